This design comes from an exercise in tuning for small area, a short achievable clock period and few clock cycles per item on the open sky130 flow, not from production work. In this exercise RTL edits were held to simulation tests only and were not proved equivalent to the original. The runs stand in the order in which they began. Some may have run side by side, so a run need not build on the results above it, and the first need not be the original design. Not every run is shown, and edits may drop behaviour that the tests do not exercise. Power is estimated from default activity; no workload was simulated.

`flow/config.mk`:
```
export PLATFORM = sky130hd
export DESIGN_NAME = key_value_table
export DESIGN_NICKNAME = key_value_table
export VERILOG_FILES = /design/flow/design.v
export SDC_FILE = /design/flow/constraint.sdc
export NUM_CORES = 4
export LEC_CHECK = 0
export CAP_MARGIN = 20
export CORE_MARGIN = 2
export CORE_UTILIZATION = 40
export SLEW_MARGIN = 20
```
`flow/constraint.sdc`:
```
create_clock -name core_clock -period 4.0 [get_ports {i_clk}]
set_input_delay 0.8000 -clock core_clock [delete_from_list [all_inputs] [get_ports {i_clk}]]
set_output_delay 0.8000 -clock core_clock [all_outputs]
set_load 0.01 [all_outputs]
```
`flow/design.v`:
```
package kvt_pkg;
    localparam int ENTRIES = 16;
    localparam int KEY_W   = 32;
    localparam int VAL_W   = 32;
    localparam int OP_W    = 2;
    localparam logic [OP_W-1:0] OP_DEFINE = 2'd0;
    localparam logic [OP_W-1:0] OP_LOOKUP = 2'd1;
    localparam logic [OP_W-1:0] OP_DELETE = 2'd2;
    localparam logic [OP_W-1:0] OP_UNUSED = 2'd3;
endpackage
module kvt_cell
(
    input  logic                      i_clk,
    input  logic                      i_rst_n,
    input  logic [kvt_pkg::KEY_W-1:0] i_key,
    input  logic [kvt_pkg::VAL_W-1:0] i_value,
    input  logic                      i_upd,     
    input  logic                      i_del,     
    input  logic                      i_ins,     
    output logic                      o_valid,
    output logic                      o_match,
    output logic [kvt_pkg::VAL_W-1:0] o_value
);
    logic                      r_valid;
    logic [kvt_pkg::KEY_W-1:0] r_key;
    logic [kvt_pkg::VAL_W-1:0] r_value;
    assign o_match = r_valid && (r_key == i_key);
    always_ff @(posedge i_clk) begin
        if (!i_rst_n) begin
            r_valid <= 1'b0;
        end else if (i_ins) begin
            r_valid <= 1'b1;
        end else if (i_del && o_match) begin
            r_valid <= 1'b0;
        end
    end
    always_ff @(posedge i_clk) begin
        if (!r_valid) begin
            r_key <= i_key;
        end
        if (!r_valid || (i_upd && o_match)) begin
            r_value <= i_value;
        end
    end
    assign o_valid = r_valid;
    assign o_value = r_value;
endmodule
module key_value_table
(
    input  logic        i_clk,
    input  logic        i_rst_n,
    input  logic        i_s_axis_tvalid,
    output logic        o_s_axis_tready,
    input  logic [63:0] i_s_axis_tdata,    
    input  logic [1:0]  i_s_axis_tuser,    
    output logic        o_m_axis_tvalid,
    input  logic        i_m_axis_tready,
    output logic [31:0] o_m_axis_tdata,    
    output logic [1:0]  o_m_axis_tuser     
);
    localparam int N = kvt_pkg::ENTRIES;
    logic                      r_req_valid;
    logic [kvt_pkg::OP_W-1:0]  r_op;
    logic [kvt_pkg::KEY_W-1:0] r_key;
    logic [kvt_pkg::VAL_W-1:0] r_value;
    logic                      r_out_valid;
    logic                      r_found;
    logic                      r_full;
    logic [kvt_pkg::VAL_W-1:0] r_value_out;
    logic                      w_advance;
    logic                      w_exec;
    logic                      w_define;
    logic                      w_delete;
    logic                      w_hit;
    logic                      w_full;
    logic [N-1:0]              w_valid;
    logic [N-1:0]              w_match;
    logic [N-1:0]              w_free;
    logic [N-1:0]              w_ins;
    logic [kvt_pkg::VAL_W-1:0] w_value [N];
    logic [kvt_pkg::VAL_W-1:0] w_read;
    assign w_advance       = !r_out_valid || i_m_axis_tready;
    assign w_exec          = r_req_valid && w_advance;
    assign o_s_axis_tready = !r_req_valid || w_advance;
    assign w_define = w_exec && (r_op == kvt_pkg::OP_DEFINE);
    assign w_delete = w_exec && (r_op == kvt_pkg::OP_DELETE);
    for (genvar g = 0; g < N; g++) begin : g_cell
        kvt_cell u_cell (
            .i_clk   (i_clk),
            .i_rst_n (i_rst_n),
            .i_key   (r_key),
            .i_value (r_value),
            .i_upd   (w_define),
            .i_del   (w_delete),
            .i_ins   (w_ins[g]),
            .o_valid (w_valid[g]),
            .o_match (w_match[g]),
            .o_value (w_value[g])
        );
    end
    always_comb begin
        logic seen;
        seen = 1'b0;
        for (int i = 0; i < N; i++) begin
            w_free[i] = !w_valid[i] && !seen;
            seen      = seen || !w_valid[i];
        end
    end
    assign w_hit  = |w_match;
    assign w_full = &w_valid;
    assign w_ins  = (w_define && !w_hit) ? w_free : '0;
    always_comb begin
        w_read = '0;
        for (int i = 0; i < N; i++) begin
            w_read = w_read | (w_match[i] ? w_value[i] : '0);
        end
    end
    always_ff @(posedge i_clk) begin
        if (!i_rst_n) begin
            r_req_valid <= 1'b0;
            r_out_valid <= 1'b0;
        end else begin
            if (o_s_axis_tready) begin
                r_req_valid <= i_s_axis_tvalid;
            end
            if (w_advance) begin
                r_out_valid <= r_req_valid;
            end
        end
    end
    always_ff @(posedge i_clk) begin
        if (o_s_axis_tready) begin
            r_op    <= i_s_axis_tuser;
            r_key   <= i_s_axis_tdata[31:0];
            r_value <= i_s_axis_tdata[63:32];
        end
        if (w_advance) begin
            r_found     <= w_hit && (r_op != kvt_pkg::OP_UNUSED);
            r_full      <= (r_op == kvt_pkg::OP_DEFINE) && !w_hit && w_full;
            r_value_out <= (r_op == kvt_pkg::OP_LOOKUP) ? w_read : '0;
        end
    end
    assign o_m_axis_tvalid = r_out_valid;
    assign o_m_axis_tdata  = r_value_out;
    assign o_m_axis_tuser  = {r_full, r_found};
endmodule
```
`flow/run.sh`:
```
#!/bin/bash
# synth_recipe.tcl (not shown) runs the flow's synth.tcl, then flattens the netlist and writes it again
# the make line also repeats each setting of config.mk as NAME=value (left out here)
make -C /OpenROAD-flow-scripts/flow DESIGN_CONFIG=/design/flow/config.mk WORK_HOME=/design/flow/orfs CLKGATE_MAP_FILE= SYNTH_SCRIPT=/design/flow/synth_recipe.tcl finish
```
==> results of run 1 <==
==> flip-flops by register name (all words and copies together), names as in the netlist <==
| register | cells |
|---|---|
| r_value_out | 32 |
| r_req_valid | 1 |
| g_cell.u_cell.r_value | 512 |
| r_found | 1 |
| r_full | 1 |
| r_out_valid | 1 |
| g_cell.u_cell.r_key | 512 |
| g_cell.u_cell.r_valid | 16 |
| r_op | 2 |
| r_value | 32 |
| r_key | 32 |
==> power by group <==
| part | switching, mW | internal [mW] |
|---|---|---|
| Combinational | 0.823 | 0.509 |
| Clock | 4.55 | 5.69 |
| Sequential | 0.338 | 13.8 |
| Total | 5.72 | 20.0 |
==> synth_stat cells (3+ instances only) <==
library cell / count
a2111oi_0: 4
a221oi_1: 123
a22o_1: 123
a22oi_1: 10
a31oi_1: 5
a41oi_1: 27
and3_1: 6
and4b_1: 3
buf_2: 32
buf_4: 28
buf_6: 51
clkbuf_1: 14
dfxtp_1: 18
edfxtp_1: 1124
inv_1: 28
nand2_1: 87
nand2b_1: 24
nand3_1: 47
nand4_1: 59
nand4b_1: 21
nor2_1: 26
nor2b_1: 4
nor3_1: 29
nor3_2: 7
nor4_1: 178
nor4_4: 6
nor4b_1: 6
o2111ai_1: 6
o31ai_1: 9
o41ai_1: 5
or3_1: 4
or4_1: 3
xnor2_1: 103
xor2_1: 397
==> worst max path at each step <==
| stage | slack, ps | cells past startpoint | endpoint |
|---|---|---|---|
| CTS | 480 | 11 | g_cell[5].u_cell.r_valid |
| finish | 420 | 9 | g_cell[5].u_cell.r_valid |
| floorplan | 660 | 9 | g_cell[8].u_cell.r_value[0] |
| global placement | 20 | 7 | g_cell[13].u_cell.r_value[22] |
| detailed placement | 370 | 7 | g_cell[13].u_cell.r_value[22] |
| global route | 240 | 11 | g_cell[5].u_cell.r_valid |
==> through the flow <==
step | hold slack (ps) | setup slack [ps]
2_1_floorplan | 477 | 659
3_3_place_gp | 549 | 23.2
3_5_place_dp | 556 | 365
4_1_cts | 565 | 475
5_1_grt | 594 | 237
6_report | 570 | 425
==> tightest hold or removal path, delay by kind of cell (launching register included) <==
| kind | cells | cell delay [ps] |
|---|---|---|
| AO/OA/AOI/OAI | 1 | 70 |
| flip-flops | 1 | 360 |
| AND/OR/NAND/NOR | 1 | 80 |
==> per-layer routing <==
layer / GRT usage [%] / wire, um / up-vias
li1: - / - / 11000
met1: 28.5 / 50500 / 13000
met2: 32.3 / 55300 / 1264
met3: 4.06 / 10400 / 247
met4: 7.25 / 4200 / 2
met5: 1.14 / 189 / -
==> cell families (layout without fill, tap and decap cells) <==
family	count (synthesis)	after routing	synth area share (%)
other cells	0	1	0
flops	1142	1142	75.0
compound gates	320	320	6.05
simple gates	520	520	6.85
xor+xnor	500	500	9.63
buf+inv	154	491	2.43
==> final cells by class <==
cell class / count / area, um^2
fill: 9549 / 60000
sequential: 1142 / 34100
multi-input combinational: 1340 / 10400
clock buffer: 146 / 3060
timing repair buffer: 244 / 2620
tap: 1500 / 1880
clock inverter: 73 / 566
inverter: 28 / 105
antenna: 1 / 2.50
==> summary.txt, run 1 <==
Power and ir drop
  – Power Density: 488 nW/um^2
  – Leak pwr: about 18 nW
  – VDD IR max: between 0.0004 and 0.0005 V
  – Total Power: roughly 26 mW

Placed design
  – GPL Wtd Cong: between 0.8 and 0.9
  – IO Port Bufs: approximately 110
  – Placed Instances: roughly 4300
  – Post-DP HPWL: 67300 um
  – Cell Area, Placed: between 40000 and 50000 um^2

Setup path
  – Critical path's slowest cell: a2111oi_0
  – Startpoint types: flop
  – WS Path Type: flop to flop
  – CP cell instances: buf_4 > buf_4 > xor2_1 > nor4_1 > and4b_1 > a2111oi_0 > and4_1 > nand3_2 > o41ai_1
  – Worst setup startpoint: r_key[4]
  – Req. time, crit path: 4580 ps
  – FF-to-FF path depth: 9
  – Worst-path fanout max: 21
  – R2R Setup Slk: 420 ps
  – Critical R2R Capture: g_cell[5].u_cell.r_valid
  – CP delay by family, top: compound AO/OA/AOI/OAI gates
  – Reg-to-Reg Start: r_key[4]
  – CP bufs+invs: 2
  – Data arrival time of the critical path: approximately 4200 ps
  – Crit path capture type: flop
  – Critical Path Max Stage Delay: around 700 ps
  – Critical Path Most Common Cell: buf_4

Logic synthesis
  – Area share of the largest cell type after synthesis: about three quarters
  – Ys Warns: 3
  – Largest cells by area after synthesis: edfxtp_1 74%, xor2_1 7.6%, nor4_1 2.4%, a221oi_1 2.4%, a22o_1 2.4%
  – Share of flip-flops with an asynchronous set or reset: 0%
  – Synth area leader: edfxtp_1
  – Synth Cell Area: around 45000 um^2
  – Syn nets: 2706
  – Top_reg_cell synth: edfxtp_1
  – Seq/Total Area, Yosys: about three quarters
  – Syn Inst Count: roughly 2600
  – Yosys cell types: 50
  – Synth Register Bits: between 1000 and 1500
  – Syn avg cell area: between 15 and 20 um^2
  – Post-synth EDFFs: 1124

Clock tree
  – Sink Count: 1142
  – Hold buffers post-CTS: 0
  – H-tree depth: 3
  – CTS tree: done
  – CTS Buf Count: 116
  – Clock latency (worst-skew pair): approximately 730 ps
  – Post-CTS sizing: 0
  – Post CTS Setup Buffer Count: 0
  – Longest Clk Path Bufs: 3
  – Worst-path clk slew: ~60 ps
  – Root Driver: clkbuf_16

Timing
  – Final setup viols: 0
  – Min Tclk post-route: 3580 ps
  – Final Hold Vio Count: 0
  – Total negative slack: 0 ps
  – Skew final: 50.5 ps
  – RSZ-0062 raised after global routing: false
  – Final Max Slew Viols: 0
  – Worst slew pin tran: between 800 and 900 ps
  – Slew HR: 45.6%
  – Fin crit share: 89.4%
  – FMAX: 280 MHz

Global route
  – Gr ovfl total: 0
  – Overall routing resource usage: 20.6%
  – Largest net degree at the start of global routing: 39
  – Vias in the first global route: 25700
  – Initial antenna violation count: 2
  – First-pass GRT wire length: ~170000 um

Hold path
  – Worst Hold Class: flop to flop
  – HP Start: g_cell[4].u_cell.r_valid
  – Hold path endpoint: g_cell[4].u_cell.r_valid
  – Min-Delay Path Depth: 2

Layout
  – Design Area, Final: around 53000 um^2
  – Commonest non-fill, non-tap cell in the layout: edfxtp_1
  – Non-Filler Instances: approximately 4500
  – Commonest cells after routing, fill and taps aside: 1124 x edfxtp_1, 397 x xor2_1, 178 x nor4_1
  – Area growth, synth to finish: 15.9%
  – Fraction of layout cells with a size suffix above 1: around 11%
  – Post-Route Utilization: ~47%
  – Layout Nets: between 2000 and 3000

Floorplan
  – Core outline area: between 100000 and 150000 um^2
  – Die area: between 100000 and 150000 um^2
  – I/O pins: about 110
  – Die Height: ~340 um
  – Row Count: 123
  – Die Wd: roughly 340 um
  – Starting Density: between 40% and 50%

Routing
  – Total Wirelength: 121000 um
  – Drt pass-1 iters: 7
  – Routed wire per std cell: about 27 um
  – Post-detailed-route via-to-cell ratio: roughly 5.7
  – DRT antenna net count: 0
  – Vias: between 20000 and 30000
  – DR DRC count: 0
  – Drt first-iter violations: 2719

Job
  – Max-capacitance violation count: 0

Run status
  – Outcome: complete, no violations
Testbench counts, summed over its fixed seeds: cycles 9,616, items 9,600.
==> inputs of run 2 (changes only) <==
--- a/flow/design.v
+++ b/flow/design.v
@@ -60,8 +60,7 @@
 );
     localparam int N = kvt_pkg::ENTRIES;
-    logic                      r_req_valid;
-    logic [kvt_pkg::OP_W-1:0]  r_op;
-    logic [kvt_pkg::KEY_W-1:0] r_key;
-    logic [kvt_pkg::VAL_W-1:0] r_value;
+    logic [kvt_pkg::OP_W-1:0]  w_op;
+    logic [kvt_pkg::KEY_W-1:0] w_key;
+    logic [kvt_pkg::VAL_W-1:0] w_value_in;
     logic                      r_out_valid;
     logic                      r_found;
@@ -80,15 +79,18 @@
     logic [kvt_pkg::VAL_W-1:0] w_value [N];
     logic [kvt_pkg::VAL_W-1:0] w_read;
+    assign w_op            = i_s_axis_tuser;
+    assign w_key           = i_s_axis_tdata[31:0];
+    assign w_value_in      = i_s_axis_tdata[63:32];
     assign w_advance       = !r_out_valid || i_m_axis_tready;
-    assign w_exec          = r_req_valid && w_advance;
-    assign o_s_axis_tready = !r_req_valid || w_advance;
-    assign w_define = w_exec && (r_op == kvt_pkg::OP_DEFINE);
-    assign w_delete = w_exec && (r_op == kvt_pkg::OP_DELETE);
+    assign w_exec          = i_s_axis_tvalid && w_advance;
+    assign o_s_axis_tready = w_advance;
+    assign w_define = w_exec && (w_op == kvt_pkg::OP_DEFINE);
+    assign w_delete = w_exec && (w_op == kvt_pkg::OP_DELETE);
     for (genvar g = 0; g < N; g++) begin : g_cell
         kvt_cell u_cell (
             .i_clk   (i_clk),
             .i_rst_n (i_rst_n),
-            .i_key   (r_key),
-            .i_value (r_value),
+            .i_key   (w_key),
+            .i_value (w_value_in),
             .i_upd   (w_define),
             .i_del   (w_delete),
@@ -118,25 +120,16 @@
     always_ff @(posedge i_clk) begin
         if (!i_rst_n) begin
-            r_req_valid <= 1'b0;
             r_out_valid <= 1'b0;
         end else begin
-            if (o_s_axis_tready) begin
-                r_req_valid <= i_s_axis_tvalid;
-            end
             if (w_advance) begin
-                r_out_valid <= r_req_valid;
+                r_out_valid <= i_s_axis_tvalid;
             end
         end
     end
     always_ff @(posedge i_clk) begin
-        if (o_s_axis_tready) begin
-            r_op    <= i_s_axis_tuser;
-            r_key   <= i_s_axis_tdata[31:0];
-            r_value <= i_s_axis_tdata[63:32];
-        end
         if (w_advance) begin
-            r_found     <= w_hit && (r_op != kvt_pkg::OP_UNUSED);
-            r_full      <= (r_op == kvt_pkg::OP_DEFINE) && !w_hit && w_full;
-            r_value_out <= (r_op == kvt_pkg::OP_LOOKUP) ? w_read : '0;
+            r_found     <= w_hit && (w_op != kvt_pkg::OP_UNUSED);
+            r_full      <= (w_op == kvt_pkg::OP_DEFINE) && !w_hit && w_full;
+            r_value_out <= (w_op == kvt_pkg::OP_LOOKUP) ? w_read : '0;
         end
     end
==> run 2 against run 1 <==
Net effect:
- still clean on timing, DRC and antenna
- synthesized area is 7.4% lower
- clock-buffer cell count is 1 higher
- via count is 11% lower
- largest power group unchanged
- highest routed layer unchanged
==> summary.txt, run 2 <==
Logic synthesis
  – Ys Warns: 3 (unchanged)
  – Synth Register Bits: 1075 (-5.9%)
  – Count leader, synth: edfxtp_1
  – Share of flip-flops with an asynchronous set or reset: 0% (unchanged)
  – Syn Inst Count: 2320 (-12%)
  – Syn avg cell area: 18.2 um^2 (+5.2%)
  – Synth area leader: edfxtp_1
  – Area share of the largest cell type after synthesis: 75.4% (+1.2 points)
  – Syn nets: 2390 (-12%)
  – Seq/Total Area, Yosys: 76.3% (+1.2 points)
  – Post-synth EDFFs: 1058 (-5.9%)
  – Synth Cell Area: 42100 um^2 (-7.4%)
  – Post-synth top cells: 1058 x edfxtp_1, 492 x xor2_1, 126 x a221oi_1, 126 x a22o_1, 116 x nor4_1
  – Top_reg_cell synth: edfxtp_1
  – Largest cells by area after synthesis: edfxtp_1 75%, xor2_1 10%, a221oi_1 2.6%, a22o_1 2.6%, nor4_1 1.7%
  – Yosys cell types: 39 (-22%)

Timing
  – Final Max Slew Viols: 0 (unchanged)
  – Slew HR: 31.3% (-14 points)
  – Skew final: 40.6 ps (-9.94 ps)
  – FMAX: 311 MHz (+11%)
  – Final setup viols: 0 (unchanged)
  – RSZ-0062 raised after global routing: false
  – Min Tclk post-route: 3220 ps (-359 ps)
  – Total negative slack: 0 ps (unchanged)
  – Worst slew pin tran: 1030 ps (+221 ps)
  – Final Hold Vio Count: 0 (unchanged)
  – Fin crit share: 80.4% (-9.0 points)

Clock tree
  – Sink Count: 1075 (-5.9%)
  – Post-CTS sizing: 0 (unchanged)
  – Hold buffers post-CTS: 0 (unchanged)
  – CTS tree: done
  – CTS Buf Count: 108 (-6.9%)
  – Root Driver: clkbuf_16
  – Clock latency (worst-skew pair): 710 ps (-20 ps)
  – H-tree depth: 3 (unchanged)
  – Post CTS Setup Buffer Count: 0 (unchanged)
  – Longest Clk Path Bufs: 3 (unchanged)
  – Worst-path clk slew: 60 ps (about the same)

Placed design
  – Cell Area, Placed: 45700 um^2 (-6.8%)
  – Post-DP HPWL: 63700 um (-5.4%)
  – GPL Wtd Cong: 0.790 (-2.6%)
  – Placed Instances: 3852 (-9.4%)
  – IO Port Bufs: 105 (unchanged)

Hold path
  – Min-Delay Path Depth: 1 (-1)
  – Worst Hold Class: primary input to flop

Layout
  – Fraction of layout cells with a size suffix above 1: 14.7% (+3.3 points)
  – Commonest cells after routing, fill and taps aside: 1058 x edfxtp_1, 492 x xor2_1, 126 x a22o_1, 126 x a221oi_1, 116 x nor4_1
  – Commonest non-fill, non-tap cell in the layout: edfxtp_1
  – Layout Nets: 2641 (-10%)
  – Biggest regs: g_cell.u_cell.r_key: 512 flops, g_cell.u_cell.r_value: 512 flops, r_value_out: 32 flops
  – Non-Filler Instances: 4056 (-9.3%)
  – Design Area, Final: 49200 um^2 (-6.6%)
  – Area growth, synth to finish: 16.9%

Routing
  – DRT antenna net count: 0 (unchanged)
  – Vias: 22700 (-11%)
  – Drt pass-1 iters: 5 (-2)
  – Total Wirelength: 112000 um (-7.2%)
  – DR DRC count: 0 (unchanged)
  – Drt first-iter violations: 2535 (-6.8%)
  – Post-detailed-route via-to-cell ratio: 5.59 (-1.9%)
  – Routed wire per std cell: 27.6 um (+2.3%)

Global route
  – Initial antenna violation count: 8 (+6)
  – Overall routing resource usage: 20.7% (+0.17 points)
  – Vias in the first global route: 23100 (-10%)
  – Gr ovfl total: 0 (unchanged)
  – First-pass GRT wire length: 162000 um (-7.1%)
  – Largest net degree at the start of global routing: 36 (-7.7%)

Setup path
  – Data arrival time of the critical path: 3780 ps (-380 ps)
  – Startpoint types: primary input
  – Worst-path fanout max: 27 (+29%)
  – Crit path capture type: flop
  – FF-to-FF path depth: 8 (-1)
  – Req. time, crit path: 4570 ps (about the same)
  – WS Path Type: primary input to flop

Power and ir drop
  – Leak pwr: 17.6 nW (-3.4%)
  – Power Density: 490 nW/um^2 (+0.38%)
  – VDD IR max: 0.000375 V (-24%)

Job
  – Max-capacitance violation count: 0 (unchanged)

Floorplan
  – Die Height: 328 um (-3.7%)
  – Row Count: 119 (-3.3%)
  – Core outline area: 105000 um^2 (-7.0%)
  – Die area: 108000 um^2 (-7.3%)
  – Starting Density: 40.2% (-0.18 points)
  – Die Wd: 328 um (-3.7%)
  – I/O pins: 106 (unchanged)

Run status
  – Outcome: complete, no violations
==> run 2: kinds of logic after synthesis <==
group | Yosys count | share of synthesized area [%]
xor gates and xnor gates | 511 | 10.6
AOI/OAI and AO/OA | 309 | 6.45
buffers and inverters | 143 | 2.63
and+or+nand+nor | 282 | 4.04
DFF | 1075 | 76.3
==> run 2: final timing paths <==
kind	startpoint	endpoint	slack [ps]
worst min register to register	g_cell[3].u_cell.r_valid	g_cell[3].u_cell.r_valid	590
worst max-delay path	i_s_axis_tdata[30]	g_cell[13].u_cell.r_valid	780
worst min-delay path	i_s_axis_tdata[7]	g_cell[3].u_cell.r_key[7]	490
worst max register to register	g_cell[2].u_cell.r_key[12]	g_cell[2].u_cell.r_value[19]	1000
==> run 2: critical path: stages <==
cell and delay [ps]:
buf_2 470, buf_4 400, xor2_1 240, nor4_1 90, nand3_1 130, nor3_4 60, buf_12 180, nor4_1 350
and4_4 330, nand3_4 230, o41ai_1 420
==> run 2: stage by stage <==
stage          hold WS [ps]  total power [mW]  utilization (%)  setup slack, ps
6_report                488              24.1             46.9              784
5_1_grt                 469              24.8             46.9              680
4_1_cts                 446              24.3             46.9              819
3_5_place_dp            574              14.5             43.6             96.9
3_3_place_gp            566              14.4             43.6              104
2_1_floorplan           483              13.9                -              570
==> run 2: cell type report <==
class / instances / area [um^2]
fill: 8838 / 55600
sequential: 1075 / 32100
multi-input combinational: 1102 / 8960
clock buffer: 147 / 2970
timing repair buffer: 266 / 2840
tap: 1391 / 1740
clock inverter: 55 / 517
inverter: 18 / 67.6
antenna: 2 / 5.00
==> run 2: metal layers <==
metal,track usage [%],vias to the layer above,wire length (um)
li1,-,9682,-
met2,33.8,1030,53500
met4,6.56,6,3180
met3,4.03,212,8740
met1,28.1,11700,46500
met5,0,-,37
==> run 2: power breakdown <==
part	internal (mW)	total, mW	leakage, nW	switching (mW)
Sequential	13.0	13.2	11.4	0.211
Clock	5.61	9.87	1.70	4.26
Combinational	0.413	1.09	4.56	0.674
Total	19.0	24.1	17.6	5.15
Testbench counts for the RTL of run 2, summed over its fixed seeds: cycles 9,608, items 9,600.
==> inputs of run 3 (changes only) <==
--- a/flow/config.mk
+++ b/flow/config.mk
@@ -9,3 +9,4 @@
 export CORE_MARGIN = 2
 export CORE_UTILIZATION = 40
+export SETUP_SLACK_MARGIN = 2.0
 export SLEW_MARGIN = 20
==> run 3 against run 2 <==
Net effect:
- design area increased by 15%
- highest routed layer unchanged
- sequential share of layout area is 8.6 points lower
- clock power barely moved
- still clean on timing, DRC and antenna
- synthesized cell count stayed put
- fmax increased by 19%
- global-route usage is 5.4 points higher
- routed wire length grew 35%
- register-to-register slack better by 330 ps
==> summary.txt, run 3 <==
Run status
  – Outcome: complete, no violations

Setup path
  – Critical Path Max Stage Delay: 310 ps (-160 ps)
  – Startpoint types: primary input
  – FF-to-FF path depth: 11 (+3)
  – Reg-to-Reg Start: g_cell[13].u_cell.r_key[17]
  – Critical R2R Capture: r_value_out[6]
  – CP delay by family, top: buffers and inverters
  – WS Path Type: primary input to flop
  – CP bufs+invs: 6 (+3)
  – Critical path's slowest cell: a41oi_1
  – Data arrival time of the critical path: 3220 ps (-560 ps)
  – Worst-path fanout max: 8 (-70%)
  – CP cell instances: buf_12 > buf_12 > buf_8 > xor2_1 > nor4_2 > nand4_1 > nor3_4 > buf_12 > buf_12 > buf_16 > a22o_1 > a221oi_1 > a41oi_1
  – R2R Setup Slk: 1330 ps (+330 ps)
  – Critical Path Most Common Cell: buf_12
  – Req. time, crit path: 4520 ps (-50 ps)
  – Crit path capture type: flop

Placed design
  – GPL Wtd Cong: 0.781 (-1.2%)
  – Post-DP HPWL: 61600 um (-3.3%)
  – IO Port Bufs: 105 (unchanged)
  – Worst slack at placement: 122 ps (+24.8 ps)
  – Cell Area, Placed: 45800 um^2 (+0.16%)

Layout
  – Biggest regs: g_cell.u_cell.r_key: 512 flops, g_cell.u_cell.r_value: 512 flops, r_value_out: 32 flops
  – Area growth, synth to finish: 34.8%
  – Design Area, Final: 56800 um^2 (+15%)
  – Layout Nets: 2973 (+13%)
  – Post-Route Utilization: 54.1% (+7.2 points)
  – Fraction of layout cells with a size suffix above 1: 33.0% (+18 points)
  – Commonest cells after routing, fill and taps aside: 1058 x edfxtp_1, 457 x xor2_1, 185 x buf_4
  – Commonest non-fill, non-tap cell in the layout: edfxtp_1
  – # fillers: 7982 (-9.7%)

Clock tree
  – CTS tree: done
  – Clock latency (worst-skew pair): 720 ps (about the same)
  – H-tree depth: 3 (unchanged)
  – CTS Buf Count: 107 (-0.93%)
  – Longest Clk Path Bufs: 3 (unchanged)
  – Root Driver: clkbuf_16
  – Worst-path clk slew: 70 ps (about the same)
  – Sink Count: 1075 (unchanged)

Power and ir drop
  – Int Power: 19.1 mW (+0.51%)
  – Sequential power share: 53.5% (-1.1 points)
  – Total Power: 24.6 mW (+2.1%)
  – Comb pwr share: 6.5% (+2.0 points)
  – VDD IR max: 0.000325 V (-13%)
  – Leak pwr: 20.8 nW (+18%)
  – Clock Power Share: 40.0% (-0.9 points)
  – Switching power of the nets: 5.56 mW (+8.0%)
  – Sw Ratio: 22.6% (+1.2 points)
  – Power Density: 434 nW/um^2 (-11%)

Logic synthesis
  – Post-synth top cells: 1058 x edfxtp_1, 492 x xor2_1, 126 x a221oi_1, 126 x a22o_1, 116 x nor4_1
  – Largest cells by area after synthesis: edfxtp_1 75%, xor2_1 10%, a221oi_1 2.6%, a22o_1 2.6%, nor4_1 1.7%
  – Seq/Total Area, Yosys: 76.3% (unchanged)
  – Top_reg_cell synth: edfxtp_1
  – Syn avg cell area: 18.2 um^2 (unchanged)
  – Synth area leader: edfxtp_1
  – Share of flip-flops with an asynchronous set or reset: 0% (unchanged)
  – Synth Register Bits: 1075 (unchanged)
  – Synth Cell Area: 42100 um^2 (unchanged)
  – Syn Inst Count: 2320 (unchanged)
  – Yosys cell types: 39 (unchanged)
  – Area share of the largest cell type after synthesis: 75.4% (unchanged)
  – Syn nets: 2390 (unchanged)
  – Ys Warns: 3 (unchanged)
  – Count leader, synth: edfxtp_1
  – Post-synth EDFFs: 1058 (unchanged)

Global route
  – GR peak layer: met2
  – Initial antenna violation count: 11 (+3)
  – Vias in the first global route: 24600 (+6.7%)
  – Gr ovfl total: 0 (unchanged)
  – Met2 Use GR: 39.6% (+5.8 points)
  – Met1 Use GR: 35.8% (+7.6 points)
  – Met3 GRT Util: 6.89% (+2.9 points)
  – Overall routing resource usage: 26.2% (+5.4 points)
  – First-pass GRT wire length: 196000 um (+21%)
  – Largest net degree at the start of global routing: 35 (-2.8%)

Floorplan
  – Starting Density: 40.2% (unchanged)
  – Die Wd: 328 um (unchanged)
  – Row Count: 119 (unchanged)
  – Die area: 108000 um^2 (unchanged)
  – I/O pins: 106 (unchanged)
  – Die Height: 328 um (unchanged)
  – Core outline area: 105000 um^2 (unchanged)

Routing
  – DR DRC count: 0 (unchanged)
  – Total Wirelength: 151000 um (+35%)
  – Post-detailed-route via-to-cell ratio: 6.02 (+7.8%)
  – Vias: 26400 (+17%)
  – Drt first-iter violations: 4043 (+59%)
  – Drt pass-1 iters: 6 (+1)
  – Routed wire per std cell: 34.5 um (+25%)
  – DRT antenna net count: 0 (unchanged)

Timing
  – Final Max Slew Viols: 0 (unchanged)
  – Total negative slack: 0 ps (unchanged)
  – Min Tclk post-route: 2700 ps (-518 ps)
  – RSZ-0062 raised after global routing: true
  – Final worst slack: 1300 ps (+518 ps)
  – FMAX: 371 MHz (+19%)
  – Slew HR: 47.4% (+16 points)
  – Skew final: 37.2 ps (-3.34 ps)
  – Final Hold Vio Count: 0 (unchanged)
  – Worst slew pin tran: 788 ps (-243 ps)
  – Final setup viols: 0 (unchanged)
  – Fin crit share: 67.5% (-13 points)

Job
  – Max-capacitance violation count: 0 (unchanged)

Hold path
  – Min-Delay Path Depth: 1 (unchanged)
  – Worst Hold Class: primary input to flop
  – Hold path endpoint: g_cell[13].u_cell.r_key[26]
  – HP Start: i_s_axis_tdata[26]
==> run 3: cell count changes in the layout (fill, tap and decap cells not counted), sizes merged <==
cell / before / now
buf: 193 / 498
bufbuf: 0 / 16
clkbuf: 147 / 143
clkdlybuf4s15: 0 / 1
clkdlybuf4s50: 73 / 35
clkinv: 47 / 58
clkinvlp: 2 / 12
diode: 2 / 5
dlygate4sd2: 0 / 1
inv: 18 / 13
nand2: 51 / 86
nand3: 51 / 52
==> run 3: how the worst max path moves through the flow <==
stage / startpoint / to / slack [ps] / cells past startpoint
after floorplan: i_s_axis_tdata[2] / g_cell[11].u_cell.r_value[0] / 1220 / 10
after global placement: i_s_axis_tdata[24] / r_value_out[30] / 120 / 10
after detailed placement: i_s_axis_tdata[24] / r_value_out[30] / 120 / 10
after CTS: g_cell[14].u_cell.r_key[20] / r_found / 1370 / 11
after global routing: g_cell[13].u_cell.r_key[17] / r_value_out[6] / 1240 / 11
final: i_s_axis_tdata[15] / r_value_out[6] / 1300 / 13
==> run 3: metal layers <==
layer | wire (um) | up-vias
met3 | 19100 | 422
met1 | 56200 | 13600
met5 | 47 | -
met4 | 7940 | 6
li1 | - | 10400
met2 | 68100 | 1980
==> run 3: area by class of cell <==
| type | instances | area, um^2 | area share (%) |
|---|---|---|---|
| Timing Repair inverter | 2 | 12.5 | 0.0220 |
| Clock inverter | 69 | 577 | 1.02 |
| Clock buffer | 133 | 2840 | 5.00 |
| Inverter | 18 | 90.1 | 0.159 |
| Antenna cell | 5 | 12.5 | 0.0220 |
| Multi-Input combinational cell | 1138 | 11500 | 20.2 |
| Tap cell | 1391 | 1740 | 3.07 |
| Sequential cell | 1075 | 32100 | 56.6 |
| Timing Repair Buffer | 561 | 7870 | 13.9 |
==> run 3: kinds of logic after synthesis <==
family	share of synthesized area [%]
buffers and inverters	2.63
xor gates and xnor gates	10.6
DFF	76.3
and+or+nand+nor	4.04
AOI/OAI and AO/OA	6.45
==> run 3: stage by stage <==
stage               hold WS [ps]  std cells
floorplan                    524       2320
global placement             555       3826
detailed placement           558       3828
CTS                          303       4284
global route                 325       4391
finish                       333       4392
==> run 3: timing repair <==
action	CTS	global route
resized for setup	504	197
setup endpoints to repair	604	630
setup buffers	171	89
gates cloned	83	14
hold buffers	0	0
pin swaps	143	95
==> run 3: worst register-to-register path: cells and delay by family (launching register included) <==
kind                      cells  cell delay (ps)
AOI/OAI and AO/OA             3              520
and+or+nand+nor               3              810
buffers and inverters         4              630
DFF                           1              390
xor gates and xnor gates      1              150
==> run 3: power groups by stage <==
| stage | sequential, mW | combinational [mW] | clock [mW] |
|---|---|---|---|
| finish | 13.2 | 1.60 | 9.85 |
| detailed placement | 13.4 | 1.08 | 0 |
| floorplan | 13.4 | 0.590 | 0 |
| CTS | 13.2 | 1.39 | 9.86 |
| global placement | 13.4 | 1.06 | 0 |
| global route | 13.2 | 1.65 | 10.3 |
==> inputs of run 4 (changes only) <==
==> flow/design.v (replaced) <==
package kvt_pkg;
    localparam int ENTRIES = 16;
    localparam int KEY_W   = 32;
    localparam int VAL_W   = 32;
    localparam int OP_W    = 2;
    localparam logic [OP_W-1:0] OP_DEFINE = 2'd0;
    localparam logic [OP_W-1:0] OP_LOOKUP = 2'd1;
    localparam logic [OP_W-1:0] OP_DELETE = 2'd2;
    localparam logic [OP_W-1:0] OP_UNUSED = 2'd3;
endpackage
module kvt_cell
(
    input  logic                      i_clk,
    input  logic                      i_rst_n,
    input  logic [kvt_pkg::KEY_W-1:0] i_cmp_key,   
    input  logic [kvt_pkg::KEY_W-1:0] i_key,       
    input  logic [kvt_pkg::VAL_W-1:0] i_value,     
    input  logic                      i_match,     
    input  logic                      i_upd,       
    input  logic                      i_del,       
    input  logic                      i_ins,       
    output logic                      o_valid,
    output logic                      o_match,     
    output logic [kvt_pkg::VAL_W-1:0] o_value
);
    logic                      r_valid;
    logic [kvt_pkg::KEY_W-1:0] r_key;
    logic [kvt_pkg::VAL_W-1:0] r_value;
    assign o_match = r_valid && (r_key == i_cmp_key);
    always_ff @(posedge i_clk) begin
        if (!i_rst_n) begin
            r_valid <= 1'b0;
        end else if (i_ins) begin
            r_valid <= 1'b1;
        end else if (i_del && i_match) begin
            r_valid <= 1'b0;
        end
    end
    always_ff @(posedge i_clk) begin
        if (!r_valid) begin
            r_key <= i_key;
        end
        if (!r_valid || (i_upd && i_match)) begin
            r_value <= i_value;
        end
    end
    assign o_valid = r_valid;
    assign o_value = r_value;
endmodule
module key_value_table
(
    input  logic        i_clk,
    input  logic        i_rst_n,
    input  logic        i_s_axis_tvalid,
    output logic        o_s_axis_tready,
    input  logic [63:0] i_s_axis_tdata,    
    input  logic [1:0]  i_s_axis_tuser,    
    output logic        o_m_axis_tvalid,
    input  logic        i_m_axis_tready,
    output logic [31:0] o_m_axis_tdata,    
    output logic [1:0]  o_m_axis_tuser     
);
    localparam int N = kvt_pkg::ENTRIES;
    logic                      r_req_valid;
    logic [kvt_pkg::OP_W-1:0]  r_op;
    logic [kvt_pkg::KEY_W-1:0] r_key;
    logic [kvt_pkg::VAL_W-1:0] r_value;
    logic [N-1:0]              r_match;
    logic                      r_out_valid;
    logic                      r_found;
    logic                      r_full;
    logic [kvt_pkg::VAL_W-1:0] r_value_out;
    logic                      w_advance;
    logic                      w_exec;
    logic                      w_define;
    logic                      w_delete;
    logic                      w_hit;
    logic                      w_full;
    logic                      w_same_key;
    logic [N-1:0]              w_valid;
    logic [N-1:0]              w_cmp;
    logic [N-1:0]              w_free;
    logic [N-1:0]              w_ins;
    logic [N-1:0]              w_post;
    logic [kvt_pkg::VAL_W-1:0] w_value [N];
    logic [kvt_pkg::VAL_W-1:0] w_read;
    assign w_advance       = !r_out_valid || i_m_axis_tready;
    assign w_exec          = r_req_valid && w_advance;
    assign o_s_axis_tready = !r_req_valid || w_advance;
    assign w_define = w_exec && (r_op == kvt_pkg::OP_DEFINE);
    assign w_delete = w_exec && (r_op == kvt_pkg::OP_DELETE);
    for (genvar g = 0; g < N; g++) begin : g_cell
        kvt_cell u_cell (
            .i_clk     (i_clk),
            .i_rst_n   (i_rst_n),
            .i_cmp_key (i_s_axis_tdata[31:0]),
            .i_key     (r_key),
            .i_value   (r_value),
            .i_match   (r_match[g]),
            .i_upd     (w_define),
            .i_del     (w_delete),
            .i_ins     (w_ins[g]),
            .o_valid   (w_valid[g]),
            .o_match   (w_cmp[g]),
            .o_value   (w_value[g])
        );
    end
    always_comb begin
        logic seen;
        seen = 1'b0;
        for (int i = 0; i < N; i++) begin
            w_free[i] = !w_valid[i] && !seen;
            seen      = seen || !w_valid[i];
        end
    end
    assign w_hit  = |r_match;
    assign w_full = &w_valid;
    assign w_ins  = (w_define && !w_hit) ? w_free : '0;
    always_comb begin
        case (r_op)
            kvt_pkg::OP_DEFINE: w_post = w_hit ? r_match : w_free;
            kvt_pkg::OP_DELETE: w_post = '0;
            default:            w_post = r_match;
        endcase
    end
    assign w_same_key = r_req_valid && (r_key == i_s_axis_tdata[31:0]);
    always_comb begin
        w_read = '0;
        for (int i = 0; i < N; i++) begin
            w_read = w_read | (r_match[i] ? w_value[i] : '0);
        end
    end
    always_ff @(posedge i_clk) begin
        if (!i_rst_n) begin
            r_req_valid <= 1'b0;
            r_out_valid <= 1'b0;
        end else begin
            if (o_s_axis_tready) begin
                r_req_valid <= i_s_axis_tvalid;
            end
            if (w_advance) begin
                r_out_valid <= r_req_valid;
            end
        end
    end
    always_ff @(posedge i_clk) begin
        if (o_s_axis_tready) begin
            r_op    <= i_s_axis_tuser;
            r_key   <= i_s_axis_tdata[31:0];
            r_value <= i_s_axis_tdata[63:32];
            r_match <= w_same_key ? w_post : w_cmp;
        end
        if (w_advance) begin
            r_found     <= w_hit && (r_op != kvt_pkg::OP_UNUSED);
            r_full      <= (r_op == kvt_pkg::OP_DEFINE) && !w_hit && w_full;
            r_value_out <= (r_op == kvt_pkg::OP_LOOKUP) ? w_read : '0;
        end
    end
    assign o_m_axis_tvalid = r_out_valid;
    assign o_m_axis_tdata  = r_value_out;
    assign o_m_axis_tuser  = {r_full, r_found};
endmodule
==> run 4 against run 3 <==
Net effect:
- die area is 6.3% higher
- utilization is 4.9 points lower
- final cell count is 1.7% higher
- still clean
- first-iteration DRC count is 8.7% lower
- register-to-register slack better by 220 ps
==> summary.txt, run 4 <==
Run status
  – Outcome: complete, no violations

Hold path
  – Min-Delay Path Depth: 1 (unchanged)
  – HP Start: g_cell[10].u_cell.r_valid
  – Worst Hold Class: flop to flop
  – Hold path endpoint: g_cell[10].u_cell.r_valid

Global route
  – First-pass GRT wire length: 192000 um (-2.2%)
  – Initial antenna violation count: 3 (-8)
  – Gr ovfl total: 0 (unchanged)
  – Largest net degree at the start of global routing: 43 (+23%)
  – Overall routing resource usage: 23.6% (-2.5 points)
  – Vias in the first global route: 25100 (+1.7%)

Layout
  – Register Area: 34600 um^2 (+7.8%)
  – Layout Nets: 2947 (-0.87%)
  – Design Area, Final: 54600 um^2 (-3.8%)
  – Commonest cells after routing, fill and taps aside: 1140 x edfxtp_1, 439 x xor2_1, 148 x buf_4
  – Antenna fix cells: 0 (-5)
  – Area of the multi-input gates: 11000 um^2 (-3.9%)
  – Commonest non-fill, non-tap cell in the layout: edfxtp_1
  – Biggest regs: g_cell.u_cell.r_key: 512 flops, g_cell.u_cell.r_value: 512 flops
  – Area growth, synth to finish: 21.8%
  – # fillers: 9117 (+14%)
  – Fraction of layout cells with a size suffix above 1: 19.9% (-13 points)

Timing
  – Final hold slack: 566 ps (+233 ps)
  – Total negative slack: 0 ps (unchanged)
  – Final Hold Vio Count: 0 (unchanged)
  – Skew final: 82.0 ps (+44.8 ps)
  – Min Tclk post-route: 2480 ps (-217 ps)
  – Final setup viols: 0 (unchanged)
  – Slew HR: 37.4% (-10 points)
  – Final worst slack: 1520 ps (+217 ps)
  – Worst slew pin tran: 939 ps (+151 ps)
  – Fin crit share: 62.0% (-5.4 points)
  – Final Max Slew Viols: 0 (unchanged)
  – FMAX: 403 MHz (+8.8%)
  – RSZ-0062 raised after global routing: true

Power and ir drop
  – Sequential power share: 53.8% (+0.3 points)
  – Sw Ratio: 22.2% (-0.34 points)
  – Leak pwr: 19.4 nW (-6.7%)
  – VDD IR max: 0.000395 V (+22%)
  – Int Power: 20.7 mW (+8.7%)
  – Switching power of the nets: 5.93 mW (+6.7%)
  – Comb pwr share: 5.7% (-0.8 points)
  – Power Density: 489 nW/um^2 (+13%)
  – Total Power: 26.7 mW (+8.3%)
  – Clock Power Share: 40.5% (+0.5 points)

Setup path
  – Critical path's slowest cell: clkdlybuf4s50_1
  – Req. time, crit path: 4440 ps (-80 ps)
  – Worst-path fanout max: 18 (+10)
  – Critical Path Max Stage Delay: 500 ps (+190 ps)
  – CP cell instances: clkdlybuf4s50_1 > xor2_1 > nor4_4 > nand4_1 > or3_4 > buf_12 > mux2_4
  – Reg-to-Reg Start: r_key[2]
  – R2R Setup Slk: 1550 ps (+220 ps)
  – WS Path Type: primary input to flop
  – Critical R2R Capture: r_match[7]
  – CP delay by family, top: simple AND/OR/NAND/NOR gates
  – Data arrival time of the critical path: 2930 ps (-290 ps)
  – Startpoint types: primary input
  – Crit path capture type: flop
  – FF-to-FF path depth: 7 (-4)
  – CP bufs+invs: 2 (-4)

Logic synthesis
  – Synth Register Bits: 1158 (+7.7%)
  – Post-synth top cells: 1140 x edfxtp_1, 449 x xor2_1, 107 x nor4_1
  – Share of flip-flops with an asynchronous set or reset: 0% (unchanged)
  – Seq/Total Area, Yosys: 77.2% (+0.98 points)
  – Count leader, synth: edfxtp_1
  – Syn avg cell area: 17.6 um^2 (-3.3%)
  – Yosys cell types: 39 (unchanged)
  – Largest cells by area after synthesis: edfxtp_1 76%, xor2_1 8.8%, a221oi_1 1.9%, a22o_1 1.9%, xnor2_1 1.9%
  – Ys Warns: 3 (unchanged)
  – Synth area leader: edfxtp_1
  – Top_reg_cell synth: edfxtp_1
  – Post-synth EDFFs: 1140 (+7.8%)
  – Syn nets: 2621 (+9.7%)
  – Synth Cell Area: 44800 um^2 (+6.4%)
  – Syn Inst Count: 2551 (+10%)
  – Area share of the largest cell type after synthesis: 76.4% (+0.98 points)

Job
  – Max-capacitance violation count: 0 (unchanged)

Placed design
  – IO Port Bufs: 105 (unchanged)
  – Post-DP HPWL: 73700 um (+20%)
  – Worst slack at placement: 183 ps (+61.7 ps)
  – Cell Area, Placed: 48600 um^2 (+6.0%)
  – GPL Wtd Cong: 0.882 (+13%)

Clock tree
  – Hold buffers post-CTS: 0 (unchanged)
  – H-tree depth: 3 (unchanged)
  – Worst-path clk slew: 60 ps (about the same)
  – CTS tree: done
  – Root Driver: clkbuf_16
  – Longest Clk Path Bufs: 3 (unchanged)
  – CTS Buf Count: 115 (+7.5%)
  – Sink Count: 1158 (+7.7%)
  – Clock latency (worst-skew pair): 760 ps (+40 ps)

Floorplan
  – I/O pins: 106 (unchanged)
  – Core outline area: 111000 um^2 (+5.7%)
  – Starting Density: 40.4% (+0.24 points)
  – Die Height: 339 um (+3.1%)
  – Die Wd: 339 um (+3.1%)
  – Die area: 115000 um^2 (+6.3%)
  – Row Count: 122 (+2.5%)

Routing
  – Vias: 26200 (-0.94%)
  – Drt pass-1 iters: 5 (-1)
  – DR DRC count: 0 (unchanged)
  – Post-detailed-route via-to-cell ratio: 5.86 (-2.6%)
  – Routed wire per std cell: 32.5 um (-5.7%)
  – Drt first-iter violations: 3692 (-8.7%)
  – DRT antenna net count: 0 (unchanged)
  – Total Wirelength: 145000 um (-4.1%)
==> run 4: changes by cell type after synthesis, sizes merged, moves of 43 or more <==
cell    before   now
clkbuf      13    81
a22oi        4    64
xor2       492   449
buf        112    68
edfxtp    1058  1140
xnor2       19    95
==> run 4: per-layer routing <==
metal | track usage [%] | share of wire, % | up-vias
met4 | 8.40 | 4.1 | 2
met1 | 32.2 | 39 | 13600
li1 | - | - | 10700
met2 | 38.4 | 47 | 1589
met5 | 0 | 0.011 | -
met3 | 3.88 | 9.4 | 296
==> run 4: final cells by class <==
type	instances	area share, %
Timing Repair Buffer	325	5.81
Inverter	20	0.163
Sequential cell	1158	63.5
Clock buffer	148	5.54
Tap cell	1488	3.41
Clock inverter	71	1.41
Multi-Input combinational cell	1257	20.2
==> run 4: timing repair <==
item                       4_1_cts  5_1_grt
gates resized for setup        281      130
cloned                           9       27
setup buffers                   28       63
setup endpoints to repair      682      472
pin swaps                       24       47
==> run 4: through the flow <==
stage               utilization, %  cells
floorplan                        -   2551
global placement              43.8   4119
detailed placement            43.8   4121
CTS                           47.9   4377
global route                  49.2   4467
finish                        49.2   4467
==> run 4: power by group through the flow <==
stage / logic [mW] / registers [mW] / clock network, mW
after detailed placement: 1.33 / 14.6 / 0
after global placement: 1.32 / 14.6 / 0
final: 1.51 / 14.3 / 10.8
after global routing: 1.57 / 14.4 / 11.4
after CTS: 1.41 / 14.3 / 10.9
after floorplan: 0.677 / 14.6 / 0
==> run 4: kinds of logic after synthesis <==
group / after synthesis / synth area share, %
flip-flops: 1158 / 77.2
XOR/XNOR: 544 / 10.6
AND/OR/NAND/NOR: 344 / 4.28
AO/OA/AOI/OAI: 320 / 5.73
buffers and inverters: 169 / 1.72
multiplexers: 16 / 0.394
==> run 4: worst max-delay path by stage <==
stage	startpoint	end	cells after the start	slack (ps)
after floorplan	i_s_axis_tdata[12]	r_match[10]	8	1350
after global placement	i_s_axis_tdata[29]	r_match[10]	7	170
after detailed placement	i_s_axis_tdata[29]	r_match[10]	7	180
after CTS	r_key[10]	r_match[7]	6	1510
after global routing	r_key[24]	r_match[7]	7	1500
final	i_s_axis_tdata[29]	r_match[7]	7	1520
Testbench counts for the RTL of run 4, summed over its fixed seeds: cycles 9,616, items 9,600.
==> inputs of run 5 (changes only) <==
--- a/flow/config.mk
+++ b/flow/config.mk
@@ -9,4 +9,5 @@
 export CORE_MARGIN = 2
 export CORE_UTILIZATION = 40
+export CTS_BUF_LIST = sky130_fd_sc_hd__clkbuf_4 sky130_fd_sc_hd__clkbuf_8
 export SETUP_SLACK_MARGIN = 2.0
 export SLEW_MARGIN = 20
==> run 5 against run 4 <==
Net effect:
- fmax shrank 5.0%
- still clean on timing, DRC and antenna
- worst hold slack worse by 88 ps
- critical endpoint is now o_s_axis_tready
- routed wire length increased by 2.3%
- setup slack lost 130 ps
- total power decreased by 3.0%
- register-to-register slack lost 90 ps
- utilization shrank 0.59 points
- synthesized cell count stayed put
- clock-buffer cell count grew 107
- sequential share of layout area is 0.78 points higher
==> summary.txt, run 5 <==
Floorplan
  – Starting Density: 40.4% (unchanged)
  – Core outline area: 111000 um^2 (unchanged)
  – Die Wd: 339 um (unchanged)
  – Die Height: 339 um (unchanged)
  – Die area: 115000 um^2 (unchanged)
  – I/O pins: 106 (unchanged)
  – Row Count: 122 (unchanged)

Clock tree
  – Root Driver: clkbuf_8
  – Hold buffers post-CTS: 0 (unchanged)
  – H-tree depth: 4 (+1)
  – Longest Clk Path Bufs: 3 (unchanged)
  – CTS tree: done
  – Sink Count: 1158 (unchanged)
  – Worst-path clk slew: 60 ps (about the same)
  – Clock latency (worst-skew pair): 910 ps (+150 ps)
  – CTS Buf Count: 185 (+61%)

Setup path
  – CP cell instances: nor2b_4 > nand2_4 > buf_6
  – Crit path capture type: primary output
  – Data arrival time of the critical path: 1810 ps (-1120 ps)
  – Req. time, crit path: 3200 ps (-1240 ps)
  – Reg-to-Reg Start: g_cell[3].u_cell.r_valid
  – Critical path's slowest cell: dfxtp_2
  – Worst-path fanout max: 2 (-16)
  – Startpoint types: flop
  – WS Path Type: flop to primary output
  – Critical Path Max Stage Delay: 320 ps (-180 ps)
  – Worst setup startpoint: r_out_valid

Layout
  – Post-Route Utilization: 48.7% (-0.59 points)
  – Area growth, synth to finish: 20.4%
  – # fillers: 9205 (+0.97%)
  – Biggest regs: g_cell.u_cell.r_key: 512 flops, g_cell.u_cell.r_value: 512 flops
  – Commonest cells after routing, fill and taps aside: 1140 x edfxtp_1, 445 x xor2_1, 186 x clkbuf_8
  – Fraction of layout cells with a size suffix above 1: 21.6% (+1.7 points)
  – Layout Nets: 2981 (+1.2%)
  – Commonest non-fill, non-tap cell in the layout: edfxtp_1
  – Design Area, Final: 53900 um^2 (-1.2%)

Routing
  – Drt first-iter violations: 3652 (-1.1%)
  – DRT antenna net count: 0 (unchanged)
  – Routed wire per std cell: 32.6 um (+0.41%)
  – Post-detailed-route via-to-cell ratio: 5.89 (+0.42%)
  – Vias: 26800 (+2.3%)
  – Drt pass-1 iters: 6 (+1)
  – Total Wirelength: 148000 um (+2.3%)
  – DR DRC count: 0 (unchanged)

Timing
  – Skew final: 65.5 ps (-16.5 ps)
  – FMAX: 383 MHz (-5.0%)
  – Worst slew pin tran: 967 ps (+28.7 ps)
  – Slew HR: 35.4% (-1.9 points)
  – Min Tclk post-route: 2610 ps (+129 ps)
  – Final Hold Vio Count: 0 (unchanged)
  – Final setup viols: 0 (unchanged)
  – Final hold slack: 478 ps (-87.8 ps)
  – RSZ-0062 raised after global routing: true
  – Total negative slack: 0 ps (unchanged)
  – Fin crit share: 65.3% (+3.2 points)
  – Final Max Slew Viols: 0 (unchanged)

Logic synthesis
  – Adder-cell share of the synthesized area: 0% (unchanged)
  – Syn nets: 2621 (unchanged)
  – Top_reg_cell synth: edfxtp_1
  – Area share of the largest cell type after synthesis: 76.4% (unchanged)
  – Mux contribution to synthesized area: 0.394% (unchanged)
  – Syn avg cell area: 17.6 um^2 (unchanged)
  – Yosys cell types: 39 (unchanged)
  – Synth Register Bits: 1158 (unchanged)
  – Syn Inst Count: 2551 (unchanged)
  – Post-synthesis xor/xnor area fraction: 10.6% (unchanged)
  – Simple-gate portion of the synthesized area: 4.28% (unchanged)
  – Largest cells by area after synthesis: edfxtp_1 76%, xor2_1 8.8%, a221oi_1 1.9%, a22o_1 1.9%, xnor2_1 1.9%
  – Seq/Total Area, Yosys: 77.2% (unchanged)
  – Largest family of logic cells by synthesized area: XOR/XNOR gates
  – Share of flip-flops with an asynchronous set or reset: 0% (unchanged)
  – Complex-gate fraction of the synthesized area: 5.73% (unchanged)
  – Ys Warns: 3 (unchanged)
  – Post-synth EDFFs: 1140 (unchanged)
  – Post-synth top cells: 1140 x edfxtp_1, 449 x xor2_1, 107 x nor4_1
  – Synth area leader: edfxtp_1
  – Synth Cell Area: 44800 um^2 (unchanged)
  – Count leader, synth: edfxtp_1

Power and ir drop
  – Power Density: 480 nW/um^2 (-1.9%)
  – Comb pwr share: 5.5% (-0.2 points)
  – Total Power: 25.9 mW (-3.0%)
  – Sw Ratio: 23.3% (+1.1 points)
  – Clock Power Share: 39.0% (-1.5 points)
  – VDD IR max: 0.000288 V (-27%)
  – Sequential power share: 55.5% (+1.7 points)
  – Switching power of the nets: 6.03 mW (+1.7%)
  – Int Power: 19.8 mW (-4.4%)
  – Leak pwr: 19.0 nW (-1.8%)

Placed design
  – Post-DP HPWL: 73700 um (unchanged)
  – IO Port Bufs: 105 (unchanged)
  – GPL Wtd Cong: 0.882 (unchanged)
  – Cell Area, Placed: 48600 um^2 (unchanged)

Hold path
  – HP Start: i_s_axis_tdata[48]
  – Worst Hold Class: primary input to flop

Global route
  – Initial antenna violation count: 2 (-1)
  – Largest net degree at the start of global routing: 43 (unchanged)
  – Gr ovfl total: 0 (unchanged)
  – Vias in the first global route: 25900 (+3.5%)
  – First-pass GRT wire length: 195000 um (+1.7%)
  – Overall routing resource usage: 24.1% (+0.51 points)

Job
  – Max-capacitance violation count: 0 (unchanged)

Run status
  – Outcome: complete, no violations
[run 5: final timing paths]
kind	endpoint	slack (ps)	cells past startpoint
hold / removal	r_value[16]	480	1
setup reg to reg	r_match[12]	1460	5
hold reg to reg	g_cell[10].u_cell.r_valid	580	1
setup / recovery	o_s_axis_tready	1390	3
[run 5: power groups by stage]
stage                     registers [mW]  logic [mW]  clock network (mW)
after floorplan                     14.6       0.677                   0
after global routing                14.4        1.47                10.7
after global placement              14.6        1.32                   0
final                               14.4        1.41                10.1
after detailed placement            14.6        1.33                   0
after CTS                           14.4        1.37                10.2
[run 5: logic make-up (layout without fill, tap and decap cells)]
family,after synthesis,after routing
AOI/OAI and AO/OA,320,321
buffers and inverters,169,631
DFF,1158,1158
other,0,5
xor gates and xnor gates,544,544
muxes,16,16
and+or+nand+nor,344,387
[run 5: cell type report]
type / instances / area [um^2] / area share, %
sequential: 1158 / 34600 / 64.2
inverter: 20 / 88.8 / 0.165
timing repair buffer: 278 / 2550 / 4.72
antenna: 5 / 12.5 / 0.0232
clock buffer: 255 / 3080 / 5.71
clock inverter: 78 / 558 / 1.03
tap: 1488 / 1860 / 3.45
multi-input combinational: 1268 / 11100 / 20.7
[run 5: metal layers]
metal	up-vias	track usage [%]	wire length [um]
li1	10800	-	-
met1	13900	32.4	57800
met2	1777	38.5	68300
met3	332	4.89	15900
met4	2	9.90	6430
met5	-	0	13
[run 5: metrics by stage]
stage	instances	worst slack (ps)
4_1_cts	4484	1340
3_3_place_gp	4119	175
2_1_floorplan	2551	1350
5_1_grt	4550	1370
3_5_place_dp	4121	183
6_report	4550	1390
[run 5: repair_timing]
| action | 4_1_cts | 5_1_grt |
|---|---|---|
| setup buffers | 18 | 28 |
| endpoints found under the setup margin | 681 | 526 |
| gates cloned | 12 | 33 |
| resized for setup | 233 | 100 |
| pin swaps | 23 | 45 |
[run 5: critical path, delay by kind of cell, from the launching register on]
| kind | cells | cell delay (ps) |
|---|---|---|
| flops | 1 | 320 |
| buf+inv | 1 | 180 |
| simple gates | 2 | 450 |
==> inputs of run 6 (changes only) <==
--- a/flow/design.v
+++ b/flow/design.v
@@ -66,9 +66,21 @@
     logic [kvt_pkg::KEY_W-1:0] r_key;
     logic [kvt_pkg::VAL_W-1:0] r_value;
-    logic [N-1:0]              r_match;
+    logic [N-1:0]              r_raw;      
+    logic                      r_same;     
+    logic                      r_kill;     
+    logic [N-1:0]              r_insv;     
+    logic [N-1:0]              w_match;
     logic                      r_out_valid;
     logic                      r_found;
     logic                      r_full;
     logic [kvt_pkg::VAL_W-1:0] r_value_out;
+    logic                      r_skid_valid;
+    logic                      r_skid_found;
+    logic                      r_skid_full;
+    logic [kvt_pkg::VAL_W-1:0] r_skid_value;
+    logic                      w_take;
+    logic                      w_res_found;
+    logic                      w_res_full;
+    logic [kvt_pkg::VAL_W-1:0] w_res_value;
     logic                      w_advance;
     logic                      w_exec;
@@ -82,9 +94,10 @@
     logic [N-1:0]              w_free;
     logic [N-1:0]              w_ins;
-    logic [N-1:0]              w_post;
+    logic [N-1:0]              w_insv;
     logic [kvt_pkg::VAL_W-1:0] w_value [N];
     logic [kvt_pkg::VAL_W-1:0] w_read;
-    assign w_advance       = !r_out_valid || i_m_axis_tready;
+    assign w_advance       = !r_skid_valid;
     assign w_exec          = r_req_valid && w_advance;
+    assign w_take          = !r_out_valid || i_m_axis_tready;
     assign o_s_axis_tready = !r_req_valid || w_advance;
     assign w_define = w_exec && (r_op == kvt_pkg::OP_DEFINE);
@@ -97,5 +110,5 @@
             .i_key     (r_key),
             .i_value   (r_value),
-            .i_match   (r_match[g]),
+            .i_match   (w_match[g]),
             .i_upd     (w_define),
             .i_del     (w_delete),
@@ -114,31 +127,35 @@
         end
     end
-    assign w_hit  = |r_match;
+    assign w_match = (r_raw & {N{!r_kill}}) | (r_insv & {N{r_same}});
+    assign w_hit  = |w_match;
     assign w_full = &w_valid;
     assign w_ins  = (w_define && !w_hit) ? w_free : '0;
-    always_comb begin
-        case (r_op)
-            kvt_pkg::OP_DEFINE: w_post = w_hit ? r_match : w_free;
-            kvt_pkg::OP_DELETE: w_post = '0;
-            default:            w_post = r_match;
-        endcase
-    end
+    assign w_insv = ((r_op == kvt_pkg::OP_DEFINE) && !w_hit) ? w_free : '0;
     assign w_same_key = r_req_valid && (r_key == i_s_axis_tdata[31:0]);
     always_comb begin
         w_read = '0;
         for (int i = 0; i < N; i++) begin
-            w_read = w_read | (r_match[i] ? w_value[i] : '0);
+            w_read = w_read | (w_match[i] ? w_value[i] : '0);
         end
     end
+    assign w_res_found = w_hit && (r_op != kvt_pkg::OP_UNUSED);
+    assign w_res_full  = (r_op == kvt_pkg::OP_DEFINE) && !w_hit && w_full;
+    assign w_res_value = (r_op == kvt_pkg::OP_LOOKUP) ? w_read : '0;
     always_ff @(posedge i_clk) begin
         if (!i_rst_n) begin
             r_req_valid <= 1'b0;
             r_out_valid <= 1'b0;
+            r_skid_valid <= 1'b0;
         end else begin
             if (o_s_axis_tready) begin
                 r_req_valid <= i_s_axis_tvalid;
             end
-            if (w_advance) begin
-                r_out_valid <= r_req_valid;
+            if (w_take) begin
+                r_out_valid <= r_skid_valid || w_exec;
+            end
+            if (r_skid_valid) begin
+                r_skid_valid <= !w_take;
+            end else begin
+                r_skid_valid <= w_exec && !w_take;
             end
         end
@@ -149,10 +166,18 @@
             r_key   <= i_s_axis_tdata[31:0];
             r_value <= i_s_axis_tdata[63:32];
-            r_match <= w_same_key ? w_post : w_cmp;
+            r_raw   <= w_cmp;
+            r_same  <= w_same_key;
+            r_kill  <= w_same_key && (r_op == kvt_pkg::OP_DELETE);
+            r_insv  <= w_insv;
         end
-        if (w_advance) begin
-            r_found     <= w_hit && (r_op != kvt_pkg::OP_UNUSED);
-            r_full      <= (r_op == kvt_pkg::OP_DEFINE) && !w_hit && w_full;
-            r_value_out <= (r_op == kvt_pkg::OP_LOOKUP) ? w_read : '0;
+        if (w_take) begin
+            r_found     <= r_skid_valid ? r_skid_found : w_res_found;
+            r_full      <= r_skid_valid ? r_skid_full  : w_res_full;
+            r_value_out <= r_skid_valid ? r_skid_value : w_res_value;
+        end
+        if (!r_skid_valid) begin
+            r_skid_found <= w_res_found;
+            r_skid_full  <= w_res_full;
+            r_skid_value <= w_res_value;
         end
     end
--- a/flow/config.mk
+++ b/flow/config.mk
@@ -9,5 +9,4 @@
 export CORE_MARGIN = 2
 export CORE_UTILIZATION = 40
-export CTS_BUF_LIST = sky130_fd_sc_hd__clkbuf_4 sky130_fd_sc_hd__clkbuf_8
 export SETUP_SLACK_MARGIN = 2.0
 export SLEW_MARGIN = 20
==> run 6 against run 5 <==
Net effect:
- still clean on timing, DRC and antenna
- global-route usage up 4.1 points
- design area increased by 15%
- sequential power is 3% higher
- highest routed layer unchanged
- worst hold slack got worse by 170 ps
- critical endpoint is now r_insv[8]
- combinational power rose by 12%
- synthesized cell count increased by 20%
- non-clock buffer count rose by 343
- die area up 5.7%
==> summary.txt, run 6 <==
Run status
  – Outcome: complete, no violations

Routing
  – Drt first-iter violations: 5128 (+40%)
  – Post-detailed-route via-to-cell ratio: 6.14 (+4.3%)
  – Routed wire per std cell: 33.9 um (+4.0%)
  – Drt pass-1 iters: 5 (-1)
  – Vias: 32400 (+21%)
  – DR DRC count: 0 (unchanged)
  – DRT antenna net count: 0 (unchanged)
  – Total Wirelength: 179000 um (+21%)

Setup path
  – Critical Path Max Stage Delay: 800 ps (+480 ps)
  – Critical R2R Capture: r_insv[8]
  – WS Path Type: flop to flop
  – R2R Setup Slk: 1340 ps (-120 ps)
  – CP cell instances: o41ai_2 > o21a_1 > and4_4 > nand3_4 > buf_6 > nor4_2
  – Critical path's slowest cell: o41ai_2
  – CP delay by family, top: compound AO/OA/AOI/OAI gates
  – FF-to-FF path depth: 6 (+1)
  – Data arrival time of the critical path: 3240 ps (+1430 ps)
  – Worst setup startpoint: r_insv[6]
  – Worst-path fanout max: 6 (+4)
  – Crit path capture type: flop
  – CP bufs+invs: 1 (unchanged)
  – Req. time, crit path: 4570 ps (+1370 ps)
  – Startpoint types: flop
  – Reg-to-Reg Start: r_insv[6]

Logic synthesis
  – Area share of the largest cell type after synthesis: 73.4% (-3.0 points)
  – Top_reg_cell synth: edfxtp_1
  – Seq/Total Area, Yosys: 75.6% (-1.6 points)
  – Largest cells by area after synthesis: edfxtp_1 73%, xnor2_1 8.1%, o21ai_0 5.7%, nand4_1 3.2%, dfxtp_1 2.2%
  – Syn nets: 3121 (+19%)
  – Post-synth top cells: 1158 x edfxtp_1, 538 x o21ai_0, 439 x xnor2_1
  – Synth area leader: edfxtp_1
  – Synth Register Bits: 1211 (+4.6%)
  – Syn Inst Count: 3051 (+20%)
  – Ys Warns: 3 (unchanged)
  – Synth Cell Area: 47400 um^2 (+5.8%)
  – Post-synth EDFFs: 1158 (+1.6%)
  – Yosys cell types: 36 (-7.7%)
  – Syn avg cell area: 15.5 um^2 (-12%)
  – Share of flip-flops with an asynchronous set or reset: 0% (unchanged)
  – Count leader, synth: edfxtp_1

Hold path
  – Hold path endpoint: r_key[27]
  – Min-Delay Path Depth: 1 (unchanged)
  – HP Start: i_s_axis_tdata[27]
  – Worst Hold Class: primary input to flop

Global route
  – Largest net degree at the start of global routing: 35 (-19%)
  – GR peak layer: met2
  – First-pass GRT wire length: 239000 um (+22%)
  – Met2 Use GR: 42.6% (+4.1 points)
  – Gr ovfl total: 0 (unchanged)
  – Vias in the first global route: 30400 (+17%)
  – Met3 GRT Util: 7.56% (+2.7 points)
  – Met1 Use GR: 37.3% (+4.9 points)
  – Initial antenna violation count: 8 (+6)
  – Overall routing resource usage: 28.3% (+4.1 points)

Clock tree
  – Longest Clk Path Bufs: 3 (unchanged)
  – CTS Buf Count: 130 (-30%)
  – H-tree depth: 4 (unchanged)
  – Hold buffers post-CTS: 0 (unchanged)
  – Sink Count: 1211 (+4.6%)
  – Root Driver: clkbuf_16
  – Worst-path clk slew: 60 ps (about the same)
  – CTS tree: done
  – Clock latency (worst-skew pair): 780 ps (-130 ps)

Layout
  – Commonest cells after routing, fill and taps aside: 1158 x edfxtp_1, 397 x xnor2_1, 376 x o21ai_0
  – Commonest non-fill, non-tap cell in the layout: edfxtp_1
  – Non-Filler Instances: 5284 (+16%)
  – Biggest regs: g_cell.u_cell.r_key: 512 flops, g_cell.u_cell.r_value: 512 flops
  – Area growth, synth to finish: 31.4%
  – Fraction of layout cells with a size suffix above 1: 28.3% (+6.7 points)
  – # fillers: 9269 (+0.70%)
  – Layout Nets: 3713 (+25%)
  – Post-Route Utilization: 52.9% (+4.2 points)

Placed design
  – Placed Instances: 4697 (+14%)
  – GPL Wtd Cong: 0.845 (-4.2%)
  – Post-DP HPWL: 89800 um (+22%)
  – IO Port Bufs: 105 (unchanged)

Power and ir drop
  – Sw Ratio: 22.3% (-0.97 points)
  – Total Power: 28.1 mW (+8.6%)
  – VDD IR max: 0.000402 V (+39%)
  – Comb pwr share: 5.6% (about the same)
  – Int Power: 21.8 mW (+10%)
  – Power Density: 451 nW/um^2 (-5.9%)
  – Clock Power Share: 41.6% (+2.6 points)
  – Sequential power share: 52.8% (-2.7 points)
  – Leak pwr: 22.4 nW (+18%)
  – Switching power of the nets: 6.28 mW (+4.1%)

Timing
  – Worst slew pin tran: 948 ps (-19.1 ps)
  – Min Tclk post-route: 2660 ps (+54.0 ps)
  – RSZ-0062 raised after global routing: true
  – FMAX: 375 MHz (-2.0%)
  – Final setup viols: 0 (unchanged)
  – Final Hold Vio Count: 0 (unchanged)
  – Slew HR: 36.7% (+1.3 points)
  – Skew final: 35.3 ps (-30.2 ps)
  – Final hold slack: 309 ps (-169 ps)
  – Total negative slack: 0 ps (unchanged)
  – Fin crit share: 66.6% (+1.4 points)
  – Final Max Slew Viols: 0 (unchanged)

Floorplan
  – I/O pins: 106 (unchanged)
  – Starting Density: 40.2% (-0.19 points)
  – Row Count: 126 (+3.3%)
  – Die Wd: 348 um (+2.8%)
  – Core outline area: 118000 um^2 (+6.3%)
  – Die Height: 348 um (+2.8%)
  – Die area: 121000 um^2 (+5.7%)

Job
  – Max-capacitance violation count: 0 (unchanged)
[run 6: changes by cell type after synthesis, moves of 95 or more]
| cell | change |
|---|---|
| a221oi_1 | -96 |
| xor2_1 | -345 |
| a22o_1 | -95 |
| o21ai_0 | +527 |
| xnor2_1 | +344 |
| nand4_1 | +206 |
[run 6: area by class of cell]
cell class / instances / area, um^2 / area share, %
antenna: 2 / 5.00 / 0.00804
clock buffer: 171 / 3510 / 5.64
clock inverter: 64 / 532 / 0.854
inverter: 19 / 78.8 / 0.127
multi-input combinational: 1660 / 13000 / 20.8
sequential: 1211 / 35800 / 57.6
tap: 1536 / 1920 / 3.09
timing repair buffer: 621 / 7410 / 11.9
[run 6: worst register-to-register path: cells and delay by family, from the launching register on]
family,cells,cell delay [ps]
AOI/OAI and AO/OA,2,1130
buffers and inverters,1,170
DFF,1,420
and+or+nand+nor,3,740
[run 6: worst max path at each step]
stage,to,slack (ps),depth (start not counted)
floorplan,r_raw[3],1860,6
global placement,r_raw[7],30,8
detailed placement,r_raw[7],40,8
CTS,r_insv[15],1720,7
global route,r_insv[8],1290,6
finish,r_insv[8],1340,6
[run 6: logic make-up after synthesis]
| kind of cell | share of synthesized area [%] |
|---|---|
| and+or+nand+nor | 6.06 |
| DFF | 75.6 |
| buffers and inverters | 1.71 |
| AOI/OAI and AO/OA | 6.55 |
| xor gates and xnor gates | 10.0 |
[run 6: power groups by stage]
stage | sequential (mW) | combinational (mW) | clock, mW
6_report | 14.8 | 1.58 | 11.7
5_1_grt | 14.9 | 1.64 | 12.2
4_1_cts | 14.8 | 1.47 | 11.7
3_5_place_dp | 15.1 | 1.28 | 0
3_3_place_gp | 15.1 | 1.28 | 0
2_1_floorplan | 15.0 | 0.708 | 0
[run 6: per-layer routing]
| layer | part of all wire (%) | routed length, um | vias to the layer above |
|---|---|---|---|
| met5 | 0.028 | 50 | - |
| met4 | 6.6 | 11800 | 8 |
| met3 | 13 | 23600 | 616 |
| met2 | 44 | 78900 | 2509 |
| met1 | 36 | 64900 | 16400 |
| li1 | - | - | 12900 |
[run 6: through the flow]
stage	area, um^2	setup slack [ps]
2_1_floorplan	48100	1860
6_report	62300	1340
3_3_place_gp	51700	27.4
3_5_place_dp	51800	35.7
5_1_grt	62300	1290
4_1_cts	60300	1720
[run 6: repair_timing]
action | CTS | global route
gates cloned | 49 | 12
pin swaps | 139 | 142
setup buffers | 223 | 66
endpoints found under the setup margin | 666 | 596
resized for setup | 639 | 310
Testbench counts for the RTL of run 6, summed over its fixed seeds: cycles 9,616, items 9,600.
==> inputs of run 7 (changes only) <==
--- a/flow/design.v
+++ b/flow/design.v
@@ -66,9 +66,10 @@
     logic [kvt_pkg::KEY_W-1:0] r_key;
     logic [kvt_pkg::VAL_W-1:0] r_value;
-    logic [N-1:0]              r_raw;      
-    logic                      r_same;     
+    logic [N-1:0]              r_match;
     logic                      r_kill;     
-    logic [N-1:0]              r_insv;     
-    logic [N-1:0]              w_match;
+    logic                      r_tready;   
+    logic                      w_ready;
+    logic                      w_req_valid_nx;
+    logic                      w_skid_valid_nx;
     logic                      r_out_valid;
     logic                      r_found;
@@ -100,5 +101,6 @@
     assign w_exec          = r_req_valid && w_advance;
     assign w_take          = !r_out_valid || i_m_axis_tready;
-    assign o_s_axis_tready = !r_req_valid || w_advance;
+    assign w_ready         = !r_req_valid || w_advance;
+    assign o_s_axis_tready = r_tready;
     assign w_define = w_exec && (r_op == kvt_pkg::OP_DEFINE);
     assign w_delete = w_exec && (r_op == kvt_pkg::OP_DELETE);
@@ -110,5 +112,5 @@
             .i_key     (r_key),
             .i_value   (r_value),
-            .i_match   (w_match[g]),
+            .i_match   (r_match[g]),
             .i_upd     (w_define),
             .i_del     (w_delete),
@@ -127,6 +129,5 @@
         end
     end
-    assign w_match = (r_raw & {N{!r_kill}}) | (r_insv & {N{r_same}});
-    assign w_hit  = |w_match;
+    assign w_hit  = |r_match && !r_kill;
     assign w_full = &w_valid;
     assign w_ins  = (w_define && !w_hit) ? w_free : '0;
@@ -136,10 +137,12 @@
         w_read = '0;
         for (int i = 0; i < N; i++) begin
-            w_read = w_read | (w_match[i] ? w_value[i] : '0);
+            w_read = w_read | (r_match[i] ? w_value[i] : '0);
         end
     end
     assign w_res_found = w_hit && (r_op != kvt_pkg::OP_UNUSED);
     assign w_res_full  = (r_op == kvt_pkg::OP_DEFINE) && !w_hit && w_full;
-    assign w_res_value = (r_op == kvt_pkg::OP_LOOKUP) ? w_read : '0;
+    assign w_res_value = ((r_op == kvt_pkg::OP_LOOKUP) && w_hit) ? w_read : '0;
+    assign w_req_valid_nx  = w_ready ? i_s_axis_tvalid : r_req_valid;
+    assign w_skid_valid_nx = r_skid_valid ? !w_take : (w_exec && !w_take);
     always_ff @(posedge i_clk) begin
         if (!i_rst_n) begin
@@ -147,27 +150,21 @@
             r_out_valid <= 1'b0;
             r_skid_valid <= 1'b0;
+            r_tready     <= 1'b1;
         end else begin
-            if (o_s_axis_tready) begin
-                r_req_valid <= i_s_axis_tvalid;
-            end
+            r_req_valid  <= w_req_valid_nx;
+            r_skid_valid <= w_skid_valid_nx;
+            r_tready     <= !w_req_valid_nx || !w_skid_valid_nx;
             if (w_take) begin
                 r_out_valid <= r_skid_valid || w_exec;
-            end
-            if (r_skid_valid) begin
-                r_skid_valid <= !w_take;
-            end else begin
-                r_skid_valid <= w_exec && !w_take;
             end
         end
     end
     always_ff @(posedge i_clk) begin
-        if (o_s_axis_tready) begin
+        if (w_ready) begin
             r_op    <= i_s_axis_tuser;
             r_key   <= i_s_axis_tdata[31:0];
             r_value <= i_s_axis_tdata[63:32];
-            r_raw   <= w_cmp;
-            r_same  <= w_same_key;
+            r_match <= w_cmp | (w_insv & {N{w_same_key}});
             r_kill  <= w_same_key && (r_op == kvt_pkg::OP_DELETE);
-            r_insv  <= w_insv;
         end
         if (w_take) begin
--- a/flow/config.mk
+++ b/flow/config.mk
@@ -9,4 +9,7 @@
 export CORE_MARGIN = 2
 export CORE_UTILIZATION = 40
+export CTS_CLUSTER_DIAMETER = 100
+export CTS_CLUSTER_SIZE = 30
 export SETUP_SLACK_MARGIN = 2.0
 export SLEW_MARGIN = 20
+export TNS_END_PERCENT = 5
==> run 7 against run 6 <==
Net effect:
- flip-flop and latch count shrank 16
- critical path depth is the same
- setup slack gained 270 ps
==> summary.txt, run 7 <==
Timing
  – FMAX: 418 MHz (+11%)
  – Final setup viols: 0 (unchanged)
  – Slew HR: 37.0% (+0.27 points)
  – Total negative slack: 0 ps (unchanged)
  – Final Max Slew Viols: 0 (unchanged)
  – Final Hold Vio Count: 0 (unchanged)
  – Min Tclk post-route: 2390 ps (-274 ps)
  – Worst slew pin tran: 944 ps (-4.11 ps)
  – Fin crit share: 59.8% (-6.8 points)
  – RSZ-0062 raised after global routing: true
  – Skew final: 48.8 ps (+13.5 ps)

Run status
  – Outcome: complete, no violations

Power and ir drop
  – Switching power of the nets: 4.93 mW (-21%)
  – Clock Power Share: 27.8% (-14 points)
  – Comb pwr share: 6.3% (+0.7 points)
  – Sw Ratio: 22.3% (-0.099 points)
  – Total Power: 22.2 mW (-21%)
  – Leak pwr: 18.1 nW (-19%)
  – VDD IR max: 0.000331 V (-18%)
  – Power Density: 421 nW/um^2 (-6.6%)
  – Int Power: 17.2 mW (-21%)
  – Sequential power share: 65.9% (+13 points)

Routing
  – Routed wire per std cell: 31.2 um (-7.9%)
  – DRT antenna net count: 0 (unchanged)
  – Drt pass-1 iters: 7 (+2)
  – Total Wirelength: 139000 um (-22%)
  – Post-detailed-route via-to-cell ratio: 5.81 (-5.3%)
  – Drt first-iter violations: 3432 (-33%)
  – DR DRC count: 0 (unchanged)
  – Vias: 25900 (-20%)

Setup path
  – Data arrival time of the critical path: 2980 ps (-260 ps)
  – FF-to-FF path depth: 6 (unchanged)
  – Req. time, crit path: 4590 ps (+20 ps)
  – Critical R2R Capture: g_cell[12].u_cell.r_valid
  – Reg-to-Reg Start: r_match[13]
  – CP bufs+invs: 1 (unchanged)
  – Startpoint types: flop
  – Critical Path Most Common Cell: or3_4
  – Critical Path Max Stage Delay: 490 ps (-310 ps)
  – CP delay by family, top: simple AND/OR/NAND/NOR gates
  – Critical path's slowest cell: edfxtp_1
  – Worst-path fanout max: 7 (+1)
  – Crit path capture type: flop
  – R2R Setup Slk: 1610 ps (+270 ps)
  – WS Path Type: flop to flop
  – CP cell instances: nor4_4 > a41oi_2 > or3_4 > buf_12 > or3_4 > o31ai_1

Hold path
  – Hold path endpoint: r_skid_value[22]
  – HP Start: r_skid_value[22]
  – Worst Hold Class: flop to flop
  – Min-Delay Path Depth: 2 (+1)

Clock tree
  – Longest Clk Path Bufs: 3 (unchanged)
  – CTS Buf Count: 47 (-64%)
  – Hold buffers post-CTS: 0 (unchanged)
  – CTS tree: done
  – Root Driver: clkbuf_16
  – Worst-path clk slew: 110 ps (+50 ps)
  – H-tree depth: 2 (-2)
  – Clock latency (worst-skew pair): 700 ps (-80 ps)
  – Sink Count: 1195 (-1.3%)

Floorplan
  – Starting Density: 40.1% (-0.086 points)
  – Die Wd: 342 um (-1.7%)
  – I/O pins: 106 (unchanged)
  – Die area: 117000 um^2 (-3.5%)
  – Row Count: 124 (-1.6%)
  – Core outline area: 114000 um^2 (-3.3%)
  – Die Height: 342 um (-1.7%)

Logic synthesis
  – Top_reg_cell synth: edfxtp_1
  – Ys Warns: 3 (unchanged)
  – Synth area leader: edfxtp_1
  – Share of flip-flops with an asynchronous set or reset: 0% (unchanged)
  – Syn avg cell area: 17.1 um^2 (+10%)
  – Largest cells by area after synthesis: edfxtp_1 75%, xnor2_1 6.3%, xor2_1 4.0%, a22oi_1 2.8%, dfxtp_1 2.4%
  – Area share of the largest cell type after synthesis: 74.9% (+1.6 points)
  – Syn nets: 2747 (-12%)
  – Post-synth top cells: 1141 x edfxtp_1, 330 x xnor2_1, 207 x xor2_1
  – Yosys cell types: 42 (+17%)
  – Syn Inst Count: 2677 (-12%)
  – Synth Register Bits: 1195 (-1.3%)
  – Seq/Total Area, Yosys: 77.3% (+1.7 points)
  – Post-synth EDFFs: 1141 (-1.5%)
  – Count leader, synth: edfxtp_1
  – Synth Cell Area: 45700 um^2 (-3.5%)

Global route
  – Vias in the first global route: 24800 (-18%)
  – Gr ovfl total: 0 (unchanged)
  – First-pass GRT wire length: 191000 um (-20%)
  – Largest net degree at the start of global routing: 71 (+100%)
  – Initial antenna violation count: 1 (-7)
  – Overall routing resource usage: 23.2% (-5.1 points)

Layout
  – Commonest cells after routing, fill and taps aside: 1141 x edfxtp_1, 323 x xnor2_1, 204 x xor2_1
  – Layout Nets: 2979 (-20%)
  – Fraction of layout cells with a size suffix above 1: 14.0% (-14 points)
  – Commonest non-fill, non-tap cell in the layout: edfxtp_1
  – # fillers: 9771 (+5.4%)
  – Register Area: 35400 um^2 (-1.4%)
  – Biggest regs: g_cell.u_cell.r_key: 512 flops, g_cell.u_cell.r_value: 512 flops
  – Area growth, synth to finish: 15.0%
  – Area of the multi-input gates: 10500 um^2 (-19%)

Placed design
  – Post-DP HPWL: 81400 um (-9.4%)
  – GPL Wtd Cong: 0.924 (+9.4%)
  – IO Port Bufs: 105 (unchanged)

Job
  – Max-capacitance violation count: 0 (unchanged)
[run 7: worst register-to-register path: stages (launching register included)]
cell and delay (ps):
edfxtp_1 490, nor4_4 350, a41oi_2 210, or3_4 460
buf_12 150, or3_4 440, o31ai_1 230
[run 7: worst max-delay path by stage]
| stage | cells after the start | start | end | slack, ps |
|---|---|---|---|---|
| after floorplan | 7 | i_s_axis_tdata[4] | r_match[0] | 1410 |
| after global placement | 8 | i_s_axis_tdata[24] | r_match[5] | 260 |
| after detailed placement | 8 | i_s_axis_tdata[24] | r_match[5] | 170 |
| after CTS | 7 | i_s_axis_tdata[29] | r_match[3] | 1640 |
| after global routing | 6 | r_match[13] | g_cell[3].u_cell.r_valid | 1590 |
| final | 6 | r_match[13] | g_cell[12].u_cell.r_valid | 1610 |
[run 7: final cells by class]
cell class	count	share of cell area, %
Antenna cell	1	0.00476
Clock buffer	75	2.52
Clock inverter	7	0.186
Timing Repair Buffer	336	6.31
Multi-Input combinational cell	1305	20.0
Tap cell	1512	3.60
Inverter	24	0.171
Sequential cell	1195	67.2
[run 7: timing repair]
item,CTS,global route
cloned,2,4
resized for setup,143,146
pin swaps,12,38
setup buffers,21,46
setup endpoints to repair,715,701
[run 7: power by group through the flow]
| stage | Combinational, mW | Sequential (mW) | Clock [mW] |
|---|---|---|---|
| finish | 1.39 | 14.6 | 6.17 |
| detailed placement | 1.23 | 14.9 | 0 |
| floorplan | 0.631 | 14.8 | 0 |
| global route | 1.44 | 14.7 | 6.63 |
| global placement | 1.22 | 14.9 | 0 |
| CTS | 1.29 | 14.6 | 6.26 |
[run 7: per-layer routing]
metal | share of wire, % | wire length (um) | track usage (%)
met5 | 0 | 0 | 0
met4 | 3.9 | 5420 | 8.32
met3 | 8.4 | 11600 | 3.18
met2 | 48 | 66200 | 37.7
met1 | 40 | 56000 | 32.0
[run 7: kinds of logic after synthesis]
group / after synthesis / share of synthesized area [%]
DFF: 1195 / 77.3
xor gates and xnor gates: 537 / 10.3
and+or+nand+nor: 434 / 4.98
AOI/OAI and AO/OA: 332 / 5.83
buffers and inverters: 179 / 1.59
[run 7: stage by stage]
stage / area [um^2] / instances / hold slack (ps) / setup WS (ps) / utilization, %
final: 52600 / 4455 / 466 / 1610 / 46.2
after global routing: 52600 / 4454 / 492 / 1590 / 46.2
after CTS: 51500 / 4404 / 471 / 1640 / 45.2
after detailed placement: 49400 / 4299 / 445 / 170 / 43.4
after global placement: 49400 / 4297 / 435 / 260 / 43.3
after floorplan: 45700 / 2677 / 417 / 1410 / -
Testbench counts for the RTL of run 7, summed over its fixed seeds: cycles 9,616, items 9,600.
==> inputs of run 8 (changes only) <==
--- a/flow/design.v
+++ b/flow/design.v
@@ -66,10 +66,14 @@
     logic [kvt_pkg::KEY_W-1:0] r_key;
     logic [kvt_pkg::VAL_W-1:0] r_value;
-    logic [N-1:0]              r_match;
+    logic [N-1:0]              r_raw;      
+    logic                      r_same;     
     logic                      r_kill;     
+    logic [N-1:0]              r_insv;     
+    logic                      r_ins_any;  
     logic                      r_tready;   
     logic                      w_ready;
     logic                      w_req_valid_nx;
     logic                      w_skid_valid_nx;
+    logic [N-1:0]              w_match;
     logic                      r_out_valid;
     logic                      r_found;
@@ -112,5 +116,5 @@
             .i_key     (r_key),
             .i_value   (r_value),
-            .i_match   (r_match[g]),
+            .i_match   (w_match[g]),
             .i_upd     (w_define),
             .i_del     (w_delete),
@@ -129,5 +133,6 @@
         end
     end
-    assign w_hit  = |r_match && !r_kill;
+    assign w_match = (r_raw & {N{!r_kill}}) | (r_insv & {N{r_same}});
+    assign w_hit  = (|r_raw && !r_kill) || (r_same && r_ins_any);
     assign w_full = &w_valid;
     assign w_ins  = (w_define && !w_hit) ? w_free : '0;
@@ -137,10 +142,10 @@
         w_read = '0;
         for (int i = 0; i < N; i++) begin
-            w_read = w_read | (r_match[i] ? w_value[i] : '0);
+            w_read = w_read | (w_match[i] ? w_value[i] : '0);
         end
     end
     assign w_res_found = w_hit && (r_op != kvt_pkg::OP_UNUSED);
     assign w_res_full  = (r_op == kvt_pkg::OP_DEFINE) && !w_hit && w_full;
-    assign w_res_value = ((r_op == kvt_pkg::OP_LOOKUP) && w_hit) ? w_read : '0;
+    assign w_res_value = (r_op == kvt_pkg::OP_LOOKUP) ? w_read : '0;
     assign w_req_valid_nx  = w_ready ? i_s_axis_tvalid : r_req_valid;
     assign w_skid_valid_nx = r_skid_valid ? !w_take : (w_exec && !w_take);
@@ -165,6 +170,9 @@
             r_key   <= i_s_axis_tdata[31:0];
             r_value <= i_s_axis_tdata[63:32];
-            r_match <= w_cmp | (w_insv & {N{w_same_key}});
+            r_raw   <= w_cmp;
+            r_same  <= w_same_key;
             r_kill  <= w_same_key && (r_op == kvt_pkg::OP_DELETE);
+            r_insv  <= w_insv;
+            r_ins_any <= (r_op == kvt_pkg::OP_DEFINE) && !w_hit && !w_full;
         end
         if (w_take) begin
==> run 8 against run 7 <==
Net effect:
- clock-buffer cell count shrank 2
- die area grew 3.7%
- setup slack lost 71 ps
- critical path type unchanged
- design area grew 6.7%
- total power grew 2.2%
- final cell count grew 12%
- first-iteration DRC count grew 23%
- register-to-register slack lost 70 ps
- synthesized area grew 3.7%
==> summary.txt, run 8 <==
Run status
  – Outcome: complete, no violations

Global route
  – Gr ovfl total: 0 (unchanged)
  – First-pass GRT wire length: 218000 um (+14%)
  – Overall routing resource usage: 25.7% (+2.5 points)
  – Largest net degree at the start of global routing: 49 (-31%)
  – Vias in the first global route: 27600 (+11%)
  – Initial antenna violation count: 10 (+9)

Hold path
  – HP Start: i_s_axis_tdata[9]
  – Worst Hold Class: primary input to flop
  – Min-Delay Path Depth: 1 (-1)

Setup path
  – Crit path capture type: flop
  – Critical path's slowest cell: and2_2
  – WS Path Type: flop to flop
  – Startpoint types: flop
  – Data arrival time of the critical path: 2810 ps (-170 ps)
  – FF-to-FF path depth: 6 (unchanged)
  – Req. time, crit path: 4350 ps (-240 ps)
  – Worst setup startpoint: r_same
  – Critical Path Most Common Cell: buf_12
  – CP delay by family, top: simple AND/OR/NAND/NOR gates
  – Worst-path fanout max: 32 (+25)
  – Reg-to-Reg Start: r_same
  – Critical Path Max Stage Delay: 600 ps (+110 ps)
  – WP depth: 6 (unchanged)
  – CP cell instances: buf_12 > buf_12 > and2_2 > nor2_1 > o21ai_4 > buf_8
  – CP bufs+invs: 3 (+2)

Layout
  – Area growth, synth to finish: 18.3%
  – Layout Nets: 3475 (+17%)
  – Commonest cells after routing, fill and taps aside: 1159 x edfxtp_1, 499 x o21ai_0, 399 x xnor2_1
  – Register Area: 35900 um^2 (+1.5%)
  – Biggest regs: g_cell.u_cell.r_key: 512 flops, g_cell.u_cell.r_value: 512 flops
  – # fillers: 10100 (+2.9%)
  – Design Area, Final: 56100 um^2 (+6.7%)
  – Post-Route Utilization: 47.6% (+1.5 points)
  – Commonest non-fill, non-tap cell in the layout: edfxtp_1
  – Area of the multi-input gates: 12100 um^2 (+16%)
  – Fraction of layout cells with a size suffix above 1: 17.8% (+3.8 points)

Floorplan
  – Row Count: 126 (+1.6%)
  – Die Height: 348 um (+1.8%)
  – Starting Density: 40.3% (+0.12 points)
  – Core outline area: 118000 um^2 (+3.4%)
  – Die area: 121000 um^2 (+3.7%)
  – I/O pins: 106 (unchanged)
  – Die Wd: 348 um (+1.8%)

Logic synthesis
  – Syn nets: 3132 (+14%)
  – Synth area leader: edfxtp_1
  – Count leader, synth: edfxtp_1
  – Yosys cell types: 41 (-2.4%)
  – Seq/Total Area, Yosys: 75.7% (-1.6 points)
  – Top_reg_cell synth: edfxtp_1
  – Largest cells by area after synthesis: edfxtp_1 73%, xnor2_1 7.8%, o21ai_0 5.7%, nand4_1 3.2%, dfxtp_1 2.3%
  – Synth Register Bits: 1213 (+1.5%)
  – Synth Cell Area: 47400 um^2 (+3.7%)
  – Ys Warns: 3 (unchanged)
  – Post-synth top cells: 1159 x edfxtp_1, 543 x o21ai_0, 420 x xnor2_1
  – Post-synth EDFFs: 1159 (+1.6%)
  – Share of flip-flops with an asynchronous set or reset: 0% (unchanged)
  – Syn avg cell area: 15.5 um^2 (-9.3%)
  – Area share of the largest cell type after synthesis: 73.4% (-1.6 points)
  – Syn Inst Count: 3062 (+14%)

Clock tree
  – Worst-path clk slew: 120 ps (about the same)
  – Clock latency (worst-skew pair): 720 ps (+20 ps)
  – Hold buffers post-CTS: 0 (unchanged)
  – H-tree depth: 2 (unchanged)
  – Root Driver: clkbuf_16
  – Sink Count: 1213 (+1.5%)
  – CTS Buf Count: 47 (unchanged)
  – CTS tree: done
  – Longest Clk Path Bufs: 3 (unchanged)

Timing
  – RSZ-0062 raised after global routing: true
  – Final setup viols: 0 (unchanged)
  – Fin crit share: 61.5% (+1.8 points)
  – Final Max Slew Viols: 0 (unchanged)
  – Total negative slack: 0 ps (unchanged)
  – Min Tclk post-route: 2460 ps (+70.7 ps)
  – Worst slew pin tran: 1080 ps (+135 ps)
  – Slew HR: 28.0% (-9.0 points)
  – Final Hold Vio Count: 0 (unchanged)
  – FMAX: 406 MHz (-2.9%)
  – Skew final: 56.3 ps (+7.51 ps)

Routing
  – Total Wirelength: 167000 um (+20%)
  – Routed wire per std cell: 33.6 um (+7.5%)
  – DRT antenna net count: 0 (unchanged)
  – Drt pass-1 iters: 5 (-2)
  – Drt first-iter violations: 4219 (+23%)
  – Vias: 30400 (+17%)
  – DR DRC count: 0 (unchanged)
  – Post-detailed-route via-to-cell ratio: 6.11 (+5.0%)

Job
  – Max-capacitance violation count: 0 (unchanged)

Power and ir drop
  – Comb pwr share: 6.5% (+0.2 points)
  – Clock Power Share: 28.0% (+0.2 points)
  – VDD IR max: 0.000350 V (+5.7%)
  – Switching power of the nets: 5.09 mW (+3.2%)
  – Power Density: 404 nW/um^2 (-4.2%)
  – Int Power: 17.6 mW (+1.9%)
  – Sw Ratio: 22.5% (+0.21 points)
  – Sequential power share: 65.5% (-0.4 points)
  – Leak pwr: 19.7 nW (+8.8%)
  – Total Power: 22.6 mW (+2.2%)

Placed design
  – IO Port Bufs: 105 (unchanged)
  – GPL Wtd Cong: 0.860 (-6.9%)
  – Post-DP HPWL: 88200 um (+8.4%)
  – Cell Area, Placed: 51400 um^2 (+4.1%)
[run 8: cells by family (layout without fill, tap and decap cells)]
logic type	Yosys count	count (layout)	synth area share, %
buffers and inverters	215	566	1.81
AND/OR/NAND/NOR	490	513	6.00
other	0	5	0
flip-flops	1213	1213	75.7
AO/OA/AOI/OAI	617	617	6.78
XOR/XNOR	527	527	9.73
[run 8: power by group through the flow]
stage	Combinational (mW)	Clock (mW)	Sequential [mW]
after CTS	1.34	6.38	14.8
after global routing	1.52	6.74	14.9
after global placement	1.28	0	15.1
final	1.47	6.35	14.8
after detailed placement	1.27	0	15.1
after floorplan	0.689	0	15.0
[run 8: repair_timing]
action                                  4_1_cts  5_1_grt
pin swaps                                    16       84
endpoints found under the setup margin      739      739
cloned                                       11       19
gates resized for setup                     201      221
setup buffers                                76      100
[run 8: stage by stage]
step,hold WS [ps],worst slack (ps),std cells
final,425,1540,4977
after floorplan,417,1890,3062
after global placement,437,93.6,4686
after detailed placement,448,77.2,4686
after global routing,410,1550,4972
after CTS,471,1680,4853
[run 8: area by class of cell]
class	count	area share, %
Tap cell	1536	3.43
Timing Repair Buffer	454	8.17
Antenna cell	5	0.0223
Multi-Input combinational cell	1657	21.6
Clock buffer	73	2.33
Clock inverter	7	0.223
Sequential cell	1213	64.0
Inverter	32	0.214
[run 8: worst paths after layout]
kind	to	slack [ps]
setup reg to reg	g_cell[4].u_cell.r_value[18]	1540
hold reg to reg	r_skid_value[30]	470
setup / recovery	g_cell[4].u_cell.r_value[18]	1540
hold / removal	r_key[9]	430
[run 8: worst reg2reg max path, delay by kind of cell (launching register included)]
family | cells | cell delay (ps)
AOI/OAI and AO/OA | 1 | 180
buffers and inverters | 3 | 650
DFF | 1 | 400
and+or+nand+nor | 2 | 810
[run 8: layer usage]
layer | share of wire, % | track usage [%] | vias to the layer above
met4 | 5.0 | 9.57 | 8
met5 | 0.023 | 0 | -
met1 | 38 | 34.3 | 15600
met2 | 47 | 42.2 | 1990
met3 | 10 | 4.25 | 425
li1 | - | - | 12300
Testbench counts for the RTL of run 8, summed over its fixed seeds: cycles 9,616, items 9,600.
==> inputs of run 9 (changes only) <==
--- a/flow/design.v
+++ b/flow/design.v
@@ -66,14 +66,10 @@
     logic [kvt_pkg::KEY_W-1:0] r_key;
     logic [kvt_pkg::VAL_W-1:0] r_value;
-    logic [N-1:0]              r_raw;      
-    logic                      r_same;     
+    logic [N-1:0]              r_match;
     logic                      r_kill;     
-    logic [N-1:0]              r_insv;     
-    logic                      r_ins_any;  
     logic                      r_tready;   
     logic                      w_ready;
     logic                      w_req_valid_nx;
     logic                      w_skid_valid_nx;
-    logic [N-1:0]              w_match;
     logic                      r_out_valid;
     logic                      r_found;
@@ -116,5 +112,5 @@
             .i_key     (r_key),
             .i_value   (r_value),
-            .i_match   (w_match[g]),
+            .i_match   (r_match[g]),
             .i_upd     (w_define),
             .i_del     (w_delete),
@@ -133,6 +129,5 @@
         end
     end
-    assign w_match = (r_raw & {N{!r_kill}}) | (r_insv & {N{r_same}});
-    assign w_hit  = (|r_raw && !r_kill) || (r_same && r_ins_any);
+    assign w_hit  = |r_match && !r_kill;
     assign w_full = &w_valid;
     assign w_ins  = (w_define && !w_hit) ? w_free : '0;
@@ -142,10 +137,10 @@
         w_read = '0;
         for (int i = 0; i < N; i++) begin
-            w_read = w_read | (w_match[i] ? w_value[i] : '0);
+            w_read = w_read | (r_match[i] ? w_value[i] : '0);
         end
     end
     assign w_res_found = w_hit && (r_op != kvt_pkg::OP_UNUSED);
     assign w_res_full  = (r_op == kvt_pkg::OP_DEFINE) && !w_hit && w_full;
-    assign w_res_value = (r_op == kvt_pkg::OP_LOOKUP) ? w_read : '0;
+    assign w_res_value = ((r_op == kvt_pkg::OP_LOOKUP) && w_hit) ? w_read : '0;
     assign w_req_valid_nx  = w_ready ? i_s_axis_tvalid : r_req_valid;
     assign w_skid_valid_nx = r_skid_valid ? !w_take : (w_exec && !w_take);
@@ -170,9 +165,6 @@
             r_key   <= i_s_axis_tdata[31:0];
             r_value <= i_s_axis_tdata[63:32];
-            r_raw   <= w_cmp;
-            r_same  <= w_same_key;
+            r_match <= w_cmp | (w_insv & {N{w_same_key}});
             r_kill  <= w_same_key && (r_op == kvt_pkg::OP_DELETE);
-            r_insv  <= w_insv;
-            r_ins_any <= (r_op == kvt_pkg::OP_DEFINE) && !w_hit && !w_full;
         end
         if (w_take) begin
--- a/flow/config.mk
+++ b/flow/config.mk
@@ -8,7 +8,7 @@
 export CAP_MARGIN = 20
 export CORE_MARGIN = 2
-export CORE_UTILIZATION = 40
+export CORE_UTILIZATION = 50
 export CTS_CLUSTER_DIAMETER = 100
-export CTS_CLUSTER_SIZE = 30
+export CTS_CLUSTER_SIZE = 25
 export SETUP_SLACK_MARGIN = 2.0
 export SLEW_MARGIN = 20
==> run 9 against run 8 <==
Net effect:
- sequential power is essentially flat
- die area shrank 23%
- fmax grew 2.9%
- still clean
- highest routed layer unchanged
- combinational power shrank 3%
- non-clock buffer count shrank 92
- synthesized cell count shrank 13%
==> summary.txt, run 9 <==
Clock tree
  – CTS tree: done
  – H-tree depth: 2 (unchanged)
  – Worst-path clk slew: 110 ps (about the same)
  – Longest Clk Path Bufs: 3 (unchanged)
  – Root Driver: clkbuf_16
  – CTS Buf Count: 53 (+13%)
  – Clock latency (worst-skew pair): 660 ps (-60 ps)
  – Sink Count: 1195 (-1.5%)

Floorplan
  – Row Count: 110 (-13%)
  – Core outline area: 90300 um^2 (-23%)
  – Die Height: 306 um (-12%)
  – Starting Density: 50.6% (+10 points)
  – I/O pins: 106 (unchanged)
  – Die area: 93900 um^2 (-23%)
  – Die Wd: 306 um (-12%)

Setup path
  – Critical R2R Capture: r_match[1]
  – Startpoint types: primary input
  – Req. time, crit path: 4500 ps (+150 ps)
  – Reg-to-Reg Start: r_key[8]
  – FF-to-FF path depth: 6 (unchanged)
  – Data arrival time of the critical path: 2890 ps (+80 ps)
  – Critical Path Max Stage Delay: 510 ps (-90 ps)
  – CP cell instances: clkdlybuf4s50_1 > buf_12 > o21ai_0 > nor4_2 > nand4_2 > buf_8 > buf_16 > o32ai_2
  – CP delay by family, top: buffers and inverters
  – CP bufs+invs: 4 (+1)
  – Crit path capture type: flop
  – Worst-path fanout max: 19 (-41%)
  – R2R Setup Slk: 1630 ps (+90 ps)
  – Critical path's slowest cell: clkdlybuf4s50_1
  – WS Path Type: primary input to flop

Timing
  – Min Tclk post-route: 2390 ps (-68.3 ps)
  – Final Hold Vio Count: 0 (unchanged)
  – Final Max Slew Viols: 0 (unchanged)
  – FMAX: 418 MHz (+2.9%)
  – Worst slew pin tran: 1110 ps (+30.6 ps)
  – Fin crit share: 59.8% (-1.7 points)
  – Slew HR: 25.7% (-2.3 points)
  – Final setup viols: 0 (unchanged)
  – Skew final: 32.8 ps (-23.5 ps)
  – Total negative slack: 0 ps (unchanged)
  – RSZ-0062 raised after global routing: true

Routing
  – Drt first-iter violations: 3243 (-23%)
  – Total Wirelength: 140000 um (-16%)
  – Drt pass-1 iters: 5 (unchanged)
  – Post-detailed-route via-to-cell ratio: 6.31 (+3.3%)
  – DRT antenna net count: 0 (unchanged)
  – DR DRC count: 0 (unchanged)
  – Vias: 26200 (-14%)
  – Routed wire per std cell: 33.8 um (+0.71%)

Hold path
  – Min-Delay Path Depth: 2 (+1)
  – HP Start: r_skid_value[25]
  – Hold path endpoint: r_skid_value[25]
  – Worst Hold Class: flop to flop

Placed design
  – GPL Wtd Cong: 0.884 (+2.8%)
  – Post-DP HPWL: 78800 um (-11%)
  – IO Port Bufs: 105 (unchanged)

Layout
  – Layout Nets: 3011 (-13%)
  – Biggest regs: g_cell.u_cell.r_key: 512 flops, g_cell.u_cell.r_value: 512 flops
  – Commonest non-fill, non-tap cell in the layout: edfxtp_1
  – # fillers: 6848 (-32%)
  – Area growth, synth to finish: 14.9%
  – Fraction of layout cells with a size suffix above 1: 14.0% (-3.8 points)
  – Post-Route Utilization: 58.2% (+11 points)
  – Commonest cells after routing, fill and taps aside: 1141 x edfxtp_1, 327 x xnor2_1, 206 x xor2_1

Global route
  – Largest net degree at the start of global routing: 71 (+45%)
  – Initial antenna violation count: 2 (-8)
  – Gr ovfl total: 0 (unchanged)
  – Vias in the first global route: 25100 (-9.3%)
  – Overall routing resource usage: 29.5% (+3.8 points)
  – First-pass GRT wire length: 194000 um (-11%)

Power and ir drop
  – Leak pwr: 18.2 nW (-7.6%)
  – VDD IR max: 0.000326 V (-6.7%)
  – Power Density: 425 nW/um^2 (+5.4%)

Logic synthesis
  – Synth Register Bits: 1195 (-1.5%)
  – Syn nets: 2747 (-12%)
  – Ys Warns: 3 (unchanged)
  – Count leader, synth: edfxtp_1
  – Top_reg_cell synth: edfxtp_1
  – Syn avg cell area: 17.1 um^2 (+10%)
  – Synth Cell Area: 45700 um^2 (-3.6%)
  – Post-synth EDFFs: 1141 (-1.6%)
  – Largest cells by area after synthesis: edfxtp_1 75%, xnor2_1 6.3%, xor2_1 4.0%, a22oi_1 2.8%, dfxtp_1 2.4%
  – Syn Inst Count: 2677 (-13%)
  – Synth area leader: edfxtp_1
  – Share of flip-flops with an asynchronous set or reset: 0% (unchanged)
  – Yosys cell types: 42 (+2.4%)
  – Seq/Total Area, Yosys: 77.3% (+1.6 points)
  – Post-synth top cells: 1141 x edfxtp_1, 330 x xnor2_1, 207 x xor2_1
  – Area share of the largest cell type after synthesis: 74.9% (+1.6 points)

Job
  – Max-capacitance violation count: 0 (unchanged)

Run status
  – Outcome: complete, no violations
## run 9: cell types whose count changed in the layout (fill, tap and decap cells not counted), sizes merged, moves of 33 or more
cell | previous run | this run
a221oi | 2 | 44
a22o | 0 | 44
a22oi | 1 | 168
buf | 348 | 252
clkdlybuf4s50 | 37 | 83
nand2 | 45 | 91
nand3 | 24 | 84
nand4 | 239 | 117
nor4 | 97 | 64
o21ai | 571 | 8
xnor2 | 420 | 330
xor2 | 107 | 207
## run 9: worst max-delay path by stage
stage	slack, ps	to	depth (start not counted)	from
6_report	1610	r_match[1]	8	i_s_axis_tdata[9]
4_1_cts	1640	r_match[6]	7	i_s_axis_tdata[15]
3_5_place_dp	250	r_match[6]	7	i_s_axis_tdata[15]
3_3_place_gp	290	r_match[6]	7	i_s_axis_tdata[15]
5_1_grt	1590	r_match[1]	7	r_key[4]
2_1_floorplan	1410	r_match[0]	7	i_s_axis_tdata[4]
## run 9: cell families (layout without fill, tap and decap cells)
kind of cell / after synthesis / after routing / share of synthesized area (%)
XOR/XNOR: 537 / 537 / 10.3
other: 0 / 1 / 0
flip-flops: 1195 / 1195 / 77.3
buffers and inverters: 179 / 476 / 1.59
AO/OA/AOI/OAI: 332 / 332 / 5.83
AND/OR/NAND/NOR: 434 / 436 / 4.98
## run 9: through the flow
step,instance area [um^2],setup WS [ps],power (mW),instances,hold slack [ps]
final,52500,1610,22.3,4153,463
after global routing,52500,1590,22.9,4152,486
after floorplan,45700,1410,15.5,2677,417
after global placement,48900,289,16.1,3956,433
after CTS,51700,1640,22.4,4107,466
after detailed placement,49000,254,16.2,3963,442
## run 9: cell type report
class                           count  area [um^2]  area share, %
Sequential cell                  1195        35400           67.3
Clock inverter                      2         21.3         0.0405
Inverter                           24         90.1          0.171
Antenna cell                        1         2.50        0.00476
Tap cell                         1176         1470           2.80
Timing Repair Buffer              362         3830           7.28
Clock buffer                       88         1490           2.83
Multi-Input combinational cell   1305        10300           19.6
## run 9: power by group
part           total, mW  switching [mW]  internal [mW]  leakage [nW]
logic               1.43           0.821          0.610          4.88
clock network       6.31            3.73           2.57         0.722
registers           14.6           0.311           14.3          12.6
total               22.3            4.87           17.5          18.2
## run 9: worst min-delay path: stages, from the launching register on
cell	delay (ps)
dfxtp_1	320
nand2_1	50
o31ai_1	70
## run 9: metal layers
| metal | GRT usage (%) | part of all wire [%] | vias up |
|---|---|---|---|
| li1 | - | - | 10800 |
| met5 | 0 | 0.0064 | - |
| met2 | 49.3 | 49 | 1363 |
| met4 | 10.4 | 3.7 | 2 |
| met3 | 3.70 | 8.0 | 222 |
| met1 | 40.1 | 39 | 13800 |
## run 9: timing repair
action	CTS	global route
cloned	5	5
setup buffers	49	40
gates resized for setup	139	85
pin swaps	28	22
endpoints found under the hold margin	0	0
endpoints found under the setup margin	728	623
hold buffers	0	0
Testbench counts for the RTL of run 9, summed over its fixed seeds: cycles 9,616, items 9,600.
==> inputs of run 10 (changes only) <==
--- a/flow/config.mk
+++ b/flow/config.mk
@@ -8,8 +8,8 @@
 export CAP_MARGIN = 20
 export CORE_MARGIN = 2
-export CORE_UTILIZATION = 50
+export CORE_UTILIZATION = 40
 export CTS_CLUSTER_DIAMETER = 100
 export CTS_CLUSTER_SIZE = 25
-export SETUP_SLACK_MARGIN = 2.0
+export SETUP_SLACK_MARGIN = 1.7
 export SLEW_MARGIN = 20
 export TNS_END_PERCENT = 5
==> run 10 against run 9 <==
Net effect:
- synthesized area did not move
- sequential power hardly changed
- flip-flop and latch count unchanged
- total power rose by 0.27%
- worst hold slack about the same
- critical endpoint is now r_match[4]
- largest cell class unchanged
- largest power group unchanged
==> summary.txt, run 10 <==
Run status
  – Outcome: complete, no violations

Logic synthesis
  – Syn Inst Count: 2677 (unchanged)
  – Top_reg_cell synth: edfxtp_1
  – Area share of the largest cell type after synthesis: 74.9% (unchanged)
  – Post-synth top cells: 1141 x edfxtp_1, 330 x xnor2_1, 207 x xor2_1
  – Synth Cell Area: 45700 um^2 (unchanged)
  – Synth Register Bits: 1195 (unchanged)
  – Count leader, synth: edfxtp_1
  – Share of flip-flops with an asynchronous set or reset: 0% (unchanged)
  – Seq/Total Area, Yosys: 77.3% (unchanged)
  – Synth area leader: edfxtp_1
  – Syn avg cell area: 17.1 um^2 (unchanged)
  – Post-synth EDFFs: 1141 (unchanged)
  – Ys Warns: 3 (unchanged)
  – Largest cells by area after synthesis: edfxtp_1 75%, xnor2_1 6.3%, xor2_1 4.0%, a22oi_1 2.8%, dfxtp_1 2.4%
  – Yosys cell types: 42 (unchanged)
  – Syn nets: 2747 (unchanged)

Hold path
  – HP Start: r_skid_value[22]
  – Worst Hold Class: flop to flop
  – Hold path endpoint: r_skid_value[22]
  – Min-Delay Path Depth: 2 (unchanged)

Routing
  – Routed wire per std cell: 31.2 um (-7.8%)
  – Drt pass-1 iters: 5 (unchanged)
  – Post-detailed-route via-to-cell ratio: 5.80 (-8.0%)
  – DR DRC count: 0 (unchanged)
  – Vias: 25700 (-1.9%)
  – DRT antenna net count: 0 (unchanged)
  – Drt first-iter violations: 3346 (+3.2%)
  – Total Wirelength: 138000 um (-1.6%)

Timing
  – Final setup viols: 0 (unchanged)
  – Final Hold Vio Count: 0 (unchanged)
  – Skew final: 37.0 ps (+4.22 ps)
  – Slew HR: 32.6% (+6.9 points)
  – Total negative slack: 0 ps (unchanged)
  – Worst slew pin tran: 1010 ps (-102 ps)
  – Fin crit share: 63.3% (+3.4 points)
  – Final hold slack: 463 ps (+0.0390 ps)
  – Final Max Slew Viols: 0 (unchanged)
  – FMAX: 395 MHz (-5.4%)
  – Min Tclk post-route: 2530 ps (+137 ps)
  – RSZ-0062 raised after global routing: true

Floorplan
  – Die area: 117000 um^2 (+25%)
  – Row Count: 124 (+13%)
  – Die Height: 342 um (+12%)
  – Starting Density: 40.1% (-10 points)
  – Core outline area: 114000 um^2 (+26%)
  – I/O pins: 106 (unchanged)
  – Die Wd: 342 um (+12%)

Layout
  – Area growth, synth to finish: 13.7%
  – Layout Nets: 2951 (-2.0%)
  – # fillers: 9764 (+43%)
  – Biggest regs: g_cell.u_cell.r_key: 512 flops, g_cell.u_cell.r_value: 512 flops
  – Fraction of layout cells with a size suffix above 1: 11.7% (-2.3 points)
  – Commonest non-fill, non-tap cell in the layout: edfxtp_1
  – Antenna fix cells: 0 (-1)
  – Commonest cells after routing, fill and taps aside: 1141 x edfxtp_1, 324 x xnor2_1, 205 x xor2_1

Placed design
  – Post-DP HPWL: 81400 um (+3.3%)
  – IO Port Bufs: 105 (unchanged)
  – GPL Wtd Cong: 0.924 (+4.5%)

Setup path
  – Crit path capture type: flop
  – Startpoint types: primary input
  – Reg-to-Reg Start: r_match[11]
  – Critical Path Max Stage Delay: 500 ps (about the same)
  – Data arrival time of the critical path: 3060 ps (+170 ps)
  – CP bufs+invs: 3 (-1)
  – WS Path Type: primary input to flop
  – Critical R2R Capture: r_value_out[15]
  – Critical path's slowest cell: clkdlybuf4s50_1
  – Critical Path Most Common Cell: nand4_1
  – FF-to-FF path depth: 6 (unchanged)
  – CP cell instances: clkdlybuf4s50_1 > buf_6 > xnor2_1 > nand4_1 > nor4_2 > buf_4 > nand4_1 > o32ai_2
  – CP delay by family, top: simple AND/OR/NAND/NOR gates
  – Req. time, crit path: 4530 ps (+30 ps)
  – R2R Setup Slk: 1550 ps (-80 ps)
  – Worst-path fanout max: 9 (-10)

Clock tree
  – Sink Count: 1195 (unchanged)
  – Worst-path clk slew: 100 ps (about the same)
  – H-tree depth: 2 (unchanged)
  – CTS Buf Count: 54 (+1.9%)
  – CTS tree: done
  – Clock latency (worst-skew pair): 700 ps (+40 ps)
  – Longest Clk Path Bufs: 3 (unchanged)
  – Root Driver: clkbuf_16

Global route
  – Initial antenna violation count: 4 (+2)
  – First-pass GRT wire length: 191000 um (-1.2%)
  – Overall routing resource usage: 23.2% (-6.3 points)
  – Largest net degree at the start of global routing: 71 (unchanged)
  – Gr ovfl total: 0 (unchanged)
  – Vias in the first global route: 24800 (-1.0%)

Power and ir drop
  – Leak pwr: 17.7 nW (-2.8%)
  – Power Density: 431 nW/um^2 (+1.3%)
  – VDD IR max: 0.000382 V (+17%)

Job
  – Max-capacitance violation count: 0 (unchanged)
## run 10: cells by family (layout without fill, tap and decap cells)
logic type / after synthesis / count (layout) / share of synthesized area [%]
xor+xnor: 537 / 537 / 10.3
compound gates: 332 / 332 / 5.83
simple gates: 434 / 435 / 4.98
flops: 1195 / 1195 / 77.3
buf+inv: 179 / 420 / 1.59
## run 10: tightest hold or removal path, cell delays in order, from the launching register on
cell and delay, ps:
dfxtp_1 320, nand2_1 50, o31ai_1 70
## run 10: repair_timing
item | 4_1_cts | 5_1_grt
gates cloned | 0 | 3
pin swaps | 8 | 22
hold buffers | 0 | 0
endpoints found under the hold margin | 0 | 0
setup endpoints to repair | 625 | 458
setup buffers | 15 | 20
gates resized for setup | 73 | 76
## run 10: through the flow
stage               instances  total power [mW]  util, %  worst slack [ps]  area [um^2]
floorplan                2677              15.5        -              1410        45700
global placement         4297              16.1     43.3               260        49400
detailed placement       4299              16.2     43.4               170        49400
CTS                      4408              22.4     45.1              1530        51400
global route             4431              23.0     45.7              1510        52000
finish                   4431              22.4     45.7              1470        52000
## run 10: layout make-up
type	instances	area [um^2]	area share, %
sequential	1195	35400	68.0
multi-input combinational	1304	10200	19.6
inverter	24	90.1	0.173
clock buffer	87	1500	2.88
tap	1512	1890	3.64
clock inverter	7	67.6	0.130
timing repair buffer	302	2910	5.60
## run 10: worst max-delay path by stage
| stage | from | endpoint | slack (ps) | cells after the start |
|---|---|---|---|---|
| after floorplan | i_s_axis_tdata[4] | r_match[0] | 1410 | 7 |
| after global placement | i_s_axis_tdata[24] | r_match[5] | 260 | 8 |
| after detailed placement | i_s_axis_tdata[24] | r_match[5] | 170 | 8 |
| after CTS | i_s_axis_tdata[13] | r_match[1] | 1530 | 8 |
| after global routing | r_key[0] | r_match[12] | 1510 | 8 |
| final | i_s_axis_tdata[10] | r_match[4] | 1470 | 8 |
## run 10: report_power, final
part           internal [mW]  switching [mW]  total, mW
sequential              14.3           0.307       14.6
combinational          0.544           0.804       1.35
clock                   2.62            3.84       6.45
total                   17.5            4.95       22.4
## run 10: layer usage
| layer | vias up | share of wire [%] | global-route usage (%) |
|---|---|---|---|
| met2 | 1394 | 48 | 37.8 |
| li1 | 10700 | - | - |
| met3 | 206 | 8.7 | 2.93 |
| met4 | 0 | 3.7 | 8.23 |
| met5 | - | 0 | 0 |
| met1 | 13400 | 40 | 32.0 |
==> inputs of run 11 (changes only) <==
--- a/flow/design.v
+++ b/flow/design.v
@@ -20,4 +20,5 @@
     input  logic                      i_del,       
     input  logic                      i_ins,       
+    input  logic                      i_dup,       
     output logic                      o_valid,
     output logic                      o_match,     
@@ -25,7 +26,9 @@
 );
     logic                      r_valid;
+    logic                      w_valid;
     logic [kvt_pkg::KEY_W-1:0] r_key;
     logic [kvt_pkg::VAL_W-1:0] r_value;
-    assign o_match = r_valid && (r_key == i_cmp_key);
+    assign w_valid = r_valid && !i_dup;
+    assign o_match = w_valid && (r_key == i_cmp_key);
     always_ff @(posedge i_clk) begin
         if (!i_rst_n) begin
@@ -33,17 +36,17 @@
         end else if (i_ins) begin
             r_valid <= 1'b1;
-        end else if (i_del && i_match) begin
+        end else if (i_dup || (i_del && i_match)) begin
             r_valid <= 1'b0;
         end
     end
     always_ff @(posedge i_clk) begin
-        if (!r_valid) begin
+        if (!w_valid) begin
             r_key <= i_key;
         end
-        if (!r_valid || (i_upd && i_match)) begin
+        if (!w_valid || (i_upd && i_match)) begin
             r_value <= i_value;
         end
     end
-    assign o_valid = r_valid;
+    assign o_valid = w_valid;
     assign o_value = r_value;
 endmodule
@@ -95,4 +98,5 @@
     logic [N-1:0]              w_free;
     logic [N-1:0]              w_ins;
+    logic [N-1:0]              r_dup;      
     logic [N-1:0]              w_insv;
     logic [kvt_pkg::VAL_W-1:0] w_value [N];
@@ -116,4 +120,5 @@
             .i_del     (w_delete),
             .i_ins     (w_ins[g]),
+            .i_dup     (r_dup[g]),
             .o_valid   (w_valid[g]),
             .o_match   (w_cmp[g]),
@@ -131,5 +136,12 @@
     assign w_hit  = |r_match && !r_kill;
     assign w_full = &w_valid;
-    assign w_ins  = (w_define && !w_hit) ? w_free : '0;
+    assign w_ins  = w_define ? w_free : '0;
+    always_ff @(posedge i_clk) begin
+        if (!i_rst_n) begin
+            r_dup <= '0;
+        end else begin
+            r_dup <= w_hit ? w_ins : '0;
+        end
+    end
     assign w_insv = ((r_op == kvt_pkg::OP_DEFINE) && !w_hit) ? w_free : '0;
     assign w_same_key = r_req_valid && (r_key == i_s_axis_tdata[31:0]);
==> flow/flow/run.sh (new file) <==
#!/bin/bash
# The standard layout (standard.sh: the ORFS flow and its standard
# synthesis, unchanged) with one difference: the port buffers that ORFS adds
# before global placement are sky130_fd_sc_hd__buf_2 instead of the default
# delay cell, so every input and output still has its own buffer.
set -euo pipefail
export BUFFER_PORTS_ARGS="-buffer_cell sky130_fd_sc_hd__buf_2"
bash standard.sh > standard_flow.log 2>&1
==> flow/standard.sh (new file) <==
#!/bin/bash
# synth_recipe.tcl (not shown) runs the flow's synth.tcl, then flattens the netlist and writes it again
# the make line also repeats each setting of config.mk as NAME=value (left out here)
make -C /OpenROAD-flow-scripts/flow DESIGN_CONFIG=/design/flow/config.mk WORK_HOME=/design/flow/orfs CLKGATE_MAP_FILE= SYNTH_SCRIPT=/design/flow/synth_recipe.tcl "${@:-finish}"
--- a/flow/config.mk
+++ b/flow/config.mk
@@ -11,5 +11,5 @@
 export CTS_CLUSTER_DIAMETER = 100
 export CTS_CLUSTER_SIZE = 25
-export SETUP_SLACK_MARGIN = 1.7
+export SETUP_SLACK_MARGIN = 2.0
 export SLEW_MARGIN = 20
 export TNS_END_PERCENT = 5
removed: flow/run.sh
==> run 11 against run 10 <==
Net effect:
- register-to-register slack improved by 250 ps
- via count increased by 2.1%
- sequential share of layout area increased by 0.44 points
- die area increased by 1.2%
- largest power group unchanged
==> summary.txt, run 11 <==
Layout
  – Commonest non-fill, non-tap cell in the layout: edfxtp_1
  – Area growth, synth to finish: 12.7%
  – Design Area, Final: 52100 um^2 (+0.24%)
  – Commonest cells after routing, fill and taps aside: 1141 x edfxtp_1, 315 x xor2_1, 224 x xnor2_1
  – Fraction of layout cells with a size suffix above 1: 15.5% (+3.8 points)
  – Layout Nets: 2968 (+0.58%)
  – # fillers: 9855 (+0.93%)
  – Biggest regs: g_cell.u_cell.r_key: 512 flops, g_cell.u_cell.r_value: 512 flops
  – Non-Filler Instances: 4451 (+0.45%)

Routing
  – Drt pass-1 iters: 5 (unchanged)
  – Routed wire per std cell: 32.1 um (+2.8%)
  – DR DRC count: 0 (unchanged)
  – Post-detailed-route via-to-cell ratio: 5.90 (+1.7%)
  – DRT antenna net count: 0 (unchanged)
  – Drt first-iter violations: 3313 (-0.99%)
  – Total Wirelength: 143000 um (+3.3%)
  – Vias: 26300 (+2.1%)

Setup path
  – FF-to-FF path depth: 6 (unchanged)
  – CP cell instances: xor2_1 > nor4_4 > buf_4 > nand4_1 > or4_1 > o22ai_1
  – Reg-to-Reg Start: g_cell[2].u_cell.r_key[5]
  – Req. time, crit path: 4530 ps (about the same)
  – R2R Setup Slk: 1800 ps (+250 ps)
  – WS Path Type: flop to flop
  – Worst-path fanout max: 2 (-7)
  – CP bufs+invs: 1 (-2)
  – Critical path's slowest cell: or4_1
  – Data arrival time of the critical path: 2730 ps (-330 ps)
  – Worst setup startpoint: g_cell[2].u_cell.r_key[5]
  – CP delay by family, top: simple AND/OR/NAND/NOR gates
  – Critical R2R Capture: r_match[2]
  – Critical Path Max Stage Delay: 490 ps (about the same)
  – Startpoint types: flop
  – Crit path capture type: flop

Global route
  – Gr ovfl total: 0 (unchanged)
  – Initial antenna violation count: 4 (unchanged)
  – First-pass GRT wire length: 195000 um (+2.2%)
  – Largest net degree at the start of global routing: 71 (unchanged)
  – Vias in the first global route: 25300 (+2.1%)
  – Overall routing resource usage: 23.6% (+0.44 points)

Timing
  – Final Max Slew Viols: 0 (unchanged)
  – Skew final: 47.0 ps (+10.0 ps)
  – Slew HR: 29.8% (-2.8 points)
  – Fin crit share: 55.1% (-8.2 points)
  – Final Hold Vio Count: 0 (unchanged)
  – Min Tclk post-route: 2200 ps (-327 ps)
  – Final setup viols: 0 (unchanged)
  – Worst slew pin tran: 1040 ps (+35.4 ps)
  – RSZ-0062 raised after global routing: true
  – Total negative slack: 0 ps (unchanged)
  – FMAX: 454 MHz (+15%)
  – Final hold slack: 258 ps (-205 ps)

Floorplan
  – Row Count: 124 (unchanged)
  – Starting Density: 40.4% (+0.25 points)
  – Die area: 118000 um^2 (+1.2%)
  – I/O pins: 106 (unchanged)
  – Die Wd: 344 um (+0.58%)
  – Core outline area: 115000 um^2 (+0.55%)
  – Die Height: 344 um (+0.58%)

Logic synthesis
  – Simple-gate portion of the synthesized area: 5.14% (+0.16 points)
  – Syn Inst Count: 2700 (+0.86%)
  – Yosys cell types: 47 (+12%)
  – Seq/Total Area, Yosys: 77.1% (-0.21 points)
  – Syn avg cell area: 17.1 um^2 (+0.32%)
  – Synth area leader: edfxtp_1
  – Mux contribution to synthesized area: 0% (unchanged)
  – Complex-gate fraction of the synthesized area: 5.82% (-0.0085 points)
  – Share of flip-flops with an asynchronous set or reset: 0% (unchanged)
  – Post-synth EDFFs: 1141 (unchanged)
  – Ys Warns: 3 (unchanged)
  – Syn nets: 2770 (+0.84%)
  – Largest cells by area after synthesis: edfxtp_1 74%, xor2_1 6.0%, xnor2_1 4.3%, dfxtp_1 3.0%, a22oi_1 2.7%
  – Largest family of logic cells by synthesized area: XOR/XNOR gates
  – Top_reg_cell synth: edfxtp_1
  – Post-synth top cells: 1141 x edfxtp_1, 315 x xor2_1, 228 x xnor2_1
  – Adder-cell share of the synthesized area: 0% (unchanged)
  – Area share of the largest cell type after synthesis: 74.1% (-0.87 points)
  – Post-synthesis xor/xnor area fraction: 10.3% (about the same)
  – Synth Register Bits: 1211 (+1.3%)
  – Synth Cell Area: 46300 um^2 (+1.2%)
  – Count leader, synth: edfxtp_1

Power and ir drop
  – Total Power: 22.6 mW (+0.85%)
  – VDD IR max: 0.000341 V (-11%)
  – Leak pwr: 18.2 nW (+2.7%)
  – Power Density: 434 nW/um^2 (+0.61%)

Hold path
  – Min-Delay Path Depth: 1 (-1)
  – HP Start: i_s_axis_tdata[35]
  – Hold path endpoint: r_value[3]
  – Worst Hold Class: primary input to flop

Placed design
  – Placed Instances: 4291 (-0.19%)
  – IO Port Bufs: 105 (unchanged)
  – GPL Wtd Cong: 0.907 (-1.8%)
  – Cell Area, Placed: 49100 um^2 (-0.50%)
  – Post-DP HPWL: 80900 um (-0.61%)

Clock tree
  – CTS Buf Count: 55 (+1.9%)
  – H-tree depth: 2 (unchanged)
  – Root Driver: clkbuf_16
  – Longest Clk Path Bufs: 3 (unchanged)
  – Sink Count: 1211 (+1.3%)
  – Worst-path clk slew: 110 ps (about the same)
  – CTS tree: done
  – Clock latency (worst-skew pair): 720 ps (+20 ps)

Run status
  – Outcome: complete, no violations

Job
  – Max-capacitance violation count: 0 (unchanged)
## run 11: stage by stage
stage | utilization [%] | setup slack [ps]
after detailed placement | 42.9 | 476
after CTS | 45.1 | 1640
after floorplan | - | 1380
final | 45.5 | 1800
after global placement | 42.9 | 478
after global routing | 45.5 | 1760
## run 11: layer usage
metal,global-route usage [%],share of wire [%],up-vias,wire length (um)
li1,-,-,10800,-
met1,31.9,39,13700,56300
met2,38.4,47,1487,67600
met3,3.71,8.8,295,12600
met4,9.25,4.3,2,6170
met5,0,0.0084,-,12
## run 11: cell families (layout without fill, tap and decap cells)
| logic type | count (synthesis) | after routing |
|---|---|---|
| simple gates | 435 | 435 |
| flops | 1211 | 1211 |
| other cells | 0 | 3 |
| buf+inv | 166 | 402 |
| xor+xnor | 543 | 543 |
| compound gates | 345 | 345 |
## run 11: cell type report
| class | count | area, um^2 | area share (%) |
|---|---|---|---|
| Clock inverter | 7 | 104 | 0.199 |
| Antenna cell | 3 | 7.51 | 0.0144 |
| Tap cell | 1512 | 1890 | 3.63 |
| Inverter | 11 | 45.0 | 0.0864 |
| Sequential cell | 1211 | 35700 | 68.4 |
| Timing Repair Buffer | 296 | 2470 | 4.75 |
| Clock buffer | 88 | 1500 | 2.88 |
| Multi-Input combinational cell | 1323 | 10400 | 20.0 |
## run 11: worst max path at each step
stage | to | slack (ps) | cells past startpoint
2_1_floorplan | g_cell[2].u_cell.r_value[0] | 1380 | 3
3_3_place_gp | r_match[15] | 480 | 7
3_5_place_dp | r_match[15] | 480 | 7
4_1_cts | r_value_out[26] | 1640 | 6
5_1_grt | r_key[22] | 1760 | 3
6_report | r_match[2] | 1800 | 6
## run 11: timing repair
item | CTS | global route
pin swaps | 32 | 10
resized for setup | 120 | 60
gates cloned | 0 | 1
setup buffers | 38 | 23
setup endpoints to repair | 744 | 633
hold buffers | 0 | 0
hold endpoints to repair | 0 | 0
## run 11: power by group
part,switching (mW),leakage [nW],internal [mW],total [mW]
logic,0.813,4.68,0.456,1.27
registers,0.304,12.7,14.5,14.8
clock network,3.93,0.764,2.64,6.57
Testbench counts for the RTL of run 11, summed over its fixed seeds: cycles 9,616, items 9,600.
==> inputs of run 12 (changes only) <==
--- a/flow/design.v
+++ b/flow/design.v
@@ -20,5 +20,4 @@
     input  logic                      i_del,       
     input  logic                      i_ins,       
-    input  logic                      i_dup,       
     output logic                      o_valid,
     output logic                      o_match,     
@@ -26,9 +25,7 @@
 );
     logic                      r_valid;
-    logic                      w_valid;
     logic [kvt_pkg::KEY_W-1:0] r_key;
     logic [kvt_pkg::VAL_W-1:0] r_value;
-    assign w_valid = r_valid && !i_dup;
-    assign o_match = w_valid && (r_key == i_cmp_key);
+    assign o_match = r_valid && (r_key == i_cmp_key);
     always_ff @(posedge i_clk) begin
         if (!i_rst_n) begin
@@ -36,17 +33,17 @@
         end else if (i_ins) begin
             r_valid <= 1'b1;
-        end else if (i_dup || (i_del && i_match)) begin
+        end else if (i_del && i_match) begin
             r_valid <= 1'b0;
         end
     end
     always_ff @(posedge i_clk) begin
-        if (!w_valid) begin
+        if (!r_valid) begin
             r_key <= i_key;
         end
-        if (!w_valid || (i_upd && i_match)) begin
+        if (!r_valid || (i_upd && i_match)) begin
             r_value <= i_value;
         end
     end
-    assign o_valid = w_valid;
+    assign o_valid = r_valid;
     assign o_value = r_value;
 endmodule
@@ -98,5 +95,4 @@
     logic [N-1:0]              w_free;
     logic [N-1:0]              w_ins;
-    logic [N-1:0]              r_dup;      
     logic [N-1:0]              w_insv;
     logic [kvt_pkg::VAL_W-1:0] w_value [N];
@@ -120,5 +116,4 @@
             .i_del     (w_delete),
             .i_ins     (w_ins[g]),
-            .i_dup     (r_dup[g]),
             .o_valid   (w_valid[g]),
             .o_match   (w_cmp[g]),
@@ -136,12 +131,5 @@
     assign w_hit  = |r_match && !r_kill;
     assign w_full = &w_valid;
-    assign w_ins  = w_define ? w_free : '0;
-    always_ff @(posedge i_clk) begin
-        if (!i_rst_n) begin
-            r_dup <= '0;
-        end else begin
-            r_dup <= w_hit ? w_ins : '0;
-        end
-    end
+    assign w_ins  = (w_define && !w_hit) ? w_free : '0;
     assign w_insv = ((r_op == kvt_pkg::OP_DEFINE) && !w_hit) ? w_free : '0;
     assign w_same_key = r_req_valid && (r_key == i_s_axis_tdata[31:0]);
==> run 12 against run 11 <==
Net effect:
- design area down 1.3%
- synthesized area down 1.2%
- utilization down 0.36 points
- global-route usage down 0.39 points
- first-iteration DRC count down 9.0%
- critical path type is now primary input to flop
- clock skew up 2.6 ps
- non-clock buffer count down 16
- largest cell class unchanged
- setup slack worse by 130 ps
- sequential power about the same
- combinational power down 4%
- still clean
- fmax down 5.6%
- synthesized cell count down 0.85%
==> summary.txt, run 12 <==
Run status
  – Outcome: complete, no violations

Timing
  – Worst slew pin tran: 908 ps (-136 ps)
  – Final Max Slew Viols: 0 (unchanged)
  – Min Tclk post-route: 2330 ps (+132 ps)
  – Total negative slack: 0 ps (unchanged)
  – Final Hold Vio Count: 0 (unchanged)
  – Final setup viols: 0 (unchanged)
  – Final worst slack: 1670 ps (-132 ps)
  – Slew HR: 38.9% (+9.1 points)
  – RSZ-0062 raised after global routing: true
  – Skew final: 49.7 ps (+2.65 ps)
  – Fin crit share: 58.4% (+3.3 points)
  – FMAX: 428 MHz (-5.6%)
  – Final hold slack: 253 ps (-5.19 ps)

Routing
  – Vias: 25900 (-1.3%)
  – Post-detailed-route via-to-cell ratio: 5.87 (-0.47%)
  – DR DRC count: 0 (unchanged)
  – Total Wirelength: 139000 um (-2.8%)
  – Drt pass-1 iters: 5 (unchanged)
  – Routed wire per std cell: 31.4 um (-2.0%)
  – DRT antenna net count: 0 (unchanged)
  – Drt first-iter violations: 3015 (-9.0%)

Logic synthesis
  – Synth Register Bits: 1195 (-1.3%)
  – Yosys cell types: 42 (-11%)
  – Share of flip-flops with an asynchronous set or reset: 0% (unchanged)
  – Synth area leader: edfxtp_1
  – Post-synth top cells: 1141 x edfxtp_1, 330 x xnor2_1, 207 x xor2_1
  – Synth Cell Area: 45700 um^2 (-1.2%)
  – Syn Inst Count: 2677 (-0.85%)
  – Post-synth EDFFs: 1141 (unchanged)
  – Syn avg cell area: 17.1 um^2 (-0.32%)
  – Top_reg_cell synth: edfxtp_1
  – Count leader, synth: edfxtp_1
  – Seq/Total Area, Yosys: 77.3% (+0.21 points)
  – Ys Warns: 3 (unchanged)
  – Largest cells by area after synthesis: edfxtp_1 75%, xnor2_1 6.3%, xor2_1 4.0%, a22oi_1 2.8%, dfxtp_1 2.4%
  – Area share of the largest cell type after synthesis: 74.9% (+0.87 points)
  – Syn nets: 2747 (-0.83%)

Layout
  – Design Area, Final: 51400 um^2 (-1.3%)
  – Layout Nets: 2932 (-1.2%)
  – Area growth, synth to finish: 12.5%
  – Commonest non-fill, non-tap cell in the layout: edfxtp_1
  – Biggest regs: g_cell.u_cell.r_key: 512 flops, g_cell.u_cell.r_value: 512 flops
  – Non-Filler Instances: 4412 (-0.88%)
  – Fraction of layout cells with a size suffix above 1: 14.8% (-0.77 points)
  – Commonest cells after routing, fill and taps aside: 1141 x edfxtp_1, 324 x xnor2_1, 207 x xor2_1

Setup path
  – WS Path Type: primary input to flop
  – Crit path capture type: flop
  – Data arrival time of the critical path: 2860 ps (+130 ps)
  – R2R Setup Slk: 1710 ps (-90 ps)
  – Reg-to-Reg Start: r_match[6]
  – Worst-path fanout max: 17 (+15)
  – FF-to-FF path depth: 4 (-2)
  – Startpoint types: primary input
  – Critical R2R Capture: r_match[3]
  – Req. time, crit path: 4520 ps (about the same)

Power and ir drop
  – Leak pwr: 17.7 nW (-2.8%)
  – VDD IR max: 0.000356 V (+4.3%)
  – Clock Power Share: 29.4% (+0.3 points)
  – Int Power: 17.4 mW (-0.79%)
  – Switching power of the nets: 4.97 mW (-1.4%)
  – Sequential power share: 65.2% (about the same)
  – Sw Ratio: 22.2% (-0.11 points)
  – Comb pwr share: 5.4% (-0.2 points)
  – Power Density: 435 nW/um^2 (+0.42%)

Hold path
  – Hold path endpoint: r_value[29]
  – HP Start: i_s_axis_tdata[61]
  – Min-Delay Path Depth: 1 (unchanged)
  – Worst Hold Class: primary input to flop

Placed design
  – Placed Instances: 4277 (-0.33%)
  – Cell Area, Placed: 48700 um^2 (-0.95%)
  – Post-DP HPWL: 76900 um (-5.0%)
  – GPL Wtd Cong: 0.868 (-4.4%)
  – Worst slack at placement: 621 ps (+145 ps)
  – IO Port Bufs: 105 (unchanged)

Floorplan
  – Core outline area: 114000 um^2 (-0.54%)
  – Die Height: 342 um (-0.58%)
  – Starting Density: 40.1% (-0.25 points)
  – Row Count: 124 (unchanged)
  – Die area: 117000 um^2 (-1.2%)
  – I/O pins: 106 (unchanged)
  – Die Wd: 342 um (-0.58%)

Clock tree
  – Longest Clk Path Bufs: 3 (unchanged)
  – H-tree depth: 2 (unchanged)
  – Root Driver: clkbuf_16
  – Sink Count: 1195 (-1.3%)
  – Clock latency (worst-skew pair): 720 ps (about the same)
  – Worst-path clk slew: 100 ps (about the same)
  – Hold buffers post-CTS: 0 (unchanged)
  – CTS Buf Count: 55 (unchanged)
  – CTS tree: done

Global route
  – Overall routing resource usage: 23.2% (-0.39 points)
  – Gr ovfl total: 0 (unchanged)
  – First-pass GRT wire length: 191000 um (-2.0%)
  – Initial antenna violation count: 3 (-1)
  – Largest net degree at the start of global routing: 70 (-1.4%)
  – Vias in the first global route: 25200 (-0.67%)

Job
  – Max-capacitance violation count: 0 (unchanged)
==> run 12: cell count changes in the layout (fill, tap and decap cells not counted), sizes merged, moves of 13 or more <==
cell / before / now
a21oi: 14 / 1
nor4: 84 / 64
dfxtp: 70 / 54
buf: 294 / 278
nand3: 69 / 84
nand2: 69 / 91
xnor2: 228 / 330
xor2: 315 / 207
nor2: 59 / 44
inv: 11 / 24
nand4: 89 / 117
==> run 12: power by group through the flow <==
stage | sequential, mW | combinational [mW] | clock (mW)
after floorplan | 14.8 | 0.631 | 0
after global placement | 14.9 | 1.14 | 0
after detailed placement | 14.9 | 1.15 | 0
after CTS | 14.6 | 1.20 | 6.66
after global routing | 14.7 | 1.27 | 7.06
final | 14.6 | 1.22 | 6.57
==> run 12: final cells by class <==
class,count,area [um^2]
Fill cell,9798,62500
Timing Repair Buffer,280,2180
Sequential cell,1195,35400
Clock inverter,6,139
Antenna cell,1,2.50
Clock buffer,88,1510
Inverter,24,90.1
Tap cell,1512,1890
Multi-Input combinational cell,1306,10200
==> run 12: logic make-up (layout without fill, tap and decap cells) <==
group           Yosys count  in the layout  share of synthesized area [%]
flops                  1195           1195                           77.3
xor+xnor                537            537                           10.3
simple gates            434            437                           4.98
compound gates          332            332                           5.83
buf+inv                 179            398                           1.59
other cells               0              1                              0
==> run 12: repair_timing <==
item                       CTS  global route
cloned                       4             2
resized for setup           68            67
setup buffers               19            15
pin swaps                   25            13
setup endpoints to repair  695           621
==> run 12: worst max path at each step <==
stage	cells after the start	end	slack, ps	startpoint
global route	4	r_match[14]	1650	r_match[11]
CTS	7	r_match[14]	1720	r_key[0]
finish	7	r_match[14]	1670	i_s_axis_tdata[1]
global placement	7	r_match[4]	620	i_s_axis_tdata[0]
detailed placement	7	r_match[14]	620	i_s_axis_tdata[0]
floorplan	7	r_match[0]	1410	i_s_axis_tdata[4]
==> run 12: worst max-delay path, stage by stage <==
cell and delay, ps:
buf_2 160, buf_4 480, xnor2_1 190, nand4_1 140, nor4_1 600, nand4_1 290, o32ai_4 160
==> run 12: metrics by stage <==
stage / power (mW) / util, %
5_1_grt: 23.0 / 45.2
3_5_place_dp: 16.1 / 42.8
3_3_place_gp: 16.0 / 42.8
6_report: 22.4 / 45.2
2_1_floorplan: 15.5 / -
4_1_cts: 22.5 / 44.8
==> run 12: layer usage <==
metal | global-route usage [%] | routed length [um]
met3 | 3.10 | 11400
met4 | 7.41 | 4920
met5 | 0 | 12
met2 | 38.0 | 66600
met1 | 32.3 | 55800
Testbench counts for the RTL of run 12, summed over its fixed seeds: cycles 9,616, items 9,600.
==> inputs of run 13 (changes only) <==
--- a/flow/design.v
+++ b/flow/design.v
@@ -20,4 +20,5 @@
     input  logic                      i_del,       
     input  logic                      i_ins,       
+    input  logic                      i_dup,       
     output logic                      o_valid,
     output logic                      o_match,     
@@ -25,7 +26,9 @@
 );
     logic                      r_valid;
+    logic                      w_valid;
     logic [kvt_pkg::KEY_W-1:0] r_key;
     logic [kvt_pkg::VAL_W-1:0] r_value;
-    assign o_match = r_valid && (r_key == i_cmp_key);
+    assign w_valid = r_valid && !i_dup;
+    assign o_match = w_valid && (r_key == i_cmp_key);
     always_ff @(posedge i_clk) begin
         if (!i_rst_n) begin
@@ -33,17 +36,17 @@
         end else if (i_ins) begin
             r_valid <= 1'b1;
-        end else if (i_del && i_match) begin
+        end else if (i_dup || (i_del && i_match)) begin
             r_valid <= 1'b0;
         end
     end
     always_ff @(posedge i_clk) begin
-        if (!r_valid) begin
+        if (!w_valid) begin
             r_key <= i_key;
         end
-        if (!r_valid || (i_upd && i_match)) begin
+        if (!w_valid || (i_upd && i_match)) begin
             r_value <= i_value;
         end
     end
-    assign o_valid = r_valid;
+    assign o_valid = w_valid;
     assign o_value = r_value;
 endmodule
@@ -95,4 +98,5 @@
     logic [N-1:0]              w_free;
     logic [N-1:0]              w_ins;
+    logic [N-1:0]              r_dup;      
     logic [N-1:0]              w_insv;
     logic [kvt_pkg::VAL_W-1:0] w_value [N];
@@ -116,4 +120,5 @@
             .i_del     (w_delete),
             .i_ins     (w_ins[g]),
+            .i_dup     (r_dup[g]),
             .o_valid   (w_valid[g]),
             .o_match   (w_cmp[g]),
@@ -131,5 +136,12 @@
     assign w_hit  = |r_match && !r_kill;
     assign w_full = &w_valid;
-    assign w_ins  = (w_define && !w_hit) ? w_free : '0;
+    assign w_ins  = w_define ? w_free : '0;
+    always_ff @(posedge i_clk) begin
+        if (!i_rst_n) begin
+            r_dup <= '0;
+        end else begin
+            r_dup <= w_hit ? w_ins : '0;
+        end
+    end
     assign w_insv = ((r_op == kvt_pkg::OP_DEFINE) && !w_hit) ? w_free : '0;
     assign w_same_key = r_req_valid && (r_key == i_s_axis_tdata[31:0]);
@@ -161,4 +173,15 @@
     end
     always_ff @(posedge i_clk) begin
+        if (!i_rst_n) begin
+            r_found     <= 1'b0;
+            r_full      <= 1'b0;
+            r_value_out <= '0;
+        end else if (w_take) begin
+            r_found     <= r_skid_valid ? r_skid_found : w_res_found;
+            r_full      <= r_skid_valid ? r_skid_full  : w_res_full;
+            r_value_out <= r_skid_valid ? r_skid_value : w_res_value;
+        end
+    end
+    always_ff @(posedge i_clk) begin
         if (w_ready) begin
             r_op    <= i_s_axis_tuser;
@@ -168,9 +191,4 @@
             r_kill  <= w_same_key && (r_op == kvt_pkg::OP_DELETE);
         end
-        if (w_take) begin
-            r_found     <= r_skid_valid ? r_skid_found : w_res_found;
-            r_full      <= r_skid_valid ? r_skid_full  : w_res_full;
-            r_value_out <= r_skid_valid ? r_skid_value : w_res_value;
-        end
         if (!r_skid_valid) begin
             r_skid_found <= w_res_found;
==> run 13 against run 12 <==
Net effect:
- highest routed layer unchanged
- routed wire length is 2.5% higher
- clock skew rose by 12 ps
- critical path type unchanged
- final cell count about the same
- largest power group unchanged
- sequential share of layout area shrank 0.77 points
- synthesized area up 1.5%
- synthesized cell count is the same
- largest cell class unchanged
- setup slack improved by 110 ps
- non-clock buffer count increased by 8
- design area is 1.0% higher
- fmax increased by 5.0%
- first-iteration DRC count increased by 21%
==> summary.txt, run 13 <==
Layout
  – # fillers: 9782 (-0.16%)
  – Biggest regs: g_cell.u_cell.r_key: 512 flops, g_cell.u_cell.r_value: 512 flops
  – Fraction of layout cells with a size suffix above 1: 15.1% (+0.29 points)
  – Commonest non-fill, non-tap cell in the layout: edfxtp_1
  – Area growth, synth to finish: 11.9%
  – Commonest cells after routing, fill and taps aside: 1107 x edfxtp_1, 318 x xor2_1, 222 x xnor2_1
  – Layout Nets: 2935 (+0.10%)
  – Design Area, Final: 51900 um^2 (+1.0%)

Placed design
  – Cell Area, Placed: 49100 um^2 (+0.82%)
  – IO Port Bufs: 105 (unchanged)
  – Post-DP HPWL: 82700 um (+7.6%)
  – GPL Wtd Cong: 0.914 (+5.4%)
  – Worst slack at placement: 762 ps (+141 ps)

Routing
  – DR DRC count: 0 (unchanged)
  – Total Wirelength: 142000 um (+2.5%)
  – Drt pass-1 iters: 6 (+1)
  – Wl on met1: 58300 um (+4.6%)
  – Routed wire per std cell: 32.2 um (+2.5%)
  – Wire length on met2: 65800 um (-1.1%)
  – Met3 Wirelength: 13200 um (+16%)
  – DRT antenna net count: 0 (unchanged)
  – Post-detailed-route via-to-cell ratio: 5.91 (+0.67%)
  – Vias: 26100 (+0.74%)
  – Drt first-iter violations: 3654 (+21%)
  – Uppermost layer routed: met5

Power and ir drop
  – Leak pwr: 17.9 nW (+1.6%)
  – Power Density: 435 nW/um^2 (-0.21%)
  – VDD IR max: 0.000449 V (+26%)

Timing
  – Final hold slack: 289 ps (+35.6 ps)
  – FMAX: 450 MHz (+5.0%)
  – Fin crit share: 55.6% (-2.8 points)
  – Final Max Slew Viols: 0 (unchanged)
  – Slew HR: 32.3% (-6.6 points)
  – Total negative slack: 0 ps (unchanged)
  – Min Tclk post-route: 2220 ps (-112 ps)
  – Final setup viols: 0 (unchanged)
  – RSZ-0062 raised after global routing: true
  – Final worst slack: 1780 ps (+112 ps)
  – Final Hold Vio Count: 0 (unchanged)
  – Skew final: 62.0 ps (+12.3 ps)
  – Worst slew pin tran: 1010 ps (+98.4 ps)

Global route
  – Overall routing resource usage: 23.7% (+0.46 points)
  – Gr ovfl total: 0 (unchanged)
  – Vias in the first global route: 25100 (-0.20%)
  – First-pass GRT wire length: 196000 um (+2.5%)
  – Largest net degree at the start of global routing: 61 (-13%)
  – Initial antenna violation count: 3 (unchanged)

Logic synthesis
  – Syn Inst Count: 2677 (unchanged)
  – Syn nets: 2747 (unchanged)
  – Synth area leader: edfxtp_1
  – Count leader, synth: edfxtp_1
  – Post-synth EDFFs: 1107 (-3.0%)
  – Seq/Total Area, Yosys: 76.1% (-1.2 points)
  – Synth Register Bits: 1211 (+1.3%)
  – Largest cells by area after synthesis: edfxtp_1 72%, xor2_1 6.0%, dfxtp_1 4.5%, xnor2_1 4.2%, a22o_1 3.1%
  – Share of flip-flops with an asynchronous set or reset: 0% (unchanged)
  – Area share of the largest cell type after synthesis: 71.6% (-3.3 points)
  – Syn avg cell area: 17.3 um^2 (+1.5%)
  – Ys Warns: 3 (unchanged)
  – Yosys cell types: 53 (+26%)
  – Top_reg_cell synth: edfxtp_1
  – Synth Cell Area: 46400 um^2 (+1.5%)
  – Post-synth top cells: 1107 x edfxtp_1, 318 x xor2_1, 225 x xnor2_1

Clock tree
  – H-tree depth: 2 (unchanged)
  – Longest Clk Path Bufs: 3 (unchanged)
  – CTS Buf Count: 55 (unchanged)
  – Root Driver: clkbuf_16
  – CTS tree: done
  – Worst-path clk slew: 100 ps (about the same)
  – Sink Count: 1211 (+1.3%)
  – Hold buffers post-CTS: 0 (unchanged)
  – Clock latency (worst-skew pair): 720 ps (about the same)

Floorplan
  – Die Wd: 345 um (+0.75%)
  – I/O pins: 106 (unchanged)
  – Row Count: 124 (unchanged)
  – Core outline area: 115000 um^2 (+0.68%)
  – Die Height: 345 um (+0.75%)
  – Starting Density: 40.5% (+0.34 points)
  – Die area: 119000 um^2 (+1.5%)

Hold path
  – Worst Hold Class: primary input to flop
  – HP Start: i_s_axis_tdata[38]
  – Min-Delay Path Depth: 1 (unchanged)

Setup path
  – Req. time, crit path: 4510 ps (about the same)
  – Worst-path fanout max: 17 (unchanged)
  – Crit path capture type: flop
  – Worst setup startpoint: i_s_axis_tdata[18]
  – Reg-to-Reg Start: r_match[0]
  – WS Path Type: primary input to flop
  – Data arrival time of the critical path: 2740 ps (-120 ps)
  – Startpoint types: primary input
  – FF-to-FF path depth: 7 (+3)

Job
  – Max-capacitance violation count: 0 (unchanged)

Run status
  – Outcome: complete, no violations
## run 13: layout make-up
cell class	instances	area (um^2)	share of cell area, %
flip-flops and latches	1211	35300	68.0
multi-input cells	1298	10600	20.4
repair buffers	288	2440	4.69
well taps	1512	1890	3.64
clock buffers	89	1530	2.94
clock inverters	5	95.1	0.183
inverters	11	43.8	0.0843
diodes	1	2.50	0.00482
## run 13: worst max-delay path, cell delays in order
cell and delay [ps]:
buf_2 110, buf_4 260, xnor2_1 440, nand4_1 170, nor4_2 590, nand4_1 180, o32ai_2 170
## run 13: worst paths after layout
kind | slack, ps | end
hold reg to reg | 470 | r_skid_value[30]
setup reg to reg | 1800 | r_value_out[5]
hold / removal | 290 | r_value[6]
setup / recovery | 1780 | r_match[4]
## run 13: layer usage
| metal | up-vias | GRT usage (%) |
|---|---|---|
| met2 | 1531 | 37.4 |
| met3 | 207 | 3.64 |
| met4 | 2 | 7.75 |
| met1 | 13600 | 33.6 |
| met5 | - | 0 |
| li1 | 10700 | - |
## run 13: logic make-up (layout without fill, tap and decap cells)
| logic type | Yosys count | count (layout) | share of synthesized area [%] |
|---|---|---|---|
| other | 0 | 1 | 0 |
| buffers and inverters | 170 | 393 | 1.91 |
| xor gates and xnor gates | 543 | 543 | 10.2 |
| DFF | 1211 | 1211 | 76.1 |
| and+or+nand+nor | 371 | 373 | 4.90 |
| AOI/OAI and AO/OA | 382 | 382 | 6.84 |
## run 13: stage by stage
| step | std cells | total power, mW | util (%) |
|---|---|---|---|
| final | 4415 | 22.6 | 45.3 |
| after global placement | 4256 | 16.1 | 42.8 |
| after global routing | 4414 | 23.2 | 45.3 |
| after detailed placement | 4260 | 16.1 | 42.8 |
| after floorplan | 2677 | 15.6 | - |
| after CTS | 4397 | 22.6 | 45.0 |
## run 13: repair_timing
| action | in CTS | in global routing |
|---|---|---|
| setup buffers | 39 | 14 |
| gates resized for setup | 97 | 47 |
| gates cloned | 4 | 3 |
| endpoints found under the setup margin | 726 | 602 |
| pin swaps | 8 | 20 |
## run 13: where the power goes
part / switching (mW) / internal, mW
Sequential: 0.300 / 14.4
Combinational: 0.800 / 0.437
Clock: 3.90 / 2.73
Testbench counts for the RTL of run 13, summed over its fixed seeds: cycles 9,616, items 9,600.
==> inputs of run 14 (changes only) <==
--- a/flow/design.v
+++ b/flow/design.v
@@ -173,15 +173,4 @@
     end
     always_ff @(posedge i_clk) begin
-        if (!i_rst_n) begin
-            r_found     <= 1'b0;
-            r_full      <= 1'b0;
-            r_value_out <= '0;
-        end else if (w_take) begin
-            r_found     <= r_skid_valid ? r_skid_found : w_res_found;
-            r_full      <= r_skid_valid ? r_skid_full  : w_res_full;
-            r_value_out <= r_skid_valid ? r_skid_value : w_res_value;
-        end
-    end
-    always_ff @(posedge i_clk) begin
         if (w_ready) begin
             r_op    <= i_s_axis_tuser;
@@ -190,4 +179,9 @@
             r_match <= w_cmp | (w_insv & {N{w_same_key}});
             r_kill  <= w_same_key && (r_op == kvt_pkg::OP_DELETE);
+        end
+        if (w_take) begin
+            r_found     <= r_skid_valid ? r_skid_found : w_res_found;
+            r_full      <= r_skid_valid ? r_skid_full  : w_res_full;
+            r_value_out <= r_skid_valid ? r_skid_value : w_res_value;
         end
         if (!r_skid_valid) begin
--- a/flow/config.mk
+++ b/flow/config.mk
@@ -13,3 +13,3 @@
 export SETUP_SLACK_MARGIN = 2.0
 export SLEW_MARGIN = 20
-export TNS_END_PERCENT = 5
+export TNS_END_PERCENT = 20
==> run 14 against run 13 <==
Net effect:
- die area fell by 0.33%
- final cell count rose by 1.2%
- synthesized cell count grew 0.86%
- critical path type is now flop to flop
- largest cell class unchanged
- register-to-register slack worse by 97 ps
- sequential power about the same
- non-clock buffer count increased by 29
- utilization is 0.69 points higher
- critical path depth did not move
- flip-flop and latch count did not move
- setup slack worse by 74 ps
- clock power decreased by 2%
- via count increased by 0.40%
==> summary.txt, run 14 <==
Logic synthesis
  – Synth Register Bits: 1211 (unchanged)
  – Area share of the largest cell type after synthesis: 74.1% (+2.4 points)
  – Largest cells by area after synthesis: edfxtp_1 74%, xor2_1 6.0%, xnor2_1 4.3%, dfxtp_1 3.0%, a22oi_1 2.7%
  – Ys Warns: 3 (unchanged)
  – Synth Cell Area: 46300 um^2 (-0.34%)
  – Syn avg cell area: 17.1 um^2 (-1.2%)
  – Count leader, synth: edfxtp_1
  – Top_reg_cell synth: edfxtp_1
  – Syn Inst Count: 2700 (+0.86%)
  – Post-synth top cells: 1141 x edfxtp_1, 315 x xor2_1, 228 x xnor2_1
  – Post-synth EDFFs: 1141 (+3.1%)
  – Seq/Total Area, Yosys: 77.1% (+0.99 points)
  – Synth area leader: edfxtp_1
  – Syn nets: 2770 (+0.84%)
  – Yosys cell types: 47 (-11%)
  – Share of flip-flops with an asynchronous set or reset: 0% (unchanged)

Layout
  – Fraction of layout cells with a size suffix above 1: 16.8% (+1.7 points)
  – Layout Nets: 2989 (+1.8%)
  – Biggest regs: g_cell.u_cell.r_key: 512 flops, g_cell.u_cell.r_value: 512 flops
  – # fillers: 9732 (-0.51%)
  – Area growth, synth to finish: 13.8%
  – Non-Filler Instances: 4469 (+1.2%)
  – Commonest non-fill, non-tap cell in the layout: edfxtp_1
  – Commonest cells after routing, fill and taps aside: 1141 x edfxtp_1, 315 x xor2_1, 224 x xnor2_1
  – Design Area, Final: 52700 um^2 (+1.4%)

Floorplan
  – Core outline area: 115000 um^2 (-0.14%)
  – I/O pins: 106 (unchanged)
  – Die Height: 344 um (-0.17%)
  – Starting Density: 40.4% (-0.082 points)
  – Die Wd: 344 um (-0.17%)
  – Die area: 118000 um^2 (-0.33%)
  – Row Count: 124 (unchanged)

Clock tree
  – CTS tree: done
  – H-tree depth: 2 (unchanged)
  – Sink Count: 1211 (unchanged)
  – Worst-path clk slew: 100 ps (about the same)
  – CTS Buf Count: 54 (-1.8%)
  – Clock latency (worst-skew pair): 720 ps (about the same)
  – Longest Clk Path Bufs: 3 (unchanged)
  – Root Driver: clkbuf_16

Setup path
  – FF-to-FF path depth: 7 (unchanged)
  – R2R Setup Slk: 1700 ps (-100 ps)
  – Crit path capture type: flop
  – Startpoint types: flop
  – Critical R2R Capture: r_match[9]
  – WS Path Type: flop to flop
  – Data arrival time of the critical path: 2820 ps (+80 ps)
  – Req. time, crit path: 4520 ps (about the same)
  – Worst-path fanout max: 12 (-5)
  – Reg-to-Reg Start: r_key[0]

Placed design
  – Post-DP HPWL: 80700 um (-2.4%)
  – GPL Wtd Cong: 0.887 (-3.0%)
  – IO Port Bufs: 105 (unchanged)
  – Placed Instances: 4298 (+0.89%)
  – Cell Area, Placed: 49100 um^2 (about the same)

Run status
  – Outcome: complete, no violations

Routing
  – DR DRC count: 0 (unchanged)
  – Drt first-iter violations: 3432 (-6.1%)
  – Routed wire per std cell: 31.7 um (-1.6%)
  – DRT antenna net count: 0 (unchanged)
  – Vias: 26200 (+0.40%)
  – Post-detailed-route via-to-cell ratio: 5.86 (-0.81%)
  – Drt pass-1 iters: 5 (-1)
  – Total Wirelength: 142000 um (-0.36%)

Job
  – Max-capacitance violation count: 0 (unchanged)

Timing
  – Final Hold Vio Count: 0 (unchanged)
  – Total negative slack: 0 ps (unchanged)
  – FMAX: 435 MHz (-3.2%)
  – Fin crit share: 57.4% (+1.9 points)
  – Skew final: 55.0 ps (-7.04 ps)
  – Slew HR: 20.7% (-12 points)
  – Final Max Slew Viols: 0 (unchanged)
  – RSZ-0062 raised after global routing: true
  – Min Tclk post-route: 2300 ps (+74.3 ps)
  – Worst slew pin tran: 1190 ps (+184 ps)
  – Final setup viols: 0 (unchanged)

Global route
  – Vias in the first global route: 25300 (+0.69%)
  – First-pass GRT wire length: 194000 um (-1.4%)
  – Gr ovfl total: 0 (unchanged)
  – Overall routing resource usage: 23.3% (-0.41 points)
  – Largest net degree at the start of global routing: 70 (+15%)
  – Initial antenna violation count: 4 (+1)

Hold path
  – Hold path endpoint: r_value[1]
  – Min-Delay Path Depth: 1 (unchanged)
  – HP Start: i_s_axis_tdata[33]
  – Worst Hold Class: primary input to flop

Power and ir drop
  – Leak pwr: 18.4 nW (+2.5%)
  – Power Density: 427 nW/um^2 (-1.7%)
  – VDD IR max: 0.000363 V (-19%)
-- run 14: cell types whose count changed in the layout (fill, tap and decap cells not counted), moves of 27 or more --
cell / before / now
buf_4: 144 / 174
a221oi_1: 124 / 36
a22o_1: 162 / 46
dfxtp_1: 103 / 69
and4_1: 30 / 0
o21ai_1: 27 / 0
nand3_1: 21 / 68
edfxtp_1: 1107 / 1141
a22oi_1: 0 / 163
-- run 14: area by class of cell --
class,instances,area [um^2],share of cell area [%]
diodes,1,2.50,0.00475
clock buffers,89,1490,2.83
clock inverters,4,78.8,0.150
inverters,11,41.3,0.0784
multi-input cells,1324,10700,20.4
flip-flops and latches,1211,35700,67.7
well taps,1512,1890,3.59
repair buffers,317,2760,5.25
-- run 14: power breakdown --
part / internal, mW / switching, mW / total, mW
registers: 14.5 / 0.305 / 14.8
logic: 0.448 / 0.789 / 1.24
clock network: 2.60 / 3.89 / 6.49
-- run 14: worst max-delay path by stage --
stage | startpoint | to | slack [ps] | cells after the start
floorplan | r_dup[9] | g_cell[9].u_cell.r_value[0] | 1430 | 3
global placement | i_s_axis_tdata[20] | r_match[6] | 820 | 6
detailed placement | i_s_axis_tdata[27] | r_match[10] | 790 | 6
CTS | r_value_out[11] | o_m_axis_tdata[11] | 1820 | 1
global route | r_key[0] | r_match[12] | 1710 | 6
finish | r_key[0] | r_match[9] | 1700 | 7
-- run 14: worst max-delay path, stage by stage (launching register included) --
cell	delay, ps
edfxtp_1	440
xnor2_2	360
nand4_1	240
nor4_4	430
nand4b_4	150
buf_12	180
buf_12	130
o22ai_1	170
-- run 14: logic make-up (layout without fill, tap and decap cells) --
family | count (synthesis) | count (layout) | share of synthesized area [%]
AND/OR/NAND/NOR | 435 | 436 | 5.14
XOR/XNOR | 543 | 543 | 10.3
buffers and inverters | 166 | 421 | 1.66
other | 0 | 1 | 0
AO/OA/AOI/OAI | 345 | 345 | 5.82
flip-flops | 1211 | 1211 | 77.1
-- run 14: what timing repair did --
| action | in CTS | in global routing |
|---|---|---|
| setup buffers | 40 | 29 |
| gates cloned | 1 | 7 |
| hold buffers | 0 | 0 |
| setup endpoints to repair | 683 | 524 |
| resized for setup | 117 | 138 |
| pin swaps | 15 | 47 |
-- run 14: metal layers --
| layer | share of wire (%) | GRT usage (%) |
|---|---|---|
| met1 | 39 | 31.7 |
| met2 | 49 | 38.5 |
| met3 | 8.5 | 3.09 |
| met4 | 3.7 | 7.90 |
| met5 | 0 | 0 |
-- run 14: through the flow --
stage                     power, mW  worst slack (ps)  hold slack, ps  util (%)
final                          22.5              1700             269      46.0
after global routing           23.1              1710             247      46.0
after CTS                      22.5              1820             228      45.1
after detailed placement       16.2               792             444      42.9
after global placement         16.2               816             432      42.9
after floorplan                15.6              1430             418         -
Testbench counts for the RTL of run 14, summed over its fixed seeds: cycles 9,616, items 9,600.
==> inputs of run 15 (changes only) <==
--- a/flow/design.v
+++ b/flow/design.v
@@ -173,4 +173,15 @@
     end
     always_ff @(posedge i_clk) begin
+        if (!i_rst_n) begin
+            r_found     <= 1'b0;
+            r_full      <= 1'b0;
+            r_value_out <= '0;
+        end else if (w_take) begin
+            r_found     <= r_skid_valid ? r_skid_found : w_res_found;
+            r_full      <= r_skid_valid ? r_skid_full  : w_res_full;
+            r_value_out <= r_skid_valid ? r_skid_value : w_res_value;
+        end
+    end
+    always_ff @(posedge i_clk) begin
         if (w_ready) begin
             r_op    <= i_s_axis_tuser;
@@ -180,9 +191,4 @@
             r_kill  <= w_same_key && (r_op == kvt_pkg::OP_DELETE);
         end
-        if (w_take) begin
-            r_found     <= r_skid_valid ? r_skid_found : w_res_found;
-            r_full      <= r_skid_valid ? r_skid_full  : w_res_full;
-            r_value_out <= r_skid_valid ? r_skid_value : w_res_value;
-        end
         if (!r_skid_valid) begin
             r_skid_found <= w_res_found;
--- a/flow/config.mk
+++ b/flow/config.mk
@@ -11,5 +11,6 @@
 export CTS_CLUSTER_DIAMETER = 100
 export CTS_CLUSTER_SIZE = 25
+export PLACE_DENSITY = 0.8
 export SETUP_SLACK_MARGIN = 2.0
 export SLEW_MARGIN = 20
-export TNS_END_PERCENT = 20
+export TNS_END_PERCENT = 5
==> run 15 against run 14 <==
Net effect:
- synthesized cell count is 0.85% lower
- setup slack better by 40 ps
- die area is 0.33% higher
- highest routed layer is now met5
- total power is 0.42% higher
- synthesized area is 0.34% higher
==> summary.txt, run 15 <==
Hold path
  – Worst Hold Class: primary input to flop

Timing
  – FMAX: 443 MHz (+1.8%)
  – Final setup viols: 0 (unchanged)
  – Slew HR: 28.7% (+8.0 points)
  – Total negative slack: 0 ps (unchanged)
  – Final Max Slew Viols: 0 (unchanged)
  – Skew final: 45.9 ps (-9.11 ps)
  – Fin crit share: 56.4% (-1.0 points)
  – RSZ-0062 raised after global routing: true
  – Final Hold Vio Count: 0 (unchanged)
  – Worst slew pin tran: 1060 ps (-129 ps)
  – Min Tclk post-route: 2260 ps (-40.4 ps)

Logic synthesis
  – Syn nets: 2747 (-0.83%)
  – Synth Register Bits: 1211 (unchanged)
  – Count leader, synth: edfxtp_1
  – Yosys cell types: 53 (+13%)
  – Synth area leader: edfxtp_1
  – Top_reg_cell synth: edfxtp_1
  – Share of flip-flops with an asynchronous set or reset: 0% (unchanged)
  – Syn avg cell area: 17.3 um^2 (+1.2%)
  – Synth Cell Area: 46400 um^2 (+0.34%)
  – Largest cells by area after synthesis: edfxtp_1 72%, xor2_1 6.0%, dfxtp_1 4.5%, xnor2_1 4.2%, a22o_1 3.1%
  – Post-synth EDFFs: 1107 (-3.0%)
  – Largest family of logic cells by synthesized area: XOR/XNOR gates
  – Area share of the largest cell type after synthesis: 71.6% (-2.4 points)
  – Mux contribution to synthesized area: 0% (unchanged)
  – Syn Inst Count: 2677 (-0.85%)
  – Seq/Total Area, Yosys: 76.1% (-0.99 points)
  – Post-synthesis xor/xnor area fraction: 10.2% (-0.035 points)
  – Complex-gate fraction of the synthesized area: 6.84% (+1.0 points)
  – Adder-cell share of the synthesized area: 0% (unchanged)
  – Post-synth top cells: 1107 x edfxtp_1, 318 x xor2_1, 225 x xnor2_1
  – Simple-gate portion of the synthesized area: 4.90% (-0.24 points)
  – Ys Warns: 3 (unchanged)

Clock tree
  – Root Driver: clkbuf_16
  – CTS tree: done
  – Sink Count: 1211 (unchanged)
  – H-tree depth: 2 (unchanged)
  – Clock latency (worst-skew pair): 690 ps (-30 ps)
  – Worst-path clk slew: 100 ps (about the same)
  – Hold buffers post-CTS: 0 (unchanged)
  – Longest Clk Path Bufs: 3 (unchanged)
  – CTS Buf Count: 56 (+3.7%)

Layout
  – Commonest cells after routing, fill and taps aside: 1107 x edfxtp_1, 318 x xor2_1, 223 x xnor2_1
  – Fraction of layout cells with a size suffix above 1: 15.5% (-1.3 points)
  – Area growth, synth to finish: 12.4%
  – Biggest regs: g_cell.u_cell.r_key: 512 flops, g_cell.u_cell.r_value: 512 flops
  – Layout Nets: 2950 (-1.3%)
  – Post-Route Utilization: 45.5% (-0.51 points)
  – Commonest non-fill, non-tap cell in the layout: edfxtp_1

Routing
  – Drt pass-1 iters: 5 (unchanged)
  – Drt first-iter violations: 4669 (+36%)
  – DR DRC count: 0 (unchanged)
  – Vias: 26800 (+2.2%)
  – DRT antenna net count: 0 (unchanged)
  – Total Wirelength: 136000 um (-3.9%)
  – Routed wire per std cell: 30.6 um (-3.3%)
  – Post-detailed-route via-to-cell ratio: 6.03 (+2.9%)

Placed design
  – Post-DP HPWL: 76900 um (-4.7%)
  – IO Port Bufs: 105 (unchanged)
  – GPL Wtd Cong: 0.954 (+7.5%)

Floorplan
  – Row Count: 124 (unchanged)
  – Die Wd: 345 um (+0.17%)
  – Core outline area: 115000 um^2 (+0.14%)
  – I/O pins: 106 (unchanged)
  – Starting Density: 40.5% (+0.082 points)
  – Die Height: 345 um (+0.17%)
  – Die area: 119000 um^2 (+0.33%)

Power and ir drop
  – VDD IR max: 0.000409 V (+13%)
  – Power Density: 433 nW/um^2 (+1.4%)
  – Leak pwr: 18.0 nW (-2.2%)

Setup path
  – Startpoint types: flop
  – Worst-path fanout max: 6 (-6)
  – Data arrival time of the critical path: 2780 ps (-40 ps)
  – R2R Setup Slk: 1740 ps (+40 ps)
  – Crit path capture type: flop
  – Critical Path Max Stage Delay: 420 ps (-20 ps)
  – Req. time, crit path: 4520 ps (about the same)
  – WS Path Type: flop to flop
  – CP cell instances: buf_12 > xnor2_4 > nand4_1 > nor4_4 > nand4_4 > buf_6 > buf_16 > o22ai_4
  – Critical path's slowest cell: edfxtp_1

Global route
  – Overall routing resource usage: 21.8% (-1.5 points)
  – Vias in the first global route: 25200 (-0.23%)
  – First-pass GRT wire length: 185000 um (-4.6%)
  – Largest net degree at the start of global routing: 55 (-21%)
  – Initial antenna violation count: 6 (+2)
  – Gr ovfl total: 0 (unchanged)

Run status
  – Outcome: complete, no violations

Job
  – Max-capacitance violation count: 0 (unchanged)
==> run 15: worst max-delay path: cells and delay by family (launching register included) <==
family	cells	cell delay [ps]
XOR/XNOR	1	250
AO/OA/AOI/OAI	1	130
flip-flops	1	420
AND/OR/NAND/NOR	3	780
buffers and inverters	3	510
==> run 15: cell type report <==
cell class | instances | area [um^2]
flip-flops and latches | 1211 | 35300
well taps | 1512 | 1890
inverters | 11 | 41.3
diodes | 2 | 5.00
clock buffers | 98 | 1580
fillers | 9441 | 62500
repair buffers | 300 | 2500
multi-input cells | 1300 | 10700
clock inverters | 6 | 95.1
==> run 15: path summary, 6_finish.rpt <==
path,endpoint,start,depth (start not counted)
min,r_op[1],i_s_axis_tuser[1],1
max reg2reg,r_match[14],r_key[9],8
max,r_match[14],r_key[9],8
min reg2reg,r_skid_value[24],r_skid_value[24],2
==> run 15: power breakdown <==
group | switching [mW] | total, mW | internal (mW)
clock network | 3.91 | 6.66 | 2.76
registers | 0.312 | 14.7 | 14.4
logic | 0.784 | 1.22 | 0.434
==> run 15: kinds of logic after synthesis <==
kind of cell           count (synthesis)
XOR/XNOR                             543
buffers and inverters                170
AO/OA/AOI/OAI                        382
flip-flops                          1211
AND/OR/NAND/NOR                      371
==> run 15: per-layer routing <==
metal / part of all wire [%] / routed length (um) / global-route usage (%)
met3: 14 / 19700 / 6.28
met5: 0.033 / 45 / 0
met2: 46 / 61900 / 33.4
met4: 4.3 / 5800 / 8.61
met1: 36 / 48600 / 29.2
==> run 15: repair_timing <==
item,in CTS,in global routing
resized for setup,100,65
pin swaps,12,18
setup buffers,29,38
hold endpoints to repair,0,0
setup endpoints to repair,682,514
gates cloned,1,8
==> run 15: stage by stage <==
stage | cells | total power [mW] | hold slack [ps] | setup WS (ps) | cell area (um^2)
after floorplan | 2677 | 15.6 | 430 | 1780 | 46500
after global placement | 4258 | 16.0 | 444 | 924 | 49100
after detailed placement | 4258 | 16.1 | 452 | 874 | 49100
after CTS | 4392 | 22.5 | 275 | 1780 | 51400
after global routing | 4438 | 23.1 | 275 | 1720 | 52100
final | 4440 | 22.6 | 282 | 1740 | 52100
Testbench counts for the RTL of run 15, summed over its fixed seeds: cycles 9,616, items 9,600.
==> inputs of run 16 (changes only) <==
--- a/flow/design.v
+++ b/flow/design.v
@@ -71,17 +71,9 @@
     logic [N-1:0]              r_match;
     logic                      r_kill;     
-    logic                      r_tready;   
     logic                      w_ready;
-    logic                      w_req_valid_nx;
-    logic                      w_skid_valid_nx;
     logic                      r_out_valid;
     logic                      r_found;
     logic                      r_full;
     logic [kvt_pkg::VAL_W-1:0] r_value_out;
-    logic                      r_skid_valid;
-    logic                      r_skid_found;
-    logic                      r_skid_full;
-    logic [kvt_pkg::VAL_W-1:0] r_skid_value;
-    logic                      w_take;
     logic                      w_res_found;
     logic                      w_res_full;
@@ -102,9 +94,8 @@
     logic [kvt_pkg::VAL_W-1:0] w_value [N];
     logic [kvt_pkg::VAL_W-1:0] w_read;
-    assign w_advance       = !r_skid_valid;
+    assign w_advance       = !r_out_valid || i_m_axis_tready;
     assign w_exec          = r_req_valid && w_advance;
-    assign w_take          = !r_out_valid || i_m_axis_tready;
     assign w_ready         = !r_req_valid || w_advance;
-    assign o_s_axis_tready = r_tready;
+    assign o_s_axis_tready = w_ready;
     assign w_define = w_exec && (r_op == kvt_pkg::OP_DEFINE);
     assign w_delete = w_exec && (r_op == kvt_pkg::OP_DELETE);
@@ -155,18 +146,14 @@
     assign w_res_full  = (r_op == kvt_pkg::OP_DEFINE) && !w_hit && w_full;
     assign w_res_value = ((r_op == kvt_pkg::OP_LOOKUP) && w_hit) ? w_read : '0;
-    assign w_req_valid_nx  = w_ready ? i_s_axis_tvalid : r_req_valid;
-    assign w_skid_valid_nx = r_skid_valid ? !w_take : (w_exec && !w_take);
     always_ff @(posedge i_clk) begin
         if (!i_rst_n) begin
             r_req_valid <= 1'b0;
             r_out_valid <= 1'b0;
-            r_skid_valid <= 1'b0;
-            r_tready     <= 1'b1;
         end else begin
-            r_req_valid  <= w_req_valid_nx;
-            r_skid_valid <= w_skid_valid_nx;
-            r_tready     <= !w_req_valid_nx || !w_skid_valid_nx;
-            if (w_take) begin
-                r_out_valid <= r_skid_valid || w_exec;
+            if (w_ready) begin
+                r_req_valid <= i_s_axis_tvalid;
+            end
+            if (w_advance) begin
+                r_out_valid <= r_req_valid;
             end
         end
@@ -177,8 +164,8 @@
             r_full      <= 1'b0;
             r_value_out <= '0;
-        end else if (w_take) begin
-            r_found     <= r_skid_valid ? r_skid_found : w_res_found;
-            r_full      <= r_skid_valid ? r_skid_full  : w_res_full;
-            r_value_out <= r_skid_valid ? r_skid_value : w_res_value;
+        end else if (w_advance) begin
+            r_found     <= w_res_found;
+            r_full      <= w_res_full;
+            r_value_out <= w_res_value;
         end
     end
@@ -191,9 +178,4 @@
             r_kill  <= w_same_key && (r_op == kvt_pkg::OP_DELETE);
         end
-        if (!r_skid_valid) begin
-            r_skid_found <= w_res_found;
-            r_skid_full  <= w_res_full;
-            r_skid_value <= w_res_value;
-        end
     end
     assign o_m_axis_tvalid = r_out_valid;
--- a/flow/config.mk
+++ b/flow/config.mk
@@ -11,5 +11,4 @@
 export CTS_CLUSTER_DIAMETER = 100
 export CTS_CLUSTER_SIZE = 25
-export PLACE_DENSITY = 0.8
 export SETUP_SLACK_MARGIN = 2.0
 export SLEW_MARGIN = 20
==> run 16 against run 15 <==
Net effect:
- still clean
- die area shrank 2.9%
- clock skew grew 7.7 ps
- global-route usage grew 1.3 points
- sequential power is essentially flat
- fmax shrank 11%
- critical path type unchanged
- largest power group unchanged
==> summary.txt, run 16 <==
Setup path
  – Worst-path fanout max: 17 (+11)
  – CP delay by family, top: simple AND/OR/NAND/NOR gates
  – Critical Path Max Stage Delay: 480 ps (+60 ps)
  – CP bufs+invs: 3 (unchanged)
  – Startpoint types: flop
  – Req. time, crit path: 4530 ps (about the same)
  – Crit path capture type: flop
  – Worst setup startpoint: r_key[13]
  – CP cell instances: buf_8 > xor2_1 > nor4_1 > buf_4 > nand4_1 > or4_4 > buf_12 > o41ai_2
  – Reg-to-Reg Start: r_key[13]
  – Data arrival time of the critical path: 3050 ps (+270 ps)
  – Critical path's slowest cell: or4_4
  – WS Path Type: flop to flop

Clock tree
  – Clock latency (worst-skew pair): 710 ps (+20 ps)
  – CTS tree: done
  – Root Driver: clkbuf_16
  – CTS Buf Count: 54 (-3.6%)
  – H-tree depth: 2 (unchanged)
  – Longest Clk Path Bufs: 3 (unchanged)
  – Sink Count: 1175 (-3.0%)
  – Worst-path clk slew: 100 ps (about the same)

Layout
  – Fraction of layout cells with a size suffix above 1: 13.5% (-2.0 points)
  – Area of the multi-input gates: 10000 um^2 (-6.1%)
  – Commonest cells after routing, fill and taps aside: 1107 x edfxtp_1, 298 x xor2_1, 239 x xnor2_1
  – Biggest regs: g_cell.u_cell.r_key: 512 flops, g_cell.u_cell.r_value: 512 flops
  – Commonest non-fill, non-tap cell in the layout: edfxtp_1
  – # fillers: 9758 (+3.4%)
  – Area growth, synth to finish: 11.4%
  – Non-Filler Instances: 4364 (-1.7%)
  – Layout Nets: 2905 (-1.5%)
  – Register Area: 34600 um^2 (-2.1%)

Timing
  – Min Tclk post-route: 2530 ps (+271 ps)
  – Final Max Slew Viols: 0 (unchanged)
  – Slew HR: 28.6% (-0.040 points)
  – Final worst slack: 1470 ps (-271 ps)
  – Final Hold Vio Count: 0 (unchanged)
  – Total negative slack: 0 ps (unchanged)
  – Fin crit share: 63.2% (+6.8 points)
  – Worst slew pin tran: 1070 ps (+9.20 ps)
  – Final setup viols: 0 (unchanged)
  – RSZ-0062 raised after global routing: true
  – Skew final: 53.6 ps (+7.70 ps)
  – Final hold slack: 270 ps (-12.0 ps)
  – FMAX: 396 MHz (-11%)

Routing
  – Drt first-iter violations: 3162 (-32%)
  – Total Wirelength: 136000 um (-0.29%)
  – Met3 Wirelength: 10500 um (-47%)
  – Wl on met1: 54600 um (+12%)
  – Vias: 25300 (-5.7%)
  – Wire length on met2: 65600 um (+5.9%)
  – Uppermost layer routed: met4
  – Routed wire per std cell: 31.1 um (+1.4%)
  – Post-detailed-route via-to-cell ratio: 5.79 (-4.0%)
  – Drt pass-1 iters: 5 (unchanged)
  – DR DRC count: 0 (unchanged)
  – DRT antenna net count: 0 (unchanged)

Hold path
  – Worst Hold Class: primary input to flop
  – HP Start: i_s_axis_tdata[50]

Global route
  – Gr ovfl total: 0 (unchanged)
  – Overall routing resource usage: 23.1% (+1.3 points)
  – Largest net degree at the start of global routing: 38 (-31%)
  – Initial antenna violation count: 2 (-4)
  – First-pass GRT wire length: 189000 um (+2.4%)
  – Vias in the first global route: 24700 (-2.1%)

Placed design
  – Post-DP HPWL: 76700 um (-0.37%)
  – Placed Instances: 4253 (-0.12%)
  – IO Port Bufs: 105 (unchanged)
  – GPL Wtd Cong: 0.832 (-13%)
  – Worst slack at placement: 653 ps (-221 ps)

Logic synthesis
  – Seq/Total Area, Yosys: 76.8% (+0.72 points)
  – Area share of the largest cell type after synthesis: 73.8% (+2.2 points)
  – Share of flip-flops with an asynchronous set or reset: 0% (unchanged)
  – Syn avg cell area: 16.9 um^2 (-2.7%)
  – Syn Inst Count: 2670 (-0.26%)
  – Synth Register Bits: 1175 (-3.0%)
  – Synth Cell Area: 45000 um^2 (-3.0%)
  – Post-synth EDFFs: 1107 (unchanged)
  – Synth area leader: edfxtp_1
  – Top_reg_cell synth: edfxtp_1
  – Ys Warns: 3 (unchanged)
  – Yosys cell types: 48 (-9.4%)
  – Largest cells by area after synthesis: edfxtp_1 74%, xor2_1 5.8%, xnor2_1 4.6%, dfxtp_1 3.0%, a22oi_1 2.8%
  – Syn nets: 2740 (-0.25%)
  – Count leader, synth: edfxtp_1
  – Post-synth top cells: 1107 x edfxtp_1, 298 x xor2_1, 239 x xnor2_1

Power and ir drop
  – Power Density: 441 nW/um^2 (+1.8%)
  – VDD IR max: 0.000392 V (-4.1%)
  – Total Power: 22.1 mW (-2.1%)
  – Leak pwr: 17.3 nW (-3.8%)

Job
  – Max-capacitance violation count: 0 (unchanged)

Run status
  – Outcome: complete, no violations

Floorplan
  – Die Height: 340 um (-1.5%)
  – Row Count: 123 (-0.81%)
  – Starting Density: 40.2% (-0.28 points)
  – I/O pins: 106 (unchanged)
  – Die area: 115000 um^2 (-2.9%)
  – Core outline area: 112000 um^2 (-2.3%)
  – Die Wd: 340 um (-1.5%)
## run 16: changes by cell type after synthesis, moves of 30 or more
cell / delta
nor2_1: +35
and4_1: -31
clkbuf_1: +48
o21ai_1: -30
dfxtp_1: -36
buf_2: -50
a22oi_1: +166
a22o_1: -117
nand3_1: +51
a221oi_1: -83
## run 16: layer usage
layer / track usage, % / up-vias
met1: 31.3 / 13300
met2: 38.1 / 1264
li1: - / 10500
met4: 8.26 / 0
met5: 0 / -
met3: 3.39 / 201
## run 16: power by group
group          internal, mW  switching [mW]
logic                 0.472           0.857
registers              14.1           0.311
clock network          2.56            3.81
total                  17.1            4.98
## run 16: layout make-up
type | instances | share of cell area, %
Sequential cell | 1175 | 69.0
Clock inverter | 7 | 0.232
Antenna cell | 2 | 0.00998
Timing Repair Buffer | 261 | 4.00
Multi-Input combinational cell | 1324 | 20.0
Inverter | 19 | 0.147
Tap cell | 1500 | 3.74
Clock buffer | 76 | 2.86
## run 16: repair_timing
| item | in CTS | in global routing |
|---|---|---|
| setup buffers | 14 | 7 |
| endpoints found under the setup margin | 641 | 723 |
| pin swaps | 6 | 6 |
| gates resized for setup | 33 | 36 |
| hold buffers | 0 | 0 |
| gates cloned | 3 | 2 |
| endpoints found under the hold margin | 0 | 0 |
## run 16: cells by family after synthesis
| kind of cell | Yosys count | share of synthesized area [%] |
|---|---|---|
| xor gates and xnor gates | 537 | 10.4 |
| and+or+nand+nor | 437 | 5.16 |
| AOI/OAI and AO/OA | 349 | 6.04 |
| buffers and inverters | 172 | 1.53 |
| DFF | 1175 | 76.8 |
## run 16: worst reg2reg max path, stage by stage (launching register included)
cell	delay, ps
edfxtp_1	420
buf_8	190
xor2_1	210
nor4_1	260
buf_4	200
nand4_1	100
or4_4	480
buf_12	190
o41ai_2	320
## run 16: final timing paths
kind                               endpoint  cells past startpoint  slack (ps)
worst max-delay path             r_match[3]                      8        1470
worst min-delay path            r_value[18]                      1         270
worst min register to register      r_found                      2         460
worst max register to register   r_match[3]                      8        1470
## run 16: metrics by stage
stage / instance area [um^2] / utilization [%]
floorplan: 45200 / -
global placement: 48000 / 42.9
detailed placement: 48000 / 42.9
CTS: 49900 / 44.5
global route: 50100 / 44.8
finish: 50200 / 44.8
Testbench counts for the RTL of run 16, summed over its fixed seeds: cycles 9,616, items 9,600.
==> inputs of run 17 (changes only) <==
==> flow/design.v: back to that of run 11 <==
--- a/flow/config.mk
+++ b/flow/config.mk
@@ -11,5 +11,5 @@
 export CTS_CLUSTER_DIAMETER = 100
 export CTS_CLUSTER_SIZE = 25
-export SETUP_SLACK_MARGIN = 2.0
+export SETUP_SLACK_MARGIN = 2.3
 export SLEW_MARGIN = 20
 export TNS_END_PERCENT = 5
==> run 17 against run 16 <==
Net effect:
- clock-buffer cell count up 13
- first-iteration DRC count grew 7.7%
- design area rose by 5.7%
- setup slack better by 300 ps
- critical endpoint is now r_match[11]
- highest routed layer unchanged
==> summary.txt, run 17 <==
Logic synthesis
  – Count leader, synth: edfxtp_1
  – Synth area leader: edfxtp_1
  – Syn nets: 2770 (+1.1%)
  – Ys Warns: 3 (unchanged)
  – Post-synth EDFFs: 1141 (+3.1%)
  – Synth Cell Area: 46300 um^2 (+2.7%)
  – Largest cells by area after synthesis: edfxtp_1 74%, xor2_1 6.0%, xnor2_1 4.3%, dfxtp_1 3.0%, a22oi_1 2.7%
  – Top_reg_cell synth: edfxtp_1
  – Synth Register Bits: 1211 (+3.1%)
  – Yosys cell types: 47 (-2.1%)
  – Post-synth top cells: 1141 x edfxtp_1, 315 x xor2_1, 228 x xnor2_1
  – Share of flip-flops with an asynchronous set or reset: 0% (unchanged)
  – Syn avg cell area: 17.1 um^2 (+1.6%)
  – Syn Inst Count: 2700 (+1.1%)
  – Area share of the largest cell type after synthesis: 74.1% (+0.27 points)
  – Seq/Total Area, Yosys: 77.1% (+0.27 points)

Routing
  – Drt first-iter violations: 3406 (+7.7%)
  – Vias: 26500 (+4.8%)
  – Post-detailed-route via-to-cell ratio: 5.88 (+1.6%)
  – Total Wirelength: 145000 um (+6.7%)
  – Drt pass-1 iters: 6 (+1)
  – DRT antenna net count: 0 (unchanged)
  – Routed wire per std cell: 32.1 um (+3.4%)
  – DR DRC count: 0 (unchanged)

Layout
  – Layout Nets: 3023 (+4.1%)
  – Commonest cells after routing, fill and taps aside: 1141 x edfxtp_1, 315 x xor2_1, 217 x xnor2_1
  – Commonest non-fill, non-tap cell in the layout: edfxtp_1
  – Design Area, Final: 53000 um^2 (+5.7%)
  – Area growth, synth to finish: 14.6%
  – Fraction of layout cells with a size suffix above 1: 17.7% (+4.2 points)
  – Biggest regs: g_cell.u_cell.r_key: 512 flops, g_cell.u_cell.r_value: 512 flops
  – Antenna fix cells: 0 (-2)

Floorplan
  – Die area: 118000 um^2 (+2.7%)
  – Row Count: 124 (+0.81%)
  – I/O pins: 106 (unchanged)
  – Die Wd: 344 um (+1.3%)
  – Core outline area: 115000 um^2 (+2.2%)
  – Die Height: 344 um (+1.3%)
  – Starting Density: 40.4% (+0.20 points)

Timing
  – FMAX: 449 MHz (+14%)
  – Final Max Slew Viols: 0 (unchanged)
  – Skew final: 46.6 ps (-6.97 ps)
  – Final hold slack: 259 ps (-11.1 ps)
  – Final setup viols: 0 (unchanged)
  – Total negative slack: 0 ps (unchanged)
  – RSZ-0062 raised after global routing: true
  – Fin crit share: 55.6% (-7.6 points)
  – Min Tclk post-route: 2230 ps (-302 ps)
  – Final Hold Vio Count: 0 (unchanged)
  – Slew HR: 34.4% (+5.8 points)
  – Final worst slack: 1770 ps (+302 ps)
  – Worst slew pin tran: 982 ps (-87.6 ps)

Power and ir drop
  – Leak pwr: 18.6 nW (+7.7%)
  – VDD IR max: 0.000358 V (-8.7%)
  – Power Density: 428 nW/um^2 (-3.0%)

Global route
  – Initial antenna violation count: 2 (unchanged)
  – Largest net degree at the start of global routing: 71 (+87%)
  – First-pass GRT wire length: 196000 um (+3.9%)
  – Gr ovfl total: 0 (unchanged)
  – Vias in the first global route: 25400 (+2.8%)
  – Overall routing resource usage: 23.7% (+0.56 points)

Setup path
  – Crit path capture type: flop
  – Worst-path fanout max: 10 (-7)
  – CP bufs+invs: 2 (-1)
  – Startpoint types: primary input
  – CP cell instances: buf_4 > buf_4 > xor2_1 > nor4_1 > nand4_1 > or4_1 > o32ai_4
  – Data arrival time of the critical path: 2750 ps (-300 ps)
  – Critical Path Most Common Cell: buf_4
  – CP delay by family, top: simple AND/OR/NAND/NOR gates
  – Req. time, crit path: 4530 ps (about the same)
  – WS Path Type: primary input to flop
  – Critical Path Max Stage Delay: 580 ps (+100 ps)
  – Critical path's slowest cell: or4_1

Clock tree
  – H-tree depth: 2 (unchanged)
  – CTS tree: done
  – Sink Count: 1211 (+3.1%)
  – Clock latency (worst-skew pair): 710 ps (about the same)
  – Longest Clk Path Bufs: 3 (unchanged)
  – Worst-path clk slew: 100 ps (about the same)
  – CTS Buf Count: 55 (+1.9%)
  – Hold buffers post-CTS: 0 (unchanged)
  – Root Driver: clkbuf_16

Placed design
  – GPL Wtd Cong: 0.917 (+10%)
  – Worst slack at placement: 697 ps (+43.9 ps)
  – IO Port Bufs: 105 (unchanged)
  – Cell Area, Placed: 49100 um^2 (+2.3%)
  – Post-DP HPWL: 81800 um (+6.8%)

Run status
  – Outcome: complete, no violations

Job
  – Max-capacitance violation count: 0 (unchanged)

Hold path
  – Worst Hold Class: primary input to flop
==> run 17: cell count changes after synthesis, sizes merged, moves of 6 or more <==
cell,previous run,this run
o32ai,15,7
xnor2,239,228
inv,18,10
edfxtp,1107,1141
nor2,65,59
o21ai,32,1
o31ai,0,32
nor4,77,84
nor3,20,31
xor2,298,315
clkbuf,104,63
buf,49,92
o22ai,2,9
==> run 17: area by class of cell <==
type | instances | area [um^2]
tap | 1512 | 1890
clock inverter | 6 | 98.8
multi-input combinational | 1325 | 10700
timing repair buffer | 349 | 3120
sequential | 1211 | 35700
clock buffer | 89 | 1530
inverter | 11 | 45.0
fill | 9685 | 61500
==> run 17: per-layer routing <==
metal,up-vias,global-route usage (%),wire [um]
met5,-,0,0
met4,0,9.10,5820
met1,13800,31.9,56400
li1,10900,-,-
met3,241,3.38,12800
met2,1545,38.9,69700
==> run 17: stage by stage <==
stage | utilization [%] | cells | power, mW
2_1_floorplan | - | 2700 | 15.6
3_3_place_gp | 42.9 | 4308 | 16.2
3_5_place_dp | 42.9 | 4308 | 16.2
4_1_cts | 45.2 | 4444 | 22.7
5_1_grt | 46.3 | 4503 | 23.2
6_report | 46.3 | 4503 | 22.7
==> run 17: logic make-up (layout without fill, tap and decap cells) <==
group | Yosys count | after routing | share of synthesized area [%]
buffers and inverters | 166 | 455 | 1.66
XOR/XNOR | 543 | 543 | 10.3
AND/OR/NAND/NOR | 435 | 435 | 5.14
flip-flops | 1211 | 1211 | 77.1
AO/OA/AOI/OAI | 345 | 347 | 5.82
==> run 17: report_power, final <==
part	switching [mW]	internal, mW	total (mW)
registers	0.308	14.5	14.8
logic	0.799	0.472	1.27
clock network	3.94	2.68	6.62
==> run 17: timing repair <==
item / 4_1_cts / 5_1_grt
resized for setup: 127 / 130
setup endpoints to repair: 808 / 868
gates cloned: 6 / 8
pin swaps: 19 / 30
setup buffers: 35 / 50
==> run 17: worst paths after layout <==
kind	startpoint	endpoint	slack, ps	depth (start not counted)
setup / recovery	i_s_axis_tdata[7]	r_match[11]	1770	7
hold / removal	i_s_axis_tdata[61]	r_value[29]	260	1
hold reg to reg	r_skid_value[22]	r_skid_value[22]	460	2
setup reg to reg	r_op[0]	g_cell[10].u_cell.r_value[28]	1790	8
==> run 17: worst reg2reg max path: cells and delay by family (launching register included) <==
family / cells / cell delay (ps)
buffers and inverters: 6 / 950
flip-flops: 1 / 530
AND/OR/NAND/NOR: 1 / 240
AO/OA/AOI/OAI: 1 / 190
Testbench counts for the RTL of run 17, summed over its fixed seeds: cycles 9,616, items 9,600.
==> inputs of run 18 (changes only) <==
--- a/flow/config.mk
+++ b/flow/config.mk
@@ -6,4 +6,5 @@
 export NUM_CORES = 4
 export LEC_CHECK = 0
+export ABC_AREA = 1
 export CAP_MARGIN = 20
 export CORE_MARGIN = 2
@@ -11,5 +12,5 @@
 export CTS_CLUSTER_DIAMETER = 100
 export CTS_CLUSTER_SIZE = 25
-export SETUP_SLACK_MARGIN = 2.3
+export SETUP_SLACK_MARGIN = 2.0
 export SLEW_MARGIN = 20
 export TNS_END_PERCENT = 5
==> run 18 against run 17 <==
Net effect:
- design area increased by 2.3%
- combinational power increased by 8%
- setup slack improved by 12 ps
- sequential share of layout area decreased by 1.5 points
- global-route usage increased by 1.9 points
- flip-flop and latch count unchanged
- routed wire length increased by 9.4%
- largest power group unchanged
- fmax increased by 0.54%
- register-to-register slack improved by 40 ps
- first-iteration DRC count increased by 35%
==> summary.txt, run 18 <==
Global route
  – Gr ovfl total: 0 (unchanged)
  – Met3 GRT Util: 4.40% (+1.0 points)
  – GR peak layer: met2
  – Met2 Use GR: 38.9% (+0.062 points)
  – Vias in the first global route: 28600 (+13%)
  – Initial antenna violation count: 10 (+8)
  – Largest net degree at the start of global routing: 50 (-30%)
  – Met1 Use GR: 35.3% (+3.4 points)
  – Overall routing resource usage: 25.6% (+1.9 points)
  – First-pass GRT wire length: 218000 um (+11%)

Setup path
  – Critical Path Max Stage Delay: 530 ps (-50 ps)
  – Crit path capture type: primary output
  – WS Path Type: flop to primary output
  – CP cell instances: buf_2
  – Critical path's slowest cell: edfxtp_1
  – CP delay by family, top: flip-flops
  – Startpoint types: flop
  – CP bufs+invs: 1 (-1)
  – Req. time, crit path: 3200 ps (-1330 ps)
  – R2R Setup Slk: 1830 ps (+40 ps)
  – Data arrival time of the critical path: 1410 ps (-1340 ps)
  – Worst-path fanout max: 1 (-9)

Power and ir drop
  – Power Density: 422 nW/um^2 (-1.3%)
  – Total Power: 22.9 mW (+0.98%)
  – Leak pwr: 20.0 nW (+7.2%)
  – VDD IR max: 0.000350 V (-2.2%)

Floorplan
  – Row Count: 125 (+0.81%)
  – Die Wd: 347 um (+0.91%)
  – I/O pins: 106 (unchanged)
  – Die Height: 347 um (+0.91%)
  – Starting Density: 40.4% (about the same)
  – Core outline area: 117000 um^2 (+1.8%)
  – Die area: 121000 um^2 (+1.8%)

Routing
  – Routed wire per std cell: 29.7 um (-7.5%)
  – DRT antenna net count: 0 (unchanged)
  – Post-detailed-route via-to-cell ratio: 5.83 (-0.89%)
  – Vias: 31100 (+17%)
  – Drt first-iter violations: 4607 (+35%)
  – Drt pass-1 iters: 6 (unchanged)
  – DR DRC count: 0 (unchanged)
  – Total Wirelength: 158000 um (+9.4%)

Clock tree
  – Root Driver: clkbuf_16
  – CTS tree: done
  – Longest Clk Path Bufs: 3 (unchanged)
  – Sink Count: 1211 (unchanged)
  – H-tree depth: 2 (unchanged)
  – CTS Buf Count: 56 (+1.8%)
  – Clock latency (worst-skew pair): 730 ps (+20 ps)
  – Worst-path clk slew: 100 ps (about the same)

Logic synthesis
  – Count leader, synth: edfxtp_1
  – Largest cells by area after synthesis: edfxtp_1 73%, nand2_1 6.9%, dfxtp_1 3.0%, xnor2_1 2.1%, o21ai_0 1.8%
  – Synth area leader: edfxtp_1
  – Synth Cell Area: 47100 um^2 (+1.9%)
  – Syn nets: 3551 (+28%)
  – Seq/Total Area, Yosys: 75.7% (-1.4 points)
  – Top_reg_cell synth: edfxtp_1
  – Synth Register Bits: 1211 (unchanged)
  – Area share of the largest cell type after synthesis: 72.7% (-1.3 points)
  – Post-synth EDFFs: 1141 (unchanged)
  – Syn Inst Count: 3481 (+29%)
  – Syn avg cell area: 13.5 um^2 (-21%)
  – Post-synth top cells: 1141 x edfxtp_1, 869 x nand2_1, 174 x o21ai_0
  – Yosys cell types: 38 (-19%)
  – Share of flip-flops with an asynchronous set or reset: 0% (unchanged)
  – Ys Warns: 3 (unchanged)

Timing
  – Min Tclk post-route: 2210 ps (-11.9 ps)
  – Final Hold Vio Count: 0 (unchanged)
  – Final hold slack: 271 ps (+12.3 ps)
  – Final Max Slew Viols: 0 (unchanged)
  – Final setup viols: 0 (unchanged)
  – Worst slew pin tran: 935 ps (-47.1 ps)
  – FMAX: 452 MHz (+0.54%)
  – Fin crit share: 55.3% (-0.30 points)
  – RSZ-0062 raised after global routing: true
  – Final worst slack: 1790 ps (+11.9 ps)
  – Slew HR: 37.5% (+3.0 points)
  – Skew final: 63.2 ps (+16.6 ps)
  – Total negative slack: 0 ps (unchanged)

Job
  – Max-capacitance violation count: 0 (unchanged)

Layout
  – # fillers: 10200 (+5.3%)
  – Non-Filler Instances: 5329 (+18%)
  – Area growth, synth to finish: 15.1%
  – Commonest cells after routing, fill and taps aside: 1141 x edfxtp_1, 825 x nand2_1, 216 x buf_4
  – Fraction of layout cells with a size suffix above 1: 17.0% (-0.66 points)
  – Commonest non-fill, non-tap cell in the layout: edfxtp_1
  – Antenna fix cells: 0 (unchanged)
  – Layout Nets: 3837 (+27%)
  – Register Area: 35700 um^2 (about the same)
  – Area of the multi-input gates: 11100 um^2 (+4.4%)
  – Biggest regs: g_cell.u_cell.r_key: 512 flops, g_cell.u_cell.r_value: 512 flops

Placed design
  – Worst slack at placement: 648 ps (-49.9 ps)
  – Placed Instances: 5082 (+18%)
  – GPL Wtd Cong: 0.970 (+5.8%)
  – IO Port Bufs: 105 (unchanged)
  – Post-DP HPWL: 97000 um (+19%)

Run status
  – Outcome: complete, no violations

Hold path
  – Worst Hold Class: primary input to flop
run 18: changes by cell type after synthesis, moves of 31 or more:
cell and change:
nand3_1 +87, o22ai_1 +71, nand2_1 +800, o31ai_1 -31, nor4_1 -34, o21ai_0 +173
nor2_1 +78, a22oi_1 -164, inv_1 +90, xnor2_1 -116, xor2_1 -224, nand4_1 -33
run 18: cell type report:
type | instances | share of cell area, %
repair buffers | 387 | 6.09
clock buffers | 90 | 2.82
repair inverters | 3 | 0.0577
flip-flops and latches | 1211 | 65.8
clock inverters | 6 | 0.185
multi-input cells | 1993 | 20.5
inverters | 115 | 1.02
well taps | 1524 | 3.52
run 18: worst paths after layout:
path,startpoint,end,cells past startpoint
max,r_full,o_m_axis_tuser[1],1
min,i_s_axis_tdata[45],r_value[13],1
max reg2reg,r_match[0],r_value_out[24],10
min reg2reg,r_skid_value[11],r_skid_value[11],2
run 18: stage by stage:
stage          util [%]  cell area, um^2
4_1_cts            45.5            53000
3_5_place_dp       43.0            50100
5_1_grt            46.5            54200
3_3_place_gp       43.0            50100
6_report           46.5            54200
2_1_floorplan         -            47300
run 18: cell families after synthesis:
logic type / share of synthesized area [%]
xor+xnor: 3.77
compound gates: 6.05
buf+inv: 2.57
flops: 75.7
simple gates: 11.9
run 18: metal layers:
metal | share of wire (%) | vias to the layer above
met1 | 39 | 15500
li1 | - | 13200
met2 | 44 | 2001
met4 | 5.9 | 0
met3 | 10 | 371
met5 | 0 | -
run 18: timing repair:
action	4_1_cts	5_1_grt
endpoints found under the setup margin	748	681
gates resized for setup	145	140
hold buffers	0	0
pin swaps	45	33
cloned	5	4
setup buffers	62	80
run 18: power by group:
group          switching, mW  internal (mW)  total [mW]
Clock                   4.00           2.69        6.69
Sequential             0.349           14.5        14.8
Combinational          0.915          0.458        1.37
==> inputs of run 19 (changes only) <==
--- a/flow/design.v
+++ b/flow/design.v
@@ -70,4 +70,5 @@
     logic [kvt_pkg::VAL_W-1:0] r_value;
     logic [N-1:0]              r_match;
+    logic [N-1:0]              r_match_wr;  
     logic                      r_kill;     
     logic                      r_tready;   
@@ -116,5 +117,5 @@
             .i_key     (r_key),
             .i_value   (r_value),
-            .i_match   (r_match[g]),
+            .i_match   (r_match_wr[g]),
             .i_upd     (w_define),
             .i_del     (w_delete),
@@ -173,15 +174,23 @@
     end
     always_ff @(posedge i_clk) begin
+        if (!i_rst_n) begin
+            r_found     <= 1'b0;
+            r_full      <= 1'b0;
+            r_value_out <= '0;
+        end else if (w_take) begin
+            r_found     <= r_skid_valid ? r_skid_found : w_res_found;
+            r_full      <= r_skid_valid ? r_skid_full  : w_res_full;
+            r_value_out <= r_skid_valid ? r_skid_value : w_res_value;
+        end
+    end
+    always_ff @(posedge i_clk) begin
         if (w_ready) begin
             r_op    <= i_s_axis_tuser;
             r_key   <= i_s_axis_tdata[31:0];
             r_value <= i_s_axis_tdata[63:32];
-            r_match <= w_cmp | (w_insv & {N{w_same_key}});
+            r_match    <= w_cmp | (w_insv & {N{w_same_key}});
+            r_match_wr <= (w_cmp | (w_insv & {N{w_same_key}}))
+                          & {N{!i_s_axis_tuser[0]}};
             r_kill  <= w_same_key && (r_op == kvt_pkg::OP_DELETE);
-        end
-        if (w_take) begin
-            r_found     <= r_skid_valid ? r_skid_found : w_res_found;
-            r_full      <= r_skid_valid ? r_skid_full  : w_res_full;
-            r_value_out <= r_skid_valid ? r_skid_value : w_res_value;
         end
         if (!r_skid_valid) begin
--- a/flow/config.mk
+++ b/flow/config.mk
@@ -6,5 +6,4 @@
 export NUM_CORES = 4
 export LEC_CHECK = 0
-export ABC_AREA = 1
 export CAP_MARGIN = 20
 export CORE_MARGIN = 2
==> run 19 against run 18 <==
Net effect:
- setup slack worse by 390 ps
- register-to-register slack worse by 440 ps
- die area down 0.37%
- still clean on timing, DRC and antenna
- final cell count down 15%
- critical path type is now flop to flop
- sequential share of layout area up 2.5 points
==> summary.txt, run 19 <==
Run status
  – Outcome: complete, no violations

Logic synthesis
  – Synth Cell Area: 46900 um^2 (-0.37%)
  – Seq/Total Area, Yosys: 76.3% (+0.58 points)
  – Syn avg cell area: 16.8 um^2 (+24%)
  – Area share of the largest cell type after synthesis: 71.8% (-0.88 points)
  – Ys Warns: 3 (unchanged)
  – Syn Inst Count: 2796 (-20%)
  – Synth Register Bits: 1227 (+1.3%)
  – Count leader, synth: edfxtp_1
  – Syn nets: 2866 (-19%)
  – Synth area leader: edfxtp_1
  – Share of flip-flops with an asynchronous set or reset: 0% (unchanged)
  – Post-synth EDFFs: 1123 (-1.6%)
  – Largest cells by area after synthesis: edfxtp_1 72%, xnor2_1 8.4%, dfxtp_1 4.4%, a22oi_1 2.0%, a22o_1 1.8%
  – Post-synth top cells: 1123 x edfxtp_1, 448 x xnor2_1, 128 x a22oi_1
  – Top_reg_cell synth: edfxtp_1
  – Yosys cell types: 49 (+29%)

Timing
  – Total negative slack: 0 ps (unchanged)
  – Slew HR: 38.8% (+1.3 points)
  – FMAX: 384 MHz (-15%)
  – Skew final: 43.7 ps (-19.4 ps)
  – Final setup viols: 0 (unchanged)
  – Min Tclk post-route: 2610 ps (+393 ps)
  – Final Max Slew Viols: 0 (unchanged)
  – Fin crit share: 65.2% (+9.8 points)
  – Final worst slack: 1390 ps (-393 ps)
  – Final Hold Vio Count: 0 (unchanged)
  – RSZ-0062 raised after global routing: true
  – Final hold slack: 280 ps (+8.76 ps)
  – Worst slew pin tran: 910 ps (-24.9 ps)

Floorplan
  – Die Wd: 347 um (-0.18%)
  – I/O pins: 106 (unchanged)
  – Row Count: 125 (unchanged)
  – Starting Density: 40.3% (-0.096 points)
  – Core outline area: 116000 um^2 (-0.13%)
  – Die Height: 347 um (-0.18%)
  – Die area: 120000 um^2 (-0.37%)

Global route
  – First-pass GRT wire length: 197000 um (-9.5%)
  – Initial antenna violation count: 3 (-7)
  – Gr ovfl total: 0 (unchanged)
  – Vias in the first global route: 25800 (-9.9%)
  – Largest net degree at the start of global routing: 100 (+100%)
  – Overall routing resource usage: 23.1% (-2.5 points)

Layout
  – # fillers: 10000 (-1.5%)
  – Fraction of layout cells with a size suffix above 1: 14.7% (-2.4 points)
  – Commonest non-fill, non-tap cell in the layout: edfxtp_1
  – Area growth, synth to finish: 11.7%
  – Commonest cells after routing, fill and taps aside: 1123 x edfxtp_1, 440 x xnor2_1, 162 x buf_4
  – Antenna fix cells: 0 (unchanged)
  – Biggest regs: g_cell.u_cell.r_key: 512 flops, g_cell.u_cell.r_value: 512 flops
  – Design Area, Final: 52400 um^2 (-3.3%)
  – Post-Route Utilization: 45.1% (-1.5 points)
  – Layout Nets: 3059 (-20%)
  – Non-Filler Instances: 4529 (-15%)

Hold path
  – Min-Delay Path Depth: 1 (unchanged)
  – Worst Hold Class: primary input to flop
  – HP Start: i_s_axis_tdata[53]
  – Hold path endpoint: r_value[21]

Power and ir drop
  – Leak pwr: 18.2 nW (-8.7%)
  – Total Power: 22.6 mW (-1.4%)
  – VDD IR max: 0.000489 V (+40%)
  – Power Density: 430 nW/um^2 (+1.9%)

Clock tree
  – CTS Buf Count: 55 (-1.8%)
  – Worst-path clk slew: 100 ps (about the same)
  – Longest Clk Path Bufs: 3 (unchanged)
  – H-tree depth: 2 (unchanged)
  – CTS tree: done
  – Sink Count: 1227 (+1.3%)
  – Root Driver: clkbuf_16
  – Clock latency (worst-skew pair): 700 ps (-30 ps)

Placed design
  – Placed Instances: 4408 (-13%)
  – Worst slack at placement: 571 ps (-76.7 ps)
  – GPL Wtd Cong: 0.866 (-11%)
  – Cell Area, Placed: 49900 um^2 (-0.23%)
  – IO Port Bufs: 105 (unchanged)
  – Post-DP HPWL: 82600 um (-15%)

Routing
  – Total Wirelength: 142000 um (-11%)
  – Vias: 26200 (-16%)
  – Drt pass-1 iters: 5 (-1)
  – DR DRC count: 0 (unchanged)
  – Post-detailed-route via-to-cell ratio: 5.78 (-0.78%)
  – Routed wire per std cell: 31.3 um (+5.3%)
  – DRT antenna net count: 0 (unchanged)
  – Drt first-iter violations: 3426 (-26%)

Setup path
  – Data arrival time of the critical path: 3150 ps (+1740 ps)
  – Req. time, crit path: 4550 ps (+1350 ps)
  – Reg-to-Reg Start: r_key[12]
  – Critical R2R Capture: r_match_wr[15]
  – Worst-path fanout max: 8 (+7)
  – Startpoint types: flop
  – WS Path Type: flop to flop
  – FF-to-FF path depth: 9 (-1)
  – R2R Setup Slk: 1390 ps (-440 ps)
  – Crit path capture type: flop

Job
  – Max-capacitance violation count: 0 (unchanged)
-- run 19: area by class of cell --
cell class / count / area (um^2) / share of cell area [%]
Clock buffer: 67 / 1440 / 2.75
Clock inverter: 6 / 83.8 / 0.160
Inverter: 11 / 41.3 / 0.0787
Multi-Input combinational cell: 1397 / 10800 / 20.7
Sequential cell: 1227 / 35800 / 68.3
Tap cell: 1524 / 1910 / 3.64
Timing Repair Buffer: 297 / 2310 / 4.41
-- run 19: worst max-delay path by stage --
stage	startpoint	to	slack [ps]	depth (start not counted)
floorplan	i_s_axis_tdata[25]	r_match_wr[0]	1450	7
global placement	r_key[1]	r_match_wr[15]	540	8
detailed placement	r_key[1]	r_match_wr[15]	570	8
CTS	r_skid_valid	g_cell[7].u_cell.r_value[13]	1380	4
global route	r_key[12]	r_match_wr[9]	1310	10
finish	r_key[12]	r_match_wr[15]	1390	9
-- run 19: cell families after synthesis --
logic type / after synthesis / share of synthesized area, %
compound gates: 388 / 6.80
xor+xnor: 538 / 10.0
buf+inv: 172 / 1.52
flops: 1227 / 76.3
simple gates: 471 / 5.36
-- run 19: timing repair --
item / CTS / global route
setup endpoints to repair: 675 / 671
gates cloned: 3 / 1
setup buffers: 17 / 27
endpoints found under the hold margin: 0 / 0
resized for setup: 72 / 21
hold buffers: 0 / 0
pin swaps: 17 / 8
-- run 19: power by group --
| part | total, mW | switching (mW) | internal, mW |
|---|---|---|---|
| Combinational | 1.25 | 0.777 | 0.475 |
| Sequential | 14.9 | 0.291 | 14.6 |
| Clock | 6.44 | 3.86 | 2.58 |
-- run 19: worst max-delay path, stage by stage (launching register included) --
cell	delay, ps
edfxtp_1	420
buf_12	150
xnor2_4	220
nand4_1	200
nor4_4	350
buf_4	170
nand4_4	210
buf_12	250
o41ai_4	330
nor2b_1	170
-- run 19: layer usage --
metal  routed length [um]  share of wire (%)  GRT usage [%]
met2                70400                 50           39.9
met4                 5170                3.6           7.50
met5                    0                  0              0
met1                55500                 39           30.4
met3                10600                7.5           2.69
Testbench counts for the RTL of run 19, summed over its fixed seeds: cycles 9,616, items 9,600.
==> inputs of run 20 (changes only) <==
--- a/flow/design.v
+++ b/flow/design.v
@@ -70,5 +70,4 @@
     logic [kvt_pkg::VAL_W-1:0] r_value;
     logic [N-1:0]              r_match;
-    logic [N-1:0]              r_match_wr;  
     logic                      r_kill;     
     logic                      r_tready;   
@@ -117,5 +116,5 @@
             .i_key     (r_key),
             .i_value   (r_value),
-            .i_match   (r_match_wr[g]),
+            .i_match   (r_match[g]),
             .i_upd     (w_define),
             .i_del     (w_delete),
@@ -174,23 +173,15 @@
     end
     always_ff @(posedge i_clk) begin
-        if (!i_rst_n) begin
-            r_found     <= 1'b0;
-            r_full      <= 1'b0;
-            r_value_out <= '0;
-        end else if (w_take) begin
-            r_found     <= r_skid_valid ? r_skid_found : w_res_found;
-            r_full      <= r_skid_valid ? r_skid_full  : w_res_full;
-            r_value_out <= r_skid_valid ? r_skid_value : w_res_value;
-        end
-    end
-    always_ff @(posedge i_clk) begin
         if (w_ready) begin
             r_op    <= i_s_axis_tuser;
             r_key   <= i_s_axis_tdata[31:0];
             r_value <= i_s_axis_tdata[63:32];
-            r_match    <= w_cmp | (w_insv & {N{w_same_key}});
-            r_match_wr <= (w_cmp | (w_insv & {N{w_same_key}}))
-                          & {N{!i_s_axis_tuser[0]}};
+            r_match <= w_cmp | (w_insv & {N{w_same_key}});
             r_kill  <= w_same_key && (r_op == kvt_pkg::OP_DELETE);
+        end
+        if (w_take) begin
+            r_found     <= r_skid_valid ? r_skid_found : w_res_found;
+            r_full      <= r_skid_valid ? r_skid_full  : w_res_full;
+            r_value_out <= r_skid_valid ? r_skid_value : w_res_value;
         end
         if (!r_skid_valid) begin
--- a/flow/config.mk
+++ b/flow/config.mk
@@ -9,6 +9,6 @@
 export CORE_MARGIN = 2
 export CORE_UTILIZATION = 40
-export CTS_CLUSTER_DIAMETER = 100
-export CTS_CLUSTER_SIZE = 25
+export CTS_CLUSTER_DIAMETER = 80
+export CTS_CLUSTER_SIZE = 20
 export SETUP_SLACK_MARGIN = 2.0
 export SLEW_MARGIN = 20
==> run 20 against run 19 <==
Net effect:
- first-iteration DRC count is 6.2% higher
- synthesized cell count is 3.4% lower
- via count is 0.20% higher
- final cell count is 0.99% lower
- critical path depth is 2 lower
- critical path type is now primary input to flop
==> summary.txt, run 20 <==
Power and ir drop
  – Switching power of the nets: 5.23 mW (+6.2%)
  – Leak pwr: 18.5 nW (+1.7%)
  – Clock Power Share: 32.3% (+3.7 points)
  – Int Power: 18.5 mW (+4.7%)
  – Sw Ratio: 22.1% (+0.24 points)
  – Total Power: 23.7 mW (+5.1%)
  – Comb pwr share: 5.4% (-0.2 points)
  – Power Density: 449 nW/um^2 (+4.4%)
  – Sequential power share: 62.3% (-3.6 points)
  – VDD IR max: 0.000460 V (-5.8%)

Timing
  – Min Tclk post-route: 2240 ps (-365 ps)
  – Final setup viols: 0 (unchanged)
  – Fin crit share: 56.0% (-9.1 points)
  – RSZ-0062 raised after global routing: true
  – Final Hold Vio Count: 0 (unchanged)
  – Final Max Slew Viols: 0 (unchanged)
  – Slew HR: 27.7% (-11 points)
  – FMAX: 446 MHz (+16%)
  – Worst slew pin tran: 1080 ps (+165 ps)
  – Skew final: 45.9 ps (+2.15 ps)
  – Total negative slack: 0 ps (unchanged)

Placed design
  – IO Port Bufs: 105 (unchanged)
  – Post-DP HPWL: 80900 um (-2.1%)
  – GPL Wtd Cong: 0.907 (+4.8%)

Floorplan
  – Die Wd: 344 um (-0.72%)
  – Core outline area: 115000 um^2 (-1.6%)
  – Row Count: 124 (-0.80%)
  – Die area: 118000 um^2 (-1.4%)
  – Starting Density: 40.4% (+0.060 points)
  – Die Height: 344 um (-0.72%)
  – I/O pins: 106 (unchanged)

Global route
  – Overall routing resource usage: 23.7% (+0.65 points)
  – Initial antenna violation count: 5 (+2)
  – Gr ovfl total: 0 (unchanged)
  – First-pass GRT wire length: 196000 um (-0.37%)
  – Vias in the first global route: 25600 (-0.80%)
  – Largest net degree at the start of global routing: 71 (-29%)

Logic synthesis
  – Count leader, synth: edfxtp_1
  – Syn Inst Count: 2700 (-3.4%)
  – Top_reg_cell synth: edfxtp_1
  – Share of flip-flops with an asynchronous set or reset: 0% (unchanged)
  – Syn avg cell area: 17.1 um^2 (+2.1%)
  – Syn nets: 2770 (-3.3%)
  – Yosys cell types: 47 (-4.1%)
  – Synth Cell Area: 46300 um^2 (-1.5%)
  – Largest cells by area after synthesis: edfxtp_1 74%, xor2_1 6.0%, xnor2_1 4.3%, dfxtp_1 3.0%, a22oi_1 2.7%
  – Ys Warns: 3 (unchanged)
  – Area share of the largest cell type after synthesis: 74.1% (+2.2 points)
  – Post-synth top cells: 1141 x edfxtp_1, 315 x xor2_1, 228 x xnor2_1
  – Post-synth EDFFs: 1141 (+1.6%)
  – Seq/Total Area, Yosys: 77.1% (+0.82 points)
  – Synth Register Bits: 1211 (-1.3%)
  – Synth area leader: edfxtp_1

Routing
  – Met3 Wirelength: 12500 um (+18%)
  – Routed wire per std cell: 31.9 um (+1.9%)
  – Drt pass-1 iters: 5 (unchanged)
  – Drt first-iter violations: 3637 (+6.2%)
  – DRT antenna net count: 0 (unchanged)
  – Uppermost layer routed: met5
  – Post-detailed-route via-to-cell ratio: 5.85 (+1.2%)
  – Total Wirelength: 143000 um (+0.87%)
  – Wl on met1: 56400 um (+1.6%)
  – DR DRC count: 0 (unchanged)
  – Vias: 26200 (+0.20%)
  – Wire length on met2: 67700 um (-3.8%)

Layout
  – Area of the multi-input gates: 10400 um^2 (-4.0%)
  – Commonest cells after routing, fill and taps aside: 1141 x edfxtp_1, 314 x xor2_1, 224 x xnor2_1
  – Fraction of layout cells with a size suffix above 1: 16.4% (+1.7 points)
  – Biggest regs: g_cell.u_cell.r_key: 512 flops, g_cell.u_cell.r_value: 512 flops
  – # fillers: 9747 (-3.0%)
  – Antenna fix cells: 0 (unchanged)
  – Layout Nets: 3000 (-1.9%)
  – Commonest non-fill, non-tap cell in the layout: edfxtp_1
  – Area growth, synth to finish: 14.1%
  – Register Area: 35700 um^2 (-0.40%)

Clock tree
  – CTS tree: done
  – Hold buffers post-CTS: 0 (unchanged)
  – CTS Buf Count: 73 (+33%)
  – Worst-path clk slew: 90 ps (about the same)
  – Clock latency (worst-skew pair): 680 ps (-20 ps)
  – Root Driver: clkbuf_16
  – Sink Count: 1211 (-1.3%)
  – Longest Clk Path Bufs: 3 (unchanged)
  – H-tree depth: 3 (+1)

Hold path
  – Min-Delay Path Depth: 1 (unchanged)
  – Worst Hold Class: primary input to flop

Setup path
  – Worst-path fanout max: 13 (+5)
  – Data arrival time of the critical path: 2720 ps (-430 ps)
  – Crit path capture type: flop
  – WS Path Type: primary input to flop
  – Req. time, crit path: 4480 ps (-70 ps)
  – Startpoint types: primary input
  – FF-to-FF path depth: 6 (-3)

Run status
  – Outcome: complete, no violations

Job
  – Max-capacitance violation count: 0 (unchanged)
-- run 20: power groups by stage --
| stage | Clock [mW] | Sequential, mW | Combinational (mW) |
|---|---|---|---|
| floorplan | 0 | 15.0 | 0.613 |
| global route | 8.16 | 14.8 | 1.33 |
| finish | 7.65 | 14.8 | 1.28 |
| global placement | 0 | 15.1 | 1.11 |
| detailed placement | 0 | 15.1 | 1.11 |
| CTS | 7.73 | 14.8 | 1.24 |
-- run 20: path summary, 6_finish.rpt --
check                                                 from          endpoint  slack, ps
worst max-delay path                    i_s_axis_tdata[16]        r_match[2]       1760
worst min-delay path                    i_s_axis_tdata[35]        r_value[3]        320
worst max register to register  g_cell[2].u_cell.r_key[16]        r_match[2]       1770
worst min register to register            r_skid_value[23]  r_skid_value[23]        460
-- run 20: metal layers --
metal  vias to the layer above  global-route usage (%)
li1                      10800                       -
met1                     13700                    32.1
met2                      1434                    38.2
met3                       276                    4.07
met4                         2                    9.78
met5                         -                       0
-- run 20: kinds of logic (layout without fill, tap and decap cells) --
group / after synthesis / in the layout / share of synthesized area, %
DFF: 1211 / 1211 / 77.1
xor gates and xnor gates: 543 / 543 / 10.3
and+or+nand+nor: 435 / 435 / 5.14
AOI/OAI and AO/OA: 345 / 345 / 5.82
buffers and inverters: 166 / 438 / 1.66
-- run 20: what timing repair did --
item | CTS | global route
cloned | 0 | 4
pin swaps | 16 | 14
endpoints found under the setup margin | 731 | 620
setup buffers | 39 | 33
resized for setup | 119 | 68
-- run 20: cell type report --
| class | instances | area share [%] |
|---|---|---|
| Clock buffer | 108 | 3.79 |
| Clock inverter | 9 | 0.216 |
| Inverter | 11 | 0.0853 |
| Multi-Input combinational cell | 1323 | 19.7 |
| Sequential cell | 1211 | 67.6 |
| Tap cell | 1512 | 3.58 |
| Timing Repair Buffer | 310 | 5.04 |
-- run 20: metrics by stage --
stage               cells  instance area [um^2]  util (%)  setup WS [ps]  hold WS [ps]
global route         4484                 52800      46.1           1720           291
floorplan            2700                 46300         -           1380           418
global placement     4289                 49100      42.9            478           433
detailed placement   4291                 49100      42.9            476           442
finish               4484                 52800      46.1           1760           316
CTS                  4447                 52100      45.5           1690           286
-- run 20: critical path, stage by stage --
cell and delay, ps:
buf_4 280, xor2_1 180, nor4_4 430, buf_4 180, nand4_1 200, or4_1 480, o22ai_1 150
Testbench counts for the RTL of run 20, summed over its fixed seeds: cycles 9,616, items 9,600.
==> inputs of run 21 (changes only) <==
==> flow/flow/run.sh (replaced) <==
#!/bin/bash
# The standard layout (standard.sh: the ORFS flow and its standard
# synthesis, unchanged) with one difference: the port buffers that ORFS adds
# before global placement are sky130_fd_sc_hd__buf_4 instead of the default
# delay cell, so every input and output still has its own buffer.
set -euo pipefail
export BUFFER_PORTS_ARGS="-buffer_cell sky130_fd_sc_hd__buf_4"
bash standard.sh > standard_flow.log 2>&1
--- a/flow/config.mk
+++ b/flow/config.mk
@@ -9,6 +9,6 @@
 export CORE_MARGIN = 2
 export CORE_UTILIZATION = 40
-export CTS_CLUSTER_DIAMETER = 80
-export CTS_CLUSTER_SIZE = 20
+export CTS_CLUSTER_DIAMETER = 100
+export CTS_CLUSTER_SIZE = 25
 export SETUP_SLACK_MARGIN = 2.0
 export SLEW_MARGIN = 20
==> run 21 against run 20 <==
Net effect:
- global-route usage down 0.37 points
- clock power shrank 14%
- sequential share of layout area grew 0.78 points
- total power is 4.8% lower
- highest routed layer is now met4
- design area fell by 1.2%
- worst hold slack worse by 38 ps
- clock-buffer cell count shrank 19
- still clean
==> summary.txt, run 21 <==
Setup path
  – WS Path Type: flop to flop
  – Startpoint types: flop
  – Critical R2R Capture: r_value_out[18]
  – Data arrival time of the critical path: 2700 ps (-20 ps)
  – FF-to-FF path depth: 7 (+1)
  – CP bufs+invs: 3 (+1)
  – CP delay by family, top: compound AO/OA/AOI/OAI gates
  – R2R Setup Slk: 1730 ps (-40 ps)
  – Critical path's slowest cell: o31ai_2
  – Worst-path fanout max: 7 (-6)
  – Crit path capture type: flop
  – Req. time, crit path: 4420 ps (-60 ps)
  – Reg-to-Reg Start: r_match[0]
  – CP cell instances: nor4_1 > a41oi_1 > buf_4 > nand3b_1 > buf_12 > buf_6 > o31ai_2
  – Critical Path Max Stage Delay: 480 ps (about the same)

Timing
  – Final setup viols: 0 (unchanged)
  – Fin crit share: 56.8% (+0.78 points)
  – Worst slew pin tran: 1010 ps (-66.5 ps)
  – Final Hold Vio Count: 0 (unchanged)
  – Skew final: 48.8 ps (+2.92 ps)
  – Min Tclk post-route: 2270 ps (+31.1 ps)
  – Slew HR: 32.6% (+5.0 points)
  – Final Max Slew Viols: 0 (unchanged)
  – Total negative slack: 0 ps (unchanged)
  – FMAX: 440 MHz (-1.4%)
  – RSZ-0062 raised after global routing: true

Logic synthesis
  – Ys Warns: 3 (unchanged)
  – Synth Register Bits: 1211 (unchanged)
  – Yosys cell types: 47 (unchanged)
  – Top_reg_cell synth: edfxtp_1
  – Count leader, synth: edfxtp_1
  – Share of flip-flops with an asynchronous set or reset: 0% (unchanged)
  – Seq/Total Area, Yosys: 77.1% (unchanged)
  – Synth area leader: edfxtp_1
  – Syn Inst Count: 2700 (unchanged)
  – Post-synth top cells: 1141 x edfxtp_1, 315 x xor2_1, 228 x xnor2_1
  – Syn avg cell area: 17.1 um^2 (unchanged)
  – Syn nets: 2770 (unchanged)
  – Largest cells by area after synthesis: edfxtp_1 74%, xor2_1 6.0%, xnor2_1 4.3%, dfxtp_1 3.0%, a22oi_1 2.7%
  – Post-synth EDFFs: 1141 (unchanged)
  – Synth Cell Area: 46300 um^2 (unchanged)
  – Area share of the largest cell type after synthesis: 74.1% (unchanged)

Clock tree
  – Root Driver: clkbuf_16
  – CTS tree: done
  – Sink Count: 1211 (unchanged)
  – H-tree depth: 2 (-1)
  – CTS Buf Count: 55 (-25%)
  – Worst-path clk slew: 100 ps (about the same)
  – Hold buffers post-CTS: 0 (unchanged)
  – Longest Clk Path Bufs: 3 (unchanged)
  – Clock latency (worst-skew pair): 700 ps (+20 ps)

Routing
  – Routed wire per std cell: 31.6 um (-0.87%)
  – Drt first-iter violations: 3531 (-2.9%)
  – Post-detailed-route via-to-cell ratio: 5.81 (-0.69%)
  – DRT antenna net count: 0 (unchanged)
  – Total Wirelength: 140000 um (-2.0%)
  – Vias: 25800 (-1.9%)
  – Drt pass-1 iters: 6 (+1)
  – DR DRC count: 0 (unchanged)

Hold path
  – Hold path endpoint: r_value[11]
  – HP Start: i_s_axis_tdata[43]
  – Worst Hold Class: primary input to flop
  – Min-Delay Path Depth: 1 (unchanged)

Global route
  – Largest net degree at the start of global routing: 78 (+9.9%)
  – Initial antenna violation count: 6 (+1)
  – Vias in the first global route: 25400 (-0.79%)
  – Gr ovfl total: 0 (unchanged)
  – Overall routing resource usage: 23.4% (-0.37 points)
  – First-pass GRT wire length: 194000 um (-1.3%)

Layout
  – Commonest non-fill, non-tap cell in the layout: edfxtp_1
  – Commonest cells after routing, fill and taps aside: 1141 x edfxtp_1, 315 x xor2_1, 224 x xnor2_1
  – Layout Nets: 2948 (-1.7%)
  – Post-Route Utilization: 45.6% (-0.53 points)
  – Biggest regs: g_cell.u_cell.r_key: 512 flops, g_cell.u_cell.r_value: 512 flops
  – Fraction of layout cells with a size suffix above 1: 14.8% (-1.6 points)
  – Area growth, synth to finish: 12.8%
  – Non-Filler Instances: 4431 (-1.2%)
  – # fillers: 9839 (+0.94%)
  – Design Area, Final: 52200 um^2 (-1.2%)

Floorplan
  – Core outline area: 115000 um^2 (unchanged)
  – Row Count: 124 (unchanged)
  – Die Height: 344 um (unchanged)
  – Die area: 118000 um^2 (unchanged)
  – Die Wd: 344 um (unchanged)
  – Starting Density: 40.4% (unchanged)
  – I/O pins: 106 (unchanged)

Power and ir drop
  – Power Density: 432 nW/um^2 (-3.7%)
  – VDD IR max: 0.000341 V (-26%)
  – Total Power: 22.6 mW (-4.8%)
  – Leak pwr: 18.1 nW (-2.3%)

Job
  – Max-capacitance violation count: 0 (unchanged)

Placed design
  – Cell Area, Placed: 49200 um^2 (+0.17%)
  – GPL Wtd Cong: 0.886 (-2.3%)
  – IO Port Bufs: 105 (unchanged)
  – Post-DP HPWL: 78600 um (-2.8%)
  – Placed Instances: 4269 (-0.51%)

Run status
  – Outcome: complete, no violations
## run 21: cell counts after synthesis
Identical to the previous run, type by type.
## run 21: logic make-up after synthesis
| logic type | share of synthesized area (%) |
|---|---|
| compound gates | 5.82 |
| xor+xnor | 10.3 |
| buf+inv | 1.66 |
| flops | 77.1 |
| simple gates | 5.14 |
## run 21: cell type report
type	count	area, um^2	share of cell area [%]
inverter	11	41.3	0.0791
tap	1512	1890	3.63
clock buffer	89	1530	2.92
multi-input combinational	1323	10400	20.0
antenna	3	7.51	0.0144
timing repair buffer	276	2540	4.88
clock inverter	6	78.8	0.151
sequential	1211	35700	68.3
## run 21: timing repair
action	CTS	global route
pin swaps	22	14
setup buffers	32	29
endpoints found under the setup margin	603	595
gates cloned	1	2
gates resized for setup	95	66
## run 21: worst reg2reg max path, stage by stage, from the launching register on
cell and delay [ps]:
edfxtp_1 460, nor4_1 80, a41oi_1 200, buf_4 240
nand3b_1 180, buf_12 200, buf_6 170, o31ai_2 490
## run 21: where the power goes
part	internal [mW]	total (mW)	leakage, nW	switching [mW]
logic	0.461	1.25	4.64	0.786
registers	14.5	14.8	12.7	0.301
clock network	2.67	6.55	0.767	3.88
## run 21: worst max path at each step
| stage | end | startpoint | cells after the start | slack [ps] |
|---|---|---|---|---|
| 2_1_floorplan | g_cell[2].u_cell.r_value[0] | r_dup[2] | 3 | 1380 |
| 3_3_place_gp | r_match[11] | i_s_axis_tdata[19] | 6 | 810 |
| 3_5_place_dp | r_match[11] | i_s_axis_tdata[19] | 6 | 770 |
| 4_1_cts | r_value_out[10] | r_match[0] | 6 | 1860 |
| 5_1_grt | r_value_out[12] | r_match[9] | 7 | 1750 |
| 6_report | r_value_out[18] | r_match[0] | 7 | 1730 |
## run 21: per-layer routing
| metal | vias to the layer above | track usage [%] | routed length, um |
|---|---|---|---|
| met5 | - | 0 | 0 |
| met4 | 0 | 8.85 | 6080 |
| met3 | 248 | 3.88 | 11700 |
| met2 | 1299 | 38.5 | 66600 |
| met1 | 13500 | 31.2 | 55600 |
| li1 | 10700 | - | - |
## run 21: metrics by stage
stage               setup slack, ps  hold WS, ps
floorplan                      1380          418
global placement                811          434
detailed placement              773          442
CTS                            1860          240
global route                   1750          251
finish                         1730          277
==> inputs of run 22 (changes only) <==
--- a/flow/design.v
+++ b/flow/design.v
@@ -173,4 +173,15 @@
     end
     always_ff @(posedge i_clk) begin
+        if (!i_rst_n) begin
+            r_found     <= 1'b0;
+            r_full      <= 1'b0;
+            r_value_out <= '0;
+        end else if (w_take) begin
+            r_found     <= r_skid_valid ? r_skid_found : w_res_found;
+            r_full      <= r_skid_valid ? r_skid_full  : w_res_full;
+            r_value_out <= r_skid_valid ? r_skid_value : w_res_value;
+        end
+    end
+    always_ff @(posedge i_clk) begin
         if (w_ready) begin
             r_op    <= i_s_axis_tuser;
@@ -180,9 +191,4 @@
             r_kill  <= w_same_key && (r_op == kvt_pkg::OP_DELETE);
         end
-        if (w_take) begin
-            r_found     <= r_skid_valid ? r_skid_found : w_res_found;
-            r_full      <= r_skid_valid ? r_skid_full  : w_res_full;
-            r_value_out <= r_skid_valid ? r_skid_value : w_res_value;
-        end
         if (!r_skid_valid) begin
             r_skid_found <= w_res_found;
==> run 22 against run 21 <==
Net effect:
- still clean on timing, DRC and antenna
- sequential power about the same
- total power down 0.44%
- non-clock buffer count down 25
- register-to-register slack better by 90 ps
- clock power about the same
- critical path type is now primary input to flop
- largest power group unchanged
==> summary.txt, run 22 <==
Run status
  – Outcome: complete, no violations

Power and ir drop
  – Total Power: 22.5 mW (-0.44%)
  – VDD IR max: 0.000342 V (+0.42%)
  – Leak pwr: 17.8 nW (-1.8%)
  – Power Density: 432 nW/um^2 (about the same)

Routing
  – Routed wire per std cell: 32.6 um (+3.0%)
  – Drt pass-1 iters: 5 (-1)
  – Post-detailed-route via-to-cell ratio: 5.97 (+2.7%)
  – Total Wirelength: 142000 um (+1.7%)
  – DR DRC count: 0 (unchanged)
  – Drt first-iter violations: 3617 (+2.4%)
  – Vias: 26100 (+1.4%)
  – DRT antenna net count: 0 (unchanged)

Logic synthesis
  – Post-synth EDFFs: 1107 (-3.0%)
  – Syn avg cell area: 17.3 um^2 (+1.2%)
  – Top_reg_cell synth: edfxtp_1
  – Yosys cell types: 53 (+13%)
  – Post-synth top cells: 1107 x edfxtp_1, 318 x xor2_1, 225 x xnor2_1
  – Count leader, synth: edfxtp_1
  – Seq/Total Area, Yosys: 76.1% (-0.99 points)
  – Syn nets: 2747 (-0.83%)
  – Area share of the largest cell type after synthesis: 71.6% (-2.4 points)
  – Largest cells by area after synthesis: edfxtp_1 72%, xor2_1 6.0%, dfxtp_1 4.5%, xnor2_1 4.2%, a22o_1 3.1%
  – Ys Warns: 3 (unchanged)
  – Synth Cell Area: 46400 um^2 (+0.34%)
  – Syn Inst Count: 2677 (-0.85%)
  – Synth area leader: edfxtp_1
  – Share of flip-flops with an asynchronous set or reset: 0% (unchanged)
  – Synth Register Bits: 1211 (unchanged)

Clock tree
  – Sink Count: 1211 (unchanged)
  – CTS tree: done
  – Worst-path clk slew: 110 ps (about the same)
  – H-tree depth: 2 (unchanged)
  – Longest Clk Path Bufs: 3 (unchanged)
  – Root Driver: clkbuf_16
  – Clock latency (worst-skew pair): 700 ps (about the same)
  – CTS Buf Count: 55 (unchanged)

Layout
  – Fraction of layout cells with a size suffix above 1: 14.0% (-0.73 points)
  – Layout Nets: 2896 (-1.8%)
  – Non-Filler Instances: 4374 (-1.3%)
  – Area growth, synth to finish: 11.9%
  – Commonest non-fill, non-tap cell in the layout: edfxtp_1
  – # fillers: 9720 (-1.2%)
  – Commonest cells after routing, fill and taps aside: 1107 x edfxtp_1, 318 x xor2_1, 219 x xnor2_1
  – Design Area, Final: 52000 um^2 (-0.44%)
  – Biggest regs: g_cell.u_cell.r_key: 512 flops, g_cell.u_cell.r_value: 512 flops
  – Post-Route Utilization: 45.3% (-0.26 points)
  – Antenna fix cells: 0 (-3)

Global route
  – Vias in the first global route: 25500 (+0.64%)
  – Largest net degree at the start of global routing: 48 (-38%)
  – First-pass GRT wire length: 196000 um (+1.1%)
  – Gr ovfl total: 0 (unchanged)
  – Overall routing resource usage: 23.5% (+0.16 points)
  – Initial antenna violation count: 6 (unchanged)

Job
  – Max-capacitance violation count: 0 (unchanged)

Timing
  – Final setup viols: 0 (unchanged)
  – Total negative slack: 0 ps (unchanged)
  – Worst slew pin tran: 947 ps (-61.4 ps)
  – Final hold slack: 286 ps (+8.37 ps)
  – Skew final: 51.6 ps (+2.84 ps)
  – Final Hold Vio Count: 0 (unchanged)
  – Slew HR: 36.8% (+4.2 points)
  – RSZ-0062 raised after global routing: true
  – Min Tclk post-route: 2190 ps (-86.6 ps)
  – Fin crit share: 54.7% (-2.2 points)
  – Final Max Slew Viols: 0 (unchanged)
  – FMAX: 457 MHz (+4.0%)
  – Final worst slack: 1810 ps (+86.6 ps)

Setup path
  – Req. time, crit path: 4550 ps (+130 ps)
  – Critical Path Max Stage Delay: 800 ps (+320 ps)
  – Crit path capture type: flop
  – Critical path's slowest cell: nor4_1
  – Worst-path fanout max: 18 (+11)
  – CP cell instances: buf_4 > xor2_1 > nor4_1 > nand4_1 > o22ai_4
  – WS Path Type: primary input to flop
  – Data arrival time of the critical path: 2740 ps (+40 ps)
  – Startpoint types: primary input

Placed design
  – Worst slack at placement: 702 ps (-70.9 ps)
  – Cell Area, Placed: 49200 um^2 (about the same)
  – GPL Wtd Cong: 0.909 (+2.6%)
  – IO Port Bufs: 105 (unchanged)
  – Placed Instances: 4239 (-0.70%)
  – Post-DP HPWL: 81900 um (+4.2%)

Floorplan
  – I/O pins: 106 (unchanged)
  – Core outline area: 115000 um^2 (+0.14%)
  – Row Count: 124 (unchanged)
  – Die area: 119000 um^2 (+0.33%)
  – Starting Density: 40.5% (+0.082 points)
  – Die Height: 345 um (+0.17%)
  – Die Wd: 345 um (+0.17%)

Hold path
  – Worst Hold Class: primary input to flop
run 22: cell families after synthesis:
logic type | count (synthesis) | share of synthesized area, %
buf+inv | 170 | 1.91
compound gates | 382 | 6.84
flops | 1211 | 76.1
simple gates | 371 | 4.90
xor+xnor | 543 | 10.2
run 22: report_power, final:
part | switching [mW] | total (mW) | internal, mW | leakage (nW)
clock network | 3.89 | 6.54 | 2.65 | 0.758
registers | 0.299 | 14.7 | 14.4 | 12.6
logic | 0.786 | 1.22 | 0.437 | 4.46
total | 4.98 | 22.5 | 17.5 | 17.8
run 22: routing by layer:
metal / vias up / global-route usage [%] / wire [um]
li1: 10700 / - / -
met1: 13800 / 32.5 / 57300
met2: 1449 / 37.8 / 66900
met3: 240 / 3.68 / 13000
met4: 2 / 8.52 / 5210
met5: - / 0 / 13
run 22: what timing repair did:
item / in CTS / in global routing
endpoints found under the setup margin: 718 / 516
cloned: 1 / 3
setup buffers: 25 / 13
pin swaps: 6 / 21
gates resized for setup: 75 / 77
hold buffers: 0 / 0
run 22: path summary, 6_finish.rpt:
check	slack [ps]	startpoint	depth (start not counted)	to
max	1810	i_s_axis_tdata[14]	5	r_match[13]
min	290	i_s_axis_tdata[36]	1	r_value[4]
max reg2reg	1820	r_match[0]	7	r_value_out[5]
min reg2reg	470	r_skid_value[19]	2	r_skid_value[19]
run 22: area by class of cell:
type / count / area (um^2) / area share [%]
sequential: 1211 / 35300 / 68.0
multi-input combinational: 1296 / 10700 / 20.5
timing repair buffer: 251 / 2440 / 4.70
tap: 1512 / 1890 / 3.64
clock buffer: 89 / 1510 / 2.91
clock inverter: 4 / 68.8 / 0.132
inverter: 11 / 41.3 / 0.0795
run 22: worst max-delay path, delay by kind of cell:
kind            cells  cell delay [ps]
compound gates      1              180
xor+xnor            1              240
buf+inv             1              380
simple gates        2             1100
Testbench counts for the RTL of run 22, summed over its fixed seeds: cycles 9,616, items 9,600.
==> inputs of run 23 (changes only) <==
--- a/flow/config.mk
+++ b/flow/config.mk
@@ -8,5 +8,5 @@
 export CAP_MARGIN = 20
 export CORE_MARGIN = 2
-export CORE_UTILIZATION = 40
+export CORE_UTILIZATION = 50
 export CTS_CLUSTER_DIAMETER = 100
 export CTS_CLUSTER_SIZE = 25
==> run 23 against run 22 <==
Net effect:
- first-iteration DRC count is 1.8% higher
- sequential power hardly changed
- clock skew is 19 ps lower
- non-clock buffer count stayed put
- global-route usage is 6.9 points higher
- via count is 0.12% lower
- synthesized cell count stayed put
- utilization is 11 points higher
- critical path depth is 1 higher
- design area is 0.72% lower
- die area is 20% lower
- largest cell class unchanged
- synthesized area stayed put
- highest routed layer unchanged
==> summary.txt, run 23 <==
Run status
  – Outcome: complete, no violations

Clock tree
  – Root Driver: clkbuf_16
  – CTS tree: done
  – Hold buffers post-CTS: 0 (unchanged)
  – CTS Buf Count: 54 (-1.8%)
  – Worst-path clk slew: 110 ps (about the same)
  – Clock latency (worst-skew pair): 690 ps (about the same)
  – H-tree depth: 2 (unchanged)
  – Longest Clk Path Bufs: 3 (unchanged)
  – Sink Count: 1211 (unchanged)

Logic synthesis
  – Share of flip-flops with an asynchronous set or reset: 0% (unchanged)
  – Syn nets: 2747 (unchanged)
  – Syn avg cell area: 17.3 um^2 (unchanged)
  – Post-synth top cells: 1107 x edfxtp_1, 318 x xor2_1, 225 x xnor2_1
  – Largest cells by area after synthesis: edfxtp_1 72%, xor2_1 6.0%, dfxtp_1 4.5%, xnor2_1 4.2%, a22o_1 3.1%
  – Seq/Total Area, Yosys: 76.1% (unchanged)
  – Syn Inst Count: 2677 (unchanged)
  – Ys Warns: 3 (unchanged)
  – Post-synth EDFFs: 1107 (unchanged)
  – Area share of the largest cell type after synthesis: 71.6% (unchanged)
  – Synth Register Bits: 1211 (unchanged)
  – Count leader, synth: edfxtp_1
  – Yosys cell types: 53 (unchanged)
  – Top_reg_cell synth: edfxtp_1
  – Synth area leader: edfxtp_1
  – Synth Cell Area: 46400 um^2 (unchanged)

Placed design
  – Placed Instances: 3971 (-6.3%)
  – Post-DP HPWL: 83300 um (+1.8%)
  – GPL Wtd Cong: 0.939 (+3.2%)
  – Worst slack at placement: 392 ps (-311 ps)
  – IO Port Bufs: 105 (unchanged)

Routing
  – Post-detailed-route via-to-cell ratio: 6.33 (+6.1%)
  – DR DRC count: 0 (unchanged)
  – DRT antenna net count: 0 (unchanged)
  – Routed wire per std cell: 35.4 um (+8.8%)
  – Drt pass-1 iters: 6 (+1)
  – Vias: 26100 (-0.12%)
  – Drt first-iter violations: 3683 (+1.8%)
  – Total Wirelength: 146000 um (+2.4%)

Floorplan
  – Row Count: 111 (-10%)
  – Die area: 95300 um^2 (-20%)
  – Die Wd: 309 um (-10%)
  – Core outline area: 91800 um^2 (-20%)
  – Die Height: 309 um (-10%)
  – Starting Density: 50.6% (+10 points)
  – I/O pins: 106 (unchanged)

Layout
  – Area growth, synth to finish: 11.1%
  – Fraction of layout cells with a size suffix above 1: 14.1% (+0.026 points)
  – Commonest cells after routing, fill and taps aside: 1107 x edfxtp_1, 318 x xor2_1, 221 x xnor2_1
  – Non-Filler Instances: 4118 (-5.9%)
  – # fillers: 7097 (-27%)
  – Post-Route Utilization: 56.2% (+11 points)
  – Biggest regs: g_cell.u_cell.r_key: 512 flops, g_cell.u_cell.r_value: 512 flops
  – Layout Nets: 2897 (+0.035%)
  – Commonest non-fill, non-tap cell in the layout: edfxtp_1

Timing
  – Fin crit share: 57.0% (+2.3 points)
  – RSZ-0062 raised after global routing: true
  – Min Tclk post-route: 2280 ps (+92.9 ps)
  – Total negative slack: 0 ps (unchanged)
  – Skew final: 32.6 ps (-19.0 ps)
  – Final worst slack: 1720 ps (-92.9 ps)
  – Final Hold Vio Count: 0 (unchanged)
  – FMAX: 439 MHz (-4.1%)
  – Worst slew pin tran: 1100 ps (+156 ps)
  – Final setup viols: 0 (unchanged)
  – Final Max Slew Viols: 0 (unchanged)
  – Slew HR: 26.3% (-10 points)

Global route
  – Met3 GRT Util: 3.97% (+0.29 points)
  – Vias in the first global route: 25400 (-0.54%)
  – Met1 Use GR: 41.4% (+8.9 points)
  – Gr ovfl total: 0 (unchanged)
  – Met2 Use GR: 49.1% (+11 points)
  – Largest net degree at the start of global routing: 37 (-23%)
  – Initial antenna violation count: 5 (-1)
  – GR peak layer: met2
  – Overall routing resource usage: 30.4% (+6.9 points)
  – First-pass GRT wire length: 200000 um (+2.2%)

Hold path
  – Hold path endpoint: r_value[18]
  – Min-Delay Path Depth: 1 (unchanged)
  – HP Start: i_s_axis_tdata[50]
  – Worst Hold Class: primary input to flop

Setup path
  – Critical R2R Capture: r_match[7]
  – R2R Setup Slk: 1760 ps (-60 ps)
  – Crit path capture type: flop
  – Req. time, crit path: 4540 ps (about the same)
  – Data arrival time of the critical path: 2820 ps (+80 ps)
  – Worst-path fanout max: 18 (unchanged)
  – FF-to-FF path depth: 5 (-2)
  – WS Path Type: primary input to flop
  – Reg-to-Reg Start: g_cell[7].u_cell.r_key[22]
  – Startpoint types: primary input

Job
  – Max-capacitance violation count: 0 (unchanged)

Power and ir drop
  – Leak pwr: 17.8 nW (-0.25%)
  – VDD IR max: 0.000479 V (+40%)
  – Power Density: 435 nW/um^2 (+0.54%)
==> run 23: cell count changes in the layout (fill, tap and decap cells not counted), sizes merged <==
cell and delta:
bufbuf -1, clkbuf +8, diode +4, nand2 +1, nand3 +1
==> run 23: metrics by stage <==
step | power (mW) | cell area [um^2] | hold slack [ps]
after floorplan | 15.6 | 46500 | 430
after global placement | 16.1 | 48800 | 431
after detailed placement | 16.2 | 48900 | 442
after CTS | 22.5 | 51200 | 250
after global routing | 23.0 | 51600 | 260
final | 22.4 | 51600 | 288
==> run 23: worst max path at each step <==
| stage | startpoint | end | slack, ps | cells past startpoint |
|---|---|---|---|---|
| 6_report | i_s_axis_tdata[1] | r_match[7] | 1720 | 6 |
| 4_1_cts | i_s_axis_tdata[25] | r_match[7] | 1670 | 7 |
| 3_3_place_gp | i_s_axis_tdata[22] | r_match[7] | 400 | 6 |
| 3_5_place_dp | i_s_axis_tdata[22] | r_match[7] | 390 | 6 |
| 2_1_floorplan | i_s_axis_tdata[3] | r_match[11] | 1780 | 7 |
| 5_1_grt | r_key[5] | r_match[0] | 1720 | 6 |
==> run 23: worst max-delay path, stage by stage <==
cell and delay, ps:
buf_4 340, xor2_1 170, nor4_4 450, nand4_1 290, or4_1 620, o22ai_2 140
==> run 23: logic make-up after synthesis <==
group	count (synthesis)	share of synthesized area [%]
AO/OA/AOI/OAI	382	6.84
XOR/XNOR	543	10.2
buffers and inverters	170	1.91
flip-flops	1211	76.1
AND/OR/NAND/NOR	371	4.90
==> run 23: final cells by class <==
class,instances,area (um^2),share of cell area (%)
Tap cell,1243,1560,3.01
Inverter,11,46.3,0.0897
Sequential cell,1211,35300,68.5
Clock buffer,96,1510,2.93
Timing Repair Buffer,251,2360,4.58
Clock inverter,4,50.0,0.0970
Antenna cell,4,10.0,0.0194
Multi-Input combinational cell,1298,10700,20.8
==> run 23: power breakdown <==
group / switching, mW / internal (mW) / leakage (nW)
sequential: 0.298 / 14.4 / 12.6
clock: 3.87 / 2.60 / 0.738
combinational: 0.806 / 0.440 / 4.44
total: 4.98 / 17.4 / 17.8
==> run 23: what timing repair did <==
| action | CTS | global route |
|---|---|---|
| gates resized for setup | 99 | 49 |
| pin swaps | 24 | 6 |
| gates cloned | 1 | 4 |
| setup endpoints to repair | 766 | 606 |
| setup buffers | 29 | 9 |
==> run 23: layer usage <==
metal / vias to the layer above / routed length (um)
met5: - / 23
li1: 10700 / -
met3: 294 / 13100
met1: 13600 / 56500
met4: 4 / 7420
met2: 1501 / 68800
==> inputs of run 24 (changes only) <==
--- a/flow/config.mk
+++ b/flow/config.mk
@@ -8,8 +8,8 @@
 export CAP_MARGIN = 20
 export CORE_MARGIN = 2
-export CORE_UTILIZATION = 50
+export CORE_UTILIZATION = 40
 export CTS_CLUSTER_DIAMETER = 100
 export CTS_CLUSTER_SIZE = 25
 export SETUP_SLACK_MARGIN = 2.0
 export SLEW_MARGIN = 20
-export TNS_END_PERCENT = 5
+export TNS_END_PERCENT = 10
==> run 24 against run 23 <==
Net effect:
- still clean
- sequential power is essentially flat
- global-route usage is 6.8 points lower
- clock skew is 16 ps higher
- setup slack gained 110 ps
- critical path depth unchanged
- largest power group unchanged
==> summary.txt, run 24 <==
Layout
  – Area growth, synth to finish: 12.2%
  – # fillers: 9712 (+37%)
  – Antenna fix cells: 0 (-4)
  – Area of the multi-input gates: 10700 um^2 (-0.62%)
  – Commonest non-fill, non-tap cell in the layout: edfxtp_1
  – Layout Nets: 2903 (+0.21%)
  – Non-Filler Instances: 4381 (+6.4%)
  – Biggest regs: g_cell.u_cell.r_key: 512 flops, g_cell.u_cell.r_value: 512 flops
  – Commonest cells after routing, fill and taps aside: 1107 x edfxtp_1, 318 x xor2_1, 216 x xnor2_1
  – Fraction of layout cells with a size suffix above 1: 14.3% (+0.18 points)
  – Design Area, Final: 52100 um^2 (+0.93%)
  – Post-Route Utilization: 45.4% (-11 points)
  – Register Area: 35300 um^2 (about the same)

Placed design
  – GPL Wtd Cong: 0.909 (-3.1%)
  – Worst slack at placement: 702 ps (+311 ps)
  – Placed Instances: 4239 (+6.7%)
  – IO Port Bufs: 105 (unchanged)
  – Post-DP HPWL: 81900 um (-1.7%)
  – Cell Area, Placed: 49200 um^2 (+0.76%)

Clock tree
  – Root Driver: clkbuf_16
  – Sink Count: 1211 (unchanged)
  – Clock latency (worst-skew pair): 700 ps (about the same)
  – CTS Buf Count: 55 (+1.9%)
  – Longest Clk Path Bufs: 3 (unchanged)
  – CTS tree: done
  – Hold buffers post-CTS: 0 (unchanged)
  – H-tree depth: 2 (unchanged)
  – Worst-path clk slew: 110 ps (about the same)

Floorplan
  – I/O pins: 106 (unchanged)
  – Starting Density: 40.5% (-10 points)
  – Die Height: 345 um (+12%)
  – Row Count: 124 (+12%)
  – Die Wd: 345 um (+12%)
  – Die area: 119000 um^2 (+25%)
  – Core outline area: 115000 um^2 (+25%)

Routing
  – Post-detailed-route via-to-cell ratio: 5.96 (-5.9%)
  – DR DRC count: 0 (unchanged)
  – DRT antenna net count: 0 (unchanged)
  – Drt pass-1 iters: 8 (+2)
  – Routed wire per std cell: 32.6 um (-8.0%)
  – Vias: 26100 (+0.077%)
  – Total Wirelength: 143000 um (-2.2%)
  – Drt first-iter violations: 3673 (-0.27%)

Logic synthesis
  – Post-synth EDFFs: 1107 (unchanged)
  – Yosys cell types: 53 (unchanged)
  – Synth area leader: edfxtp_1
  – Syn nets: 2747 (unchanged)
  – Seq/Total Area, Yosys: 76.1% (unchanged)
  – Post-synth top cells: 1107 x edfxtp_1, 318 x xor2_1, 225 x xnor2_1
  – Ys Warns: 3 (unchanged)
  – Synth Register Bits: 1211 (unchanged)
  – Largest cells by area after synthesis: edfxtp_1 72%, xor2_1 6.0%, dfxtp_1 4.5%, xnor2_1 4.2%, a22o_1 3.1%
  – Syn Inst Count: 2677 (unchanged)
  – Share of flip-flops with an asynchronous set or reset: 0% (unchanged)
  – Syn avg cell area: 17.3 um^2 (unchanged)
  – Synth Cell Area: 46400 um^2 (unchanged)
  – Area share of the largest cell type after synthesis: 71.6% (unchanged)
  – Count leader, synth: edfxtp_1
  – Top_reg_cell synth: edfxtp_1

Setup path
  – Worst setup startpoint: r_match[2]
  – Worst-path fanout max: 34 (+16)
  – Critical Path Most Common Cell: a22o_1
  – Data arrival time of the critical path: 2740 ps (-80 ps)
  – Crit path capture type: flop
  – CP cell instances: buf_12 > a22o_1 > a221oi_1 > and4_2 > o21ai_1 > a22o_1
  – Startpoint types: flop
  – Req. time, crit path: 4570 ps (+30 ps)
  – WS Path Type: flop to flop
  – Critical Path Max Stage Delay: 550 ps (-70 ps)
  – Critical path's slowest cell: edfxtp_1
  – Reg-to-Reg Start: r_match[2]

Power and ir drop
  – Total Power: 22.5 mW (+0.24%)
  – Sw Ratio: 22.2% (-0.050 points)
  – Power Density: 432 nW/um^2 (-0.69%)
  – Comb pwr share: 5.5% (about the same)
  – Clock Power Share: 29.1% (+0.2 points)
  – Switching power of the nets: 4.98 mW (about the same)
  – Sequential power share: 65.4% (-0.2 points)
  – VDD IR max: 0.000348 V (-27%)
  – Leak pwr: 17.9 nW (+0.68%)
  – Int Power: 17.5 mW (+0.30%)

Timing
  – Fin crit share: 54.1% (-2.9 points)
  – Min Tclk post-route: 2160 ps (-115 ps)
  – Slew HR: 34.9% (+8.6 points)
  – Final worst slack: 1840 ps (+115 ps)
  – Worst slew pin tran: 975 ps (-128 ps)
  – RSZ-0062 raised after global routing: true
  – Final Hold Vio Count: 0 (unchanged)
  – FMAX: 462 MHz (+5.3%)
  – Skew final: 49.1 ps (+16.4 ps)
  – Total negative slack: 0 ps (unchanged)
  – Final Max Slew Viols: 0 (unchanged)
  – Final hold slack: 292 ps (+3.71 ps)
  – Final setup viols: 0 (unchanged)

Global route
  – Gr ovfl total: 0 (unchanged)
  – Largest net degree at the start of global routing: 48 (+30%)
  – Initial antenna violation count: 7 (+2)
  – Overall routing resource usage: 23.6% (-6.8 points)
  – First-pass GRT wire length: 196000 um (-1.9%)
  – Vias in the first global route: 25500 (+0.54%)

Hold path
  – Worst Hold Class: primary input to flop
  – HP Start: i_s_axis_tdata[36]

Run status
  – Outcome: complete, no violations

Job
  – Max-capacitance violation count: 0 (unchanged)
run 24: cell counts after synthesis:
Identical to the previous run, type by type.
run 24: area by class of cell:
class	count	area share, %
Sequential cell	1211	67.8
Multi-Input combinational cell	1297	20.5
Timing Repair Buffer	257	4.92
Tap cell	1512	3.63
Clock buffer	89	2.91
Clock inverter	4	0.132
Inverter	11	0.0793
run 24: cell families after synthesis:
family	after synthesis	share of synthesized area [%]
and+or+nand+nor	371	4.90
xor gates and xnor gates	543	10.2
AOI/OAI and AO/OA	382	6.84
DFF	1211	76.1
buffers and inverters	170	1.91
run 24: worst paths after layout:
check	cells past startpoint	slack, ps	end
setup / recovery	6	1840	r_value_out[5]
hold / removal	1	290	r_value[4]
setup reg to reg	6	1840	r_value_out[5]
hold reg to reg	2	470	r_skid_value[19]
run 24: power by group through the flow:
stage               Clock (mW)  Sequential [mW]  Combinational, mW
floorplan                    0             14.9              0.629
global placement             0             15.0               1.09
detailed placement           0             15.0               1.11
CTS                       6.61             14.7               1.19
global route              7.02             14.8               1.28
finish                    6.54             14.7               1.23
run 24: repair_timing:
action / in CTS / in global routing
setup endpoints to repair: 718 / 436
setup buffers: 26 / 17
gates resized for setup: 80 / 79
pin swaps: 7 / 17
cloned: 2 / 4
run 24: layer usage:
metal  global-route usage [%]  up-vias  part of all wire, %
met5                        0        -               0.0091
met2                     38.1     1537                   47
li1                         -    10700                    -
met1                     32.5    13600                   40
met3                     3.70      232                  9.4
met4                     8.44        2                  3.6
run 24: critical path: cells and delay by family (launching register included):
kind,cells,cell delay [ps]
simple gates,1,350
compound gates,4,840
flops,1,550
buf+inv,1,260

re-timing with driven ports:
Ports are ideal in the flow. The routed layouts listed here were re-timed in OpenROAD. Step 1: set_driving_cell puts a clkbuf_16 on i_clk and a buf_2 on each other input, an assumption about the parent block. Step 2 times the ports against the registers' clock, not the clock port: input delays grow and output delays shrink by t, the midpoint of the rising clock arrivals with the driver on. Three values: ideal, step 1, step 2; two values: the first two.
| run | shift t [ns] | setup slack, ns | worst setup path after step 2 | latest minus earliest clock arrival (ns) |
|---|---|---|---|---|
| run 1 | 0.778 | 0.425 / 0.425 / 0.304 | input to register | 0.051 / 0.052 |
| run 2 | 0.766 | 0.784 / 0.828 / 0.062 | input to register | 0.040 / 0.041 |
| run 3 | 0.772 | 1.301 / 1.319 / 0.546 | input to register | 0.038 / 0.037 |
| run 4 | 0.794 | 1.519 / 1.543 / 0.767 | input to register | 0.083 / 0.084 |
| run 5 | 0.945 | 1.389 / 1.319 / 0.635 | input to register | 0.071 / 0.071 |
| run 6 | 0.837 | 1.335 / 1.335 / 1.185 | input to register | 0.039 / 0.039 |
| run 7 | 0.738 | 1.609 / 1.609 / 0.928 | input to register | 0.052 / 0.052 |
| run 8 | 0.768 | 1.538 / 1.538 / 1.071 | input to register | 0.058 / 0.058 |
| run 9 | 0.704 | 1.607 / 1.613 / 0.936 | input to register | 0.034 / 0.034 |
| run 10 | 0.747 | 1.470 / 1.510 / 0.763 | input to register | 0.037 / 0.038 |
| run 11 | 0.762 | 1.797 / 1.769 / 1.091 | input to register | 0.049 / 0.049 |
| run 12 | 0.756 | 1.666 / 1.707 / 0.951 | input to register | 0.061 / 0.061 |
| run 13 | 0.758 | 1.778 / 1.797 / 1.072 | input to register | 0.063 / 0.063 |
| run 14 | 0.762 | 1.703 / 1.703 / 1.104 | input to register | 0.056 / 0.056 |
| run 15 | 0.733 | 1.744 / 1.744 / 1.063 | input to register | 0.048 / 0.048 |
| run 16 | 0.750 | 1.473 / 1.473 / 0.842 | input to register | 0.054 / 0.054 |
| run 17 | 0.753 | 1.775 / 1.727 / 1.057 | input to register | 0.052 / 0.052 |
| run 18 | 0.762 | 1.787 / 1.714 / 1.051 | input to register | 0.083 / 0.083 |
| run 19 | 0.754 | 1.393 / 1.393 / 0.759 | input to register | 0.044 / 0.044 |
| run 20 | 0.722 | 1.758 / 1.766 / 1.081 | input to register | 0.051 / 0.051 |
| run 21 | 0.744 | 1.727 / 1.727 / 1.098 | input to register | 0.051 / 0.051 |
| run 22 | 0.744 | 1.814 / 1.816 / 1.105 | input to register | 0.051 / 0.052 |
| run 23 | 0.748 | 1.721 / 1.658 / 0.910 | input to register | 0.032 / 0.033 |
| run 24 | 0.741 | 1.836 / 1.836 / 1.141 | input to register | 0.050 / 0.050 |
After both steps every run listed still meets setup and hold. The setup slack of run 23, which loses most, moves by -0.063 ns with the drivers and by -0.811 ns with both steps.
